This design comes from an exercise in tuning for small area, a short achievable clock period and few clock cycles per item on the open sky130 flow, not from production work. Where RTL was checked, it was by simulation tests only, not by an equivalence proof against the original. The runs stand in the order in which they began. Some may have run side by side, so a run need not build on the results above it, and the first need not be the original design. Not every run is shown, and edits may drop behaviour that the tests do not exercise. For run 2, only the layout was checked, not whether the RTL still works.

`run.sh`:
```
#!/bin/bash
# synth_recipe.tcl (not shown) runs the flow's synth.tcl, then flattens the netlist and writes it again
# the make line also repeats each setting of config.mk as NAME=value (left out here)
make -C /OpenROAD-flow-scripts/flow DESIGN_CONFIG=/design/flow/config.mk WORK_HOME=/design/flow/orfs CLKGATE_MAP_FILE= SYNTH_SCRIPT=/design/flow/synth_recipe.tcl finish
```
`constraint.sdc`:
```
create_clock -name core_clock -period 8.0 [get_ports {clk}]
set_input_delay 1.6000 -clock core_clock [delete_from_list [all_inputs] [get_ports {clk}]]
set_output_delay 1.6000 -clock core_clock [all_outputs]
set_load 0.01 [all_outputs]
```
`config.mk`:
```
export PLATFORM = sky130hd
export DESIGN_NAME = pwm_duty_temperature_converter_top
export DESIGN_NICKNAME = pwm_duty_temperature_converter_top
export VERILOG_FILES = /design/flow/design.v
export SDC_FILE = /design/flow/constraint.sdc
export NUM_CORES = 4
export LEC_CHECK = 0
export CAP_MARGIN = 20
export CORE_MARGIN = 2
export CORE_UTILIZATION = 40
export SLEW_MARGIN = 20
```
`design.v`:
```
`timescale 1ns / 1ps
package pdtc_pkg;
  localparam int COUNT_BITS_DEF = 16;
  localparam int REG_W          = 16;
  localparam int NUM_BP         = 6;
  localparam int Q_DEPTH        = 2;
  localparam int DIV_NW = 29;
  localparam int DIV_DW = 16;
  localparam int T_STEP = 1000;
  localparam int T_MIN  = -2000;
  localparam int T_MAX  = 12000;
  localparam int V_FULL = 5000;
  localparam int TEMP_W = 15;
  localparam int VOLT_W = 13;
  localparam int SEG_W  = 3;
  localparam logic [REG_W-1:0] WIN_RST = 16'd40000;
  typedef logic [NUM_BP-1:0][REG_W-1:0] bp_arr_t;
  localparam bp_arr_t BP_RST = {16'd11312, 16'd20964, 16'd28817,
                                16'd35015, 16'd39705, 16'd43133};
  typedef enum logic [2:0] {
    REG_WINDOW    = 3'd0,
    REG_BREAK_10C = 3'd1,
    REG_BREAK_20C = 3'd2,
    REG_BREAK_30C = 3'd3,
    REG_BREAK_40C = 3'd4,
    REG_BREAK_50C = 3'd5,
    REG_BREAK_60C = 3'd6
  } reg_idx_t;
  typedef enum logic [2:0] {
    B_IDLE,
    B_SEG,
    B_LOAD_T,
    B_WAIT_T,
    B_LOAD_V,
    B_WAIT_V,
    B_DONE
  } back_state_t;
  typedef struct packed {
    logic              push;
    logic [REG_W-1:0]  count;
  } win_push_t;
  typedef struct packed {
    logic              valid;
    logic [REG_W-1:0]  count;
  } win_head_t;
  typedef struct packed {
    logic              start;
    logic [DIV_NW-1:0] dividend;
    logic [DIV_DW-1:0] divisor;
  } div_req_t;
  typedef struct packed {
    logic              done;
    logic [DIV_NW-1:0] quotient;
  } div_rsp_t;
endpackage
`timescale 1ns / 1ps
module pdtc_front
#(
  parameter int COUNT_BITS = pdtc_pkg::COUNT_BITS_DEF
) (
  input  logic                  clk,
  input  logic                  rst_n,
  input  logic                  in_valid,
  output logic                  in_stall,
  input  logic                  in_pin_level,
  input  logic                  q_full,
  input  logic [COUNT_BITS-1:0] win_eff,
  output pdtc_pkg::win_push_t             push
);
  logic [COUNT_BITS-1:0] sc_r, sc_nxt;
  logic [COUNT_BITS-1:0] hc_r, hc_nxt;
  logic [COUNT_BITS-1:0] sc_inc, hc_inc;
  logic                  accept;
  logic                  close;
  assign in_stall = q_full;
  assign accept   = in_valid && !q_full;
  assign sc_inc   = sc_r + 1'b1;
  assign hc_inc   = hc_r + COUNT_BITS'(in_pin_level);
  assign close    = (sc_inc >= win_eff);
  always_comb begin
    sc_nxt     = sc_r;
    hc_nxt     = hc_r;
    push.push  = accept && close;
    push.count = pdtc_pkg::REG_W'(hc_inc);
    if (accept) begin
      if (close) begin
        sc_nxt = '0;
        hc_nxt = '0;
      end else begin
        sc_nxt = sc_inc;
        hc_nxt = hc_inc;
      end
    end
  end
  always_ff @(posedge clk) begin
    if (!rst_n) begin
      sc_r <= '0;
      hc_r <= '0;
    end else begin
      sc_r <= sc_nxt;
      hc_r <= hc_nxt;
    end
  end
endmodule
`timescale 1ns / 1ps
module pdtc_queue
(
  input  logic      clk,
  input  logic      rst_n,
  input  pdtc_pkg::win_push_t push,
  input  logic      pop,
  output logic      full,
  output pdtc_pkg::win_head_t head
);
  localparam int PW = (pdtc_pkg::Q_DEPTH > 1) ? $clog2(pdtc_pkg::Q_DEPTH) : 1;
  localparam int CW = $clog2(pdtc_pkg::Q_DEPTH + 1);
  logic [pdtc_pkg::REG_W-1:0] mem_r [pdtc_pkg::Q_DEPTH];
  logic [PW-1:0]    wp_r, wp_nxt;
  logic [PW-1:0]    rp_r, rp_nxt;
  logic [CW-1:0]    cnt_r, cnt_nxt;
  assign full       = (cnt_r == CW'(pdtc_pkg::Q_DEPTH));
  assign head.valid = (cnt_r != '0);
  assign head.count = mem_r[rp_r];
  always_comb begin
    wp_nxt  = wp_r;
    rp_nxt  = rp_r;
    cnt_nxt = cnt_r;
    if (push.push) begin
      wp_nxt = (wp_r == PW'(pdtc_pkg::Q_DEPTH - 1)) ? '0 : wp_r + 1'b1;
    end
    if (pop) begin
      rp_nxt = (rp_r == PW'(pdtc_pkg::Q_DEPTH - 1)) ? '0 : rp_r + 1'b1;
    end
    case ({push.push, pop})
      2'b10:   cnt_nxt = cnt_r + 1'b1;
      2'b01:   cnt_nxt = cnt_r - 1'b1;
      default: cnt_nxt = cnt_r;
    endcase
  end
  always_ff @(posedge clk) begin
    if (push.push) begin
      mem_r[wp_r] <= push.count;
    end
  end
  always_ff @(posedge clk) begin
    if (!rst_n) begin
      wp_r  <= '0;
      rp_r  <= '0;
      cnt_r <= '0;
    end else begin
      wp_r  <= wp_nxt;
      rp_r  <= rp_nxt;
      cnt_r <= cnt_nxt;
    end
  end
endmodule
`timescale 1ns / 1ps
module pdtc_div
(
  input  logic     clk,
  input  logic     rst_n,
  input  pdtc_pkg::div_req_t req,
  output pdtc_pkg::div_rsp_t rsp
);
  localparam int CW = $clog2(pdtc_pkg::DIV_NW);
  logic              busy_r, busy_nxt;
  logic              done_r, done_nxt;
  logic [CW-1:0]     cnt_r, cnt_nxt;
  logic [pdtc_pkg::DIV_DW-1:0] rem_r, rem_nxt;
  logic [pdtc_pkg::DIV_DW-1:0] dvs_r, dvs_nxt;
  logic [pdtc_pkg::DIV_NW-1:0] quo_r, quo_nxt;
  logic [pdtc_pkg::DIV_DW:0]   rem_sh;
  logic [pdtc_pkg::DIV_DW:0]   diff;
  logic              ge;
  assign rem_sh = {rem_r, quo_r[pdtc_pkg::DIV_NW-1]};
  assign diff   = rem_sh - {1'b0, dvs_r};
  assign ge     = (rem_sh >= {1'b0, dvs_r});
  assign rsp.done     = done_r;
  assign rsp.quotient = quo_r;
  always_comb begin
    busy_nxt = busy_r;
    done_nxt = 1'b0;
    cnt_nxt  = cnt_r;
    rem_nxt  = rem_r;
    dvs_nxt  = dvs_r;
    quo_nxt  = quo_r;
    if (req.start) begin
      busy_nxt = 1'b1;
      cnt_nxt  = CW'(pdtc_pkg::DIV_NW - 1);
      rem_nxt  = '0;
      dvs_nxt  = req.divisor;
      quo_nxt  = req.dividend;
    end else if (busy_r) begin
      rem_nxt = ge ? diff[pdtc_pkg::DIV_DW-1:0] : rem_sh[pdtc_pkg::DIV_DW-1:0];
      quo_nxt = {quo_r[pdtc_pkg::DIV_NW-2:0], ge};
      if (cnt_r == '0) begin
        busy_nxt = 1'b0;
        done_nxt = 1'b1;
      end else begin
        cnt_nxt = cnt_r - 1'b1;
      end
    end
  end
  always_ff @(posedge clk) begin
    if (!rst_n) begin
      busy_r <= 1'b0;
      done_r <= 1'b0;
      cnt_r  <= '0;
    end else begin
      busy_r <= busy_nxt;
      done_r <= done_nxt;
      cnt_r  <= cnt_nxt;
    end
  end
  always_ff @(posedge clk) begin
    rem_r <= rem_nxt;
    dvs_r <= dvs_nxt;
    quo_r <= quo_nxt;
  end
endmodule
`timescale 1ns / 1ps
module pdtc_back
(
  input  logic                     clk,
  input  logic                     rst_n,
  input  pdtc_pkg::win_head_t                head,
  output logic                     pop,
  input  logic [pdtc_pkg::NUM_BP-1:0][pdtc_pkg::REG_W-1:0] bp,
  input  logic [pdtc_pkg::REG_W-1:0]         win16,
  output pdtc_pkg::div_req_t                 div_req,
  input  pdtc_pkg::div_rsp_t                 div_rsp,
  output logic                     out_valid,
  input  logic                     out_stall,
  output logic signed [pdtc_pkg::TEMP_W-1:0] out_temperature_centi,
  output logic [pdtc_pkg::VOLT_W-1:0]        out_voltage_mv,
  output logic [pdtc_pkg::SEG_W-1:0]         out_segment
);
  localparam int TW = pdtc_pkg::DIV_NW + 2;
  pdtc_pkg::back_state_t state_r, state_nxt;
  logic [pdtc_pkg::REG_W-1:0]         h_r, h_nxt;
  logic [pdtc_pkg::SEG_W-1:0]         k_r, k_nxt;
  logic [pdtc_pkg::REG_W-1:0]         mag_r, mag_nxt;
  logic [pdtc_pkg::REG_W-1:0]         ud_r, ud_nxt;
  logic                     neg_r, neg_nxt;
  logic                     dz_r, dz_nxt;
  logic signed [pdtc_pkg::TEMP_W-1:0] temp_r, temp_nxt;
  logic [pdtc_pkg::VOLT_W-1:0]        volt_r, volt_nxt;
  pdtc_pkg::div_req_t                 req_r, req_nxt;
  logic                     ov_r, ov_nxt;
  logic signed [pdtc_pkg::TEMP_W-1:0] ot_r, ot_nxt;
  logic [pdtc_pkg::VOLT_W-1:0]        ovm_r, ovm_nxt;
  logic [pdtc_pkg::SEG_W-1:0]         os_r, os_nxt;
  logic [pdtc_pkg::REG_W-1:0]         bx [pdtc_pkg::NUM_BP+1];
  logic [pdtc_pkg::SEG_W-1:0]         k_sel;
  logic [pdtc_pkg::REG_W:0]           ndiff, ddiff, nneg, dneg;
  logic signed [TW-1:0]     base, q, tw;
  assign out_valid             = ov_r;
  assign out_temperature_centi = ot_r;
  assign out_voltage_mv        = ovm_r;
  assign out_segment           = os_r;
  assign div_req               = req_r;
  always_comb begin
    for (int i = 0; i < pdtc_pkg::NUM_BP; i++) begin
      bx[i] = bp[i];
    end
    bx[pdtc_pkg::NUM_BP] = '0;    
    k_sel = pdtc_pkg::SEG_W'(pdtc_pkg::NUM_BP - 1);
    for (int i = pdtc_pkg::NUM_BP - 2; i >= 0; i--) begin
      if (h_r >= bx[i+1]) k_sel = pdtc_pkg::SEG_W'(i);
    end
    ndiff = {1'b0, bx[k_sel]} - {1'b0, h_r};
    ddiff = {1'b0, bx[k_sel]} - {1'b0, bx[k_sel + 1'b1]};
    nneg  = -ndiff;
    dneg  = -ddiff;
  end
  always_comb begin
    base = TW'(pdtc_pkg::T_STEP * (int'(k_r) + 1));
    q    = signed'({2'b00, div_rsp.quotient});
    if (dz_r)       tw = base;
    else if (neg_r) tw = base - q;
    else            tw = base + q;
  end
  always_comb begin
    state_nxt = state_r;
    pop       = 1'b0;
    h_nxt     = h_r;
    k_nxt     = k_r;
    mag_nxt   = mag_r;
    ud_nxt    = ud_r;
    neg_nxt   = neg_r;
    dz_nxt    = dz_r;
    temp_nxt  = temp_r;
    volt_nxt  = volt_r;
    req_nxt   = req_r;
    req_nxt.start = 1'b0;
    ov_nxt    = ov_r && out_stall;
    ot_nxt    = ot_r;
    ovm_nxt   = ovm_r;
    os_nxt    = os_r;
    case (state_r)
      pdtc_pkg::B_IDLE: begin
        if (head.valid) begin
          pop       = 1'b1;
          h_nxt     = head.count;
          state_nxt = pdtc_pkg::B_SEG;
        end
      end
      pdtc_pkg::B_SEG: begin
        k_nxt     = k_sel;
        mag_nxt   = ndiff[pdtc_pkg::REG_W] ? nneg[pdtc_pkg::REG_W-1:0] : ndiff[pdtc_pkg::REG_W-1:0];
        ud_nxt    = ddiff[pdtc_pkg::REG_W] ? dneg[pdtc_pkg::REG_W-1:0] : ddiff[pdtc_pkg::REG_W-1:0];
        neg_nxt   = ndiff[pdtc_pkg::REG_W] ^ ddiff[pdtc_pkg::REG_W];
        dz_nxt    = (ddiff == '0);
        state_nxt = pdtc_pkg::B_LOAD_T;
      end
      pdtc_pkg::B_LOAD_T: begin
        req_nxt.start    = 1'b1;
        req_nxt.dividend = pdtc_pkg::DIV_NW'(mag_r) * pdtc_pkg::DIV_NW'(pdtc_pkg::T_STEP) + pdtc_pkg::DIV_NW'(ud_r >> 1);
        req_nxt.divisor  = ud_r;
        state_nxt        = pdtc_pkg::B_WAIT_T;
      end
      pdtc_pkg::B_WAIT_T: begin
        if (div_rsp.done) begin
          if (tw < TW'(pdtc_pkg::T_MIN))      temp_nxt = pdtc_pkg::TEMP_W'(pdtc_pkg::T_MIN);
          else if (tw > TW'(pdtc_pkg::T_MAX)) temp_nxt = pdtc_pkg::TEMP_W'(pdtc_pkg::T_MAX);
          else                      temp_nxt = pdtc_pkg::TEMP_W'(tw);
          state_nxt = pdtc_pkg::B_LOAD_V;
        end
      end
      pdtc_pkg::B_LOAD_V: begin
        req_nxt.start    = 1'b1;
        req_nxt.dividend = pdtc_pkg::DIV_NW'(h_r) * pdtc_pkg::DIV_NW'(pdtc_pkg::V_FULL) + pdtc_pkg::DIV_NW'(win16 >> 1);
        req_nxt.divisor  = win16;
        state_nxt        = pdtc_pkg::B_WAIT_V;
      end
      pdtc_pkg::B_WAIT_V: begin
        if (div_rsp.done) begin
          volt_nxt  = (div_rsp.quotient > pdtc_pkg::DIV_NW'(pdtc_pkg::V_FULL)) ? pdtc_pkg::VOLT_W'(pdtc_pkg::V_FULL)
                                                            : div_rsp.quotient[pdtc_pkg::VOLT_W-1:0];
          state_nxt = pdtc_pkg::B_DONE;
        end
      end
      pdtc_pkg::B_DONE: begin
        if (!ov_r || !out_stall) begin
          ov_nxt    = 1'b1;
          ot_nxt    = temp_r;
          ovm_nxt   = volt_r;
          os_nxt    = k_r;
          state_nxt = pdtc_pkg::B_IDLE;
        end
      end
      default: state_nxt = pdtc_pkg::B_IDLE;
    endcase
  end
  always_ff @(posedge clk) begin
    if (!rst_n) begin
      state_r     <= pdtc_pkg::B_IDLE;
      ov_r        <= 1'b0;
      req_r.start <= 1'b0;
    end else begin
      state_r     <= state_nxt;
      ov_r        <= ov_nxt;
      req_r.start <= req_nxt.start;
    end
  end
  always_ff @(posedge clk) begin
    h_r              <= h_nxt;
    k_r              <= k_nxt;
    mag_r            <= mag_nxt;
    ud_r             <= ud_nxt;
    neg_r            <= neg_nxt;
    dz_r             <= dz_nxt;
    temp_r           <= temp_nxt;
    volt_r           <= volt_nxt;
    req_r.dividend   <= req_nxt.dividend;
    req_r.divisor    <= req_nxt.divisor;
    ot_r             <= ot_nxt;
    ovm_r            <= ovm_nxt;
    os_r             <= os_nxt;
  end
endmodule
`timescale 1ns / 1ps
module pwm_duty_temperature_converter_top
#(
  parameter int COUNT_BITS = pdtc_pkg::COUNT_BITS_DEF
) (
  input  logic                     clk,
  input  logic                     rst_n,
  input  logic                     in_valid,
  output logic                     in_stall,
  input  logic                     in_pin_level,
  output logic                     out_valid,
  input  logic                     out_stall,
  output logic signed [pdtc_pkg::TEMP_W-1:0] out_temperature_centi,
  output logic [pdtc_pkg::VOLT_W-1:0]        out_voltage_mv,
  output logic [pdtc_pkg::SEG_W-1:0]         out_segment,
  input  logic                     cfg_valid,
  output logic                     cfg_ready,
  input  logic [2:0]               cfg_index,
  input  logic [pdtc_pkg::REG_W-1:0]         cfg_wdata
);
  localparam logic [32:0] CMAX = (33'd1 << COUNT_BITS) - 33'd1;
  logic [pdtc_pkg::REG_W-1:0]      win_r, win_nxt;
  logic [pdtc_pkg::NUM_BP-1:0][pdtc_pkg::REG_W-1:0] bp_r, bp_nxt;
  logic [32:0]           w33;
  logic [COUNT_BITS-1:0] win_eff;
  logic [pdtc_pkg::REG_W-1:0]      win16;
  pdtc_pkg::win_push_t push;
  pdtc_pkg::win_head_t head;
  logic      q_full;
  logic      pop;
  pdtc_pkg::div_req_t  div_req;
  pdtc_pkg::div_rsp_t  div_rsp;
  assign cfg_ready = 1'b1;
  always_comb begin
    win_nxt = win_r;
    bp_nxt  = bp_r;
    if (cfg_valid) begin
      case (cfg_index)
        pdtc_pkg::REG_WINDOW:    win_nxt   = cfg_wdata;
        pdtc_pkg::REG_BREAK_10C: bp_nxt[0] = cfg_wdata;
        pdtc_pkg::REG_BREAK_20C: bp_nxt[1] = cfg_wdata;
        pdtc_pkg::REG_BREAK_30C: bp_nxt[2] = cfg_wdata;
        pdtc_pkg::REG_BREAK_40C: bp_nxt[3] = cfg_wdata;
        pdtc_pkg::REG_BREAK_50C: bp_nxt[4] = cfg_wdata;
        pdtc_pkg::REG_BREAK_60C: bp_nxt[5] = cfg_wdata;
        default: ;
      endcase
    end
  end
  always_ff @(posedge clk) begin
    if (!rst_n) begin
      win_r <= pdtc_pkg::WIN_RST;
      bp_r  <= pdtc_pkg::BP_RST;
    end else begin
      win_r <= win_nxt;
      bp_r  <= bp_nxt;
    end
  end
  always_comb begin
    w33     = (win_r == '0) ? 33'd1 : 33'(win_r);
    win_eff = COUNT_BITS'((w33 > CMAX) ? CMAX : w33);
    win16   = pdtc_pkg::REG_W'(win_eff);
  end
  pdtc_front #(
    .COUNT_BITS (COUNT_BITS)
  ) u_front (
    .clk          (clk),
    .rst_n        (rst_n),
    .in_valid     (in_valid),
    .in_stall     (in_stall),
    .in_pin_level (in_pin_level),
    .q_full       (q_full),
    .win_eff      (win_eff),
    .push         (push)
  );
  pdtc_queue u_queue (
    .clk   (clk),
    .rst_n (rst_n),
    .push  (push),
    .pop   (pop),
    .full  (q_full),
    .head  (head)
  );
  pdtc_div u_div (
    .clk   (clk),
    .rst_n (rst_n),
    .req   (div_req),
    .rsp   (div_rsp)
  );
  pdtc_back u_back (
    .clk                   (clk),
    .rst_n                 (rst_n),
    .head                  (head),
    .pop                   (pop),
    .bp                    (bp_r),
    .win16                 (win16),
    .div_req               (div_req),
    .div_rsp               (div_rsp),
    .out_valid             (out_valid),
    .out_stall             (out_stall),
    .out_temperature_centi (out_temperature_centi),
    .out_voltage_mv        (out_voltage_mv),
    .out_segment           (out_segment)
  );
endmodule
```
==> summary.txt, run 1 <==
Outcome
  • Outcome: no timing/DRC/antenna violations

Routing
  • Via count: 25870
  • Drt first pass iters: 6
  • Routed vias/inst: 5.607
  • Drt total wl: 90870 um
  • Residual DRC: 0
  • Detailed-route wire length per cell: 19.69 um
  • Antenna viol nets, final: 0
  • Initial drt markers: 1716

Timing
  • Final worst slack: 0.5752 ns
  • RSZ-0062 raised after global routing: false
  • Final min period: 7.425 ns
  • Measured slew at the worst slew-check pin: 1.076 ns
  • Headroom to the max-slew limit: 28.25%
  • Hold slack: 0.4135 ns
  • Max Fclk: 0.1347 GHz
  • Final setup viols: 0
  • Final period util: 92.81%
  • Final Skew: 0.04136 ns
  • Slew Viols, Final: 0
  • Final Hold Vio Count: 0
  • Setup TNS: 0 ns

Die
  • Core ar.: 79260 um^2
  • Ports: 59
  • Initial Util: 40.53%
  • Die Y: 287.4 um
  • Die X: 287.4 um
  • Rows: 103
  • Die area: 82580 um^2

Placed design
  • Area after DPL: 33890 um^2
  • Port bufs: 57
  • Hpwl dp: 70680 um
  • Place WS: 0.7522 ns
  • Gp weighted congestion: 1.001

Worst setup path
  • Crit Path Category: flip-flop to flip-flop
  • Slowest CP cell: a311oi_1
  • Crit. End Element: flip-flop
  • Crit path largest cell delay: 0.47 ns
  • Crit-path most repeated cell: a21o_1
  • CP max FO: 7
  • Required @ worst endpoint: 8.35 ns
  • Setup crit start kind: flip-flop
  • WP data arrival: 7.77 ns

CTS
  • Clock tree from TritonCTS: done
  • CTS root buffer: clkbuf_16
  • Clk slew on worst S/H paths: 0.07 ns
  • Post-cts sizing count: 0
  • Num CTS Buffers: 46
  • Post-CTS Hold Fix Bufs: 0
  • Clock Sinks: 407
  • CTS max path bufs: 3
  • # Post-CTS Setup Buffers: 0
  • Clock Latency Late Sink: 0.61 ns
  • CTS H-tree lvls: 2

Global routing
  • First-pass GRT wire length: 142300 um
  • Total GRT Usage: 21.88%
  • Largest net degree at the start of global routing: 97
  • Number of global-route vias before repair: 24640
  • GRT overflow: 0
  • Initial antenna violation count: 1

Min path
  • Hold Crit Class: flip-flop to flip-flop

Logic synthesis
  • Avg Cell Area, Syn: 9.133 um^2
  • Synth Cell Area: 32120 um^2
  • Post-synth EDFFs: 231
  • Number of synthesis warnings: 6
  • Ys flop type: edfxtp_1
  • Syn_nets: 3982
  • Seq cells post-synth: 407
  • Syn Inst Count: 3517
  • Post-synthesis sequential area ratio: 32.57%
  • Cell variety after synth: 101
  • Async set-reset flop share out of synthesis: 0%

Cells and area
  • Share of cells above drive strength 1: 6.481%
  • Fill count: 7743
  • # diodes: 0
  • Design area: 35380 um^2
  • Synth-to-Final Area Change: 10.15%
  • Final nets: 3993

Run
  • # Max-Cap Violations: 0
-- critical path: cells and delay by family (launching register included) --
| family | cells | cell delay (ns) |
|---|---|---|
| DFF | 1 | 0.33 |
| buffers and inverters | 4 | 0.48 |
| xor gates and xnor gates | 1 | 0.10 |
| AOI/OAI and AO/OA | 13 | 3.43 |
| adders and majority gates | 4 | 1.34 |
| and+or+nand+nor | 8 | 1.51 |
-- cells by family (layout without fill, tap and decap cells) --
logic type      Yosys count  after routing  synth area share (%)
flops                   407            407                 32.57
other cells               1              1               0.01168
buf+inv                 499            546                 5.925
compound gates          820            820                 18.07
simple gates           1122           1122                 17.28
fa+ha+maj               440            440                 19.52
mux                      73             73                 2.396
xor+xnor                155            155                 4.227
-- sequential cells by signal, indices dropped and copies added, names as in the netlist, 3 cells and up --
signal	flops
bp_r	96
u_back.h_r	16
u_back.k_r	3
u_back.mag_r	16
u_back.os_r	3
u_back.ot_r	15
u_back.ovm_r	13
u_back.req_r	43
u_back.state_r	3
u_back.temp_r	15
u_back.ud_r	16
u_back.volt_r	13
u_div.cnt_r	5
u_div.dvs_r	16
u_div.quo_r	29
u_div.rem_r	16
u_front.hc_r	16
u_front.sc_r	16
u_queue.mem_r	32
win_r	16
-- synthesized netlist by cell type (30+ instances only) --
master,number,area share [%]
a21boi_0,79,1.8
o21ai_0,117,1.8
and3_1,35,0.68
inv_1,349,4.1
mux2i_1,42,1.3
a211oi_1,40,0.93
ha_1,338,13
nor2b_1,52,1.0
a21o_1,72,1.7
nand2_1,391,4.6
or3_1,31,0.60
dfxtp_1,176,11
o21a_1,31,0.72
a22o_1,30,0.82
nand3_1,86,1.3
a21oi_1,134,2.1
nand2b_1,38,0.74
a31oi_1,43,0.84
mux2_2,31,1.1
fa_1,102,6.4
edfxtp_1,231,22
xnor2_1,109,3.0
clkbuf_1,129,1.5
o211ai_1,67,1.6
nor3_1,86,1.3
xor2_1,46,1.3
nor2_1,198,2.3
nand4_1,50,0.97
-- final cells by class --
type	count	area, um^2	area share, %
multi-input cells	2611	19820	56.03
well taps	1050	1314	3.713
repair buffers	111	973.4	2.751
flip-flops and latches	407	10460	29.57
inverters	351	1318	3.724
clock inverters	25	237.7	0.6719
clock buffers	59	1251	3.537
-- cell usage in the layout, fill, tap and decap left out, types with 102 or more instances in the layout --
master    netlist  layout
fa_1          102     102
xnor2_1       109     109
dfxtp_1       176     175
a21oi_1       134     132
nand2_1       391     391
nor2_1        198     197
o21ai_0       117     117
edfxtp_1      231     231
ha_1          338     338
inv_1         349     349
-- metal layers --
| metal | wire, um | global-route usage (%) | share of wire, % | up-vias |
|---|---|---|---|---|
| li1 | - | - | - | 12680 |
| met1 | 41000 | 29.66 | 45 | 12390 |
| met2 | 42740 | 36.46 | 47 | 659 |
| met3 | 4413 | 2.556 | 4.9 | 142 |
| met4 | 2707 | 6.719 | 3.0 | 0 |
| met5 | 0 | 0 | 0 | - |
-- final timing paths --
check             slack [ns]               to  cells after the start             start
setup reg to reg        0.58  u_back.ud_r[15]                     30          bp_r[39]
setup / recovery        0.58  u_back.ud_r[15]                     30          bp_r[39]
hold reg to reg         0.41  u_back.ovm_r[4]                      0  u_back.volt_r[4]
hold / removal          0.41  u_back.ovm_r[4]                      0  u_back.volt_r[4]
-- stage by stage --
stage / cells / util (%)
global placement: 4530 / 42.76
detailed placement: 4530 / 42.76
finish: 4614 / 44.64
CTS: 4614 / 44.64
global route: 4614 / 44.64
floorplan: 3517 / -
Testbench counts, summed over its fixed seeds: cycles 73,679, windows 1,024.
Power of run 1 is not shown: the default activity estimate is doubtful for this run.
==> run 2: changes to the inputs <==
==> design.v (replaced) <==
`timescale 1ns / 1ps
package pdtc_pkg;
  localparam int COUNT_BITS_DEF = 16;
  localparam int REG_W          = 16;
  localparam int NUM_BP         = 6;
  localparam int TEMP_W = 15;
  localparam int VOLT_W = 13;
  localparam int SEG_W  = 3;
  localparam int QW = 14;
endpackage
`timescale 1ns / 1ps
`timescale 1ns / 1ps
`timescale 1ns / 1ps
`timescale 1ns / 1ps
`timescale 1ns / 1ps
module pwm_duty_temperature_converter_top
#(
  parameter int COUNT_BITS = pdtc_pkg::COUNT_BITS_DEF
) (
  input  logic                     clk,
  input  logic                     rst_n,
  input  logic                     in_valid,
  output logic                     in_stall,
  input  logic                     in_pin_level,
  output logic                     out_valid,
  input  logic                     out_stall,
  output logic signed [pdtc_pkg::TEMP_W-1:0] out_temperature_centi,
  output logic [pdtc_pkg::VOLT_W-1:0]        out_voltage_mv,
  output logic [pdtc_pkg::SEG_W-1:0]         out_segment,
  input  logic                     cfg_valid,
  output logic                     cfg_ready,
  input  logic [2:0]               cfg_index,
  input  logic [pdtc_pkg::REG_W-1:0]         cfg_wdata
);
  localparam int QW = pdtc_pkg::QW;
  logic [15:0] win_r;
  logic [15:0] bp_r [6];
  assign cfg_ready = 1'b1;
  always_ff @(posedge clk) begin
    if (!rst_n) begin
      win_r    <= 16'd40000;
      bp_r[0]  <= 16'd43133;
      bp_r[1]  <= 16'd39705;
      bp_r[2]  <= 16'd35015;
      bp_r[3]  <= 16'd28817;
      bp_r[4]  <= 16'd20964;
      bp_r[5]  <= 16'd11312;
    end else if (cfg_valid) begin
      case (cfg_index)
        3'd0: win_r   <= cfg_wdata;
        3'd1: bp_r[0] <= cfg_wdata;
        3'd2: bp_r[1] <= cfg_wdata;
        3'd3: bp_r[2] <= cfg_wdata;
        3'd4: bp_r[3] <= cfg_wdata;
        3'd5: bp_r[4] <= cfg_wdata;
        3'd6: bp_r[5] <= cfg_wdata;
        default: ;
      endcase
    end
  end
  logic [15:0] weff;
  assign weff = {win_r[15:1], win_r[0] | (win_r == 16'd0)};
  logic [15:0] sc_r, hc_r;
  logic        hq_v;
  logic [15:0] hq_h;
  logic        stall_r;
  logic        take;
  logic        accept, close_now, close2, w_le1, push, hq_v_nxt, pred;
  assign in_stall  = stall_r;
  assign accept    = in_valid && !stall_r;
  assign close_now = ({1'b0, sc_r} + 17'd1) >= {1'b0, win_r};
  assign close2    = ({1'b0, sc_r} + 17'd2) >= {1'b0, win_r};
  assign w_le1     = (win_r[15:1] == 15'd0);
  assign push      = accept && close_now;
  assign hq_v_nxt  = push || (hq_v && !take);
  assign pred      = cfg_valid || (accept ? (close_now ? w_le1 : close2) : close_now);
  always_ff @(posedge clk) begin
    if (!rst_n) begin
      sc_r    <= '0;
      hc_r    <= '0;
      hq_v    <= 1'b0;
      stall_r <= 1'b0;
    end else begin
      if (accept) begin
        if (close_now) begin
          sc_r <= '0;
          hc_r <= '0;
        end else begin
          sc_r <= sc_r + 16'd1;
          hc_r <= hc_r + {15'd0, in_pin_level};
        end
      end
      hq_v    <= hq_v_nxt;
      stall_r <= hq_v_nxt && pred;
    end
  end
  always_ff @(posedge clk) begin
    if (push) hq_h <= hc_r + {15'd0, in_pin_level};
  end
  localparam logic [2:0] S_IDLE = 3'd0, S_DIFF = 3'd1, S_LOAD = 3'd2,
                         S_DIV  = 3'd3, S_DONE = 3'd4;
  logic [2:0]  st_r;
  logic [3:0]  cnt_r;
  logic [2:0]  k_r;
  logic [15:0] mag_r, ud_r;
  logic        neg_r, dz_r;
  logic [15:0] rt_r, rv_r;            
  logic [QW-1:0] qt_r, qv_r;          
  logic        ovt_r, ovv_r;
  logic        out_free;
  assign out_free = !out_valid || !out_stall;
  logic [15:0] bx [7];
  logic [2:0]  k_sel;
  always_comb begin
    for (int i = 0; i < 6; i++) bx[i] = bp_r[i];
    bx[6] = 16'd0;
    k_sel = 3'd5;
    for (int i = 4; i >= 0; i--) begin
      if (hq_h >= bx[i+1]) k_sel = 3'(i);
    end
  end
  logic [15:0] bk, bk1;
  logic [16:0] ndiff, ddiff;
  always_comb begin
    bk    = bx[k_r];
    bk1   = bx[k_r + 3'd1];
    ndiff = {1'b0, bk} - {1'b0, hq_h};
    ddiff = {1'b0, bk} - {1'b0, bk1};
  end
  logic [25:0] nt;
  logic [28:0] nv;
  assign nt = {mag_r, 10'd0} - {7'd0, mag_r, 3'd0} - {6'd0, mag_r, 4'd0}
            + {11'd0, ud_r[15:1]};
  assign nv = {1'b0, hq_h, 12'd0} + {3'b0, hq_h, 10'd0} - {6'd0, hq_h, 7'd0}
            + {10'd0, hq_h, 3'd0} + {14'd0, win_r[15:1]};
  logic [17:0] tt, tv;
  logic        get, gev;
  always_comb begin
    tt  = {1'b0, rt_r, qt_r[QW-1]} - {2'b0, ud_r};
    tv  = {1'b0, rv_r, qv_r[QW-1]} - {2'b0, weff};
    get = !tt[17];
    gev = !tv[17];
  end
  assign take = (st_r == S_LOAD);
  always_ff @(posedge clk) begin
    if (!rst_n) begin
      st_r <= S_IDLE;
    end else begin
      case (st_r)
        S_IDLE: if (hq_v) st_r <= S_DIFF;
        S_DIFF: st_r <= S_LOAD;
        S_LOAD: st_r <= S_DIV;
        S_DIV:  if (cnt_r == 4'd0) st_r <= S_DONE;
        S_DONE: if (out_free) st_r <= hq_v ? S_DIFF : S_IDLE;
        default: st_r <= S_IDLE;
      endcase
    end
  end
  always_ff @(posedge clk) begin
    if ((st_r == S_IDLE) || (st_r == S_DONE && out_free)) k_r <= k_sel;
    if (st_r == S_DIFF) begin
      mag_r <= ndiff[16] ? (17'd0 - ndiff) : ndiff[15:0];
      ud_r  <= ddiff[16] ? (17'd0 - ddiff) : ddiff[15:0];
      neg_r <= ndiff[16] ^ ddiff[16];
      dz_r  <= (ddiff == 17'd0);
    end
    if (st_r == S_LOAD) begin
      rt_r  <= {4'd0, nt[25:QW]};
      qt_r  <= nt[QW-1:0];
      rv_r  <= {1'b0, nv[28:QW]};
      qv_r  <= nv[QW-1:0];
      cnt_r <= 4'(QW - 1);
    end
    if (st_r == S_DIV) begin
      cnt_r <= cnt_r - 4'd1;
      rt_r  <= get ? tt[15:0] : {rt_r[14:0], qt_r[QW-1]};
      qt_r  <= {qt_r[QW-2:0], get};
      rv_r  <= gev ? tv[15:0] : {rv_r[14:0], qv_r[QW-1]};
      qv_r  <= {qv_r[QW-2:0], gev};
      if (cnt_r == 4'(QW - 1)) begin
        ovt_r <= (rt_r >= ud_r);
        ovv_r <= (rv_r >= weff);
      end
    end
  end
  logic signed [16:0] base, tw;
  logic signed [14:0] tsat;
  logic [12:0]        vsat;
  always_comb begin
    base = 17'sd1000 * $signed({14'd0, k_r}) + 17'sd1000;
    if (dz_r)       tw = base;
    else if (neg_r) tw = base - $signed({3'd0, qt_r});
    else            tw = base + $signed({3'd0, qt_r});
    if (!dz_r && ovt_r)   tsat = neg_r ? -15'sd2000 : 15'sd12000;
    else if (tw < -17'sd2000) tsat = -15'sd2000;
    else if (tw > 17'sd12000) tsat = 15'sd12000;
    else                      tsat = tw[14:0];
    vsat = (ovv_r || (qv_r > 14'd5000)) ? 13'd5000 : qv_r[12:0];
  end
  logic               ov_r;
  logic signed [14:0] ot_r;
  logic [12:0]        ovm_r;
  logic [2:0]         os_r;
  assign out_valid             = ov_r;
  assign out_temperature_centi = ot_r;
  assign out_voltage_mv        = ovm_r;
  assign out_segment           = os_r;
  always_ff @(posedge clk) begin
    if (!rst_n) begin
      ov_r <= 1'b0;
    end else if (st_r == S_DONE && out_free) begin
      ov_r <= 1'b1;
    end else if (!out_stall) begin
      ov_r <= 1'b0;
    end
  end
  always_ff @(posedge clk) begin
    if (st_r == S_DONE && out_free) begin
      ot_r  <= tsat;
      ovm_r <= vsat;
      os_r  <= k_r;
    end
  end
endmodule
==> summary.txt, run 2 <==
Global routing
  • Total GRT Usage: 24.17% (was 21.88%)
  • First-pass GRT wire length: 128400 um (was 142300 um)
  • Number of global-route vias before repair: 22200 (was 24640)
  • Initial antenna violation count: 0 (was 1)
  • Largest net degree at the start of global routing: 96 (was 97)
  • GRT overflow: 0 (unchanged)

Min path
  • Hold EP: win_r[7] (was u_back.ovm_r[4])
  • Hold Crit Class: flip-flop to flip-flop (unchanged)
  • HP Start: win_r[7] (was u_back.volt_r[4])
  • WHS Path Cells: 2 (was 0)

CTS
  • # Post-CTS Setup Buffers: 0 (unchanged)
  • Clk slew on worst S/H paths: 0.06 ns (was 0.07 ns)
  • Post-cts sizing count: 0 (unchanged)
  • Clock Sinks: 300 (was 407)
  • Num CTS Buffers: 39 (was 46)
  • Clock tree from TritonCTS: done (unchanged)
  • CTS max path bufs: 3 (unchanged)
  • Clock Latency Late Sink: 0.60 ns (was 0.61 ns)
  • CTS root buffer: clkbuf_16 (unchanged)
  • CTS H-tree lvls: 2 (unchanged)
  • Post-CTS Hold Fix Bufs: 0 (unchanged)

Logic synthesis
  • Number of synthesis warnings: 3 (was 6)
  • Synth cell count leaders: 373 x nand2_1, 367 x ha_1, 271 x inv_1 (was 391 x nand2_1, 349 x inv_1, 338 x ha_1)
  • Post-synthesis sequential area ratio: 28.55% (was 32.57%)
  • Simple-gate share of the synthesized area: 16.69% (was 17.28%)
  • Avg Cell Area, Syn: 8.621 um^2 (was 9.133 um^2)
  • Adder-Cell Fraction of Synth Area: 21.88% (was 19.52%)
  • Seq cells post-synth: 300 (was 407)
  • Synth top area share: 17.46% (was 21.60%)
  • Synth Cell Area: 26290 um^2 (was 32120 um^2)
  • Mux cell area share after synthesis: 0.6139% (was 2.396%)
  • Largest family of logic cells by synthesized area: adder cells (unchanged)
  • Xor and xnor area share after synthesis: 5.330% (was 4.227%)
  • Async set-reset flop share out of synthesis: 0% (unchanged)
  • Syn_nets: 3500 (was 3982)
  • Syn Inst Count: 3050 (was 3517)
  • Ys flop type: edfxtp_1 (unchanged)
  • Post-synth EDFFs: 150 (was 231)
  • Cell variety after synth: 88 (was 101)
  • Count leader, synth: nand2_1 (unchanged)
  • Compound-Gate Fraction of Synth Area: 21.23% (was 18.07%)
  • Largest area contributor in the netlist: ha_1 (was edfxtp_1)
  • Synth top area cells: ha_1 17%, edfxtp_1 17%, dfxtp_1 11% (was edfxtp_1 22%, ha_1 13%, dfxtp_1 11%)

Run
  • # Max-Cap Violations: 0 (unchanged)

Worst setup path
  • WP data arrival: 6.49 ns (was 7.77 ns)
  • Required @ worst endpoint: 8.32 ns (was 8.35 ns)
  • Reg2Reg Setup Slack: 1.82 ns (was 0.58 ns)
  • Worst R2R Path Depth: 19 (was 30)
  • CP bufs+invs: 3 (was 4)
  • CP max FO: 11 (was 7)
  • Crit. End Element: flip-flop (unchanged)
  • RR Startpoint: k_r[0] (was bp_r[39])
  • Setup crit start kind: flip-flop (unchanged)
  • Crit path cell chain: inv_1 -> ha_1 -> ha_1 -> inv_1 -> fa_1 -> fa_1 -> nor4bb_1 -> o2111ai_1 -> xnor2_1 -> ha_1 -> inv_1 -> a31oi_1 -> a21o_1 -> o41ai_1 -> o21ai_0 -> a31o_1 -> or4_4 -> o22a_4 -> or2_1
  • Crit path largest cell delay: 0.62 ns (was 0.47 ns)
  • Crit Path Category: flip-flop to flip-flop (unchanged)
  • Cell family with most CP delay: adder cells (was compound AO/OA/AOI/OAI gates)
  • RR Endpoint: ot_r[11] (was u_back.ud_r[15])
  • Slowest CP cell: edfxtp_1 (was a311oi_1)

Timing
  • Setup TNS: 0 ns (unchanged)
  • Final Hold Vio Count: 0 (unchanged)
  • Headroom to the max-slew limit: 29.65% (was 28.25%)
  • Final worst slack: 1.825 ns (was 0.5752 ns)
  • Final period util: 77.19% (was 92.81%)
  • Measured slew at the worst slew-check pin: 1.055 ns (was 1.076 ns)
  • RSZ-0062 raised after global routing: false (unchanged)
  • Max Fclk: 0.1619 GHz (was 0.1347 GHz)
  • Final Skew: 0.03763 ns (was 0.04136 ns)
  • Final setup viols: 0 (unchanged)
  • Hold slack: 0.4638 ns (was 0.4135 ns)
  • Slew Viols, Final: 0 (unchanged)
  • Final min period: 6.175 ns (was 7.425 ns)

Routing
  • Drt total wl: 82490 um (was 90870 um)
  • Antenna viol nets, final: 0 (unchanged)
  • Routed vias/inst: 5.829 (was 5.607)
  • Residual DRC: 0 (unchanged)
  • Drt first pass iters: 9 (was 6)
  • Via count: 22940 (was 25870)
  • Detailed-route wire length per cell: 20.96 um (was 19.69 um)
  • Initial drt markers: 2015 (was 1716)

Placed design
  • Gp weighted congestion: 0.9267 (was 1.001)
  • Port bufs: 57 (unchanged)
  • Cells after DPL: 3865 (was 4530)
  • Hpwl dp: 62100 um (was 70680 um)
  • Place WS: 1.839 ns (was 0.7522 ns)

Cells and area
  • Fill count: 6331 (was 7743)
  • Most common cell after layout, fill and taps aside: nand2_1 (unchanged)
  • Most frequent cells in the layout: 372 x nand2_1, 367 x ha_1, 269 x inv_1 (was 391 x nand2_1, 349 x inv_1, 338 x ha_1)
  • Largest Register: bp_r (unchanged)
  • # diodes: 0 (unchanged)
  • Layout Cells excl Fill: 3935 (was 4614)
  • Share of cells above drive strength 1: 4.773% (was 6.481%)
  • Final nets: 3501 (was 3993)
  • Largest register FFs: 96 (unchanged)
  • Synth-to-Final Area Change: 10.55% (was 10.15%)

Die
  • Core ar.: 64700 um^2 (was 79260 um^2)
  • Die X: 260.4 um (was 287.4 um)
  • Ports: 59 (unchanged)
  • Die area: 67800 um^2 (was 82580 um^2)
  • Die Y: 260.4 um (was 287.4 um)
  • Rows: 93 (was 103)
  • Initial Util: 40.64% (was 40.53%)

Outcome
  • Outcome: no timing/DRC/antenna violations (unchanged)
==> run 2: cell types whose count changed in the layout (fill, tap and decap cells not counted), sizes merged, moves of 44 or more <==
cell and change:
fa -44, a21oi +108, nor2 -55, edfxtp -81
inv -79, a21boi -66
==> run 2: worst max path at each step <==
| stage | startpoint | to | depth (start not counted) |
|---|---|---|---|
| 2_1_floorplan | k_r[0] | ot_r[11] | 19 |
| 3_3_place_gp | k_r[0] | ot_r[11] | 19 |
| 3_5_place_dp | k_r[0] | ot_r[11] | 19 |
| 4_1_cts | k_r[0] | ot_r[11] | 19 |
| 5_1_grt | k_r[0] | ot_r[11] | 19 |
| 6_report | k_r[0] | ot_r[11] | 19 |
==> run 2: per-layer routing <==
layer | GRT usage, % | up-vias | part of all wire, %
met5 | 0 | - | 0
met1 | 33.14 | 10990 | 44
li1 | - | 11040 | -
met4 | 7.571 | 0 | 3.1
met2 | 39.49 | 785 | 46
met3 | 3.137 | 119 | 6.9
==> run 2: final cells by class <==
cell class | count | area, um^2 | area share (%)
Sequential cell | 300 | 7507 | 25.83
Clock inverter | 22 | 275.3 | 0.9470
Timing Repair Buffer | 83 | 764.5 | 2.630
Inverter | 272 | 1021 | 3.513
Clock buffer | 48 | 1061 | 3.650
Multi-Input combinational cell | 2355 | 17370 | 59.75
Tap cell | 855 | 1070 | 3.680
==> run 2: cells by family (layout without fill, tap and decap cells) <==
logic type	after synthesis	after routing
muxes	16	16
AOI/OAI and AO/OA	838	838
and+or+nand+nor	915	915
adders and majority gates	425	425
buffers and inverters	395	425
DFF	300	300
xor gates and xnor gates	160	160
other	1	1
==> run 2: through the flow <==
stage / cell area [um^2] / utilization (%)
2_1_floorplan: 26290 / -
3_3_place_gp: 27700 / 42.82
3_5_place_dp: 27710 / 42.83
4_1_cts: 29050 / 44.89
5_1_grt: 29070 / 44.93
6_report: 29070 / 44.93
==> run 2: worst min-delay path, stage by stage, from the launching register on <==
cell and delay [ns]:
dfxtp_1 0.31, nand2_1 0.05, a21oi_1 0.05
Power of run 2 is not shown: the default activity estimate is doubtful for this run.
==> run 3: changes to the inputs <==
==> design.v (replaced) <==
`timescale 1ns / 1ps
package pdtc_pkg;
  localparam int COUNT_BITS_DEF = 16;
  localparam int REG_W          = 16;
  localparam int NUM_BP         = 6;
  localparam int TEMP_W = 15;
  localparam int VOLT_W = 13;
  localparam int SEG_W  = 3;
  localparam int QW = 14;
endpackage
`timescale 1ns / 1ps
`timescale 1ns / 1ps
`timescale 1ns / 1ps
`timescale 1ns / 1ps
`timescale 1ns / 1ps
module pwm_duty_temperature_converter_top
#(
  parameter int COUNT_BITS = pdtc_pkg::COUNT_BITS_DEF
) (
  input  logic                     clk,
  input  logic                     rst_n,
  input  logic                     in_valid,
  output logic                     in_stall,
  input  logic                     in_pin_level,
  output logic                     out_valid,
  input  logic                     out_stall,
  output logic signed [pdtc_pkg::TEMP_W-1:0] out_temperature_centi,
  output logic [pdtc_pkg::VOLT_W-1:0]        out_voltage_mv,
  output logic [pdtc_pkg::SEG_W-1:0]         out_segment,
  input  logic                     cfg_valid,
  output logic                     cfg_ready,
  input  logic [2:0]               cfg_index,
  input  logic [pdtc_pkg::REG_W-1:0]         cfg_wdata
);
  logic [15:0] win_r;
  logic [15:0] bp_r [6];
  assign cfg_ready = 1'b1;
  always_ff @(posedge clk) begin
    if (!rst_n) begin
      win_r    <= 16'd40000;
      bp_r[0]  <= 16'd43133;
      bp_r[1]  <= 16'd39705;
      bp_r[2]  <= 16'd35015;
      bp_r[3]  <= 16'd28817;
      bp_r[4]  <= 16'd20964;
      bp_r[5]  <= 16'd11312;
    end else if (cfg_valid) begin
      case (cfg_index)
        3'd0: win_r   <= {cfg_wdata[15:1], cfg_wdata[0] | (cfg_wdata[15:1] == 15'd0)};
        3'd1: bp_r[0] <= cfg_wdata;
        3'd2: bp_r[1] <= cfg_wdata;
        3'd3: bp_r[2] <= cfg_wdata;
        3'd4: bp_r[3] <= cfg_wdata;
        3'd5: bp_r[4] <= cfg_wdata;
        3'd6: bp_r[5] <= cfg_wdata;
        default: ;
      endcase
    end
  end
  logic [15:0] weff;
  assign weff = win_r;
  logic [15:0] sc_r, hc_r;
  logic        close_r;             
  logic        hq_v;
  logic [15:0] hq_h;
  logic        stall_r;
  logic        take;
  logic        accept, push, hq_v_nxt, close_nxt;
  logic        cur, nxt, w_le1;
  logic [15:0] sc_p1, hc_p1, hc_new;
  assign in_stall = stall_r;
  assign accept   = in_valid && !stall_r;
  assign push     = accept && close_r;
  assign hq_v_nxt = push || (hq_v && !take);
  assign sc_p1  = sc_r + 16'd1;
  assign hc_p1  = hc_r + 16'd1;
  assign hc_new = in_pin_level ? hc_p1 : hc_r;
  assign cur    = ({1'b0, sc_r} + 17'd1) >= {1'b0, win_r};
  assign nxt    = ({1'b0, sc_r} + 17'd2) >= {1'b0, win_r};
  assign w_le1  = (win_r[15:1] == 15'd0);
  assign close_nxt = accept ? (close_r ? w_le1 : nxt) : cur;
  always_ff @(posedge clk) begin
    if (!rst_n) begin
      sc_r    <= '0;
      hc_r    <= '0;
      hq_v    <= 1'b0;
      stall_r <= 1'b0;
      close_r <= 1'b0;
    end else begin
      if (accept) begin
        if (close_r) begin
          sc_r <= '0;
          hc_r <= '0;
        end else begin
          sc_r <= sc_p1;
          hc_r <= hc_new;
        end
      end
      hq_v    <= hq_v_nxt;
      close_r <= close_nxt;
      stall_r <= cfg_valid || (hq_v_nxt && close_nxt);
    end
  end
  always_ff @(posedge clk) begin
    if (push) hq_h <= hc_new;
  end
  localparam logic [3:0] S_IDLE = 4'd0, S_D0 = 4'd1, S_D1 = 4'd2, S_M1 = 4'd3,
                         S_M2   = 4'd4, S_M3 = 4'd5, S_DIV = 4'd6, S_FIN = 4'd7,
                         S_DONE = 4'd8;
  logic [3:0]  st_r;
  logic [3:0]  cnt_r;
  logic [2:0]  k_r;
  logic        sn_r;                
  logic        neg_r, dz_r, ovt_r, ovv_r;
  logic [30:0] xt_r, xv_r;          
  logic [16:0] ud_r;                
  logic out_free, seg;
  assign out_free = !out_valid;
  assign seg      = hq_v && ((st_r == S_IDLE) || (st_r == S_DONE && out_free));
  assign take     = (st_r == S_D1);
  logic [15:0] bx [7];
  logic [2:0]  k_sel;
  logic        ge0;
  always_comb begin
    for (int i = 0; i < 6; i++) bx[i] = bp_r[i];
    bx[6] = 16'd0;
    k_sel = 3'd5;
    for (int i = 4; i >= 0; i--) begin
      if (hq_h >= bx[i+1]) k_sel = 3'(i);
    end
    ge0 = (hq_h >= bx[0]);
  end
  logic [22:0] t5;
  logic [25:0] v5;
  assign t5 = {xt_r[20:0], 2'b00} + {2'b00, xt_r[20:0]};
  assign v5 = {xv_r[23:0], 2'b00} + {2'b00, xv_r[23:0]};
  logic [15:0] mag;
  assign mag = (xt_r[15:0] + ~hq_h + {15'd0, !sn_r}) ^ {16{sn_r}};
  logic [17:0] tt, tv;
  logic        get, gev;
  always_comb begin
    tt  = {1'b0, xt_r[30:14]} - {2'b0, ud_r[15:0]};
    tv  = {1'b0, xv_r[30:14]} - {2'b0, weff};
    get = !tt[17];
    gev = !tv[17];
  end
  always_ff @(posedge clk) begin
    if (!rst_n) begin
      st_r <= S_IDLE;
    end else begin
      case (st_r)
        S_IDLE: if (seg) st_r <= S_D0;
        S_D0:   st_r <= S_D1;
        S_D1:   st_r <= S_M1;
        S_M1:   st_r <= S_M2;
        S_M2:   st_r <= S_M3;
        S_M3:   st_r <= S_DIV;
        S_DIV:  if (cnt_r == 4'd0) st_r <= S_FIN;
        S_FIN:  st_r <= S_DONE;
        S_DONE: if (out_free) st_r <= hq_v ? S_D0 : S_IDLE;
        default: st_r <= S_IDLE;
      endcase
    end
  end
  always_ff @(posedge clk) begin
    if (seg) begin
      k_r   <= k_sel;
      sn_r  <= (k_sel == 3'd0) && ge0;
      ovv_r <= (hq_h >= weff);
      xv_r  <= {12'd0, hq_h, 2'b00} + {15'd0, hq_h};
    end
    case (st_r)
      S_D0: begin
        xt_r <= {15'd0, bx[k_r]};
        ud_r <= {1'b0, bx[k_r + 3'd1]};
        xv_r <= {5'd0, v5};
      end
      S_D1: begin
        xt_r <= {15'd0, mag};
        ud_r <= {1'b0, xt_r[15:0]} - ud_r;
        xv_r <= {5'd0, v5};
      end
      S_M1: begin
        xt_r  <= {8'd0, t5};
        ud_r  <= (ud_r ^ {17{ud_r[16]}}) + {16'd0, ud_r[16]};
        neg_r <= sn_r ^ ud_r[16];
        dz_r  <= (ud_r == 17'd0);
        xv_r  <= {1'b0, v5, 4'd0};
      end
      S_M2: begin
        xt_r <= {8'd0, t5};
      end
      S_M3: begin
        xt_r  <= {4'd0, t5, 4'd0};
        cnt_r <= 4'd14;
      end
      S_DIV: begin
        cnt_r <= cnt_r - 4'd1;
        xt_r  <= {(get ? tt[15:0] : xt_r[29:14]), xt_r[13:0], get};
        xv_r  <= {(gev ? tv[15:0] : xv_r[29:14]), xv_r[13:0], gev};
        if (cnt_r == 4'd14) ovt_r <= (xt_r[30:15] >= ud_r[15:0]);
      end
      S_FIN: begin
        xt_r[15:0] <= tw;
        ovt_r      <= tsat;
        xv_r[12:0] <= vfin;
      end
      default: ;
    endcase
  end
  logic [14:0] qt, qv;
  assign qt = xt_r[14:0];
  assign qv = xv_r[14:0];
  logic [15:0] base, lim;
  always_comb begin
    case (k_r)
      3'd0:    begin base = 16'd1000; lim = neg_r ? 16'd6000  : 16'd22000; end
      3'd1:    begin base = 16'd2000; lim = neg_r ? 16'd8000  : 16'd20000; end
      3'd2:    begin base = 16'd3000; lim = neg_r ? 16'd10000 : 16'd18000; end
      3'd3:    begin base = 16'd4000; lim = neg_r ? 16'd12000 : 16'd16000; end
      3'd4:    begin base = 16'd5000; lim = neg_r ? 16'd14000 : 16'd14000; end
      default: begin base = 16'd6000; lim = neg_r ? 16'd16000 : 16'd12000; end
    endcase
  end
  logic [15:0] tw, tsum;
  logic        tsat;
  logic [14:0] tfin;
  logic [12:0] vfin;
  always_comb begin
    if (neg_r) tsum = base + ~{2'b00, qt[14:1]} + {15'd0, !qt[0]};
    else       tsum = base + {2'b00, qt[14:1]} + {15'd0, qt[0]};
    tw   = dz_r ? base : tsum;
    tsat = !dz_r && (ovt_r || ({1'b0, qt} > lim));
    vfin = ovv_r ? 13'd5000 : 13'((qv + 15'd1) >> 1);
    tfin = ovt_r ? (neg_r ? -15'sd2000 : 15'sd12000) : xt_r[14:0];
  end
  logic               ov_r;
  logic signed [14:0] ot_r;
  logic [12:0]        ovm_r;
  logic [2:0]         os_r;
  logic               fin;
  assign fin                   = (st_r == S_DONE) && out_free;
  assign out_valid             = ov_r;
  assign out_temperature_centi = ot_r;
  assign out_voltage_mv        = ovm_r;
  assign out_segment           = os_r;
  always_ff @(posedge clk) begin
    if (!rst_n) begin
      ov_r <= 1'b0;
    end else if (fin) begin
      ov_r <= 1'b1;
    end else if (!out_stall) begin
      ov_r <= 1'b0;
    end
  end
  always_ff @(posedge clk) begin
    if (fin) begin
      ot_r  <= tfin;
      ovm_r <= xv_r[12:0];
      os_r  <= k_r;
    end
  end
endmodule
--- a/config.mk
+++ b/config.mk
@@ -10,2 +10,3 @@
 export CORE_UTILIZATION = 40
+export SETUP_SLACK_MARGIN = 5
 export SLEW_MARGIN = 20
==> summary.txt, run 3 <==
Routing
  • Via count: 24800 (was 22940)
  • Drt total wl: 92620 um (was 82490 um)
  • Drt first pass iters: 7 (was 9)
  • Detailed-route wire length per cell: 22.58 um (was 20.96 um)
  • Residual DRC: 0 (unchanged)
  • Routed vias/inst: 6.045 (was 5.829)
  • Initial drt markers: 2881 (was 2015)
  • Antenna viol nets, final: 0 (unchanged)

Cells and area
  • Synth-to-Final Area Change: 24.15% (was 10.55%)
  • Largest register FFs: 96 (unchanged)
  • Largest Register: bp_r (unchanged)
  • Fill count: 5840 (was 6331)
  • Share of cells above drive strength 1: 18.67% (was 4.773%)
  • Most common cell after layout, fill and taps aside: nand2_1 (unchanged)
  • # diodes: 0 (unchanged)
  • Most frequent cells in the layout: 332 x nand2_1, 294 x ha_1, 194 x buf_4 (was 372 x nand2_1, 367 x ha_1, 269 x inv_1)
  • Largest regs: bp_r (96), xt_r (31), xv_r (31)
  • Final nets: 3576 (was 3501)

Timing
  • Final min period: 3.408 ns (was 6.175 ns)
  • Slew Viols, Final: 0 (unchanged)
  • Final Skew: 0.02133 ns (was 0.03763 ns)
  • Final period util: 42.60% (was 77.19%)
  • Final setup viols: 0 (unchanged)
  • Max Fclk: 0.2934 GHz (was 0.1619 GHz)
  • Measured slew at the worst slew-check pin: 0.9777 ns (was 1.055 ns)
  • Final Hold Vio Count: 0 (unchanged)
  • Headroom to the max-slew limit: 34.61% (was 29.65%)
  • Hold slack: 0.4902 ns (was 0.4638 ns)
  • Setup TNS: 0 ns (unchanged)
  • RSZ-0062 raised after global routing: true (was false)

Global routing
  • Initial antenna violation count: 1 (was 0)
  • Number of global-route vias before repair: 23650 (was 22200)
  • Met1 Use GR: 37.26% (was 33.14%)
  • First-pass GRT wire length: 139500 um (was 128400 um)
  • Gr busiest metal: met2 (unchanged)
  • GRT overflow: 0 (unchanged)
  • Largest net degree at the start of global routing: 117 (was 96)
  • Met3 usage: 4.456% (was 3.137%)
  • Global-route met2 utilization: 41.86% (was 39.49%)
  • Total GRT Usage: 27.13% (was 24.17%)

Logic synthesis
  • Syn Inst Count: 3051 (was 3050)
  • Xor and xnor area share after synthesis: 6.755% (was 5.330%)
  • Adder-Cell Fraction of Synth Area: 16.16% (was 21.88%)
  • Post-synthesis sequential area ratio: 28.28% (was 28.55%)
  • Synth Cell Area: 25410 um^2 (was 26290 um^2)
  • Synth top area share: 16.31% (was 17.46%)
  • Post-synth EDFFs: 138 (was 150)
  • Simple-gate share of the synthesized area: 15.71% (was 16.69%)
  • Largest family of logic cells by synthesized area: compound AO/OA/AOI/OAI gates (was adder cells)
  • Cell variety after synth: 94 (was 88)
  • Synth cell count leaders: 343 x nand2_1, 317 x ha_1, 233 x a21oi_1 (was 373 x nand2_1, 367 x ha_1, 271 x inv_1)
  • Avg Cell Area, Syn: 8.329 um^2 (was 8.621 um^2)
  • Seq cells post-synth: 290 (was 300)
  • Largest area contributor in the netlist: edfxtp_1 (was ha_1)
  • Ys flop type: dfxtp_1 (was edfxtp_1)
  • Syn_nets: 3400 (was 3500)
  • Count leader, synth: nand2_1 (unchanged)
  • Number of synthesis warnings: 3 (unchanged)
  • Async set-reset flop share out of synthesis: 0% (unchanged)
  • Mux cell area share after synthesis: 1.664% (was 0.6139%)
  • Compound-Gate Fraction of Synth Area: 26.01% (was 21.23%)
  • Synth top area cells: edfxtp_1 16%, ha_1 16%, dfxtp_1 12% (was ha_1 17%, edfxtp_1 17%, dfxtp_1 11%)

Die
  • Die X: 256.1 um (was 260.4 um)
  • Core ar.: 62970 um^2 (was 64700 um^2)
  • Ports: 59 (unchanged)
  • Die area: 65560 um^2 (was 67800 um^2)
  • Rows: 92 (was 93)
  • Die Y: 256.1 um (was 260.4 um)
  • Initial Util: 40.36% (was 40.64%)

Worst setup path
  • Setup crit start: xv_r[1] (was k_r[0])
  • Crit Path Category: flip-flop to flip-flop (unchanged)
  • Worst R2R Path Depth: 11 (was 19)
  • Reg2Reg Setup Slack: 4.59 ns (was 1.82 ns)
  • WP data arrival: 3.71 ns (was 6.49 ns)
  • RR Endpoint: xv_r[25] (was ot_r[11])
  • RR Startpoint: xv_r[1] (was k_r[0])
  • CP max FO: 3 (was 11)
  • Setup crit end: xv_r[25] (was ot_r[11])
  • Setup crit start kind: flip-flop (unchanged)
  • Crit. End Element: flip-flop (unchanged)
  • Required @ worst endpoint: 8.30 ns (was 8.32 ns)

CTS
  • Clock tree from TritonCTS: done (unchanged)
  • CTS root buffer: clkbuf_16 (unchanged)
  • Clock Latency Late Sink: 0.58 ns (was 0.60 ns)
  • Post-CTS Hold Fix Bufs: 0 (unchanged)
  • Clk slew on worst S/H paths: 0.06 ns (about the same)
  • CTS H-tree lvls: 2 (unchanged)
  • Clock Sinks: 290 (was 300)
  • CTS max path bufs: 3 (unchanged)
  • Num CTS Buffers: 39 (unchanged)

Outcome
  • Outcome: no timing/DRC/antenna violations (unchanged)

Run
  • # Max-Cap Violations: 0 (unchanged)

Min path
  • Hold Crit Class: flip-flop to flip-flop (unchanged)

Placed design
  • Port bufs: 57 (unchanged)
  • Gp weighted congestion: 0.9358 (was 0.9267)
  • Hpwl dp: 63490 um (was 62100 um)
==> run 3: layout make-up <==
cell class | count | area (um^2) | area share (%)
multi-input combinational | 2415 | 18630 | 59.04
sequential | 290 | 7221 | 22.89
timing repair buffer | 290 | 2613 | 8.281
tap | 846 | 1059 | 3.355
clock buffer | 45 | 1028 | 3.260
inverter | 191 | 758.2 | 2.403
clock inverter | 25 | 244.0 | 0.7734
==> run 3: worst min-delay path by stage <==
stage	end	depth (start not counted)	slack (ns)	startpoint
floorplan	os_r[1]	0	0.43	k_r[1]
global placement	bp_r[1][5]	2	0.47	bp_r[1][5]
detailed placement	bp_r[1][5]	2	0.48	bp_r[1][5]
CTS	bp_r[1][5]	2	0.49	bp_r[1][5]
global route	win_r[9]	2	0.52	win_r[9]
finish	bp_r[1][5]	2	0.49	bp_r[1][5]
==> run 3: what timing repair did <==
item / in CTS / in global routing
setup endpoints to repair: 169 / 104
setup buffers: 129 / 59
resized for setup: 258 / 148
pin swaps: 105 / 101
cloned: 5 / 1
==> run 3: logic make-up (layout without fill, tap and decap cells) <==
kind of cell             after synthesis  in the layout
other                                  1              1
XOR/XNOR                             196            196
AND/OR/NAND/NOR                      856            856
multiplexers                          42             42
flip-flops                           290            290
AO/OA/AOI/OAI                        996            996
buffers and inverters                346            551
adder cells (fa/ha/maj)              324            324
==> run 3: worst max-delay path, stage by stage, from the launching register on <==
cell	delay, ns
edfxtp_1	0.40
buf_6	0.15
ha_4	0.23
a211o_1	0.35
a2111oi_4	0.42
o311a_4	0.26
o21ai_4	0.07
a31o_1	0.24
o311a_4	0.32
o2111ai_2	0.16
o31ai_1	0.09
or4_1	0.47
==> run 3: through the flow <==
| step | utilization, % | worst slack [ns] | std cells | instance area (um^2) |
|---|---|---|---|---|
| global route | 50.10 | 4.502 | 4102 | 31550 |
| detailed placement | 42.86 | 3.620 | 3838 | 26990 |
| floorplan | - | 4.721 | 3051 | 25740 |
| global placement | 42.82 | 3.742 | 3837 | 26960 |
| CTS | 48.21 | 4.680 | 4042 | 30360 |
| finish | 50.10 | 4.592 | 4102 | 31550 |
==> run 3: per-layer routing <==
metal | part of all wire, % | wire length, um
met4 | 4.7 | 4324
met3 | 8.9 | 8211
met2 | 44 | 40500
met1 | 43 | 39570
met5 | 0.013 | 12
Testbench counts for the RTL of run 3, summed over its fixed seeds: cycles 37,087, windows 1,024.
Power of run 3 is not shown: the default activity estimate is doubtful for this run.
==> run 4: changes to the inputs <==
--- a/design.v
+++ b/design.v
@@ -61,3 +61,4 @@
   assign weff = win_r;
-  logic [15:0] sc_r, hc_r;
+  logic [16:0] sc_r;                
+  logic [15:0] hc_r;
   logic        close_r;             
@@ -69,3 +70,4 @@
   logic        cur, nxt, w_le1;
-  logic [15:0] sc_p1, hc_p1, hc_new;
+  logic [16:0] sc_p1;
+  logic [15:0] hc_p1, hc_new;
   assign in_stall = stall_r;
@@ -74,7 +76,7 @@
   assign hq_v_nxt = push || (hq_v && !take);
-  assign sc_p1  = sc_r + 16'd1;
+  assign sc_p1  = sc_r + 17'd1;
   assign hc_p1  = hc_r + 16'd1;
   assign hc_new = in_pin_level ? hc_p1 : hc_r;
-  assign cur    = ({1'b0, sc_r} + 17'd1) >= {1'b0, win_r};
-  assign nxt    = ({1'b0, sc_r} + 17'd2) >= {1'b0, win_r};
+  assign cur    = sc_r >= {1'b0, win_r};
+  assign nxt    = cur || (sc_p1 == {1'b0, win_r});
   assign w_le1  = (win_r[15:1] == 15'd0);
@@ -83,3 +85,3 @@
     if (!rst_n) begin
-      sc_r    <= '0;
+      sc_r    <= 17'd1;
       hc_r    <= '0;
@@ -91,3 +93,3 @@
         if (close_r) begin
-          sc_r <= '0;
+          sc_r <= 17'd1;
           hc_r <= '0;
@@ -107,4 +109,3 @@
   localparam logic [3:0] S_IDLE = 4'd0, S_D0 = 4'd1, S_D1 = 4'd2, S_M1 = 4'd3,
-                         S_M2   = 4'd4, S_M3 = 4'd5, S_DIV = 4'd6, S_FIN = 4'd7,
-                         S_DONE = 4'd8;
+                         S_M2   = 4'd4, S_M3 = 4'd5, S_DIV = 4'd6, S_FIN = 4'd7;
   logic [3:0]  st_r;
@@ -113,3 +114,3 @@
   logic        sn_r;                
-  logic        neg_r, dz_r, ovt_r, ovv_r;
+  logic        neg_r, dz_r, ovt_r, ovv_r, sud_r;
   logic [30:0] xt_r, xv_r;          
@@ -117,4 +118,5 @@
   logic out_free, seg;
-  assign out_free = !out_valid;
-  assign seg      = hq_v && ((st_r == S_IDLE) || (st_r == S_DONE && out_free));
+  logic fix_r;                      
+  assign out_free = !out_valid && !fix_r;
+  assign seg      = hq_v && ((st_r == S_IDLE) || (st_r == S_FIN && out_free));
   assign take     = (st_r == S_D1);
@@ -134,4 +136,4 @@
   logic [25:0] v5;
-  assign t5 = {xt_r[20:0], 2'b00} + {2'b00, xt_r[20:0]};
-  assign v5 = {xv_r[23:0], 2'b00} + {2'b00, xv_r[23:0]};
+  assign t5 = {xt_r[24:4], 2'b00} + {2'b00, xt_r[24:4]};
+  assign v5 = {xv_r[26:4], 2'b00} + {3'b000, xv_r[26:4]};
   logic [15:0] mag;
@@ -140,4 +142,8 @@
   logic        get, gev;
-  always_comb begin
-    tt  = {1'b0, xt_r[30:14]} - {2'b0, ud_r[15:0]};
+  logic [16:0] ovt_d;
+  logic        ovt_ge;
+  assign ovt_d  = {1'b0, xt_r[30:15]} + {1'b1, ~ud_r[15:0]} + {16'd0, !sud_r};
+  assign ovt_ge = !ovt_d[16];
+  always_comb begin
+    tt  = {1'b0, xt_r[30:14]} + {2'b11, ~ud_r[15:0]} + {17'd0, !sud_r};
     tv  = {1'b0, xv_r[30:14]} - {2'b0, weff};
@@ -158,4 +164,3 @@
         S_DIV:  if (cnt_r == 4'd0) st_r <= S_FIN;
-        S_FIN:  st_r <= S_DONE;
-        S_DONE: if (out_free) st_r <= hq_v ? S_D0 : S_IDLE;
+        S_FIN:  if (out_free) st_r <= hq_v ? S_D0 : S_IDLE;
         default: st_r <= S_IDLE;
@@ -168,4 +173,3 @@
       sn_r  <= (k_sel == 3'd0) && ge0;
-      ovv_r <= (hq_h >= weff);
-      xv_r  <= {12'd0, hq_h, 2'b00} + {15'd0, hq_h};
+      xv_r  <= {11'd0, hq_h, 4'd0};
     end
@@ -175,12 +179,13 @@
         ud_r <= {1'b0, bx[k_r + 3'd1]};
-        xv_r <= {5'd0, v5};
+        xv_r <= {1'b0, v5, 4'd0};
       end
       S_D1: begin
-        xt_r <= {15'd0, mag};
+        xt_r <= {11'd0, mag, 4'd0};
         ud_r <= {1'b0, xt_r[15:0]} - ud_r;
-        xv_r <= {5'd0, v5};
+        xv_r <= {1'b0, v5, 4'd0};
       end
       S_M1: begin
-        xt_r  <= {8'd0, t5};
-        ud_r  <= (ud_r ^ {17{ud_r[16]}}) + {16'd0, ud_r[16]};
+        xt_r  <= {4'd0, t5, 4'd0};
+        ud_r  <= {1'b0, ud_r[15:0] ^ {16{ud_r[16]}}};
+        sud_r <= ud_r[16];
         neg_r <= sn_r ^ ud_r[16];
@@ -190,3 +195,4 @@
       S_M2: begin
-        xt_r <= {8'd0, t5};
+        xt_r <= {4'd0, t5, 4'd0};
+        xv_r <= {1'b0, v5, 4'd0};
       end
@@ -200,8 +206,9 @@
         xv_r  <= {(gev ? tv[15:0] : xv_r[29:14]), xv_r[13:0], gev};
-        if (cnt_r == 4'd14) ovt_r <= (xt_r[30:15] >= ud_r[15:0]);
+        if (cnt_r == 4'd14) begin
+          ovt_r <= ovt_ge;
+          ovv_r <= gev;
+        end
       end
       S_FIN: begin
-        xt_r[15:0] <= tw;
-        ovt_r      <= tsat;
-        xv_r[12:0] <= vfin;
+        if (out_free) ovt_r <= tsat;
       end
@@ -213,11 +220,12 @@
   assign qv = xv_r[14:0];
-  logic [15:0] base, lim;
+  logic [15:0] base;
+  logic        qbig;
   always_comb begin
     case (k_r)
-      3'd0:    begin base = 16'd1000; lim = neg_r ? 16'd6000  : 16'd22000; end
-      3'd1:    begin base = 16'd2000; lim = neg_r ? 16'd8000  : 16'd20000; end
-      3'd2:    begin base = 16'd3000; lim = neg_r ? 16'd10000 : 16'd18000; end
-      3'd3:    begin base = 16'd4000; lim = neg_r ? 16'd12000 : 16'd16000; end
-      3'd4:    begin base = 16'd5000; lim = neg_r ? 16'd14000 : 16'd14000; end
-      default: begin base = 16'd6000; lim = neg_r ? 16'd16000 : 16'd12000; end
+      3'd0:    begin base = 16'd1000; qbig = neg_r ? (qt > 15'd6000)  : (qt > 15'd22000); end
+      3'd1:    begin base = 16'd2000; qbig = neg_r ? (qt > 15'd8000)  : (qt > 15'd20000); end
+      3'd2:    begin base = 16'd3000; qbig = neg_r ? (qt > 15'd10000) : (qt > 15'd18000); end
+      3'd3:    begin base = 16'd4000; qbig = neg_r ? (qt > 15'd12000) : (qt > 15'd16000); end
+      3'd4:    begin base = 16'd5000; qbig = qt > 15'd14000; end
+      default: begin base = 16'd6000; qbig = neg_r ? (qt > 15'd16000) : (qt > 15'd12000); end
     endcase
@@ -226,3 +234,2 @@
   logic        tsat;
-  logic [14:0] tfin;
   logic [12:0] vfin;
@@ -232,5 +239,4 @@
     tw   = dz_r ? base : tsum;
-    tsat = !dz_r && (ovt_r || ({1'b0, qt} > lim));
-    vfin = ovv_r ? 13'd5000 : 13'((qv + 15'd1) >> 1);
-    tfin = ovt_r ? (neg_r ? -15'sd2000 : 15'sd12000) : xt_r[14:0];
+    tsat = !dz_r && (ovt_r || qbig);
+    vfin = (ovv_r || (qv >= 15'd10000)) ? 13'd5000 : 13'((qv + 15'd1) >> 1);
   end
@@ -241,3 +247,3 @@
   logic               fin;
-  assign fin                   = (st_r == S_DONE) && out_free;
+  assign fin                   = (st_r == S_FIN) && out_free;
   assign out_valid             = ov_r;
@@ -248,7 +254,7 @@
     if (!rst_n) begin
-      ov_r <= 1'b0;
-    end else if (fin) begin
-      ov_r <= 1'b1;
-    end else if (!out_stall) begin
-      ov_r <= 1'b0;
+      ov_r  <= 1'b0;
+      fix_r <= 1'b0;
+    end else begin
+      fix_r <= fin;
+      ov_r  <= fix_r || (ov_r && out_stall);
     end
@@ -257,5 +263,7 @@
     if (fin) begin
-      ot_r  <= tfin;
-      ovm_r <= xv_r[12:0];
+      ot_r  <= tw[14:0];
+      ovm_r <= vfin;
       os_r  <= k_r;
+    end else if (fix_r && ovt_r) begin
+      ot_r  <= neg_r ? -15'sd2000 : 15'sd12000;
     end
==> summary.txt, run 4 <==
Outcome
  • Outcome: no timing/DRC/antenna violations (unchanged)

Logic synthesis
  • Count leader, synth: nand2_1 (unchanged)
  • Synth cell count leaders: 328 x nand2_1, 266 x a21oi_1, 257 x ha_1 (was 343 x nand2_1, 317 x ha_1, 233 x a21oi_1)
  • Post-synth EDFFs: 139 (was 138)
  • Synth top area cells: edfxtp_1 18%, ha_1 14%, dfxtp_1 13% (was edfxtp_1 16%, ha_1 16%, dfxtp_1 12%)
  • Synth top area share: 17.71% (was 16.31%)
  • Avg Cell Area, Syn: 8.191 um^2 (was 8.329 um^2)
  • Syn_nets: 3167 (was 3400)
  • Ys flop type: dfxtp_1 (unchanged)
  • Post-synthesis sequential area ratio: 30.70% (was 28.28%)
  • Synth Cell Area: 23580 um^2 (was 25410 um^2)
  • Largest area contributor in the netlist: edfxtp_1 (unchanged)
  • Async set-reset flop share out of synthesis: 0% (unchanged)
  • Syn Inst Count: 2878 (was 3051)
  • Cell variety after synth: 82 (was 94)
  • Number of synthesis warnings: 3 (unchanged)
  • Seq cells post-synth: 292 (was 290)

Die
  • Die Y: 246.8 um (was 256.1 um)
  • Ports: 59 (unchanged)
  • Die X: 246.8 um (was 256.1 um)
  • Initial Util: 40.63% (was 40.36%)
  • Core ar.: 58030 um^2 (was 62970 um^2)
  • Die area: 60900 um^2 (was 65560 um^2)
  • Rows: 88 (was 92)

Worst setup path
  • Reg2Reg Setup Slack: 4.78 ns (was 4.59 ns)
  • Crit Path Category: flip-flop to flip-flop (unchanged)
  • RR Endpoint: xt_r[29] (was xv_r[25])
  • CP max FO: 2 (was 3)
  • Worst R2R Path Depth: 11 (unchanged)
  • RR Startpoint: ud_r[0] (was xv_r[1])
  • Required @ worst endpoint: 8.33 ns (was 8.30 ns)
  • Crit. End Element: flip-flop (unchanged)
  • Setup crit start kind: flip-flop (unchanged)
  • WP data arrival: 3.55 ns (was 3.71 ns)

Cells and area
  • Largest register FFs: 96 (unchanged)
  • Synth-to-Final Area Change: 18.42% (was 24.15%)
  • Fill count: 5560 (was 5840)
  • Largest Register: bp_r (unchanged)
  • Final nets: 3282 (was 3576)
  • Most frequent cells in the layout: 323 x nand2_1, 251 x a21oi_1, 245 x ha_1 (was 332 x nand2_1, 294 x ha_1, 194 x buf_4)
  • Most common cell after layout, fill and taps aside: nand2_1 (unchanged)
  • Share of cells above drive strength 1: 12.34% (was 18.67%)
  • Largest regs: bp_r (96), xt_r (31), xv_r (31) (unchanged)
  • # diodes: 0 (unchanged)

CTS
  • Clock Sinks: 292 (was 290)
  • Num CTS Buffers: 38 (was 39)
  • Clock Latency Late Sink: 0.60 ns (was 0.58 ns)
  • Clock tree from TritonCTS: done (unchanged)
  • Clk slew on worst S/H paths: 0.07 ns (was 0.06 ns)
  • CTS root buffer: clkbuf_16 (unchanged)
  • CTS max path bufs: 3 (unchanged)
  • CTS H-tree lvls: 2 (unchanged)

Timing
  • Final Skew: 0.05076 ns (was 0.02133 ns)
  • Headroom to the max-slew limit: 27.61% (was 34.61%)
  • Measured slew at the worst slew-check pin: 1.082 ns (was 0.9777 ns)
  • Final min period: 3.220 ns (was 3.408 ns)
  • Final period util: 40.25% (was 42.60%)
  • Max Fclk: 0.3105 GHz (was 0.2934 GHz)
  • Final Hold Vio Count: 0 (unchanged)
  • Slew Viols, Final: 0 (unchanged)
  • Setup TNS: 0 ns (unchanged)
  • RSZ-0062 raised after global routing: true (unchanged)
  • Final setup viols: 0 (unchanged)

Run
  • # Max-Cap Violations: 0 (unchanged)

Min path
  • Hold Crit Class: flip-flop to flip-flop (unchanged)
  • Hold EP: bp_r[4][10] (was bp_r[1][5])
  • WHS Path Cells: 2 (unchanged)
  • HP Start: bp_r[4][10] (was bp_r[1][5])

Routing
  • DR top layer: met4 (was met5)
  • Antenna viol nets, final: 0 (unchanged)
  • Met1 wire length: 36810 um (was 39570 um)
  • Via count: 23030 (was 24800)
  • Detailed-route wire length per cell: 22.66 um (was 22.58 um)
  • Routed wl met2: 38100 um (was 40500 um)
  • Drt first pass iters: 8 (was 7)
  • Initial drt markers: 2544 (was 2881)
  • Drt total wl: 85850 um (was 92620 um)
  • Residual DRC: 0 (unchanged)
  • Met3 wire len: 7402 um (was 8211 um)
  • Routed vias/inst: 6.081 (was 6.045)

Global routing
  • Total GRT Usage: 27.31% (was 27.13%)
  • Number of global-route vias before repair: 21590 (was 23650)
  • Largest net degree at the start of global routing: 101 (was 117)
  • First-pass GRT wire length: 128900 um (was 139500 um)
  • GRT overflow: 0 (unchanged)
  • Initial antenna violation count: 0 (was 1)

Placed design
  • Port bufs: 57 (unchanged)
  • Hpwl dp: 60330 um (was 63490 um)
  • Gp weighted congestion: 1.001 (was 0.9358)
-- run 4: timing repair --
action,4_1_cts,5_1_grt
cloned,2,3
gates resized for setup,101,115
setup buffers,62,56
pin swaps,25,53
endpoints found under the setup margin,168,111
hold buffers,0,0
-- run 4: worst max-delay path by stage --
stage                      start       end  slack [ns]
global route            xv_r[14]  xv_r[29]        4.69
detailed placement        k_r[2]  ot_r[13]        3.96
floorplan                 k_r[2]  ot_r[13]        4.85
finish                   ud_r[0]  xt_r[29]        4.78
global placement    in_pin_level  hc_r[15]        3.97
CTS                      ud_r[0]  xt_r[29]        4.81
-- run 4: cells by family after synthesis --
family	after synthesis	share of synthesized area (%)
and+or+nand+nor	876	17.29
xor gates and xnor gates	165	6.130
other	1	0.01591
adders and majority gates	264	14.23
buffers and inverters	337	5.520
DFF	292	30.70
muxes	41	1.751
AOI/OAI and AO/OA	902	24.36
-- run 4: layer usage --
| layer | up-vias | track usage (%) |
|---|---|---|
| li1 | 10760 | - |
| met1 | 11040 | 37.51 |
| met2 | 1042 | 43.02 |
| met3 | 200 | 4.070 |
| met4 | 0 | 10.67 |
| met5 | - | 0 |
-- run 4: cell type report --
type / count / area, um^2 / share of cell area [%]
sequential: 292 / 7244 / 25.95
tap: 765 / 957.2 / 3.429
clock inverter: 25 / 226.5 / 0.8112
timing repair buffer: 216 / 1902 / 6.812
inverter: 194 / 742.0 / 2.658
clock buffer: 45 / 977.2 / 3.500
multi-input combinational: 2251 / 15870 / 56.84
-- run 4: stage by stage --
step	setup slack [ns]	utilization, %	std cells	hold slack, ns	cell area (um^2)
final	4.780	48.11	3788	0.4853	27920
after global routing	4.692	48.11	3788	0.5074	27920
after global placement	3.965	42.94	3594	0.4595	24920
after CTS	4.813	46.36	3728	0.4734	26900
after detailed placement	3.963	42.94	3594	0.4644	24920
after floorplan	4.855	-	2878	0.4244	23710
-- run 4: worst max-delay path: stages (launching register included) --
cell and delay [ns]:
edfxtp_1 0.47, inv_2 0.08, fa_2 0.38, fa_2 0.37, a211o_1 0.31, a211oi_2 0.28
o311ai_2 0.16, o41ai_2 0.35, o21bai_1 0.11, a21oi_1 0.20, xor2_1 0.17, o22ai_1 0.10
Testbench counts for the RTL of run 4, summed over its fixed seeds: cycles 36,607, windows 1,024.
Power of run 4 is not shown: the default activity estimate is doubtful for this run.
==> run 5: changes to the inputs <==
--- a/design.v
+++ b/design.v
@@ -108,3 +108,3 @@
   end
-  localparam logic [3:0] S_IDLE = 4'd0, S_D0 = 4'd1, S_D1 = 4'd2, S_M1 = 4'd3,
+  localparam logic [3:0] S_IDLE = 4'd0, S_D1 = 4'd2, S_M1 = 4'd3,
                          S_M2   = 4'd4, S_M3 = 4'd5, S_DIV = 4'd6, S_FIN = 4'd7;
@@ -118,9 +118,13 @@
   logic out_free, seg;
+  logic kp_v, sn_p;                 
+  logic [2:0] k_p;
   logic fix_r;                      
   assign out_free = !out_valid && !fix_r;
-  assign seg      = hq_v && ((st_r == S_IDLE) || (st_r == S_FIN && out_free));
+  assign seg      = hq_v && kp_v && ((st_r == S_IDLE) || (st_r == S_FIN && out_free));
   assign take     = (st_r == S_D1);
   logic [15:0] bx [7];
-  logic [2:0]  k_sel;
-  logic        ge0;
+  logic [6:0]  s_oh;                
+  logic [5:0]  g_r;                 
+  logic [15:0] bsel, bsel1;
+  logic [2:0]  k_oh;
   always_comb begin
@@ -128,7 +132,14 @@
     bx[6] = 16'd0;
-    k_sel = 3'd5;
+    bsel  = '0;
+    bsel1 = '0;
+    for (int i = 0; i < 6; i++) begin
+      bsel  = bsel  | (bx[i]   & {16{s_oh[i]}});
+      bsel1 = bsel1 | (bx[i+1] & {16{s_oh[i]}});
+    end
+    k_oh  = {s_oh[4] | s_oh[5], s_oh[2] | s_oh[3], s_oh[1] | s_oh[3] | s_oh[5]};
+    k_p   = 3'd5;
     for (int i = 4; i >= 0; i--) begin
-      if (hq_h >= bx[i+1]) k_sel = 3'(i);
-    end
-    ge0 = (hq_h >= bx[0]);
+      if (g_r[i+1]) k_p = 3'(i);
+    end
+    sn_p  = (k_p == 3'd0) && g_r[0];
   end
@@ -157,4 +168,3 @@
       case (st_r)
-        S_IDLE: if (seg) st_r <= S_D0;
-        S_D0:   st_r <= S_D1;
+        S_IDLE: if (seg) st_r <= S_D1;
         S_D1:   st_r <= S_M1;
@@ -164,3 +174,3 @@
         S_DIV:  if (cnt_r == 4'd0) st_r <= S_FIN;
-        S_FIN:  if (out_free) st_r <= hq_v ? S_D0 : S_IDLE;
+        S_FIN:  if (out_free) st_r <= seg ? S_D1 : S_IDLE;
         default: st_r <= S_IDLE;
@@ -170,13 +180,29 @@
   always_ff @(posedge clk) begin
+    if (!rst_n) begin
+      kp_v  <= 1'b0;
+      s_oh  <= 7'd1;
+    end else if (!hq_v || take) begin
+      kp_v  <= 1'b0;
+      s_oh  <= 7'd1;
+    end else if (!kp_v) begin
+      if (s_oh[6]) begin
+        s_oh  <= 7'(7'd1 << k_p);
+        kp_v  <= 1'b1;
+      end else begin
+        s_oh  <= {s_oh[5:0], 1'b0};
+      end
+    end
+  end
+  always_ff @(posedge clk) begin
+    if (hq_v && !kp_v && !s_oh[6]) g_r <= {(hq_h >= bsel), g_r[5:1]};
+  end
+  always_ff @(posedge clk) begin
     if (seg) begin
-      k_r   <= k_sel;
-      sn_r  <= (k_sel == 3'd0) && ge0;
+      k_r   <= k_oh;
+      sn_r  <= sn_p;
       xv_r  <= {11'd0, hq_h, 4'd0};
+      xt_r  <= {15'd0, bsel};
+      ud_r  <= {1'b0, bsel1};
     end
     case (st_r)
-      S_D0: begin
-        xt_r <= {15'd0, bx[k_r]};
-        ud_r <= {1'b0, bx[k_r + 3'd1]};
-        xv_r <= {1'b0, v5, 4'd0};
-      end
       S_D1: begin
@@ -200,2 +226,3 @@
         xt_r  <= {4'd0, t5, 4'd0};
+        xv_r  <= {1'b0, v5, 4'd0};
         cnt_r <= 4'd14;
@@ -221,11 +248,10 @@
   logic [15:0] base;
-  logic        qbig;
   always_comb begin
     case (k_r)
-      3'd0:    begin base = 16'd1000; qbig = neg_r ? (qt > 15'd6000)  : (qt > 15'd22000); end
-      3'd1:    begin base = 16'd2000; qbig = neg_r ? (qt > 15'd8000)  : (qt > 15'd20000); end
-      3'd2:    begin base = 16'd3000; qbig = neg_r ? (qt > 15'd10000) : (qt > 15'd18000); end
-      3'd3:    begin base = 16'd4000; qbig = neg_r ? (qt > 15'd12000) : (qt > 15'd16000); end
-      3'd4:    begin base = 16'd5000; qbig = qt > 15'd14000; end
-      default: begin base = 16'd6000; qbig = neg_r ? (qt > 15'd16000) : (qt > 15'd12000); end
+      3'd0:    base = 16'd1000;
+      3'd1:    base = 16'd2000;
+      3'd2:    base = 16'd3000;
+      3'd3:    base = 16'd4000;
+      3'd4:    base = 16'd5000;
+      default: base = 16'd6000;
     endcase
@@ -239,3 +265,3 @@
     tw   = dz_r ? base : tsum;
-    tsat = !dz_r && (ovt_r || qbig);
+    tsat = !dz_r && ovt_r;
     vfin = (ovv_r || (qv >= 15'd10000)) ? 13'd5000 : 13'((qv + 15'd1) >> 1);
@@ -244,2 +270,3 @@
   logic signed [14:0] ot_r;
+  logic               ot15_r;       
   logic [12:0]        ovm_r;
@@ -250,2 +277,5 @@
   assign out_temperature_centi = ot_r;
+  logic thigh, tlow;
+  assign thigh = !ot15_r && (ot_r > 15'd12000);
+  assign tlow  = ot15_r && (ot_r < 15'd30768);      
   assign out_voltage_mv        = ovm_r;
@@ -264,5 +294,6 @@
       ot_r  <= tw[14:0];
+      ot15_r <= tw[15];
       ovm_r <= vfin;
       os_r  <= k_r;
-    end else if (fix_r && ovt_r) begin
+    end else if (fix_r && (ovt_r || (neg_r ? tlow : thigh))) begin
       ot_r  <= neg_r ? -15'sd2000 : 15'sd12000;
==> summary.txt, run 5 <==
Timing
  • RSZ-0062 raised after global routing: true (unchanged)
  • Final Hold Vio Count: 0 (unchanged)
  • Measured slew at the worst slew-check pin: 1.171 ns (was 1.082 ns)
  • Final period util: 39.37% (was 40.25%)
  • Slew Viols, Final: 0 (unchanged)
  • Final setup viols: 0 (unchanged)
  • Final Skew: 0.01254 ns (was 0.05076 ns)
  • Final worst slack: 4.851 ns (was 4.780 ns)
  • Final min period: 3.149 ns (was 3.220 ns)
  • Max Fclk: 0.3175 GHz (was 0.3105 GHz)
  • Headroom to the max-slew limit: 21.91% (was 27.61%)
  • Setup TNS: 0 ns (unchanged)

Worst setup path
  • Cell family with most CP delay: simple AND/OR/NAND/NOR gates (was compound AO/OA/AOI/OAI gates)
  • Crit path largest cell delay: 0.71 ns (was 0.47 ns)
  • Crit. End Element: flip-flop (unchanged)
  • Required @ worst endpoint: 8.39 ns (was 8.33 ns)
  • CP bufs+invs: 2 (was 1)
  • Setup crit start: cfg_valid (was ud_r[0])
  • Crit Path Category: primary input to flip-flop (was flip-flop to flip-flop)
  • Slowest CP cell: clkdlybuf4s50_1 (was edfxtp_1)
  • CP max FO: 16 (was 2)
  • RR Startpoint: ud_r[0] (unchanged)
  • Setup crit start kind: primary input (was flip-flop)
  • Crit path cell chain: clkdlybuf4s50_1 -> inv_1 -> nor2_2 -> nand3_2 -> nand2_1 -> nand3_1 (was inv_2 -> fa_2 -> fa_2 -> a211o_1 -> a211oi_2 -> o311ai_2 -> o41ai_2 -> o21bai_1 -> a21oi_1 -> xor2_1 -> o22ai_1)
  • WP data arrival: 3.54 ns (was 3.55 ns)

Logic synthesis
  • Number of synthesis warnings: 3 (unchanged)
  • Async set-reset flop share out of synthesis: 0% (unchanged)
  • Count leader, synth: nand2_1 (unchanged)
  • Adder-Cell Fraction of Synth Area: 10.82% (was 14.23%)
  • Syn_nets: 2699 (was 3167)
  • Post-synthesis sequential area ratio: 35.13% (was 30.70%)
  • Largest area contributor in the netlist: edfxtp_1 (unchanged)
  • Post-synth EDFFs: 146 (was 139)
  • Synth top area cells: edfxtp_1 20%, dfxtp_1 15%, ha_1 10% (was edfxtp_1 18%, ha_1 14%, dfxtp_1 13%)
  • Synth top area share: 20.25% (was 17.71%)
  • Largest family of logic cells by synthesized area: compound AO/OA/AOI/OAI gates (unchanged)
  • Synth cell count leaders: 339 x nand2_1, 176 x ha_1, 161 x a21oi_1, 161 x dfxtp_1, 146 x edfxtp_1 (was 328 x nand2_1, 266 x a21oi_1, 257 x ha_1)
  • Mux cell area share after synthesis: 1.681% (was 1.751%)
  • Cell variety after synth: 87 (was 82)
  • Compound-Gate Fraction of Synth Area: 23.57% (was 24.36%)
  • Seq cells post-synth: 307 (was 292)
  • Xor and xnor area share after synthesis: 7.078% (was 6.130%)
  • Synth Cell Area: 21650 um^2 (was 23580 um^2)
  • Simple-gate share of the synthesized area: 17.29% (about the same)
  • Avg Cell Area, Syn: 8.693 um^2 (was 8.191 um^2)
  • Syn Inst Count: 2491 (was 2878)
  • Ys flop type: dfxtp_1 (unchanged)

Placed design
  • Cells after DPL: 3144 (was 3594)
  • Place WS: 3.761 ns (was 3.963 ns)
  • Port bufs: 57 (unchanged)
  • Gp weighted congestion: 0.9028 (was 1.001)
  • Hpwl dp: 47650 um (was 60330 um)

Cells and area
  • Most common cell after layout, fill and taps aside: nand2_1 (unchanged)
  • Layout Cells excl Fill: 3290 (was 3788)
  • Largest register FFs: 96 (unchanged)
  • # diodes: 0 (unchanged)
  • Share of cells above drive strength 1: 11.64% (was 12.34%)
  • Most frequent cells in the layout: 335 x nand2_1, 171 x ha_1, 153 x a21oi_1 (was 323 x nand2_1, 251 x a21oi_1, 245 x ha_1)
  • Largest Register: bp_r (unchanged)
  • Final nets: 2773 (was 3282)
  • Largest regs: bp_r (96), xt_r (31), xv_r (31) (unchanged)
  • Synth-to-Final Area Change: 16.55% (was 18.42%)

CTS
  • Clock Latency Late Sink: 0.56 ns (was 0.60 ns)
  • CTS root buffer: clkbuf_16 (unchanged)
  • CTS H-tree lvls: 2 (unchanged)
  • CTS max path bufs: 3 (unchanged)
  • Num CTS Buffers: 37 (was 38)
  • Clock Sinks: 307 (was 292)
  • Post-CTS Hold Fix Bufs: 0 (unchanged)
  • Clock tree from TritonCTS: done (unchanged)
  • Clk slew on worst S/H paths: 0.06 ns (was 0.07 ns)

Min path
  • HP Start: bp_r[0][6] (was bp_r[4][10])
  • Hold Crit Class: flip-flop to flip-flop (unchanged)

Die
  • Rows: 85 (was 88)
  • Ports: 59 (unchanged)
  • Core ar.: 53710 um^2 (was 58030 um^2)
  • Die Y: 236.7 um (was 246.8 um)
  • Die area: 56010 um^2 (was 60900 um^2)
  • Initial Util: 40.32% (was 40.63%)
  • Die X: 236.7 um (was 246.8 um)

Global routing
  • GRT overflow: 0 (unchanged)
  • Largest net degree at the start of global routing: 82 (was 101)
  • Initial antenna violation count: 1 (was 0)
  • Number of global-route vias before repair: 18880 (was 21590)
  • Total GRT Usage: 23.75% (was 27.31%)
  • First-pass GRT wire length: 105500 um (was 128900 um)

Routing
  • Initial drt markers: 1672 (was 2544)
  • Antenna viol nets, final: 0 (unchanged)
  • Drt first pass iters: 6 (was 8)
  • Routed vias/inst: 5.977 (was 6.081)
  • Via count: 19670 (was 23030)
  • Residual DRC: 0 (unchanged)
  • Detailed-route wire length per cell: 20.98 um (was 22.66 um)
  • Drt total wl: 69040 um (was 85850 um)

Run
  • # Max-Cap Violations: 0 (unchanged)

Outcome
  • Outcome: no timing/DRC/antenna violations (unchanged)
-- run 5: timing repair --
item	CTS	global route
cloned	4	3
resized for setup	104	83
endpoints found under the hold margin	0	0
pin swaps	24	23
setup endpoints to repair	333	211
setup buffers	44	27
-- run 5: kinds of logic (layout without fill, tap and decap cells) --
family | count (synthesis) | after routing
buf+inv | 235 | 336
fa+ha+maj | 183 | 183
flops | 307 | 307
xor+xnor | 175 | 175
other cells | 1 | 1
simple gates | 803 | 805
compound gates | 751 | 751
mux | 36 | 36
-- run 5: final timing paths --
check | to | slack, ns | cells past startpoint
setup reg to reg | xt_r[29] | 4.96 | 11
setup / recovery | bp_r[2][7] | 4.85 | 6
hold reg to reg | bp_r[0][6] | 0.47 | 2
hold / removal | bp_r[0][6] | 0.47 | 2
-- run 5: worst register-to-register path, delay by kind of cell (launching register included) --
family / cells / cell delay (ns)
XOR/XNOR: 1 / 0.20
buffers and inverters: 1 / 0.07
adder cells (fa/ha/maj): 2 / 0.78
flip-flops: 1 / 0.40
AO/OA/AOI/OAI: 7 / 1.33
-- run 5: final cells by class --
type,instances,area [um^2]
inverters,109,416.7
well taps,696,870.8
clock buffers,51,1028
repair buffers,158,1369
flip-flops and latches,307,7627
fillers,5034,28470
multi-input cells,1951,13690
clock inverters,17,232.7
repair inverters,1,7.507
-- run 5: routing by layer --
layer / vias to the layer above / global-route usage [%] / wire (um)
met3: 111 / 3.894 / 5001
met5: - / 0 / 8
met4: 2 / 6.233 / 1549
met2: 713 / 39.29 / 32110
li1: 9292 / - / -
met1: 9547 / 32.19 / 30360
-- run 5: per-stage QoR --
stage               utilization (%)  hold slack [ns]  area [um^2]
finish                        46.99           0.4667        25240
global route                  46.99           0.4814        25240
CTS                           45.91           0.4688        24660
detailed placement            42.41           0.4569        22780
global placement              42.41           0.4521        22780
floorplan                         -           0.4405        21670
Testbench counts for the RTL of run 5, summed over its fixed seeds: cycles 36,526, windows 1,024.
Power of run 5 is not shown: the default activity estimate is doubtful for this run.
==> run 6: changes to the inputs <==
--- a/design.v
+++ b/design.v
@@ -102,3 +102,3 @@
       close_r <= close_nxt;
-      stall_r <= cfg_valid || (hq_v_nxt && close_nxt);
+      stall_r <= (cfg_valid && (cfg_index == 3'd0)) || (hq_v_nxt && close_nxt);
     end
--- a/config.mk
+++ b/config.mk
@@ -9,3 +9,3 @@
 export CORE_MARGIN = 2
-export CORE_UTILIZATION = 40
+export CORE_UTILIZATION = 65
 export SETUP_SLACK_MARGIN = 5
==> summary.txt, run 6 <==
Routing
  • Initial drt markers: 2349 (was 1672)
  • DR top layer: met4 (was met5)
  • Drt first pass iters: 8 (was 6)
  • Met1 wire length: 27620 um (was 30360 um)
  • Routed wl met2: 30920 um (was 32110 um)
  • Residual DRC: 0 (unchanged)
  • Detailed-route wire length per cell: 21.54 um (was 20.98 um)
  • Antenna viol nets, final: 0 (unchanged)
  • Routed vias/inst: 6.616 (was 5.977)
  • Via count: 20690 (was 19670)
  • Drt total wl: 67350 um (was 69040 um)
  • Met3 wire len: 6111 um (was 5001 um)

Worst setup path
  • Crit-path most repeated cell: nand2_1
  • Crit path largest cell delay: 0.62 ns (was 0.71 ns)
  • CP bufs+invs: 1 (was 2)
  • WP data arrival: 3.53 ns (was 3.54 ns)
  • Crit. End Element: flip-flop (unchanged)
  • Crit Path Category: primary input to flip-flop (unchanged)
  • CP max FO: 16 (unchanged)
  • Setup crit start kind: primary input (unchanged)
  • Slowest CP cell: clkdlybuf4s50_1 (unchanged)
  • Crit path cell chain: clkdlybuf4s50_1 -> nor2b_1 -> nand2_1 -> nand2_1 -> nand3_1 (was clkdlybuf4s50_1 -> inv_1 -> nor2_2 -> nand3_2 -> nand2_1 -> nand3_1)
  • Cell count along the critical path: 5 (was 6)
  • Cell family with most CP delay: simple AND/OR/NAND/NOR gates (unchanged)
  • Required @ worst endpoint: 8.37 ns (was 8.39 ns)
  • Worst R2R Path Depth: 12 (was 11)

Logic synthesis
  • Synth top area share: 20.09% (was 20.25%)
  • Count leader, synth: nand2_1 (unchanged)
  • Cell variety after synth: 84 (was 87)
  • Avg Cell Area, Syn: 8.598 um^2 (was 8.693 um^2)
  • Largest area contributor in the netlist: edfxtp_1 (unchanged)
  • Number of synthesis warnings: 3 (unchanged)
  • Synth cell count leaders: 358 x nand2_1, 176 x ha_1, 161 x dfxtp_1 (was 339 x nand2_1, 176 x ha_1, 161 x a21oi_1, 161 x dfxtp_1, 146 x edfxtp_1)
  • Post-synthesis sequential area ratio: 34.86% (was 35.13%)
  • Ys flop type: dfxtp_1 (unchanged)
  • Seq cells post-synth: 307 (unchanged)
  • Syn_nets: 2746 (was 2699)
  • Synth Cell Area: 21820 um^2 (was 21650 um^2)
  • Syn Inst Count: 2538 (was 2491)
  • Async set-reset flop share out of synthesis: 0% (unchanged)
  • Synth top area cells: edfxtp_1 20%, dfxtp_1 15%, ha_1 10% (unchanged)
  • Post-synth EDFFs: 146 (unchanged)

CTS
  • Clock Latency Late Sink: 0.54 ns (was 0.56 ns)
  • Clock tree from TritonCTS: done (unchanged)
  • CTS H-tree lvls: 2 (unchanged)
  • Clock Sinks: 307 (unchanged)
  • Num CTS Buffers: 35 (was 37)
  • Clk slew on worst S/H paths: 0.06 ns (about the same)
  • CTS root buffer: clkbuf_16 (unchanged)
  • CTS max path bufs: 3 (unchanged)

Timing
  • Headroom to the max-slew limit: 27.70% (was 21.91%)
  • Setup TNS: 0 ns (unchanged)
  • RSZ-0062 raised after global routing: true (unchanged)
  • Final Hold Vio Count: 0 (unchanged)
  • Slew Viols, Final: 0 (unchanged)
  • Measured slew at the worst slew-check pin: 1.085 ns (was 1.171 ns)
  • Final Skew: 0.02766 ns (was 0.01254 ns)
  • Final setup viols: 0 (unchanged)
  • Max Fclk: 0.3167 GHz (was 0.3175 GHz)
  • Final min period: 3.158 ns (was 3.149 ns)
  • Final period util: 39.47% (was 39.37%)

Die
  • Ports: 59 (unchanged)
  • Core ar.: 33280 um^2 (was 53710 um^2)
  • Initial Util: 65.57% (was 40.32%)
  • Die Y: 187.2 um (was 236.7 um)
  • Rows: 67 (was 85)
  • Die X: 187.2 um (was 236.7 um)
  • Die area: 35050 um^2 (was 56010 um^2)

Global routing
  • Largest net degree at the start of global routing: 112 (was 82)
  • Initial antenna violation count: 0 (was 1)
  • Total GRT Usage: 36.77% (was 23.75%)
  • Number of global-route vias before repair: 19290 (was 18880)
  • First-pass GRT wire length: 104300 um (was 105500 um)
  • GRT overflow: 0 (unchanged)

Placed design
  • Cells after DPL: 2933 (was 3144)
  • Hpwl dp: 45300 um (was 47650 um)
  • Gp weighted congestion: 0.9727 (was 0.9028)
  • Port bufs: 57 (unchanged)

Cells and area
  • # diodes: 0 (unchanged)
  • Most common cell after layout, fill and taps aside: nand2_1 (unchanged)
  • Most frequent cells in the layout: 355 x nand2_1, 160 x ha_1, 154 x dfxtp_1 (was 335 x nand2_1, 171 x ha_1, 153 x a21oi_1)
  • Largest register FFs: 96 (unchanged)
  • Share of cells above drive strength 1: 13.81% (was 11.64%)
  • Largest regs: bp_r (96), xt_r (31), xv_r (31) (unchanged)
  • Synth-to-Final Area Change: 17.32% (was 16.55%)
  • Largest Register: bp_r (unchanged)
  • Layout Cells excl Fill: 3127 (was 3290)
  • Final nets: 2860 (was 2773)
  • Fill count: 2446 (was 5034)

Min path
  • Hold Crit Class: flip-flop to flip-flop (unchanged)
  • WHS Path Cells: 2 (unchanged)

Outcome
  • Outcome: no timing/DRC/antenna violations (unchanged)

Run
  • # Max-Cap Violations: 0 (unchanged)
==> run 6: cell count changes after synthesis, sizes merged, moves of 9 or more <==
cell and delta:
xor2 -9, nand2 +20, nor2 -10, clkbuf +15, nor3 +15, buf -9, a211oi -14, a21oi -15
==> run 6: timing repair <==
item                                   CTS  global route
setup endpoints to repair              254           225
gates resized for setup                108           119
endpoints found under the hold margin    0             0
hold buffers                             0             0
setup buffers                           60            70
pin swaps                               24            59
==> run 6: kinds of logic (layout without fill, tap and decap cells) <==
| kind of cell | count (synthesis) | after routing | share of synthesized area (%) |
|---|---|---|---|
| multiplexers | 38 | 38 | 1.812 |
| flip-flops | 307 | 307 | 34.86 |
| other | 1 | 1 | 0.01719 |
| AND/OR/NAND/NOR | 857 | 857 | 18.36 |
| AO/OA/AOI/OAI | 733 | 733 | 22.91 |
| buffers and inverters | 249 | 390 | 4.478 |
| XOR/XNOR | 170 | 170 | 6.823 |
| adder cells (fa/ha/maj) | 183 | 183 | 10.73 |
==> run 6: layout make-up <==
class                      count  area (um^2)  area share [%]
inverter                     117        439.2           1.716
timing repair buffer         209         1794           7.009
clock inverter                12        177.7          0.6940
tap                          448        560.5           2.190
sequential                   307         7624           29.78
clock buffer                  52         1030           4.022
multi-input combinational   1982        13970           54.59
==> run 6: path summary, 6_finish.rpt <==
path | slack (ns) | to | start
worst min register to register | 0.47 | bp_r[0][4] | bp_r[0][4]
worst max-delay path | 4.84 | bp_r[0][5] | cfg_valid
worst min-delay path | 0.47 | bp_r[0][4] | bp_r[0][4]
worst max register to register | 4.87 | ot_r[13] | k_r[1]
==> run 6: stage by stage <==
stage / worst slack, ns / utilization (%) / cell area [um^2] / hold slack (ns)
after detailed placement: 4.191 / 67.97 / 22620 / 0.4608
after global placement: 4.264 / 67.97 / 22620 / 0.4546
after global routing: 4.757 / 76.92 / 25600 / 0.4994
after floorplan: 4.965 / - / 21850 / 0.4408
final: 4.842 / 76.92 / 25600 / 0.4712
after CTS: 4.876 / 74.00 / 24630 / 0.4751
==> run 6: routing by layer <==
layer	track usage, %	vias to the layer above
met5	0	-
met4	15.05	0
met3	5.197	191
met2	58.94	1114
met1	50.25	9862
li1	-	9522
==> run 6: worst register-to-register path, cell delays in order, from the launching register on <==
cell and delay [ns]:
edfxtp_1 0.56, buf_6 0.21, nor2_4 0.14, a21oi_4 0.07
ha_4 0.16, or3_4 0.38, o221a_4 0.25, a311oi_4 0.34
o21bai_2 0.13, a211oi_2 0.26, o32ai_2 0.11, xor2_1 0.16
o21ai_0 0.08
Testbench counts for the RTL of run 6, summed over its fixed seeds: cycles 36,462, windows 1,024.
Power of run 6 is not shown: the default activity estimate is doubtful for this run.
==> run 7: changes to the inputs <==
--- a/design.v
+++ b/design.v
@@ -37,2 +37,14 @@
   assign cfg_ready = 1'b1;
+  logic [6:0]  wen_r;
+  logic [15:0] wd_r;
+  always_ff @(posedge clk) begin
+    if (!rst_n) begin
+      wen_r <= '0;
+    end else begin
+      for (int i = 0; i < 7; i++) wen_r[i] <= cfg_valid && (cfg_index == 3'(i));
+    end
+  end
+  always_ff @(posedge clk) begin
+    wd_r <= cfg_wdata;
+  end
   always_ff @(posedge clk) begin
@@ -46,13 +58,7 @@
       bp_r[5]  <= 16'd11312;
-    end else if (cfg_valid) begin
-      case (cfg_index)
-        3'd0: win_r   <= {cfg_wdata[15:1], cfg_wdata[0] | (cfg_wdata[15:1] == 15'd0)};
-        3'd1: bp_r[0] <= cfg_wdata;
-        3'd2: bp_r[1] <= cfg_wdata;
-        3'd3: bp_r[2] <= cfg_wdata;
-        3'd4: bp_r[3] <= cfg_wdata;
-        3'd5: bp_r[4] <= cfg_wdata;
-        3'd6: bp_r[5] <= cfg_wdata;
-        default: ;
-      endcase
+    end else begin
+      if (wen_r[0]) win_r <= {wd_r[15:1], wd_r[0] | (wd_r[15:1] == 15'd0)};
+      for (int i = 0; i < 6; i++) begin
+        if (wen_r[i+1]) bp_r[i] <= wd_r;
+      end
     end
@@ -102,3 +108,3 @@
       close_r <= close_nxt;
-      stall_r <= (cfg_valid && (cfg_index == 3'd0)) || (hq_v_nxt && close_nxt);
+      stall_r <= (cfg_valid && (cfg_index == 3'd0)) || wen_r[0] || (hq_v_nxt && close_nxt);
     end
@@ -108,5 +114,4 @@
   end
-  localparam logic [3:0] S_IDLE = 4'd0, S_D1 = 4'd2, S_M1 = 4'd3,
-                         S_M2   = 4'd4, S_M3 = 4'd5, S_DIV = 4'd6, S_FIN = 4'd7;
-  logic [3:0]  st_r;
+  localparam int S_IDLE = 0, S_D1 = 1, S_M1 = 2, S_M2 = 3, S_M3 = 4, S_DIV = 5, S_FIN = 6;
+  logic [6:0]  st_r;
   logic [3:0]  cnt_r;
@@ -119,11 +124,10 @@
   logic kp_v, sn_p;                 
-  logic [2:0] k_p;
   logic fix_r;                      
   assign out_free = !out_valid && !fix_r;
-  assign seg      = hq_v && kp_v && ((st_r == S_IDLE) || (st_r == S_FIN && out_free));
-  assign take     = (st_r == S_D1);
+  assign seg      = hq_v && kp_v && (st_r[S_IDLE] || (st_r[S_FIN] && out_free));
+  assign take     = st_r[S_D1];
   logic [15:0] bx [7];
-  logic [6:0]  s_oh;                
-  logic [5:0]  g_r;                 
+  logic [5:0]  s_oh;                
   logic [15:0] bsel, bsel1;
+  logic        cmp;
   logic [2:0]  k_oh;
@@ -139,7 +143,3 @@
     k_oh  = {s_oh[4] | s_oh[5], s_oh[2] | s_oh[3], s_oh[1] | s_oh[3] | s_oh[5]};
-    k_p   = 3'd5;
-    for (int i = 4; i >= 0; i--) begin
-      if (g_r[i+1]) k_p = 3'(i);
-    end
-    sn_p  = (k_p == 3'd0) && g_r[0];
+    cmp   = (hq_h >= bsel);
   end
@@ -150,3 +150,3 @@
   logic [15:0] mag;
-  assign mag = (xt_r[15:0] + ~hq_h + {15'd0, !sn_r}) ^ {16{sn_r}};
+  assign mag = xt_r[15:0] - (hq_h ^ {16{sn_r}});
   logic [17:0] tt, tv;
@@ -165,14 +165,11 @@
     if (!rst_n) begin
-      st_r <= S_IDLE;
+      st_r <= 7'd1 << S_IDLE;
     end else begin
-      case (st_r)
-        S_IDLE: if (seg) st_r <= S_D1;
-        S_D1:   st_r <= S_M1;
-        S_M1:   st_r <= S_M2;
-        S_M2:   st_r <= S_M3;
-        S_M3:   st_r <= S_DIV;
-        S_DIV:  if (cnt_r == 4'd0) st_r <= S_FIN;
-        S_FIN:  if (out_free) st_r <= seg ? S_D1 : S_IDLE;
-        default: st_r <= S_IDLE;
-      endcase
+      st_r[S_IDLE] <= (st_r[S_IDLE] || (st_r[S_FIN] && out_free)) && !seg;
+      st_r[S_D1]   <= seg;
+      st_r[S_M1]   <= st_r[S_D1];
+      st_r[S_M2]   <= st_r[S_M1];
+      st_r[S_M3]   <= st_r[S_M2];
+      st_r[S_DIV]  <= st_r[S_M3] || (st_r[S_DIV] && (cnt_r != 4'd0));
+      st_r[S_FIN]  <= (st_r[S_DIV] && (cnt_r == 4'd0)) || (st_r[S_FIN] && !out_free);
     end
@@ -182,12 +179,19 @@
       kp_v  <= 1'b0;
-      s_oh  <= 7'd1;
+      s_oh  <= 6'b000010;
     end else if (!hq_v || take) begin
       kp_v  <= 1'b0;
-      s_oh  <= 7'd1;
+      s_oh  <= 6'b000010;
     end else if (!kp_v) begin
-      if (s_oh[6]) begin
-        s_oh  <= 7'(7'd1 << k_p);
-        kp_v  <= 1'b1;
+      if (s_oh[0]) begin
+        sn_p <= cmp;
+        kp_v <= 1'b1;
+      end else if (cmp) begin
+        s_oh <= {1'b0, s_oh[5:1]};
+        sn_p <= 1'b0;
+        kp_v <= !s_oh[1];
+      end else if (s_oh[5]) begin
+        sn_p <= 1'b0;
+        kp_v <= 1'b1;
       end else begin
-        s_oh  <= {s_oh[5:0], 1'b0};
+        s_oh <= {s_oh[4:0], 1'b0};
       end
@@ -196,5 +200,2 @@
   always_ff @(posedge clk) begin
-    if (hq_v && !kp_v && !s_oh[6]) g_r <= {(hq_h >= bsel), g_r[5:1]};
-  end
-  always_ff @(posedge clk) begin
     if (seg) begin
@@ -203,42 +204,37 @@
       xv_r  <= {11'd0, hq_h, 4'd0};
-      xt_r  <= {15'd0, bsel};
-      ud_r  <= {1'b0, bsel1};
+      xt_r  <= {15'd0, bsel ^ {16{sn_p}}};
+      ud_r  <= {1'b0, bsel1 ^ {16{sn_p}}};
     end
-    case (st_r)
-      S_D1: begin
-        xt_r <= {11'd0, mag, 4'd0};
-        ud_r <= {1'b0, xt_r[15:0]} - ud_r;
-        xv_r <= {1'b0, v5, 4'd0};
-      end
-      S_M1: begin
-        xt_r  <= {4'd0, t5, 4'd0};
-        ud_r  <= {1'b0, ud_r[15:0] ^ {16{ud_r[16]}}};
-        sud_r <= ud_r[16];
-        neg_r <= sn_r ^ ud_r[16];
-        dz_r  <= (ud_r == 17'd0);
-        xv_r  <= {1'b0, v5, 4'd0};
-      end
-      S_M2: begin
-        xt_r <= {4'd0, t5, 4'd0};
-        xv_r <= {1'b0, v5, 4'd0};
-      end
-      S_M3: begin
-        xt_r  <= {4'd0, t5, 4'd0};
-        xv_r  <= {1'b0, v5, 4'd0};
-        cnt_r <= 4'd14;
-      end
-      S_DIV: begin
-        cnt_r <= cnt_r - 4'd1;
-        xt_r  <= {(get ? tt[15:0] : xt_r[29:14]), xt_r[13:0], get};
-        xv_r  <= {(gev ? tv[15:0] : xv_r[29:14]), xv_r[13:0], gev};
-        if (cnt_r == 4'd14) begin
-          ovt_r <= ovt_ge;
-          ovv_r <= gev;
-        end
-      end
-      S_FIN: begin
-        if (out_free) ovt_r <= tsat;
+    if (st_r[S_D1]) begin
+      xt_r <= {11'd0, mag, 4'd0};
+      ud_r <= {1'b0, xt_r[15:0]} - ud_r;
+    end
+    if (st_r[S_M1]) begin
+      ud_r  <= {1'b0, ud_r[15:0] ^ {16{ud_r[16]}}};
+      sud_r <= ud_r[16];
+      neg_r <= ud_r[16];              
+      dz_r  <= (ud_r == 17'd0);
+    end
+    if (st_r[S_M1] || st_r[S_M2]) begin
+      xt_r <= {4'd0, t5, 4'd0};
+    end
+    if (st_r[S_M3]) begin
+      xt_r  <= {4'd0, t5, 4'd0};
+      cnt_r <= 4'd14;
+    end
+    if (st_r[S_D1] || st_r[S_M1] || st_r[S_M2] || st_r[S_M3]) begin
+      xv_r <= {1'b0, v5, 4'd0};
+    end
+    if (st_r[S_DIV]) begin
+      cnt_r <= cnt_r - 4'd1;
+      xt_r  <= {(get ? tt[15:0] : xt_r[29:14]), xt_r[13:0], get};
+      xv_r  <= {(gev ? tv[15:0] : xv_r[29:14]), xv_r[13:0], gev};
+      if (cnt_r == 4'd14) begin
+        ovt_r <= ovt_ge;
+        ovv_r <= gev;
       end
-      default: ;
-    endcase
+    end
+    if (st_r[S_FIN] && out_free) begin
+      ovt_r <= tsat;
+    end
   end
@@ -274,3 +270,3 @@
   logic               fin;
-  assign fin                   = (st_r == S_FIN) && out_free;
+  assign fin                   = st_r[S_FIN] && out_free;
   assign out_valid             = ov_r;
--- a/config.mk
+++ b/config.mk
@@ -9,3 +9,3 @@
 export CORE_MARGIN = 2
-export CORE_UTILIZATION = 65
+export CORE_UTILIZATION = 40
 export SETUP_SLACK_MARGIN = 5
==> summary.txt, run 7 <==
Worst setup path
  • Cell family with most CP delay: compound AO/OA/AOI/OAI gates (was simple AND/OR/NAND/NOR gates)
  • CP max FO: 4 (was 16)
  • Crit Path Category: flip-flop to flip-flop (was primary input to flip-flop)
  • Crit path cell chain: inv_2 -> ha_4 -> nor2b_4 -> o31a_1 -> o41a_1 -> a31oi_1 -> o211ai_1 -> a311oi_4 -> buf_6 -> mux2_4 -> a22oi_1 -> o31ai_1 (was clkdlybuf4s50_1 -> nor2b_1 -> nand2_1 -> nand2_1 -> nand3_1)
  • WP data arrival: 3.55 ns (was 3.53 ns)
  • Slowest CP cell: edfxtp_1 (was clkdlybuf4s50_1)
  • CP bufs+invs: 2 (was 1)
  • Setup crit start kind: flip-flop (was primary input)
  • Crit path largest cell delay: 0.48 ns (was 0.62 ns)
  • Required @ worst endpoint: 8.31 ns (was 8.37 ns)
  • Crit. End Element: flip-flop (unchanged)

Logic synthesis
  • Count leader, synth: nor2_1 (was nand2_1)
  • Syn Inst Count: 2469 (was 2538)
  • Seq cells post-synth: 327 (was 307)
  • Largest area contributor in the netlist: edfxtp_1 (unchanged)
  • Number of synthesis warnings: 3 (unchanged)
  • Syn_nets: 2677 (was 2746)
  • Post-synthesis sequential area ratio: 35.92% (was 34.86%)
  • Synth Cell Area: 22100 um^2 (was 21820 um^2)
  • Synth top area share: 18.89% (was 20.09%)
  • Synth cell count leaders: 241 x nor2_1, 215 x nand2_1, 188 x dfxtp_1 (was 358 x nand2_1, 176 x ha_1, 161 x dfxtp_1)
  • Synth top area cells: edfxtp_1 19%, dfxtp_1 17%, ha_1 10% (was edfxtp_1 20%, dfxtp_1 15%, ha_1 10%)
  • Cell variety after synth: 79 (was 84)
  • Avg Cell Area, Syn: 8.951 um^2 (was 8.598 um^2)
  • Post-synth EDFFs: 139 (was 146)
  • Ys flop type: dfxtp_1 (unchanged)
  • Async set-reset flop share out of synthesis: 0% (unchanged)

Cells and area
  • Final core utilization: 49.29% (was 76.92%)
  • Share of cells above drive strength 1: 16.90% (was 13.81%)
  • Largest register FFs: 96 (unchanged)
  • Most frequent cells in the layout: 232 x nor2_1, 210 x nand2_1, 177 x dfxtp_1 (was 355 x nand2_1, 160 x ha_1, 154 x dfxtp_1)
  • Largest regs: bp_r (96), xt_r (31), xv_r (31) (unchanged)
  • Largest Register: bp_r (unchanged)
  • Synth-to-Final Area Change: 22.39% (was 17.32%)
  • # diodes: 0 (unchanged)
  • Final nets: 2805 (was 2860)
  • Most common cell after layout, fill and taps aside: nor2_1 (was nand2_1)

Die
  • Initial Util: 40.27% (was 65.57%)
  • Die Y: 239.1 um (was 187.2 um)
  • Core ar.: 54880 um^2 (was 33280 um^2)
  • Die area: 57140 um^2 (was 35050 um^2)
  • Ports: 59 (unchanged)
  • Die X: 239.1 um (was 187.2 um)
  • Rows: 86 (was 67)

Run
  • # Max-Cap Violations: 0 (unchanged)

Placed design
  • Hpwl dp: 44900 um (was 45300 um)
  • Port bufs: 57 (unchanged)
  • Gp weighted congestion: 0.8957 (was 0.9727)

CTS
  • Clock tree from TritonCTS: done (unchanged)
  • Clk slew on worst S/H paths: 0.06 ns (about the same)
  • CTS H-tree lvls: 2 (unchanged)
  • CTS max path bufs: 3 (unchanged)
  • Post-CTS Hold Fix Bufs: 0 (unchanged)
  • Clock Latency Late Sink: 0.58 ns (was 0.54 ns)
  • Num CTS Buffers: 40 (was 35)
  • Clock Sinks: 327 (was 307)
  • CTS root buffer: clkbuf_16 (unchanged)

Routing
  • Antenna viol nets, final: 0 (unchanged)
  • Drt first pass iters: 8 (unchanged)
  • Routed wl met2: 30360 um (was 30920 um)
  • Residual DRC: 0 (unchanged)
  • DR top layer: met4 (unchanged)
  • Initial drt markers: 1631 (was 2349)
  • Via count: 19450 (was 20690)
  • Drt total wl: 67280 um (was 67350 um)
  • Met3 wire len: 4022 um (was 6111 um)
  • Met1 wire length: 30450 um (was 27620 um)
  • Detailed-route wire length per cell: 20.20 um (was 21.54 um)
  • Routed vias/inst: 5.838 (was 6.616)

Global routing
  • Number of global-route vias before repair: 18640 (was 19290)
  • GRT overflow: 0 (unchanged)
  • Largest net degree at the start of global routing: 78 (was 112)
  • Initial antenna violation count: 0 (unchanged)
  • First-pass GRT wire length: 103500 um (was 104300 um)
  • Total GRT Usage: 22.83% (was 36.77%)

Timing
  • Max Fclk: 0.3083 GHz (was 0.3167 GHz)
  • Slew Viols, Final: 0 (unchanged)
  • Final period util: 40.55% (was 39.47%)
  • Headroom to the max-slew limit: 19.76% (was 27.70%)
  • Measured slew at the worst slew-check pin: 1.202 ns (was 1.085 ns)
  • Final setup viols: 0 (unchanged)
  • Final Hold Vio Count: 0 (unchanged)
  • RSZ-0062 raised after global routing: true (unchanged)
  • Setup TNS: 0 ns (unchanged)
  • Final min period: 3.244 ns (was 3.158 ns)
  • Final Skew: 0.01225 ns (was 0.02766 ns)

Outcome
  • Outcome: no timing/DRC/antenna violations (unchanged)

Min path
  • Hold Crit Class: flip-flop to flip-flop (unchanged)
[run 7: changes by cell type in the layout (fill, tap and decap cells not counted), moves of 18 or more]
cell and change:
nor2_1 +103, mux2i_1 +92, a21boi_0 -73, nand2_1 -145
dfxtp_1 +23, o21ai_0 -19, nor2b_1 -22, a211oi_1 +23
nand3_1 -46, o22ai_1 -18, xnor2_1 +39
[run 7: logic make-up after synthesis]
family	count (synthesis)	synth area share (%)
compound gates	642	19.61
xor+xnor	200	7.926
fa+ha+maj	183	10.60
buf+inv	240	4.212
flops	327	35.92
mux	136	6.228
other cells	1	0.01697
simple gates	740	15.49
[run 7: metal layers]
metal / vias up / track usage [%]
met3: 128 / 2.679
li1: 9289 / -
met1: 9437 / 31.24
met5: - / 0
met2: 593 / 36.46
met4: 0 / 9.545
[run 7: final cells by class]
class / instances / area (um^2)
Fill cell: 5021 / 27830
Clock buffer: 57 / 1217
Tap cell: 704 / 880.8
Timing Repair Buffer: 222 / 2039
Inverter: 102 / 397.9
Clock inverter: 15 / 167.7
Sequential cell: 327 / 7959
Multi-Input combinational cell: 1904 / 14390
[run 7: what timing repair did]
action                     CTS  global route
gates cloned                 7             0
setup buffers               84            49
hold endpoints to repair     0             0
setup endpoints to repair  179           104
pin swaps                   66            76
resized for setup          191           116
[run 7: path summary, 6_finish.rpt]
| check | from | endpoint | slack, ns | cells past startpoint |
|---|---|---|---|---|
| worst min register to register | bp_r[0][15] | bp_r[0][15] | 0.48 | 2 |
| worst min-delay path | bp_r[0][15] | bp_r[0][15] | 0.48 | 2 |
| worst max register to register | ud_r[1] | xt_r[17] | 4.76 | 12 |
| worst max-delay path | ud_r[1] | xt_r[17] | 4.76 | 12 |
[run 7: stage by stage]
step	worst slack, ns	area (um^2)	hold slack, ns	cells
2_1_floorplan	4.888	22220	0.4064	2469
3_3_place_gp	3.940	23300	0.4550	3119
3_5_place_dp	3.858	23300	0.4591	3119
4_1_cts	4.737	26200	0.4768	3282
5_1_grt	4.590	27050	0.4946	3331
6_report	4.756	27050	0.4759	3331
[run 7: worst reg2reg max path, cell delays in order (launching register included)]
cell and delay [ns]:
edfxtp_1 0.48, inv_2 0.12, ha_4 0.20, nor2b_4 0.12
o31a_1 0.27, o41a_1 0.35, a31oi_1 0.16, o211ai_1 0.16
a311oi_4 0.34, buf_6 0.18, mux2_4 0.30, a22oi_1 0.19
o31ai_1 0.11
Testbench counts for the RTL of run 7, summed over its fixed seeds: cycles 36,256, windows 1,024.
Power of run 7 is not shown: the default activity estimate is doubtful for this run.
==> run 8: changes to the inputs <==
--- a/design.v
+++ b/design.v
@@ -37,14 +37,2 @@
   assign cfg_ready = 1'b1;
-  logic [6:0]  wen_r;
-  logic [15:0] wd_r;
-  always_ff @(posedge clk) begin
-    if (!rst_n) begin
-      wen_r <= '0;
-    end else begin
-      for (int i = 0; i < 7; i++) wen_r[i] <= cfg_valid && (cfg_index == 3'(i));
-    end
-  end
-  always_ff @(posedge clk) begin
-    wd_r <= cfg_wdata;
-  end
   always_ff @(posedge clk) begin
@@ -58,7 +46,13 @@
       bp_r[5]  <= 16'd11312;
-    end else begin
-      if (wen_r[0]) win_r <= {wd_r[15:1], wd_r[0] | (wd_r[15:1] == 15'd0)};
-      for (int i = 0; i < 6; i++) begin
-        if (wen_r[i+1]) bp_r[i] <= wd_r;
-      end
+    end else if (cfg_valid) begin
+      case (cfg_index)
+        3'd0: win_r   <= {cfg_wdata[15:1], cfg_wdata[0] | (cfg_wdata[15:1] == 15'd0)};
+        3'd1: bp_r[0] <= cfg_wdata;
+        3'd2: bp_r[1] <= cfg_wdata;
+        3'd3: bp_r[2] <= cfg_wdata;
+        3'd4: bp_r[3] <= cfg_wdata;
+        3'd5: bp_r[4] <= cfg_wdata;
+        3'd6: bp_r[5] <= cfg_wdata;
+        default: ;
+      endcase
     end
@@ -108,3 +102,3 @@
       close_r <= close_nxt;
-      stall_r <= (cfg_valid && (cfg_index == 3'd0)) || wen_r[0] || (hq_v_nxt && close_nxt);
+      stall_r <= (cfg_valid && (cfg_index == 3'd0)) || (hq_v_nxt && close_nxt);
     end
@@ -114,4 +108,5 @@
   end
-  localparam int S_IDLE = 0, S_D1 = 1, S_M1 = 2, S_M2 = 3, S_M3 = 4, S_DIV = 5, S_FIN = 6;
-  logic [6:0]  st_r;
+  localparam logic [3:0] S_IDLE = 4'd0, S_D1 = 4'd2, S_M1 = 4'd3,
+                         S_M2   = 4'd4, S_M3 = 4'd5, S_DIV = 4'd6, S_FIN = 4'd7;
+  logic [3:0]  st_r;
   logic [3:0]  cnt_r;
@@ -126,4 +121,4 @@
   assign out_free = !out_valid && !fix_r;
-  assign seg      = hq_v && kp_v && (st_r[S_IDLE] || (st_r[S_FIN] && out_free));
-  assign take     = st_r[S_D1];
+  assign seg      = hq_v && kp_v && ((st_r == S_IDLE) || (st_r == S_FIN && out_free));
+  assign take     = (st_r == S_D1);
   logic [15:0] bx [7];
@@ -150,3 +145,3 @@
   logic [15:0] mag;
-  assign mag = xt_r[15:0] - (hq_h ^ {16{sn_r}});
+  assign mag = (xt_r[15:0] + ~hq_h + {15'd0, !sn_r}) ^ {16{sn_r}};
   logic [17:0] tt, tv;
@@ -165,11 +160,14 @@
     if (!rst_n) begin
-      st_r <= 7'd1 << S_IDLE;
+      st_r <= S_IDLE;
     end else begin
-      st_r[S_IDLE] <= (st_r[S_IDLE] || (st_r[S_FIN] && out_free)) && !seg;
-      st_r[S_D1]   <= seg;
-      st_r[S_M1]   <= st_r[S_D1];
-      st_r[S_M2]   <= st_r[S_M1];
-      st_r[S_M3]   <= st_r[S_M2];
-      st_r[S_DIV]  <= st_r[S_M3] || (st_r[S_DIV] && (cnt_r != 4'd0));
-      st_r[S_FIN]  <= (st_r[S_DIV] && (cnt_r == 4'd0)) || (st_r[S_FIN] && !out_free);
+      case (st_r)
+        S_IDLE: if (seg) st_r <= S_D1;
+        S_D1:   st_r <= S_M1;
+        S_M1:   st_r <= S_M2;
+        S_M2:   st_r <= S_M3;
+        S_M3:   st_r <= S_DIV;
+        S_DIV:  if (cnt_r == 4'd0) st_r <= S_FIN;
+        S_FIN:  if (out_free) st_r <= seg ? S_D1 : S_IDLE;
+        default: st_r <= S_IDLE;
+      endcase
     end
@@ -204,37 +202,42 @@
       xv_r  <= {11'd0, hq_h, 4'd0};
-      xt_r  <= {15'd0, bsel ^ {16{sn_p}}};
-      ud_r  <= {1'b0, bsel1 ^ {16{sn_p}}};
-    end
-    if (st_r[S_D1]) begin
-      xt_r <= {11'd0, mag, 4'd0};
-      ud_r <= {1'b0, xt_r[15:0]} - ud_r;
-    end
-    if (st_r[S_M1]) begin
-      ud_r  <= {1'b0, ud_r[15:0] ^ {16{ud_r[16]}}};
-      sud_r <= ud_r[16];
-      neg_r <= ud_r[16];              
-      dz_r  <= (ud_r == 17'd0);
-    end
-    if (st_r[S_M1] || st_r[S_M2]) begin
-      xt_r <= {4'd0, t5, 4'd0};
-    end
-    if (st_r[S_M3]) begin
-      xt_r  <= {4'd0, t5, 4'd0};
-      cnt_r <= 4'd14;
-    end
-    if (st_r[S_D1] || st_r[S_M1] || st_r[S_M2] || st_r[S_M3]) begin
-      xv_r <= {1'b0, v5, 4'd0};
-    end
-    if (st_r[S_DIV]) begin
-      cnt_r <= cnt_r - 4'd1;
-      xt_r  <= {(get ? tt[15:0] : xt_r[29:14]), xt_r[13:0], get};
-      xv_r  <= {(gev ? tv[15:0] : xv_r[29:14]), xv_r[13:0], gev};
-      if (cnt_r == 4'd14) begin
-        ovt_r <= ovt_ge;
-        ovv_r <= gev;
-      end
-    end
-    if (st_r[S_FIN] && out_free) begin
-      ovt_r <= tsat;
-    end
+      xt_r  <= {15'd0, bsel};
+      ud_r  <= {1'b0, bsel1};
+    end
+    case (st_r)
+      S_D1: begin
+        xt_r <= {11'd0, mag, 4'd0};
+        ud_r <= {1'b0, xt_r[15:0]} - ud_r;
+        xv_r <= {1'b0, v5, 4'd0};
+      end
+      S_M1: begin
+        xt_r  <= {4'd0, t5, 4'd0};
+        ud_r  <= {1'b0, ud_r[15:0] ^ {16{ud_r[16]}}};
+        sud_r <= ud_r[16];
+        neg_r <= sn_r ^ ud_r[16];
+        dz_r  <= (ud_r == 17'd0);
+        xv_r  <= {1'b0, v5, 4'd0};
+      end
+      S_M2: begin
+        xt_r <= {4'd0, t5, 4'd0};
+        xv_r <= {1'b0, v5, 4'd0};
+      end
+      S_M3: begin
+        xt_r  <= {4'd0, t5, 4'd0};
+        xv_r  <= {1'b0, v5, 4'd0};
+        cnt_r <= 4'd14;
+      end
+      S_DIV: begin
+        cnt_r <= cnt_r - 4'd1;
+        xt_r  <= {(get ? tt[15:0] : xt_r[29:14]), xt_r[13:0], get};
+        xv_r  <= {(gev ? tv[15:0] : xv_r[29:14]), xv_r[13:0], gev};
+        if (cnt_r == 4'd14) begin
+          ovt_r <= ovt_ge;
+          ovv_r <= gev;
+        end
+      end
+      S_FIN: begin
+        if (out_free) ovt_r <= tsat;
+      end
+      default: ;
+    endcase
   end
@@ -270,3 +273,3 @@
   logic               fin;
-  assign fin                   = st_r[S_FIN] && out_free;
+  assign fin                   = (st_r == S_FIN) && out_free;
   assign out_valid             = ov_r;
==> summary.txt, run 8 <==
Cells and area
  • Most frequent cells in the layout: 321 x nand2_1, 162 x ha_1, 143 x dfxtp_1 (was 232 x nor2_1, 210 x nand2_1, 177 x dfxtp_1)
  • Share of cells above drive strength 1: 16.11% (was 16.90%)
  • Largest register FFs: 96 (unchanged)
  • Most common cell after layout, fill and taps aside: nand2_1 (was nor2_1)
  • Largest regs: bp_r (96), xt_r (31), xv_r (31) (unchanged)
  • Synth-to-Final Area Change: 22.85% (was 22.39%)
  • Layout Cells excl Fill: 3270 (was 3331)
  • Largest Register: bp_r (unchanged)
  • Final nets: 2760 (was 2805)
  • Design area: 25990 um^2 (was 27050 um^2)
  • # diodes: 0 (unchanged)

Timing
  • Headroom to the max-slew limit: 26.18% (was 19.76%)
  • RSZ-0062 raised after global routing: true (unchanged)
  • Final setup viols: 0 (unchanged)
  • Final Hold Vio Count: 0 (unchanged)
  • Max Fclk: 0.2961 GHz (was 0.3083 GHz)
  • Final Skew: 0.04025 ns (was 0.01225 ns)
  • Setup TNS: 0 ns (unchanged)
  • Final worst slack: 4.623 ns (was 4.756 ns)
  • Slew Viols, Final: 0 (unchanged)
  • Measured slew at the worst slew-check pin: 1.107 ns (was 1.202 ns)
  • Final min period: 3.377 ns (was 3.244 ns)
  • Final period util: 42.22% (was 40.55%)

Global routing
  • Largest net degree at the start of global routing: 98 (was 78)
  • Total GRT Usage: 24.04% (was 22.83%)
  • Number of global-route vias before repair: 18220 (was 18640)
  • First-pass GRT wire length: 102700 um (was 103500 um)
  • GRT overflow: 0 (unchanged)
  • Initial antenna violation count: 4 (was 0)

Routing
  • Initial drt markers: 1586 (was 1631)
  • Residual DRC: 0 (unchanged)
  • DR top layer: met5 (was met4)
  • Detailed-route wire length per cell: 20.70 um (was 20.20 um)
  • Routed wl met2: 30980 um (was 30360 um)
  • Antenna viol nets, final: 0 (unchanged)
  • Routed vias/inst: 5.871 (was 5.838)
  • Drt first pass iters: 9 (was 8)
  • Met1 wire length: 28910 um (was 30450 um)
  • Via count: 19200 (was 19450)
  • Met3 wire len: 5072 um (was 4022 um)
  • Drt total wl: 67700 um (was 67280 um)

Die
  • Rows: 84 (was 86)
  • Ports: 59 (unchanged)
  • Die X: 234.0 um (was 239.1 um)
  • Die Y: 234.0 um (was 239.1 um)
  • Initial Util: 40.34% (was 40.27%)
  • Core ar.: 52450 um^2 (was 54880 um^2)
  • Die area: 54750 um^2 (was 57140 um^2)

CTS
  • Clock Latency Late Sink: 0.59 ns (was 0.58 ns)
  • Num CTS Buffers: 38 (was 40)
  • CTS H-tree lvls: 2 (unchanged)
  • CTS root buffer: clkbuf_16 (unchanged)
  • Clock tree from TritonCTS: done (unchanged)
  • Post-CTS Hold Fix Bufs: 0 (unchanged)
  • Clock Sinks: 301 (was 327)
  • CTS max path bufs: 3 (unchanged)
  • Clk slew on worst S/H paths: 0.06 ns (about the same)

Worst setup path
  • WP data arrival: 3.68 ns (was 3.55 ns)
  • Reg2Reg Setup Slack: 4.62 ns (was 4.76 ns)
  • Crit Path Category: flip-flop to flip-flop (unchanged)
  • Worst R2R Path Depth: 12 (unchanged)
  • Crit. End Element: flip-flop (unchanged)
  • Crit path largest cell delay: 0.48 ns (about the same)
  • Setup crit end: xt_r[29] (was xt_r[17])
  • CP max FO: 4 (unchanged)
  • Setup crit start kind: flip-flop (unchanged)
  • Required @ worst endpoint: 8.30 ns (was 8.31 ns)
  • Slowest CP cell: edfxtp_1 (unchanged)
  • RR Startpoint: ud_r[0] (was ud_r[1])
  • Crit path cell chain: inv_2 -> fa_2 -> fa_2 -> a211o_1 -> a21oi_2 -> o21ai_2 -> a41o_1 -> o41a_1 -> a21o_1 -> a21oi_2 -> xor2_1 -> o31ai_1 (was inv_2 -> ha_4 -> nor2b_4 -> o31a_1 -> o41a_1 -> a31oi_1 -> o211ai_1 -> a311oi_4 -> buf_6 -> mux2_4 -> a22oi_1 -> o31ai_1)
  • RR Endpoint: xt_r[29] (was xt_r[17])
  • Setup crit start: ud_r[0] (was ud_r[1])

Logic synthesis
  • Seq cells post-synth: 301 (was 327)
  • Post-synth EDFFs: 141 (was 139)
  • Post-synthesis sequential area ratio: 35.15% (was 35.92%)
  • Ys flop type: dfxtp_1 (unchanged)
  • Synth top area cells: edfxtp_1 20%, dfxtp_1 15%, ha_1 10% (was edfxtp_1 19%, dfxtp_1 17%, ha_1 10%)
  • Async set-reset flop share out of synthesis: 0% (unchanged)
  • Syn Inst Count: 2435 (was 2469)
  • Syn_nets: 2643 (was 2677)
  • Largest area contributor in the netlist: edfxtp_1 (unchanged)
  • Count leader, synth: nand2_1 (was nor2_1)
  • Synth cell count leaders: 327 x nand2_1, 176 x ha_1, 163 x a21oi_1 (was 241 x nor2_1, 215 x nand2_1, 188 x dfxtp_1)
  • Number of synthesis warnings: 3 (unchanged)
  • Synth Cell Area: 21160 um^2 (was 22100 um^2)
  • Avg Cell Area, Syn: 8.690 um^2 (was 8.951 um^2)
  • Synth top area share: 20.01% (was 18.89%)
  • Cell variety after synth: 80 (was 79)

Min path
  • Hold Crit Class: flip-flop to flip-flop (unchanged)
  • HP Start: sn_p (was bp_r[0][15])

Outcome
  • Outcome: no timing/DRC/antenna violations (unchanged)

Run
  • # Max-Cap Violations: 0 (unchanged)

Placed design
  • Cells after DPL: 3081 (was 3119)
  • Hpwl dp: 44590 um (was 44900 um)
  • Place WS: 3.615 ns (was 3.858 ns)
  • Gp weighted congestion: 0.8962 (was 0.8957)
  • Area after DPL: 22340 um^2 (was 23300 um^2)
  • Port bufs: 57 (unchanged)
[run 8: cell type report]
type                            instances  area [um^2]
Multi-Input combinational cell       1911        13910
Tap cell                              688        860.8
Clock inverter                         17        290.3
Inverter                              100        387.9
Sequential cell                       301         7476
Clock buffer                           53         1091
Fill cell                            4811        26450
Timing Repair Buffer                  200         1974
[run 8: worst min path at each step]
stage	endpoint	slack, ns	depth (start not counted)
after CTS	sn_r	0.43	0
after global placement	sn_r	0.41	0
after floorplan	sn_r	0.40	0
final	sn_r	0.43	0
after global routing	sn_r	0.44	0
after detailed placement	sn_r	0.42	0
[run 8: metal layers]
layer | vias up | track usage [%]
met5 | - | 0
met4 | 8 | 10.56
met3 | 178 | 4.852
met2 | 714 | 38.59
met1 | 9167 | 31.27
li1 | 9130 | -
[run 8: what timing repair did]
item | CTS | global route
gates resized for setup | 192 | 122
pin swaps | 39 | 59
setup buffers | 61 | 44
endpoints found under the setup margin | 219 | 169
endpoints found under the hold margin | 0 | 0
gates cloned | 12 | 1
[run 8: cell families (layout without fill, tap and decap cells)]
kind of cell,after synthesis,in the layout,synth area share (%)
adders and majority gates,183,183,11.07
muxes,35,35,1.857
xor gates and xnor gates,181,181,7.492
AOI/OAI and AO/OA,708,709,22.58
DFF,301,301,35.15
other,1,1,0.01772
buffers and inverters,225,370,4.216
and+or+nand+nor,801,802,17.62
[run 8: metrics by stage]
step | util (%) | hold WS [ns]
2_1_floorplan | - | 0.4003
6_report | 49.57 | 0.4289
3_5_place_dp | 42.60 | 0.4182
5_1_grt | 49.57 | 0.4425
3_3_place_gp | 42.55 | 0.4054
4_1_cts | 47.88 | 0.4311
[run 8: critical path, delay by kind of cell, from the launching register on]
family | cells | cell delay, ns
buffers and inverters | 1 | 0.10
AOI/OAI and AO/OA | 8 | 1.56
DFF | 1 | 0.48
adders and majority gates | 2 | 0.77
xor gates and xnor gates | 1 | 0.17
Testbench counts for the RTL of run 8, summed over its fixed seeds: cycles 36,256, windows 1,024.
Power of run 8 is not shown: the default activity estimate is doubtful for this run.
==> run 9: changes to the inputs <==
--- a/design.v
+++ b/design.v
@@ -108,5 +108,4 @@
   end
-  localparam logic [3:0] S_IDLE = 4'd0, S_D1 = 4'd2, S_M1 = 4'd3,
-                         S_M2   = 4'd4, S_M3 = 4'd5, S_DIV = 4'd6, S_FIN = 4'd7;
-  logic [3:0]  st_r;
+  localparam int S_IDLE = 0, S_D1 = 1, S_M1 = 2, S_M2 = 3, S_M3 = 4, S_DIV = 5, S_FIN = 6;
+  logic [6:0]  st_r;
   logic [3:0]  cnt_r;
@@ -114,3 +113,3 @@
   logic        sn_r;                
-  logic        neg_r, dz_r, ovt_r, ovv_r, sud_r;
+  logic        neg_r, dz_r, ovt_r, ovv_r;
   logic [30:0] xt_r, xv_r;          
@@ -121,4 +120,4 @@
   assign out_free = !out_valid && !fix_r;
-  assign seg      = hq_v && kp_v && ((st_r == S_IDLE) || (st_r == S_FIN && out_free));
-  assign take     = (st_r == S_D1);
+  assign seg      = hq_v && kp_v && (st_r[S_IDLE] || (st_r[S_FIN] && out_free));
+  assign take     = st_r[S_D1];
   logic [15:0] bx [7];
@@ -145,3 +144,3 @@
   logic [15:0] mag;
-  assign mag = (xt_r[15:0] + ~hq_h + {15'd0, !sn_r}) ^ {16{sn_r}};
+  assign mag = xt_r[15:0] - (hq_h ^ {16{sn_r}});
   logic [17:0] tt, tv;
@@ -150,6 +149,6 @@
   logic        ovt_ge;
-  assign ovt_d  = {1'b0, xt_r[30:15]} + {1'b1, ~ud_r[15:0]} + {16'd0, !sud_r};
+  assign ovt_d  = {1'b0, xt_r[30:15]} - {1'b0, ud_r[15:0]};
   assign ovt_ge = !ovt_d[16];
   always_comb begin
-    tt  = {1'b0, xt_r[30:14]} + {2'b11, ~ud_r[15:0]} + {17'd0, !sud_r};
+    tt  = {1'b0, xt_r[30:14]} - {2'b0, ud_r[15:0]};
     tv  = {1'b0, xv_r[30:14]} - {2'b0, weff};
@@ -160,14 +159,11 @@
     if (!rst_n) begin
-      st_r <= S_IDLE;
+      st_r <= 7'd1 << S_IDLE;
     end else begin
-      case (st_r)
-        S_IDLE: if (seg) st_r <= S_D1;
-        S_D1:   st_r <= S_M1;
-        S_M1:   st_r <= S_M2;
-        S_M2:   st_r <= S_M3;
-        S_M3:   st_r <= S_DIV;
-        S_DIV:  if (cnt_r == 4'd0) st_r <= S_FIN;
-        S_FIN:  if (out_free) st_r <= seg ? S_D1 : S_IDLE;
-        default: st_r <= S_IDLE;
-      endcase
+      st_r[S_IDLE] <= (st_r[S_IDLE] || (st_r[S_FIN] && out_free)) && !seg;
+      st_r[S_D1]   <= seg;
+      st_r[S_M1]   <= st_r[S_D1];
+      st_r[S_M2]   <= st_r[S_M1];
+      st_r[S_M3]   <= st_r[S_M2];
+      st_r[S_DIV]  <= st_r[S_M3] || (st_r[S_DIV] && (cnt_r != 4'd0));
+      st_r[S_FIN]  <= (st_r[S_DIV] && (cnt_r == 4'd0)) || (st_r[S_FIN] && !out_free);
     end
@@ -202,42 +198,36 @@
       xv_r  <= {11'd0, hq_h, 4'd0};
-      xt_r  <= {15'd0, bsel};
-      ud_r  <= {1'b0, bsel1};
-    end
-    case (st_r)
-      S_D1: begin
-        xt_r <= {11'd0, mag, 4'd0};
-        ud_r <= {1'b0, xt_r[15:0]} - ud_r;
-        xv_r <= {1'b0, v5, 4'd0};
+      xt_r  <= {15'd0, bsel ^ {16{sn_p}}};
+      ud_r  <= {1'b0, bsel1 ^ {16{sn_p}}};
+    end
+    if (st_r[S_D1]) begin
+      xt_r <= {11'd0, mag, 4'd0};
+      ud_r <= {1'b0, xt_r[15:0]} - ud_r;
+    end
+    if (st_r[S_M1]) begin
+      ud_r  <= (ud_r ^ {17{ud_r[16]}}) + {16'd0, ud_r[16]};
+      neg_r <= ud_r[16];              
+      dz_r  <= (ud_r == 17'd0);
+    end
+    if (st_r[S_M1] || st_r[S_M2]) begin
+      xt_r <= {4'd0, t5, 4'd0};
+    end
+    if (st_r[S_M3]) begin
+      xt_r  <= {4'd0, t5, 4'd0};
+      cnt_r <= 4'd14;
+    end
+    if (st_r[S_D1] || st_r[S_M1] || st_r[S_M2] || st_r[S_M3]) begin
+      xv_r <= {1'b0, v5, 4'd0};
+    end
+    if (st_r[S_DIV]) begin
+      cnt_r <= cnt_r - 4'd1;
+      xt_r  <= {(get ? tt[15:0] : xt_r[29:14]), xt_r[13:0], get};
+      xv_r  <= {(gev ? tv[15:0] : xv_r[29:14]), xv_r[13:0], gev};
+      if (cnt_r == 4'd14) begin
+        ovt_r <= ovt_ge;
+        ovv_r <= gev;
       end
-      S_M1: begin
-        xt_r  <= {4'd0, t5, 4'd0};
-        ud_r  <= {1'b0, ud_r[15:0] ^ {16{ud_r[16]}}};
-        sud_r <= ud_r[16];
-        neg_r <= sn_r ^ ud_r[16];
-        dz_r  <= (ud_r == 17'd0);
-        xv_r  <= {1'b0, v5, 4'd0};
-      end
-      S_M2: begin
-        xt_r <= {4'd0, t5, 4'd0};
-        xv_r <= {1'b0, v5, 4'd0};
-      end
-      S_M3: begin
-        xt_r  <= {4'd0, t5, 4'd0};
-        xv_r  <= {1'b0, v5, 4'd0};
-        cnt_r <= 4'd14;
-      end
-      S_DIV: begin
-        cnt_r <= cnt_r - 4'd1;
-        xt_r  <= {(get ? tt[15:0] : xt_r[29:14]), xt_r[13:0], get};
-        xv_r  <= {(gev ? tv[15:0] : xv_r[29:14]), xv_r[13:0], gev};
-        if (cnt_r == 4'd14) begin
-          ovt_r <= ovt_ge;
-          ovv_r <= gev;
-        end
-      end
-      S_FIN: begin
-        if (out_free) ovt_r <= tsat;
-      end
-      default: ;
-    endcase
+    end
+    if (st_r[S_FIN] && out_free) begin
+      ovt_r <= tsat;
+    end
   end
@@ -273,3 +263,3 @@
   logic               fin;
-  assign fin                   = (st_r == S_FIN) && out_free;
+  assign fin                   = st_r[S_FIN] && out_free;
   assign out_valid             = ov_r;
==> summary.txt, run 9 <==
Routing
  • Initial drt markers: 1781 (was 1586)
  • Residual DRC: 0 (unchanged)
  • Antenna viol nets, final: 0 (unchanged)
  • Detailed-route wire length per cell: 20.14 um (was 20.70 um)
  • Via count: 20440 (was 19200)
  • Routed vias/inst: 5.880 (was 5.871)
  • Drt first pass iters: 6 (was 9)
  • Drt total wl: 70020 um (was 67700 um)

Cells and area
  • Largest regs: bp_r (96), xt_r (31), xv_r (31) (unchanged)
  • Most common cell after layout, fill and taps aside: nand2_1 (unchanged)
  • # diodes: 0 (unchanged)
  • Fill count: 5023 (was 4811)
  • Share of cells above drive strength 1: 15.18% (was 16.11%)
  • Synth-to-Final Area Change: 21.33% (was 22.85%)
  • Most frequent cells in the layout: 373 x nand2_1, 221 x a21oi_1, 186 x nor2_1 (was 321 x nand2_1, 162 x ha_1, 143 x dfxtp_1)
  • Final core utilization: 49.24% (was 49.57%)
  • Largest register FFs: 96 (unchanged)
  • Area occupied by multi-input gates: 14540 um^2 (was 13910 um^2)
  • Largest Register: bp_r (unchanged)
  • Storage element area: 7506 um^2 (was 7476 um^2)
  • Final nets: 2960 (was 2760)

Run
  • # Max-Cap Violations: 0 (unchanged)

Timing
  • Setup TNS: 0 ns (unchanged)
  • Measured slew at the worst slew-check pin: 1.143 ns (was 1.107 ns)
  • Final setup viols: 0 (unchanged)
  • Final Skew: 0.03746 ns (was 0.04025 ns)
  • Final Hold Vio Count: 0 (unchanged)
  • Slew Viols, Final: 0 (unchanged)
  • Final min period: 3.130 ns (was 3.377 ns)
  • RSZ-0062 raised after global routing: true (unchanged)
  • Headroom to the max-slew limit: 23.69% (was 26.18%)
  • Final period util: 39.13% (was 42.22%)
  • Max Fclk: 0.3194 GHz (was 0.2961 GHz)
  • Final worst slack: 4.870 ns (was 4.623 ns)
  • Hold slack: 0.4717 ns (was 0.4289 ns)

Logic synthesis
  • Syn Inst Count: 2623 (was 2435)
  • Seq cells post-synth: 304 (was 301)
  • Ys flop type: dfxtp_1 (unchanged)
  • Synth top area share: 19.17% (was 20.01%)
  • Cell variety after synth: 92 (was 80)
  • Largest area contributor in the netlist: edfxtp_1 (unchanged)
  • Post-synthesis sequential area ratio: 34.15% (was 35.15%)
  • Synth Cell Area: 21920 um^2 (was 21160 um^2)
  • Count leader, synth: nand2_1 (unchanged)
  • Synth top area cells: edfxtp_1 19%, dfxtp_1 15%, ha_1 10% (was edfxtp_1 20%, dfxtp_1 15%, ha_1 10%)
  • Async set-reset flop share out of synthesis: 0% (unchanged)
  • Avg Cell Area, Syn: 8.359 um^2 (was 8.690 um^2)
  • Number of synthesis warnings: 3 (unchanged)
  • Synth cell count leaders: 381 x nand2_1, 237 x a21oi_1, 194 x nor2_1 (was 327 x nand2_1, 176 x ha_1, 163 x a21oi_1)
  • Post-synth EDFFs: 140 (was 141)
  • Syn_nets: 2832 (was 2643)

Worst setup path
  • CP bufs+invs: 1 (unchanged)
  • Crit Path Category: flip-flop to flip-flop (unchanged)
  • WP data arrival: 3.44 ns (was 3.68 ns)
  • Setup crit start kind: flip-flop (unchanged)
  • Crit. End Element: flip-flop (unchanged)
  • RR Endpoint: xt_r[19] (was xt_r[29])
  • Worst R2R Path Depth: 12 (unchanged)
  • Slowest CP cell: edfxtp_1 (unchanged)
  • Setup crit start: sn_r (was ud_r[0])
  • Required @ worst endpoint: 8.31 ns (was 8.30 ns)
  • CP max FO: 5 (was 4)
  • RR Startpoint: sn_r (was ud_r[0])
  • Crit path cell chain: buf_6 -> xnor2_2 -> ha_1 -> o21ai_2 -> a21oi_2 -> o41a_1 -> o41ai_4 -> o21ba_4 -> o21ai_4 -> o31ai_2 -> xnor2_1 -> a211o_1 (was inv_2 -> fa_2 -> fa_2 -> a211o_1 -> a21oi_2 -> o21ai_2 -> a41o_1 -> o41a_1 -> a21o_1 -> a21oi_2 -> xor2_1 -> o31ai_1)
  • Cell family with most CP delay: compound AO/OA/AOI/OAI gates (unchanged)
  • Reg2Reg Setup Slack: 4.87 ns (was 4.62 ns)
  • Crit path largest cell delay: 0.51 ns (was 0.48 ns)

Global routing
  • Initial antenna violation count: 0 (was 4)
  • Total GRT Usage: 23.51% (was 24.04%)
  • First-pass GRT wire length: 106900 um (was 102700 um)
  • Largest net degree at the start of global routing: 76 (was 98)
  • GRT overflow: 0 (unchanged)
  • Number of global-route vias before repair: 19310 (was 18220)

Placed design
  • Place WS: 3.867 ns (was 3.615 ns)
  • Gp weighted congestion: 0.8828 (was 0.8962)
  • Port bufs: 57 (unchanged)
  • Hpwl dp: 46380 um (was 44590 um)

CTS
  • Num CTS Buffers: 38 (unchanged)
  • Post-CTS Hold Fix Bufs: 0 (unchanged)
  • Clock Sinks: 304 (was 301)
  • CTS max path bufs: 3 (unchanged)
  • CTS H-tree lvls: 2 (unchanged)
  • Clk slew on worst S/H paths: 0.06 ns (about the same)
  • Clock Latency Late Sink: 0.59 ns (about the same)
  • CTS root buffer: clkbuf_16 (unchanged)
  • Clock tree from TritonCTS: done (unchanged)

Min path
  • HP Start: bp_r[0][14] (was sn_p)
  • Hold Crit Class: flip-flop to flip-flop (unchanged)
  • Hold EP: bp_r[0][14] (was sn_r)
  • WHS Path Cells: 2 (was 0)

Die
  • Ports: 59 (unchanged)
  • Die X: 238.1 um (was 234.0 um)
  • Core ar.: 54030 um^2 (was 52450 um^2)
  • Die Y: 238.1 um (was 234.0 um)
  • Die area: 56700 um^2 (was 54750 um^2)
  • Initial Util: 40.58% (was 40.34%)
  • Rows: 85 (was 84)

Outcome
  • Outcome: no timing/DRC/antenna violations (unchanged)
run 9: changes by cell type in the layout (fill, tap and decap cells not counted), sizes merged, moves of 19 or more:
cell | before | now
a21oi | 163 | 239
a211oi | 14 | 45
nor3 | 39 | 74
xor2 | 86 | 67
nor2b | 47 | 23
o21ai | 127 | 151
xnor2 | 95 | 140
buf | 138 | 161
nor2 | 150 | 194
a21boi | 76 | 9
nand2 | 327 | 381
run 9: timing repair:
item | CTS | global route
cloned | 4 | 5
pin swaps | 42 | 69
setup endpoints to repair | 194 | 121
resized for setup | 149 | 140
setup buffers | 73 | 57
run 9: through the flow:
stage	instances	area [um^2]
floorplan	2623	22030
global placement	3268	23070
detailed placement	3268	23070
CTS	3414	25460
global route	3476	26600
finish	3476	26600
run 9: worst min-delay path: stages (launching register included):
cell and delay, ns:
dfxtp_1 0.31, nand2_1 0.05, a21oi_1 0.06
run 9: how the worst max path moves through the flow:
stage	end	slack (ns)	cells after the start
CTS	xt_r[19]	4.77	12
detailed placement	hc_r[15]	3.87	10
finish	xt_r[19]	4.87	12
global route	xt_r[19]	4.73	12
global placement	hc_r[15]	3.87	10
floorplan	hc_r[15]	4.70	9
run 9: final cells by class:
class / count / area share (%)
clock buffers: 52 / 4.083
repair buffers: 222 / 7.648
inverters: 102 / 1.491
flip-flops and latches: 304 / 28.22
clock inverters: 17 / 0.6209
multi-input cells: 2083 / 54.67
well taps: 696 / 3.274
run 9: cells by family after synthesis:
| family | synth area share (%) |
|---|---|
| other | 0.01710 |
| XOR/XNOR | 8.269 |
| AND/OR/NAND/NOR | 18.88 |
| AO/OA/AOI/OAI | 22.54 |
| flip-flops | 34.15 |
| multiplexers | 1.187 |
| buffers and inverters | 4.257 |
| adder cells (fa/ha/maj) | 10.71 |
run 9: per-layer routing:
layer	global-route usage, %	part of all wire, %	vias to the layer above
met5	0	0	-
met4	8.561	3.6	0
met3	3.390	6.5	137
met2	38.85	47	715
met1	31.26	43	9781
li1	-	-	9807
Testbench counts for the RTL of run 9, summed over its fixed seeds: cycles 36,256, windows 1,024.
Power of run 9 is not shown: the default activity estimate is doubtful for this run.
==> run 10: changes to the inputs <==
--- a/design.v
+++ b/design.v
@@ -108,4 +108,5 @@
   end
-  localparam int S_IDLE = 0, S_D1 = 1, S_M1 = 2, S_M2 = 3, S_M3 = 4, S_DIV = 5, S_FIN = 6;
-  logic [6:0]  st_r;
+  localparam logic [3:0] S_IDLE = 4'd0, S_D1 = 4'd2, S_M1 = 4'd3,
+                         S_M2   = 4'd4, S_M3 = 4'd5, S_DIV = 4'd6, S_FIN = 4'd7;
+  logic [3:0]  st_r;
   logic [3:0]  cnt_r;
@@ -120,4 +121,4 @@
   assign out_free = !out_valid && !fix_r;
-  assign seg      = hq_v && kp_v && (st_r[S_IDLE] || (st_r[S_FIN] && out_free));
-  assign take     = st_r[S_D1];
+  assign seg      = hq_v && kp_v && ((st_r == S_IDLE) || (st_r == S_FIN && out_free));
+  assign take     = (st_r == S_D1);
   logic [15:0] bx [7];
@@ -144,3 +145,3 @@
   logic [15:0] mag;
-  assign mag = xt_r[15:0] - (hq_h ^ {16{sn_r}});
+  assign mag = (xt_r[15:0] + ~hq_h + {15'd0, !sn_r}) ^ {16{sn_r}};
   logic [17:0] tt, tv;
@@ -159,11 +160,14 @@
     if (!rst_n) begin
-      st_r <= 7'd1 << S_IDLE;
+      st_r <= S_IDLE;
     end else begin
-      st_r[S_IDLE] <= (st_r[S_IDLE] || (st_r[S_FIN] && out_free)) && !seg;
-      st_r[S_D1]   <= seg;
-      st_r[S_M1]   <= st_r[S_D1];
-      st_r[S_M2]   <= st_r[S_M1];
-      st_r[S_M3]   <= st_r[S_M2];
-      st_r[S_DIV]  <= st_r[S_M3] || (st_r[S_DIV] && (cnt_r != 4'd0));
-      st_r[S_FIN]  <= (st_r[S_DIV] && (cnt_r == 4'd0)) || (st_r[S_FIN] && !out_free);
+      case (st_r)
+        S_IDLE: if (seg) st_r <= S_D1;
+        S_D1:   st_r <= S_M1;
+        S_M1:   st_r <= S_M2;
+        S_M2:   st_r <= S_M3;
+        S_M3:   st_r <= S_DIV;
+        S_DIV:  if (cnt_r == 4'd0) st_r <= S_FIN;
+        S_FIN:  if (out_free) st_r <= seg ? S_D1 : S_IDLE;
+        default: st_r <= S_IDLE;
+      endcase
     end
@@ -198,36 +202,41 @@
       xv_r  <= {11'd0, hq_h, 4'd0};
-      xt_r  <= {15'd0, bsel ^ {16{sn_p}}};
-      ud_r  <= {1'b0, bsel1 ^ {16{sn_p}}};
-    end
-    if (st_r[S_D1]) begin
-      xt_r <= {11'd0, mag, 4'd0};
-      ud_r <= {1'b0, xt_r[15:0]} - ud_r;
-    end
-    if (st_r[S_M1]) begin
-      ud_r  <= (ud_r ^ {17{ud_r[16]}}) + {16'd0, ud_r[16]};
-      neg_r <= ud_r[16];              
-      dz_r  <= (ud_r == 17'd0);
-    end
-    if (st_r[S_M1] || st_r[S_M2]) begin
-      xt_r <= {4'd0, t5, 4'd0};
-    end
-    if (st_r[S_M3]) begin
-      xt_r  <= {4'd0, t5, 4'd0};
-      cnt_r <= 4'd14;
-    end
-    if (st_r[S_D1] || st_r[S_M1] || st_r[S_M2] || st_r[S_M3]) begin
-      xv_r <= {1'b0, v5, 4'd0};
-    end
-    if (st_r[S_DIV]) begin
-      cnt_r <= cnt_r - 4'd1;
-      xt_r  <= {(get ? tt[15:0] : xt_r[29:14]), xt_r[13:0], get};
-      xv_r  <= {(gev ? tv[15:0] : xv_r[29:14]), xv_r[13:0], gev};
-      if (cnt_r == 4'd14) begin
-        ovt_r <= ovt_ge;
-        ovv_r <= gev;
-      end
-    end
-    if (st_r[S_FIN] && out_free) begin
-      ovt_r <= tsat;
-    end
+      xt_r  <= {15'd0, bsel};
+      ud_r  <= {1'b0, bsel1};
+    end
+    case (st_r)
+      S_D1: begin
+        xt_r <= {11'd0, mag, 4'd0};
+        ud_r <= {1'b0, xt_r[15:0]} - ud_r;
+        xv_r <= {1'b0, v5, 4'd0};
+      end
+      S_M1: begin
+        xt_r  <= {4'd0, t5, 4'd0};
+        ud_r  <= (ud_r ^ {17{ud_r[16]}}) + {16'd0, ud_r[16]};
+        neg_r <= sn_r ^ ud_r[16];
+        dz_r  <= (ud_r == 17'd0);
+        xv_r  <= {1'b0, v5, 4'd0};
+      end
+      S_M2: begin
+        xt_r <= {4'd0, t5, 4'd0};
+        xv_r <= {1'b0, v5, 4'd0};
+      end
+      S_M3: begin
+        xt_r  <= {4'd0, t5, 4'd0};
+        xv_r  <= {1'b0, v5, 4'd0};
+        cnt_r <= 4'd14;
+      end
+      S_DIV: begin
+        cnt_r <= cnt_r - 4'd1;
+        xt_r  <= {(get ? tt[15:0] : xt_r[29:14]), xt_r[13:0], get};
+        xv_r  <= {(gev ? tv[15:0] : xv_r[29:14]), xv_r[13:0], gev};
+        if (cnt_r == 4'd14) begin
+          ovt_r <= ovt_ge;
+          ovv_r <= gev;
+        end
+      end
+      S_FIN: begin
+        if (out_free) ovt_r <= tsat;
+      end
+      default: ;
+    endcase
   end
@@ -263,3 +272,3 @@
   logic               fin;
-  assign fin                   = st_r[S_FIN] && out_free;
+  assign fin                   = (st_r == S_FIN) && out_free;
   assign out_valid             = ov_r;
==> summary.txt, run 10 <==
Outcome
  • Outcome: no timing/DRC/antenna violations (unchanged)

Global routing
  • Met1 Use GR: 34.59% (was 31.26%)
  • Met3 usage: 3.206% (was 3.390%)
  • Largest net degree at the start of global routing: 90 (was 76)
  • GRT overflow: 0 (unchanged)
  • First-pass GRT wire length: 109700 um (was 106900 um)
  • Gr busiest metal: met2 (unchanged)
  • Global-route met2 utilization: 39.80% (was 38.85%)
  • Initial antenna violation count: 0 (unchanged)
  • Total GRT Usage: 24.73% (was 23.51%)
  • Number of global-route vias before repair: 19050 (was 19310)

Run
  • # Max-Cap Violations: 0 (unchanged)

Cells and area
  • Synth-to-Final Area Change: 26.44% (was 21.33%)
  • Most common cell after layout, fill and taps aside: nand2_1 (unchanged)
  • Largest register FFs: 96 (unchanged)
  • Share of cells above drive strength 1: 19.61% (was 15.18%)
  • Most frequent cells in the layout: 344 x nand2_1, 180 x buf_4, 149 x ha_1 (was 373 x nand2_1, 221 x a21oi_1, 186 x nor2_1)
  • Final nets: 2945 (was 2960)
  • Design area: 27370 um^2 (was 26600 um^2)
  • Largest regs: bp_r (96), xt_r (31), xv_r (31) (unchanged)
  • Largest Register: bp_r (unchanged)
  • # diodes: 0 (unchanged)

Die
  • Die Y: 236.6 um (was 238.1 um)
  • Ports: 59 (unchanged)
  • Core ar.: 53710 um^2 (was 54030 um^2)
  • Die area: 56000 um^2 (was 56700 um^2)
  • Die X: 236.6 um (was 238.1 um)
  • Rows: 85 (unchanged)
  • Initial Util: 40.31% (was 40.58%)

Routing
  • Drt first pass iters: 6 (unchanged)
  • Routed vias/inst: 5.929 (was 5.880)
  • Residual DRC: 0 (unchanged)
  • Detailed-route wire length per cell: 21.20 um (was 20.14 um)
  • Via count: 20520 (was 20440)
  • Initial drt markers: 2347 (was 1781)
  • Drt total wl: 73350 um (was 70020 um)
  • Antenna viol nets, final: 0 (unchanged)

Logic synthesis
  • Syn Inst Count: 2539 (was 2623)
  • Ys flop type: dfxtp_1 (unchanged)
  • Post-synthesis sequential area ratio: 34.22% (was 34.15%)
  • Post-synth EDFFs: 140 (unchanged)
  • Syn_nets: 2748 (was 2832)
  • Synth Cell Area: 21650 um^2 (was 21920 um^2)
  • Number of synthesis warnings: 3 (unchanged)
  • Count leader, synth: nand2_1 (unchanged)
  • Async set-reset flop share out of synthesis: 0% (unchanged)
  • Seq cells post-synth: 300 (was 304)
  • Synth top area cells: edfxtp_1 19%, dfxtp_1 15%, ha_1 10% (unchanged)
  • Avg Cell Area, Syn: 8.526 um^2 (was 8.359 um^2)
  • Synth cell count leaders: 352 x nand2_1, 178 x ha_1, 160 x dfxtp_1 (was 381 x nand2_1, 237 x a21oi_1, 194 x nor2_1)
  • Cell variety after synth: 87 (was 92)
  • Largest area contributor in the netlist: edfxtp_1 (unchanged)
  • Synth top area share: 19.42% (was 19.17%)

Min path
  • HP Start: sn_p (was bp_r[0][14])
  • Hold Crit Class: flip-flop to flip-flop (unchanged)

Worst setup path
  • Crit-path most repeated cell: a21o_1
  • Required @ worst endpoint: 8.32 ns (was 8.31 ns)
  • RR Startpoint: xt_r[0] (was sn_r)
  • Reg2Reg Setup Slack: 4.74 ns (was 4.87 ns)
  • Setup crit start kind: flip-flop (unchanged)
  • Crit path largest cell delay: 0.47 ns (was 0.51 ns)
  • Crit. End Element: flip-flop (unchanged)
  • WP data arrival: 3.57 ns (was 3.44 ns)
  • Slowest CP cell: edfxtp_1 (unchanged)
  • Crit path cell chain: ha_4 -> a21oi_4 -> inv_2 -> fa_2 -> a21o_1 -> a21o_1 -> a21o_1 -> o31a_1 -> a41oi_2 -> a211o_1 -> o21a_1 -> xnor2_1 -> a221o_1 (was buf_6 -> xnor2_2 -> ha_1 -> o21ai_2 -> a21oi_2 -> o41a_1 -> o41ai_4 -> o21ba_4 -> o21ai_4 -> o31ai_2 -> xnor2_1 -> a211o_1)
  • CP max FO: 2 (was 5)
  • Crit Path Category: flip-flop to flip-flop (unchanged)
  • Setup crit start: xt_r[0] (was sn_r)

Timing
  • Measured slew at the worst slew-check pin: 1.044 ns (was 1.143 ns)
  • Slew Viols, Final: 0 (unchanged)
  • Final Hold Vio Count: 0 (unchanged)
  • Final setup viols: 0 (unchanged)
  • RSZ-0062 raised after global routing: true (unchanged)
  • Final min period: 3.256 ns (was 3.130 ns)
  • Setup TNS: 0 ns (unchanged)
  • Max Fclk: 0.3071 GHz (was 0.3194 GHz)
  • Final Skew: 0.03472 ns (was 0.03746 ns)
  • Headroom to the max-slew limit: 30.43% (was 23.69%)
  • Final period util: 40.70% (was 39.13%)

CTS
  • Clock Sinks: 300 (was 304)
  • Clock tree from TritonCTS: done (unchanged)
  • CTS max path bufs: 3 (unchanged)
  • Clock Latency Late Sink: 0.56 ns (was 0.59 ns)
  • Post-CTS Hold Fix Bufs: 0 (unchanged)
  • CTS H-tree lvls: 2 (unchanged)
  • Num CTS Buffers: 37 (was 38)
  • Clk slew on worst S/H paths: 0.06 ns (about the same)
  • CTS root buffer: clkbuf_16 (unchanged)

Placed design
  • Port bufs: 57 (unchanged)
  • Gp weighted congestion: 0.9224 (was 0.8828)
  • Hpwl dp: 47560 um (was 46380 um)
  • Area after DPL: 22840 um^2 (was 23070 um^2)
[run 10: cell type report]
type / instances / area [um^2]
well taps: 696 / 870.8
clock inverters: 14 / 211.5
flip-flops and latches: 300 / 7436
repair buffers: 291 / 2724
multi-input cells: 1988 / 14560
fillers: 4867 / 26340
repair inverters: 1 / 5.005
inverters: 117 / 455.4
clock buffers: 53 / 1110
[run 10: worst max-delay path: cells and delay by family (launching register included)]
kind | cells | cell delay, ns
compound gates | 9 | 1.79
xor+xnor | 1 | 0.08
buf+inv | 1 | 0.05
flops | 1 | 0.47
fa+ha+maj | 2 | 0.61
[run 10: cells by family (layout without fill, tap and decap cells)]
group | count (synthesis) | in the layout | share of synthesized area, %
AO/OA/AOI/OAI | 759 | 759 | 23.52
XOR/XNOR | 180 | 180 | 7.282
adder cells (fa/ha/maj) | 184 | 184 | 10.84
buffers and inverters | 251 | 476 | 4.583
flip-flops | 300 | 300 | 34.22
multiplexers | 32 | 32 | 1.526
other | 1 | 1 | 0.01732
AND/OR/NAND/NOR | 832 | 832 | 18.01
[run 10: routing by layer]
metal	part of all wire, %	vias to the layer above
met4	3.0	0
met1	44	9879
li1	-	9666
met5	0	-
met2	46	824
met3	7.2	147
[run 10: path summary, 6_finish.rpt]
kind | endpoint | cells after the start
worst min register to register | sn_r | 0
worst max-delay path | xt_r[18] | 13
worst min-delay path | sn_r | 0
worst max register to register | xt_r[18] | 13
[run 10: timing repair]
action	CTS	global route
setup buffers	119	78
resized for setup	170	194
endpoints found under the hold margin	0	0
pin swaps	40	85
endpoints found under the setup margin	263	182
gates cloned	8	2
[run 10: through the flow]
stage                     std cells  hold slack [ns]  util [%]  setup WS [ns]
after floorplan                2539           0.4003         -          4.698
after global placement         3186           0.4277     42.53          3.921
after detailed placement       3186           0.4388     42.53          3.852
after CTS                      3380           0.4527     48.02          4.803
after global routing           3460           0.4658     50.96          4.642
final                          3460           0.4530     50.96          4.744
Testbench counts for the RTL of run 10, summed over its fixed seeds: cycles 36,256, windows 1,024.
Power of run 10 is not shown: the default activity estimate is doubtful for this run.
==> run 11: changes to the inputs <==
==> design.v: back to that of run 5 <==
--- a/config.mk
+++ b/config.mk
@@ -10,3 +10,3 @@
 export CORE_UTILIZATION = 40
-export SETUP_SLACK_MARGIN = 5
+export SETUP_SLACK_MARGIN = 4.9
 export SLEW_MARGIN = 20
==> summary.txt, run 11 <==
Outcome
  • Outcome: no timing/DRC/antenna violations (unchanged)

Min path
  • Hold Crit Class: flip-flop to flip-flop (unchanged)

Logic synthesis
  • Compound-Gate Fraction of Synth Area: 23.57% (was 23.52%)
  • Largest family of logic cells by synthesized area: compound AO/OA/AOI/OAI gates (unchanged)
  • Cell variety after synth: 87 (unchanged)
  • Number of synthesis warnings: 3 (unchanged)
  • Async set-reset flop share out of synthesis: 0% (unchanged)
  • Avg Cell Area, Syn: 8.693 um^2 (was 8.526 um^2)
  • Syn_nets: 2699 (was 2748)
  • Post-synthesis sequential area ratio: 35.13% (was 34.22%)
  • Post-synth EDFFs: 146 (was 140)
  • Synth Cell Area: 21650 um^2 (about the same)
  • Synth top area share: 20.25% (was 19.42%)
  • Synth cell count leaders: 339 x nand2_1, 176 x ha_1, 161 x a21oi_1, 161 x dfxtp_1, 146 x edfxtp_1 (was 352 x nand2_1, 178 x ha_1, 160 x dfxtp_1)
  • Count leader, synth: nand2_1 (unchanged)
  • Mux cell area share after synthesis: 1.681% (was 1.526%)
  • Simple-gate share of the synthesized area: 17.29% (was 18.01%)
  • Syn Inst Count: 2491 (was 2539)
  • Seq cells post-synth: 307 (was 300)
  • Synth top area cells: edfxtp_1 20%, dfxtp_1 15%, ha_1 10% (was edfxtp_1 19%, dfxtp_1 15%, ha_1 10%)
  • Adder-Cell Fraction of Synth Area: 10.82% (was 10.84%)
  • Ys flop type: dfxtp_1 (unchanged)
  • Xor and xnor area share after synthesis: 7.078% (was 7.282%)
  • Largest area contributor in the netlist: edfxtp_1 (unchanged)

Cells and area
  • Storage element area: 7617 um^2 (was 7436 um^2)
  • Largest Register: bp_r (unchanged)
  • Share of cells above drive strength 1: 9.770% (was 19.61%)
  • Fill count: 5061 (was 4867)
  • Largest regs: bp_r (96), xt_r (31), xv_r (31) (unchanged)
  • Synth-to-Final Area Change: 14.62% (was 26.44%)
  • Area occupied by multi-input gates: 13510 um^2 (was 14560 um^2)
  • Largest register FFs: 96 (unchanged)
  • Most frequent cells in the layout: 335 x nand2_1, 171 x ha_1, 155 x dfxtp_1 (was 344 x nand2_1, 180 x buf_4, 149 x ha_1)
  • # diodes: 0 (unchanged)
  • Most common cell after layout, fill and taps aside: nand2_1 (unchanged)
  • Final core utilization: 46.22% (was 50.96%)
  • Final nets: 2748 (was 2945)

Global routing
  • GRT overflow: 0 (unchanged)
  • Initial antenna violation count: 0 (unchanged)
  • Largest net degree at the start of global routing: 96 (was 90)
  • Total GRT Usage: 23.69% (was 24.73%)
  • Number of global-route vias before repair: 18540 (was 19050)
  • First-pass GRT wire length: 104800 um (was 109700 um)

Routing
  • DR top layer: met4 (unchanged)
  • Drt first pass iters: 8 (was 6)
  • Met1 wire length: 30060 um (was 31910 um)
  • Detailed-route wire length per cell: 20.86 um (was 21.20 um)
  • Residual DRC: 0 (unchanged)
  • Routed vias/inst: 5.975 (was 5.929)
  • Antenna viol nets, final: 0 (unchanged)
  • Initial drt markers: 1907 (was 2347)
  • Met3 wire len: 4982 um (was 5300 um)
  • Drt total wl: 68120 um (was 73350 um)
  • Routed wl met2: 30940 um (was 33920 um)
  • Via count: 19510 (was 20520)

Timing
  • Final setup viols: 0 (unchanged)
  • Headroom to the max-slew limit: 27.20% (was 30.43%)
  • Measured slew at the worst slew-check pin: 1.092 ns (was 1.044 ns)
  • Final Hold Vio Count: 0 (unchanged)
  • Final Skew: 0.02570 ns (was 0.03472 ns)
  • Final min period: 3.233 ns (was 3.256 ns)
  • RSZ-0062 raised after global routing: true (unchanged)
  • Slew Viols, Final: 0 (unchanged)
  • Setup TNS: 0 ns (unchanged)
  • Final period util: 40.41% (was 40.70%)
  • Max Fclk: 0.3094 GHz (was 0.3071 GHz)

Worst setup path
  • Setup crit start kind: primary input (was flip-flop)
  • Crit. End Element: flip-flop (unchanged)
  • Crit Path Category: primary input to flip-flop (was flip-flop to flip-flop)
  • CP max FO: 16 (was 2)
  • WP data arrival: 3.64 ns (was 3.57 ns)
  • Required @ worst endpoint: 8.41 ns (was 8.32 ns)

Placed design
  • Gp weighted congestion: 0.8989 (was 0.9224)
  • Hpwl dp: 47510 um (was 47560 um)
  • Port bufs: 57 (unchanged)

Die
  • Initial Util: 40.32% (was 40.31%)
  • Core ar.: 53710 um^2 (unchanged)
  • Die X: 236.7 um (was 236.6 um)
  • Rows: 85 (unchanged)
  • Die area: 56010 um^2 (was 56000 um^2)
  • Ports: 59 (unchanged)
  • Die Y: 236.7 um (was 236.6 um)

CTS
  • Clk slew on worst S/H paths: 0.06 ns (about the same)
  • CTS max path bufs: 3 (unchanged)
  • Clock tree from TritonCTS: done (unchanged)
  • Clock Latency Late Sink: 0.57 ns (was 0.56 ns)
  • CTS H-tree lvls: 2 (unchanged)
  • Post-CTS Hold Fix Bufs: 0 (unchanged)
  • CTS root buffer: clkbuf_16 (unchanged)
  • Clock Sinks: 307 (was 300)
  • Num CTS Buffers: 38 (was 37)

Run
  • # Max-Cap Violations: 0 (unchanged)
run 11: cell types whose count changed after synthesis, sizes merged, moves of 9 or more:
cell / delta
o21ai: -31
xor2: +11
nand2: -13
xnor2: -16
a211oi: +16
mux2i: +9
run 11: area by class of cell:
type	instances	area share, %
repair buffers	132	4.748
clock buffers	50	4.018
clock inverters	19	0.9073
flip-flops and latches	307	30.69
multi-input cells	1951	54.42
well taps	696	3.508
inverters	109	1.679
repair inverters	1	0.03024
run 11: per-layer routing:
metal | up-vias | GRT usage [%]
met5 | - | 0
met4 | 0 | 7.729
met3 | 125 | 4.127
met2 | 698 | 38.24
met1 | 9427 | 32.13
li1 | 9259 | -
run 11: critical path, stage by stage:
cell	delay [ns]
clkdlybuf4s50_1	0.66
nor2b_1	0.25
nand3_1	0.73
nand2_1	0.30
nand3_1	0.10
run 11: cell families after synthesis:
kind of cell    Yosys count
other cells               1
simple gates            803
fa+ha+maj               183
mux                      36
flops                   307
compound gates          751
buf+inv                 235
xor+xnor                175
run 11: worst paths after layout:
| kind | startpoint | depth (start not counted) | slack, ns | end |
|---|---|---|---|---|
| max | cfg_index[0] | 5 | 4.77 | bp_r[4][2] |
| min | bp_r[0][12] | 2 | 0.47 | bp_r[0][12] |
| max reg2reg | ud_r[0] | 11 | 4.92 | xt_r[29] |
| min reg2reg | bp_r[0][12] | 2 | 0.47 | bp_r[0][12] |
run 11: timing repair:
action	4_1_cts	5_1_grt
setup buffers	24	25
gates resized for setup	64	60
pin swaps	13	20
gates cloned	2	1
endpoints found under the setup margin	188	213
run 11: through the flow:
| stage | instances | hold slack, ns | setup WS, ns | cell area (um^2) |
|---|---|---|---|---|
| CTS | 3239 | 0.4735 | 4.838 | 24370 |
| detailed placement | 3144 | 0.4625 | 3.812 | 22780 |
| global placement | 3142 | 0.4531 | 3.926 | 22760 |
| floorplan | 2491 | 0.4405 | 4.906 | 21660 |
| global route | 3265 | 0.4997 | 4.741 | 24820 |
| finish | 3265 | 0.4727 | 4.767 | 24820 |
Testbench counts for the RTL of run 11, summed over its fixed seeds: cycles 36,526, windows 1,024.
Power of run 11 is not shown: the default activity estimate is doubtful for this run.
==> run 12: changes to the inputs <==
--- a/config.mk
+++ b/config.mk
@@ -10,3 +10,5 @@
 export CORE_UTILIZATION = 40
-export SETUP_SLACK_MARGIN = 4.9
+export CTS_CLUSTER_DIAMETER = 70
+export CTS_CLUSTER_SIZE = 30
+export SETUP_SLACK_MARGIN = 5
 export SLEW_MARGIN = 20
==> summary.txt, run 12 <==
CTS
  • Clock Latency Late Sink: 0.58 ns (was 0.57 ns)
  • CTS H-tree lvls: 1 (was 2)
  • Clock tree from TritonCTS: done (unchanged)
  • Clk slew on worst S/H paths: 0.09 ns (was 0.06 ns)
  • Post-CTS Hold Fix Bufs: 0 (unchanged)
  • Clock Sinks: 307 (unchanged)
  • Num CTS Buffers: 26 (was 38)
  • CTS root buffer: clkbuf_16 (unchanged)
  • CTS max path bufs: 3 (unchanged)

Global routing
  • Total GRT Usage: 23.48% (was 23.69%)
  • Gr busiest metal: met2 (unchanged)
  • Met3 usage: 2.926% (was 4.127%)
  • Number of global-route vias before repair: 18710 (was 18540)
  • GRT overflow: 0 (unchanged)
  • Met1 Use GR: 32.31% (was 32.13%)
  • First-pass GRT wire length: 104900 um (was 104800 um)
  • Initial antenna violation count: 0 (unchanged)
  • Largest net degree at the start of global routing: 82 (was 96)
  • Global-route met2 utilization: 39.05% (was 38.24%)

Timing
  • Final period util: 38.63% (was 40.41%)
  • Hold slack: 0.4707 ns (was 0.4727 ns)
  • Slew Viols, Final: 0 (unchanged)
  • Setup TNS: 0 ns (unchanged)
  • Final worst slack: 4.909 ns (was 4.767 ns)
  • RSZ-0062 raised after global routing: true (unchanged)
  • Final setup viols: 0 (unchanged)
  • Headroom to the max-slew limit: 23.87% (was 27.20%)
  • Final Skew: 0.01953 ns (was 0.02570 ns)
  • Measured slew at the worst slew-check pin: 1.142 ns (was 1.092 ns)
  • Final Hold Vio Count: 0 (unchanged)
  • Max Fclk: 0.3236 GHz (was 0.3094 GHz)
  • Final min period: 3.091 ns (was 3.233 ns)

Logic synthesis
  • Cell variety after synth: 87 (unchanged)
  • Syn_nets: 2699 (unchanged)
  • Synth top area cells: edfxtp_1 20%, dfxtp_1 15%, ha_1 10% (unchanged)
  • Count leader, synth: nand2_1 (unchanged)
  • Synth cell count leaders: 339 x nand2_1, 176 x ha_1, 161 x a21oi_1, 161 x dfxtp_1, 146 x edfxtp_1 (unchanged)
  • Synth Cell Area: 21650 um^2 (unchanged)
  • Syn Inst Count: 2491 (unchanged)
  • Post-synth EDFFs: 146 (unchanged)
  • Avg Cell Area, Syn: 8.693 um^2 (unchanged)
  • Post-synthesis sequential area ratio: 35.13% (unchanged)
  • Async set-reset flop share out of synthesis: 0% (unchanged)
  • Ys flop type: dfxtp_1 (unchanged)
  • Largest area contributor in the netlist: edfxtp_1 (unchanged)
  • Number of synthesis warnings: 3 (unchanged)
  • Synth top area share: 20.25% (unchanged)
  • Seq cells post-synth: 307 (unchanged)

Placed design
  • Port bufs: 57 (unchanged)
  • Area after DPL: 22780 um^2 (about the same)
  • Hpwl dp: 47650 um (was 47510 um)
  • Gp weighted congestion: 0.9028 (was 0.8989)
  • Place WS: 3.761 ns (was 3.812 ns)

Routing
  • Detailed-route wire length per cell: 20.89 um (was 20.86 um)
  • Initial drt markers: 1835 (was 1907)
  • Antenna viol nets, final: 0 (unchanged)
  • Drt total wl: 68550 um (was 68120 um)
  • Drt first pass iters: 6 (was 8)
  • Via count: 19620 (was 19510)
  • Routed vias/inst: 5.979 (was 5.975)
  • Residual DRC: 0 (unchanged)

Worst setup path
  • Crit path largest cell delay: 0.41 ns (was 0.73 ns)
  • Crit-path most repeated cell: fa_2 (was nand3_1)
  • Required @ worst endpoint: 8.32 ns (was 8.41 ns)
  • Crit. End Element: flip-flop (unchanged)
  • Crit Path Category: flip-flop to flip-flop (was primary input to flip-flop)
  • Setup crit start kind: flip-flop (was primary input)
  • WP data arrival: 3.41 ns (was 3.64 ns)
  • CP max FO: 2 (was 16)
  • Slowest CP cell: edfxtp_1 (was nand3_1)
  • Crit path cell chain: inv_2 -> fa_2 -> fa_2 -> a211o_1 -> a2111oi_4 -> o21ai_2 -> a31oi_4 -> o21ai_1 -> a21oi_1 -> xor2_1 -> o22ai_1 (was clkdlybuf4s50_1 -> nor2b_1 -> nand3_1 -> nand2_1 -> nand3_1)

Die
  • Ports: 59 (unchanged)
  • Die area: 56010 um^2 (unchanged)
  • Core ar.: 53710 um^2 (unchanged)
  • Die Y: 236.7 um (unchanged)
  • Initial Util: 40.32% (unchanged)
  • Rows: 85 (unchanged)
  • Die X: 236.7 um (unchanged)

Cells and area
  • Largest register FFs: 96 (unchanged)
  • Largest Register: bp_r (unchanged)
  • Synth-to-Final Area Change: 15.82% (was 14.62%)
  • # diodes: 0 (unchanged)
  • Share of cells above drive strength 1: 12.22% (was 9.770%)
  • Largest regs: bp_r (96), xt_r (31), xv_r (31) (unchanged)
  • Final nets: 2773 (was 2748)
  • Design area: 25080 um^2 (was 24820 um^2)
  • Most common cell after layout, fill and taps aside: nand2_1 (unchanged)
  • Most frequent cells in the layout: 334 x nand2_1, 169 x ha_1, 150 x a21oi_1 (was 335 x nand2_1, 171 x ha_1, 155 x dfxtp_1)

Run
  • # Max-Cap Violations: 0 (unchanged)

Outcome
  • Outcome: no timing/DRC/antenna violations (unchanged)

Min path
  • Hold Crit Class: flip-flop to flip-flop (unchanged)
[run 12: path summary, 6_finish.rpt]
path              cells past startpoint         end  slack (ns)  startpoint
setup reg to reg                     11    xt_r[29]        4.91     ud_r[0]
hold reg to reg                       2  bp_r[0][6]        0.47  bp_r[0][6]
hold / removal                        2  bp_r[0][6]        0.47  bp_r[0][6]
setup / recovery                     11    xt_r[29]        4.91     ud_r[0]
[run 12: routing by layer]
metal | vias to the layer above | part of all wire (%)
li1 | 9297 | -
met1 | 9499 | 44
met2 | 721 | 47
met3 | 101 | 6.8
met4 | 0 | 2.3
met5 | - | 0
[run 12: logic make-up (layout without fill, tap and decap cells)]
family / Yosys count / after routing / synth area share, %
XOR/XNOR: 175 / 175 / 7.078
AND/OR/NAND/NOR: 803 / 806 / 17.29
flip-flops: 307 / 307 / 35.13
other: 1 / 1 / 0.01732
AO/OA/AOI/OAI: 751 / 751 / 23.57
adder cells (fa/ha/maj): 183 / 183 / 10.82
buffers and inverters: 235 / 326 / 4.414
multiplexers: 36 / 36 / 1.681
[run 12: area by class of cell]
class	count	area, um^2
clock buffer	29	693.2
clock inverter	19	224.0
fill	5041	28630
inverter	109	416.7
multi-input combinational	1952	13760
sequential	307	7631
tap	696	870.8
timing repair buffer	168	1479
timing repair inverter	1	7.507
[run 12: critical path, delay by kind of cell, from the launching register on]
kind                       cells  cell delay [ns]
xor gates and xnor gates       1             0.21
DFF                            1             0.41
AOI/OAI and AO/OA              7             1.38
adders and majority gates      2             0.77
buffers and inverters          1             0.07
[run 12: repair_timing]
item | in CTS | in global routing
pin swaps | 24 | 34
gates resized for setup | 108 | 112
setup endpoints to repair | 323 | 230
cloned | 4 | 3
setup buffers | 43 | 39
[run 12: per-stage QoR]
| step | utilization (%) | std cells |
|---|---|---|
| 6_report | 46.70 | 3281 |
| 5_1_grt | 46.70 | 3281 |
| 2_1_floorplan | - | 2491 |
| 4_1_cts | 45.27 | 3239 |
| 3_5_place_dp | 42.41 | 3144 |
| 3_3_place_gp | 42.41 | 3144 |
Power of run 12 is not shown: the default activity estimate is doubtful for this run.

[what the ideal ports hide]
Ports are ideal in the flow. The routed layouts listed here were re-timed in OpenROAD.
Step 1, drivers: a clkbuf_16 drives clk and a buf_2 each remaining input, both assumed.
Step 2 times the ports against the registers' clock, not the clock port: input delays grow and output delays shrink by t, the midpoint of the rising clock arrivals with the driver on.
Three values: no drivers, after step 1, after step 2; two values: the first two.
run | shift t [ns] | setup slack, ns | hold slack, ns | worst register clock-pin slew, ns | worst data-port slew with drivers (ns)
run 1 | 0.649 | 0.575 / 0.575 / 0.575 | 0.414 / 0.414 / 0.414 | 0.07 / 0.07 | 0.07
run 2 | 0.637 | 1.825 / 1.825 / 1.825 | 0.464 / 0.464 / 0.464 | 0.07 / 0.07 | 0.04
run 3 | 0.627 | 4.592 / 4.592 / 4.509 | 0.490 / 0.490 / 0.490 | 0.06 / 0.06 | 0.04
run 4 | 0.637 | 4.780 / 4.780 / 4.397 | 0.485 / 0.485 / 0.485 | 0.07 / 0.07 | 0.06
run 5 | 0.615 | 4.850 / 4.874 / 4.259 | 0.467 / 0.467 / 0.467 | 0.06 / 0.06 | 0.04
run 6 | 0.586 | 4.842 / 4.868 / 4.291 | 0.471 / 0.471 / 0.471 | 0.06 / 0.06 | 0.04
run 7 | 0.631 | 4.756 / 4.756 / 4.515 | 0.476 / 0.476 / 0.476 | 0.07 / 0.07 | 0.06
run 8 | 0.631 | 4.623 / 4.623 / 4.497 | 0.429 / 0.429 / 0.429 | 0.06 / 0.06 | 0.07
run 9 | 0.629 | 4.870 / 4.870 / 4.379 | 0.472 / 0.472 / 0.472 | 0.06 / 0.06 | 0.06
run 10 | 0.611 | 4.744 / 4.744 / 4.433 | 0.453 / 0.453 / 0.453 | 0.06 / 0.06 | 0.06
run 11 | 0.612 | 4.767 / 4.799 / 4.187 | 0.473 / 0.473 / 0.473 | 0.06 / 0.06 | 0.04
run 12 | 0.630 | 4.909 / 4.909 / 4.363 | 0.471 / 0.471 / 0.471 | 0.09 / 0.09 | 0.04
After both steps every run listed still meets setup and hold. The setup slack of run 5, which loses most, moves by +0.024 ns with the drivers and by -0.591 ns with both steps.
